This is an optimization exercise on Yosys and OpenROAD, whose aim is small area, not a production implementation. At most, simulation tests tie the RTL to the original design; equivalence was not proved. Runs are listed by start time; runs that overlapped did not see each other's results, and the first one shown may already differ from the original design. Not every run is shown, and edits may drop behaviour that the tests do not exercise. The RTL of run 1 was laid out without a check of its function. No activity file was given, so power comes from the tool's default toggle rates.

`flow/run.sh`:
```
#!/bin/bash
# synth_recipe.tcl (not shown) runs the flow's synth.tcl, then flattens the netlist and writes it again
# the make line also repeats each setting of config.mk as NAME=value (left out here)
make -C /OpenROAD-flow-scripts/flow DESIGN_CONFIG=/design/flow/config.mk WORK_HOME=/design/flow/orfs CLKGATE_MAP_FILE= SYNTH_SCRIPT=/design/flow/synth_recipe.tcl finish
```
`flow/config.mk`:
```
export PLATFORM = sky130hd
export DESIGN_NAME = ddr3_front_end
export DESIGN_NICKNAME = ddr3_front_end
export VERILOG_FILES = /design/flow/design.v
export SDC_FILE = /design/flow/constraint.sdc
export NUM_CORES = 4
export LEC_CHECK = 0
export CAP_MARGIN = 20
export CORE_MARGIN = 2
export CORE_UTILIZATION = 40
export SLEW_MARGIN = 20
```
`flow/constraint.sdc`:
```
create_clock -name core_clock -period 5.0 [get_ports {afi_clk}]
set_input_delay 1.0000 -clock core_clock [delete_from_list [all_inputs] [get_ports {afi_clk}]]
set_output_delay 1.0000 -clock core_clock [all_outputs]
set_load 0.01 [all_outputs]
```
`flow/design.v`:
```
package ddr3_fe_pkg;
    typedef enum logic [2:0] {
        PROGRAM       = 3'b000,
        SOLID_ISLANDS = 3'b001,
        CORRECTION    = 3'b010,
        DDR3_INIT     = 3'b100,
        DDR3_READ     = 3'b101
    } fe_mode_e;
    typedef enum logic [2:0] {
        S_IDLE   = 3'd0,
        S_INIT   = 3'd1,
        S_HOST   = 3'd2,
        S_FILTER = 3'd3,
        S_DRAIN  = 3'd4
    } seq_state_e;
    localparam int DATA_W_DEF           = 32;
    localparam int ADDR_W_DEF           = 6;
    localparam int MAX_READS_DEF        = 12;  
    localparam int QUEUE_DEPTH_DEF      = 16;
    localparam int QUEUE_FULL_LEVEL_DEF = 12;  
endpackage
module init_sweeper #(
    parameter int ADDR_W = ddr3_fe_pkg::ADDR_W_DEF
) (
    input  logic              afi_clk,
    input  logic              core_rstb,
    input  logic              sweep_en,
    input  logic              avl_ready,
    output logic              sweep_write,
    output logic [ADDR_W-1:0] sweep_addr,
    output logic              init_done
);
    logic [ADDR_W-1:0] addr_cnt;
    logic              accepted;
    assign sweep_write = sweep_en & ~init_done;  
    assign sweep_addr  = addr_cnt;
    assign accepted    = sweep_write & avl_ready;
    always_ff @(posedge afi_clk or negedge core_rstb) begin
        if (!core_rstb) begin
            addr_cnt  <= '0;
            init_done <= 1'b0;
        end else if (!sweep_en) begin
            addr_cnt  <= '0;
            init_done <= 1'b0;
        end else if (accepted) begin
            addr_cnt <= addr_cnt + 1'b1;
            if (addr_cnt == '1) begin
                init_done <= 1'b1;  
            end
        end
    end
endmodule
module cmd_queue #(
    parameter int DATA_W           = ddr3_fe_pkg::DATA_W_DEF,
    parameter int ADDR_W           = ddr3_fe_pkg::ADDR_W_DEF,
    parameter int QUEUE_DEPTH      = ddr3_fe_pkg::QUEUE_DEPTH_DEF,
    parameter int QUEUE_FULL_LEVEL = ddr3_fe_pkg::QUEUE_FULL_LEVEL_DEF
) (
    input  logic              afi_clk,
    input  logic              core_rstb,
    input  logic              flt_wvalid,
    input  logic              flt_rvalid,
    input  logic [ADDR_W-1:0] flt_addr,
    input  logic [DATA_W-1:0] flt_wdata,
    output logic              flt_ready,
    output logic              req_valid,
    output logic              req_write,  
    output logic [ADDR_W-1:0] req_addr,
    output logic [DATA_W-1:0] req_wdata,
    input  logic              req_take    
);
    localparam int ENTRY_W = 1 + ADDR_W + DATA_W;  
    localparam int PTR_W   = $clog2(QUEUE_DEPTH);
    localparam int FILL_W  = $clog2(QUEUE_DEPTH + 1);
    logic [ENTRY_W-1:0] entries [QUEUE_DEPTH];
    logic [PTR_W-1:0]   wr_ptr;
    logic [PTR_W-1:0]   rd_ptr;
    logic [FILL_W-1:0]  fill;
    logic               push;
    logic               pop;
    function automatic logic [PTR_W-1:0] ptr_inc(input logic [PTR_W-1:0] ptr);
        ptr_inc = (ptr == PTR_W'(QUEUE_DEPTH - 1)) ? '0 : ptr + 1'b1;
    endfunction
    assign flt_ready = (fill < FILL_W'(QUEUE_FULL_LEVEL));
    assign push      = (flt_wvalid | flt_rvalid) & flt_ready;  
    assign pop       = req_take;
    assign req_valid = (fill != '0);
    assign {req_write, req_addr, req_wdata} = entries[rd_ptr];
    always_ff @(posedge afi_clk or negedge core_rstb) begin
        if (!core_rstb) begin
            wr_ptr <= '0;
            rd_ptr <= '0;
            fill   <= '0;
        end else begin
            if (push) begin
                wr_ptr <= ptr_inc(wr_ptr);
            end
            if (pop) begin
                rd_ptr <= ptr_inc(rd_ptr);
            end
            case ({push, pop})
                2'b10:   fill <= fill + 1'b1;
                2'b01:   fill <= fill - 1'b1;
                default: ;
            endcase
        end
    end
    always_ff @(posedge afi_clk) begin
        if (push) begin
            entries[wr_ptr] <= {flt_wvalid, flt_addr, flt_wdata};  
        end
    end
endmodule
module port_sequencer #(
    parameter int DATA_W = ddr3_fe_pkg::DATA_W_DEF,
    parameter int ADDR_W = ddr3_fe_pkg::ADDR_W_DEF
) (
    input  logic                 afi_clk,
    input  logic                 core_rstb,
    input  ddr3_fe_pkg::fe_mode_e mode,
    input  logic                 req_valid,
    input  logic                 req_write,
    input  logic [ADDR_W-1:0]    req_addr,
    input  logic [DATA_W-1:0]    req_wdata,
    output logic                 req_take,
    input  logic                 sweep_write,
    input  logic [ADDR_W-1:0]    sweep_addr,
    input  logic                 host_rd_req,
    input  logic [ADDR_W-1:0]    host_rd_addr,
    input  logic                 avl_ready,
    input  logic                 read_allowed,
    input  logic                 reads_idle,
    output logic                 sweep_en,
    output logic                 host_rd_ready,
    output logic                 serving_host,
    output logic                 avl_burstbegin,
    output logic [ADDR_W-1:0]    avl_addr,
    output logic [DATA_W-1:0]    avl_wdata,
    output logic                 avl_read_req,
    output logic                 avl_write_req
);
    ddr3_fe_pkg::seq_state_e state;
    ddr3_fe_pkg::seq_state_e next_state;
    ddr3_fe_pkg::seq_state_e target;
    ddr3_fe_pkg::fe_mode_e   mode_q;  
    always_comb begin
        case (mode)
            ddr3_fe_pkg::DDR3_INIT:                         target = ddr3_fe_pkg::S_INIT;
            ddr3_fe_pkg::DDR3_READ:                         target = ddr3_fe_pkg::S_HOST;
            ddr3_fe_pkg::PROGRAM, ddr3_fe_pkg::SOLID_ISLANDS, ddr3_fe_pkg::CORRECTION: target = ddr3_fe_pkg::S_FILTER;
            default:                           target = ddr3_fe_pkg::S_IDLE;
        endcase
    end
    always_comb begin
        next_state = state;
        if (state == ddr3_fe_pkg::S_DRAIN) begin
            if (reads_idle) begin
                next_state = target;  
            end
        end else if (mode != mode_q || (state == ddr3_fe_pkg::S_IDLE && target != ddr3_fe_pkg::S_IDLE)) begin
            next_state = ddr3_fe_pkg::S_DRAIN;
        end
    end
    always_ff @(posedge afi_clk or negedge core_rstb) begin
        if (!core_rstb) begin
            state        <= ddr3_fe_pkg::S_IDLE;
            mode_q       <= ddr3_fe_pkg::PROGRAM;
            serving_host <= 1'b0;
        end else begin
            state <= next_state;
            if (state == ddr3_fe_pkg::S_DRAIN && reads_idle) begin
                mode_q       <= mode;
                serving_host <= (target == ddr3_fe_pkg::S_HOST);  
            end
        end
    end
    always_comb begin
        avl_read_req  = 1'b0;
        avl_write_req = 1'b0;
        avl_addr      = '0;
        avl_wdata     = '0;  
        case (state)
            ddr3_fe_pkg::S_INIT: begin
                avl_write_req = sweep_write;
                avl_addr      = sweep_addr;
            end
            ddr3_fe_pkg::S_HOST: begin
                avl_read_req = host_rd_req & read_allowed;
                avl_addr     = host_rd_addr;
            end
            ddr3_fe_pkg::S_FILTER: begin
                avl_read_req  = req_valid & ~req_write & read_allowed;
                avl_write_req = req_valid & req_write;
                avl_addr      = req_addr;
                avl_wdata     = req_wdata;
            end
            default: ;  
        endcase
    end
    assign avl_burstbegin = (avl_read_req | avl_write_req) & avl_ready;
    assign req_take   = (state == ddr3_fe_pkg::S_FILTER) & avl_burstbegin;
    assign sweep_en       = (state == ddr3_fe_pkg::S_INIT);
    assign host_rd_ready  = (state == ddr3_fe_pkg::S_HOST) & read_allowed & avl_ready;
endmodule
module read_return #(
    parameter int DATA_W    = ddr3_fe_pkg::DATA_W_DEF,
    parameter int MAX_READS = ddr3_fe_pkg::MAX_READS_DEF
) (
    input  logic              afi_clk,
    input  logic              core_rstb,
    input  logic              read_accepted,
    input  logic              serving_host,
    input  logic              avl_rdata_valid,
    input  logic [DATA_W-1:0] avl_rdata,
    output logic              read_allowed,
    output logic              reads_idle,
    output logic [DATA_W-1:0] host_rdata,
    output logic              host_rdata_valid,
    output logic [DATA_W-1:0] flt_rdata,
    output logic              flt_rdata_valid
);
    localparam int CNT_W = $clog2(MAX_READS + 1);
    logic [CNT_W-1:0] in_flight;  
    always_ff @(posedge afi_clk or negedge core_rstb) begin
        if (!core_rstb) begin
            in_flight <= '0;
        end else begin
            case ({read_accepted, avl_rdata_valid})
                2'b10:   in_flight <= in_flight + 1'b1;
                2'b01:   in_flight <= in_flight - 1'b1;
                default: ;  
            endcase
        end
    end
    assign read_allowed = (in_flight < CNT_W'(MAX_READS));
    assign reads_idle   = (in_flight == '0);
    always_ff @(posedge afi_clk or negedge core_rstb) begin
        if (!core_rstb) begin
            host_rdata_valid <= 1'b0;
            flt_rdata_valid  <= 1'b0;
        end else begin
            host_rdata_valid <= avl_rdata_valid & serving_host;
            flt_rdata_valid  <= avl_rdata_valid & ~serving_host;
        end
    end
    always_ff @(posedge afi_clk) begin
        if (avl_rdata_valid) begin
            if (serving_host) begin
                host_rdata <= avl_rdata;
            end else begin
                flt_rdata <= avl_rdata;
            end
        end
    end
endmodule
module ddr3_front_end #(
    parameter int DATA_W           = ddr3_fe_pkg::DATA_W_DEF,
    parameter int ADDR_W           = ddr3_fe_pkg::ADDR_W_DEF,
    parameter int MAX_READS        = ddr3_fe_pkg::MAX_READS_DEF,
    parameter int QUEUE_DEPTH      = ddr3_fe_pkg::QUEUE_DEPTH_DEF,
    parameter int QUEUE_FULL_LEVEL = ddr3_fe_pkg::QUEUE_FULL_LEVEL_DEF
) (
    input  logic                  afi_clk,
    input  logic                  core_rstb,
    input  logic [2:0]            mode,    
    input  logic                  host_rd_req,
    input  logic [ADDR_W-1:0]     host_rd_addr,
    output logic                  host_rd_ready,
    output logic [DATA_W-1:0]     host_rdata,
    output logic                  host_rdata_valid,
    input  logic                  flt_wvalid,
    input  logic                  flt_rvalid,
    input  logic [ADDR_W-1:0]     flt_addr,
    input  logic [DATA_W-1:0]     flt_wdata,
    output logic                  flt_ready,
    output logic [DATA_W-1:0]     flt_rdata,
    output logic                  flt_rdata_valid,
    output logic                  init_done,
    output logic                  avl_burstbegin,
    output logic [ADDR_W-1:0]     avl_addr,
    output logic [DATA_W-1:0]     avl_wdata,
    output logic                  avl_read_req,
    output logic                  avl_write_req,
    input  logic                  avl_ready,
    input  logic                  avl_rdata_valid,
    input  logic [DATA_W-1:0]     avl_rdata
);
    logic              sweep_en;
    logic              sweep_write;
    logic [ADDR_W-1:0] sweep_addr;
    logic              read_allowed;
    logic              reads_idle;
    logic              serving_host;
    logic              read_accepted;
    logic              req_valid;
    logic              req_write;
    logic [ADDR_W-1:0] req_addr;
    logic [DATA_W-1:0] req_wdata;
    logic              req_take;
    assign read_accepted = avl_read_req & avl_ready;
    init_sweeper #(.ADDR_W(ADDR_W)) u_sweeper (
        .afi_clk     (afi_clk),
        .core_rstb   (core_rstb),
        .sweep_en    (sweep_en),
        .avl_ready   (avl_ready),
        .sweep_write (sweep_write),
        .sweep_addr  (sweep_addr),
        .init_done   (init_done)
    );
    cmd_queue #(
        .DATA_W           (DATA_W),
        .ADDR_W           (ADDR_W),
        .QUEUE_DEPTH      (QUEUE_DEPTH),
        .QUEUE_FULL_LEVEL (QUEUE_FULL_LEVEL)
    ) u_queue (
        .afi_clk    (afi_clk),
        .core_rstb  (core_rstb),
        .flt_wvalid (flt_wvalid),
        .flt_rvalid (flt_rvalid),
        .flt_addr   (flt_addr),
        .flt_wdata  (flt_wdata),
        .flt_ready  (flt_ready),
        .req_valid  (req_valid),
        .req_write  (req_write),
        .req_addr   (req_addr),
        .req_wdata  (req_wdata),
        .req_take   (req_take)
    );
    port_sequencer #(.DATA_W(DATA_W), .ADDR_W(ADDR_W)) u_seq (
        .afi_clk        (afi_clk),
        .core_rstb      (core_rstb),
        .mode           (ddr3_fe_pkg::fe_mode_e'(mode)),
        .req_valid      (req_valid),
        .req_write      (req_write),
        .req_addr       (req_addr),
        .req_wdata      (req_wdata),
        .req_take       (req_take),
        .sweep_write    (sweep_write),
        .sweep_addr     (sweep_addr),
        .host_rd_req    (host_rd_req),
        .host_rd_addr   (host_rd_addr),
        .avl_ready      (avl_ready),
        .read_allowed   (read_allowed),
        .reads_idle     (reads_idle),
        .sweep_en       (sweep_en),
        .host_rd_ready  (host_rd_ready),
        .serving_host   (serving_host),
        .avl_burstbegin (avl_burstbegin),
        .avl_addr       (avl_addr),
        .avl_wdata      (avl_wdata),
        .avl_read_req   (avl_read_req),
        .avl_write_req  (avl_write_req)
    );
    read_return #(.DATA_W(DATA_W), .MAX_READS(MAX_READS)) u_ret (
        .afi_clk          (afi_clk),
        .core_rstb        (core_rstb),
        .read_accepted    (read_accepted),
        .serving_host     (serving_host),
        .avl_rdata_valid  (avl_rdata_valid),
        .avl_rdata        (avl_rdata),
        .read_allowed     (read_allowed),
        .reads_idle       (reads_idle),
        .host_rdata       (host_rdata),
        .host_rdata_valid (host_rdata_valid),
        .flt_rdata        (flt_rdata),
        .flt_rdata_valid  (flt_rdata_valid)
    );
endmodule
```
==> summary.md, run 1 <==
| Metric | Value |
|---|---|
| Clock power share | `37.1%` |
| Arrival @ worst endpoint | `3650 ps` |
| Leading cell type in the layout, fill and taps excluded | `edfxtp_1` |
| Share of the synthesized area in the top cell type | `74.6%` |
| Part of the power in combinational logic | `11.5%` |
| Routed len/inst | `25.4 um` |
| Ranking of synthesized cells by area | `edfxtp_1, mux4_2, dfrtp_1` |
| Dpl cell area | `0.0311 sq mm` |
| Number of remaining DRC errors | `0` |
| Die Y-Extent | `267 um` |
| YS warnings | `4` |
| Post-synthesis cell type count | `51` |
| CTS tree | `built` |
| Psw | `3.55 mW` |
| ANT nets after route | `0` |
| Fmax | `0.215 GHz` |
| RePlAce Congestion | `0.777` |
| Total GRT Usage | `17.8%` |
| First-pass GRT wire length | `91.8 mm` |
| Num Clock Sinks | `721` |
| Worst setup margin | `347 ps` |
| Critical Path End Type | `output pin` |
| Clock skew | `a little under 40 ps` |
| Clk buf depth | `3` |
| Area of the core | `0.0686 sq mm` |
| Die outline width | `267 um` |
| Pwr Density | `~440 mW/mm^2` |
| Switching share of power | `24.1%` |
| # Post-CTS Setup Buffers | `0` |
| Hold EP | `u_queue.fill[4]` |
| Routed WL | `approximately 63 mm` |
| H-tree level count | `3` |
| Synthesized net count | `1323` |
| Hold_buf cts | `0` |
| Port Buffers | `195` |
| Final Max Slew Viols | `0` |
| Share of cells above drive strength 1 | `about a quarter` |
| Root Driver | `clkbuf_16` |
| Post-synth top flop | `edfxtp_1` |
| Register bit total from synthesis | `721` |
| Clock-pin slew on the worst setup and hold paths | `50 ps` |
| Die area | `0.0714 sq mm` |
| Number of flops mapped to enable cells by yosys | `688` |
| Fin. Hold Viols | `0` |
| TritonRoute pass-1 iters | `5` |
| Post-synthesis sequential area ratio | `a little under 80%` |
| Final nets | `1588` |
| Max_slew headroom | `41.0%` |
| Post-route cell area | `0.0335 sq mm` |
| CTS buffer count | `76` |
| Worst Hold Depth | `1` |
| Crit Path Max Fanout | `26` |
| Insertion delay to the later sink of the worst-skew pair | `620 ps` |
| Crit start category | `flip-flop` |
| Post-Syn Area | `0.0277 sq mm` |
| Worst hold slack | `486 ps` |
| Synth Instances | `between 1000 and 1500` |
| Rows | `96` |
| RR Endpoint | `u_queue.fill[4]` |
| Status | `complete, no violations` |
| Most frequent cells in the layout | `edfxtp_1, clkdlybuf4s50_1, mux4_2` |
| Post-route insts no fill | `between 2000 and 2500` |
| CTS resizes | `0` |
| Setup Slack @ Placement | `905 ps` |
| Total chip power | `14.7 mW` |
| Worst-Margin Slew | `885 ps` |
| Initial antenna violation count | `4` |
| Final setup vio count | `0` |
| Dpl hpwl | `35.8 mm` |
| R2R depth | `12` |
| Final Util | `approximately half` |
| Cell accounting for the most synthesized area | `edfxtp_1` |
| Dpl cells | `2340` |
| Syn-to-layout area delta | `21.0%` |
| I/O pin count | `196` |
| Critical Path RT | `4000 ps` |
| Reg-to-reg setup timing slack | `around 1200 ps` |
| Max VDD drop | `0.303 mV` |
| Hold Path Class | `flip-flop to flip-flop` |
| Final Critical Period | `4650 ps` |
| Ys async rst share | `4.58%` |
| Critical R2R Launch | `u_queue.rd_ptr[0]` |
| RSZ-0062 raised after global routing | `no` |
| GR Overflow Total | `0` |
| Vias in the first global route | `~14000` |
| Pin count of the biggest net entering global routing | `49` |
| Part of the power in registers | `51.4%` |
| Internal power | `approximately 11 mW` |
| Final TNS setup | `0 ps` |
| Via Count | `between 10000 and 15000` |
| Leak | `approximately 11 nW` |
| Starting density of the core | `approximately two fifths` |
| Min-Delay Startpoint | `u_queue.fill[4]` |
| Max Cap Viol | `0` |
| Vias per cell | `5.32` |
| Crit Path Class | `flip-flop to output pin` |
| Avg Inst Size Synth | `22.7 sq um` |
| Final Cycle Share | `93.1%` |
| DRT iter0 DRCs | `1330` |
-- power by group through the flow --
| stage | combinational [mW] | clock (mW) | sequential [mW] |
|---|---|---|---|
| global route | 1.84 | 5.83 | 7.62 |
| floorplan | 0.884 | 0 | 7.66 |
| global placement | 1.70 | 0 | 7.66 |
| detailed placement | 1.73 | 0 | 7.69 |
| finish | 1.69 | 5.47 | 7.56 |
| CTS | 1.74 | 5.61 | 7.57 |
-- synthesized netlist by cell type, drive strengths merged, types with 3 or more instances --
| master | number |
|---|---|
| a211o | 4 |
| a21o | 3 |
| a21oi | 9 |
| a22oi | 6 |
| a31oi | 3 |
| and2 | 34 |
| buf | 32 |
| clkbuf | 24 |
| dfrtp | 33 |
| edfxtp | 688 |
| ha | 13 |
| inv | 15 |
| mux2 | 8 |
| mux2i | 17 |
| mux4 | 185 |
| nand2 | 31 |
| nand2b | 3 |
| nand3 | 3 |
| nand3b | 5 |
| nor2 | 25 |
| nor2b | 6 |
| nor3 | 9 |
| o21ai | 17 |
| o221ai | 6 |
| or3 | 4 |
| xnor2 | 6 |
| xor2 | 11 |
-- flip-flops by register name, summed over array words and instances, names as in the netlist --
register,count
u_ret.flt_rdata_valid,1
u_ret.in_flight,4
u_queue.fill,5
u_seq.serving_host,1
u_queue.wr_ptr,4
u_sweeper.init_done,1
u_ret.host_rdata,32
u_queue.rd_ptr,4
u_ret.host_rdata_valid,1
u_queue.entries,624
u_ret.flt_rdata,32
u_seq.state,3
u_seq.mode_q,3
u_sweeper.addr_cnt,6
-- area by class of cell --
class	count	area, sq um
fillers	5500	35100
flip-flops and latches	721	21500
multi-input cells	430	5970
repair buffers	243	2410
clock buffers	94	2020
well taps	931	1160
clock inverters	42	412
inverters	15	56.3
diodes	1	2.50
-- routing by layer --
metal / share of wire [%] / vias to the layer above / track usage (%)
met5: 0.067 / - / 0
met4: 2.0 / 6 / 4.31
met3: 6.4 / 96 / 3.98
met2: 49 / 464 / 29.4
met1: 43 / 6950 / 24.1
li1: - / 5651 / -
-- cell families after synthesis --
logic type | count (synthesis) | synth area share (%)
DFF | 721 | 77.5
muxes | 210 | 16.0
and+or+nand+nor | 130 | 2.44
buffers and inverters | 71 | 1.33
AOI/OAI and AO/OA | 57 | 1.40
xor gates and xnor gates | 17 | 0.537
adders and majority gates | 16 | 0.768
-- worst max path at each step --
stage / cells past startpoint / startpoint / end
3_3_place_gp: 5 / u_queue.rd_ptr[0] / avl_wdata[29]
6_report: 5 / u_queue.rd_ptr[0] / avl_wdata[29]
5_1_grt: 5 / u_queue.rd_ptr[0] / avl_wdata[29]
4_1_cts: 5 / u_queue.rd_ptr[0] / avl_wdata[29]
2_1_floorplan: 3 / flt_rvalid / u_queue.entries[3][0]
3_5_place_dp: 5 / u_queue.rd_ptr[0] / avl_wdata[29]
-- worst max-delay path, cell delays in order, from the launching register on --
cell	delay (ps)
dfrtp_4	790
buf_4	440
mux4_2	560
mux4_2	470
and2_1	180
clkdlybuf4s50_1	570
==> inputs of run 2 (changes only) <==
--- a/flow/design.v
+++ b/flow/design.v
@@ -18,3 +18,3 @@
     localparam int MAX_READS_DEF        = 12;  
-    localparam int QUEUE_DEPTH_DEF      = 16;
+    localparam int QUEUE_DEPTH_DEF      = 12;  
     localparam int QUEUE_FULL_LEVEL_DEF = 12;  
@@ -32,19 +32,13 @@
 );
-    logic [ADDR_W-1:0] addr_cnt;
-    logic              accepted;
-    assign sweep_write = sweep_en & ~init_done;  
-    assign sweep_addr  = addr_cnt;
-    assign accepted    = sweep_write & avl_ready;
+    logic [ADDR_W:0] cnt;
+    assign sweep_addr  = cnt[ADDR_W-1:0];
+    assign init_done   = cnt[ADDR_W];
+    assign sweep_write = sweep_en & ~init_done;
     always_ff @(posedge afi_clk or negedge core_rstb) begin
         if (!core_rstb) begin
-            addr_cnt  <= '0;
-            init_done <= 1'b0;
+            cnt <= '0;
         end else if (!sweep_en) begin
-            addr_cnt  <= '0;
-            init_done <= 1'b0;
-        end else if (accepted) begin
-            addr_cnt <= addr_cnt + 1'b1;
-            if (addr_cnt == '1) begin
-                init_done <= 1'b1;  
-            end
+            cnt <= '0;  
+        end else if (sweep_write & avl_ready) begin
+            cnt <= cnt + 1'b1;
         end
@@ -65,38 +59,30 @@
     output logic              flt_ready,
+    input  logic              head_en,    
     output logic              req_valid,
     output logic              req_write,  
-    output logic [ADDR_W-1:0] req_addr,
-    output logic [DATA_W-1:0] req_wdata,
-    input  logic              req_take    
+    output logic [ADDR_W-1:0] req_addr,   
+    output logic [DATA_W-1:0] req_wdata,  
+    input  logic              req_take
 );
     localparam int ENTRY_W = 1 + ADDR_W + DATA_W;  
-    localparam int PTR_W   = $clog2(QUEUE_DEPTH);
-    localparam int FILL_W  = $clog2(QUEUE_DEPTH + 1);
-    logic [ENTRY_W-1:0] entries [QUEUE_DEPTH];
-    logic [PTR_W-1:0]   wr_ptr;
-    logic [PTR_W-1:0]   rd_ptr;
+    localparam int FILL_W  = $clog2(QUEUE_FULL_LEVEL + 1);
+    logic [ENTRY_W-1:0] entries [QUEUE_FULL_LEVEL];
     logic [FILL_W-1:0]  fill;
     logic               push;
-    logic               pop;
-    function automatic logic [PTR_W-1:0] ptr_inc(input logic [PTR_W-1:0] ptr);
-        ptr_inc = (ptr == PTR_W'(QUEUE_DEPTH - 1)) ? '0 : ptr + 1'b1;
-    endfunction
+    logic [ENTRY_W-1:0] head;
     assign flt_ready = (fill < FILL_W'(QUEUE_FULL_LEVEL));
-    assign push      = (flt_wvalid | flt_rvalid) & flt_ready;  
-    assign pop       = req_take;
+    assign push      = (flt_wvalid | flt_rvalid) & flt_ready;
     assign req_valid = (fill != '0);
-    assign {req_write, req_addr, req_wdata} = entries[rd_ptr];
+    always_comb begin
+        head = '0;
+        for (int i = 0; i < QUEUE_FULL_LEVEL; i++) begin
+            head = head | (entries[i] & {ENTRY_W{head_en && fill == FILL_W'(i + 1)}});
+        end
+    end
+    assign {req_write, req_addr, req_wdata} = head;
     always_ff @(posedge afi_clk or negedge core_rstb) begin
         if (!core_rstb) begin
-            wr_ptr <= '0;
-            rd_ptr <= '0;
-            fill   <= '0;
+            fill <= '0;
         end else begin
-            if (push) begin
-                wr_ptr <= ptr_inc(wr_ptr);
-            end
-            if (pop) begin
-                rd_ptr <= ptr_inc(rd_ptr);
-            end
-            case ({push, pop})
+            case ({push, req_take})
                 2'b10:   fill <= fill + 1'b1;
@@ -109,3 +95,6 @@
         if (push) begin
-            entries[wr_ptr] <= {flt_wvalid, flt_addr, flt_wdata};  
+            entries[0] <= {flt_wvalid, flt_addr, flt_wdata};  
+            for (int i = 1; i < QUEUE_FULL_LEVEL; i++) begin
+                entries[i] <= entries[i-1];
+            end
         end
@@ -121,5 +110,6 @@
     input  logic                 req_valid,
-    input  logic                 req_write,
+    input  logic                 req_write,   
     input  logic [ADDR_W-1:0]    req_addr,
     input  logic [DATA_W-1:0]    req_wdata,
+    output logic                 head_en,
     output logic                 req_take,
@@ -145,2 +135,3 @@
     ddr3_fe_pkg::fe_mode_e   mode_q;  
+    logic                    st_init, st_host, st_filter;
     always_comb begin
@@ -176,29 +167,14 @@
     end
-    always_comb begin
-        avl_read_req  = 1'b0;
-        avl_write_req = 1'b0;
-        avl_addr      = '0;
-        avl_wdata     = '0;  
-        case (state)
-            ddr3_fe_pkg::S_INIT: begin
-                avl_write_req = sweep_write;
-                avl_addr      = sweep_addr;
-            end
-            ddr3_fe_pkg::S_HOST: begin
-                avl_read_req = host_rd_req & read_allowed;
-                avl_addr     = host_rd_addr;
-            end
-            ddr3_fe_pkg::S_FILTER: begin
-                avl_read_req  = req_valid & ~req_write & read_allowed;
-                avl_write_req = req_valid & req_write;
-                avl_addr      = req_addr;
-                avl_wdata     = req_wdata;
-            end
-            default: ;  
-        endcase
-    end
+    assign st_init   = (state == ddr3_fe_pkg::S_INIT);
+    assign st_host   = (state == ddr3_fe_pkg::S_HOST);
+    assign st_filter = (state == ddr3_fe_pkg::S_FILTER);
+    assign head_en   = st_filter;
+    assign avl_write_req = (st_init & sweep_write) | req_write;
+    assign avl_read_req  = ((st_host & host_rd_req) | (st_filter & req_valid & ~req_write)) & read_allowed;
+    assign avl_addr      = ({ADDR_W{st_init}} & sweep_addr) | ({ADDR_W{st_host}} & host_rd_addr) | req_addr;
+    assign avl_wdata     = req_wdata;
     assign avl_burstbegin = (avl_read_req | avl_write_req) & avl_ready;
-    assign req_take   = (state == ddr3_fe_pkg::S_FILTER) & avl_burstbegin;
-    assign sweep_en       = (state == ddr3_fe_pkg::S_INIT);
-    assign host_rd_ready  = (state == ddr3_fe_pkg::S_HOST) & read_allowed & avl_ready;
+    assign req_take       = st_filter & avl_burstbegin;
+    assign sweep_en       = st_init;
+    assign host_rd_ready  = st_host & read_allowed & avl_ready;
 endmodule
@@ -222,3 +198,4 @@
     localparam int CNT_W = $clog2(MAX_READS + 1);
-    logic [CNT_W-1:0] in_flight;  
+    logic [CNT_W-1:0]  in_flight;  
+    logic [DATA_W-1:0] rdata_q;    
     always_ff @(posedge afi_clk or negedge core_rstb) begin
@@ -246,10 +223,6 @@
     always_ff @(posedge afi_clk) begin
-        if (avl_rdata_valid) begin
-            if (serving_host) begin
-                host_rdata <= avl_rdata;
-            end else begin
-                flt_rdata <= avl_rdata;
-            end
-        end
+        rdata_q <= avl_rdata;
     end
+    assign host_rdata = rdata_q;
+    assign flt_rdata  = rdata_q;
 endmodule
@@ -294,2 +267,3 @@
     logic              read_accepted;
+    logic              head_en;
     logic              req_valid;
@@ -322,2 +296,3 @@
         .flt_ready  (flt_ready),
+        .head_en    (head_en),
         .req_valid  (req_valid),
@@ -336,2 +311,3 @@
         .req_wdata      (req_wdata),
+        .head_en        (head_en),
         .req_take       (req_take),
==> summary.md, run 2 <==
| Metric | Value |
|---|---|
| Status | `complete, no violations` |
| Worst-Margin Slew | `a little under 900 ps` |
| Root Driver | `clkbuf_16` |
| CTS buffer count | `54` |
| Critical Path RT | `4000 ps` |
| Routed WL | `46.1 mm` |
| Final setup vio count | `0` |
| Clock-pin slew on the worst setup and hold paths | `60 ps` |
| Hold Path Class | `flip-flop to flip-flop` |
| Die outline width | `223 um` |
| Hold_buf cts | `0` |
| Clock skew | `16.3 ps` |
| TritonRoute pass-1 iters | `8` |
| Final nets | `roughly 1400` |
| Pwr Density | `roughly 590 mW/mm^2` |
| Crit start category | `flip-flop` |
| Crit-path cells | `nor4bb_1, nand2_1, o22ai_1, a211o_1, clkdlybuf4s50_1` |
| Crit Path Max Fanout | `12` |
| CTS tree | `built` |
| Ys async rst share | `4.58%` |
| Die Y-Extent | `around 220 um` |
| Number of flops mapped to enable cells by yosys | `468` |
| Final Cycle Share | `89.8%` |
| RSZ-0062 raised after global routing | `no` |
| Total chip power | `14.0 mW` |
| Slowest Stage Delay on Critical Path | `620 ps` |
| Max VDD drop | `0.386 mV` |
| Leading cell type in the layout, fill and taps excluded | `edfxtp_1` |
| Max_slew headroom | `a little over two fifths` |
| Routed len/inst | `23.7 um` |
| Most frequent cell after synthesis | `edfxtp_1` |
| Number of remaining DRC errors | `0` |
| Most frequent cells in the layout | `edfxtp_1, clkdlybuf4s50_1, a22oi_1` |
| RePlAce Congestion | `0.752` |
| Final Max Slew Viols | `0` |
| Final Util | `49.6%` |
| Cell accounting for the most synthesized area | `edfxtp_1` |
| Via Count | `roughly 11000` |
| Rows | `80` |
| Share of the synthesized area in the top cell type | `73.0%` |
| Dpl hpwl | `27.6 mm` |
| Fillers | `3997` |
| Post-synthesis cell type count | `58` |
| First-pass GRT wire length | `68.2 mm` |
| Starting density of the core | `40.4%` |
| Diodes inserted | `0` |
| Post-route cell area | `0.0236 sq mm` |
| Avg Inst Size Synth | `17.8 sq um` |
| YS warnings | `5` |
| Critical Path Slowest Stage Cell | `nor4bb_1` |
| CP Buf/Inv Count | `1` |
| Post-Syn Area | `0.0192 sq mm` |
| Total GRT Usage | `18.1%` |
| Synth top cells by count | `edfxtp_1, a22oi_1, a221oi_1` |
| Syn-to-layout area delta | `22.8%` |
| Fin. Hold Viols | `0` |
| Arrival @ worst endpoint | `3490 ps` |
| Max Cap Viol | `0` |
| Critical Path End Type | `output pin` |
| Fmax | `between 0.2 and 0.25 GHz` |
| # Post-CTS Setup Buffers | `0` |
| Largest regs | `u_queue.entries: 468 flops, u_ret.rdata_q: 32 flops, u_sweeper.cnt: 7 flops` |
| Post-synth top flop | `edfxtp_1` |
| Port Buffers | `195` |
| CTS resizes | `0` |
| Leak | `8.31 nW` |
| Vias in the first global route | `11000` |
| Area of the core | `0.0476 sq mm` |
| Die area | `between 0.04 and 0.05 sq mm` |
| I/O pin count | `196` |
| Synth Instances | `1081` |
| Initial antenna violation count | `0` |
| H-tree level count | `2` |
| Ranking of synthesized cells by area | `edfxtp_1, a22oi_1, dfxtp_1` |
| Crit Path Class | `flip-flop to output pin` |
| Largest register by flop count | `u_queue.entries` |
| DRT iter0 DRCs | `1387` |
| Final Critical Period | `between 4000 and 5000 ps` |
| Levels on crit path | `5` |
| Register bit total from synthesis | `~520` |
| Worst Hold Depth | `0` |
| Vias per cell | `5.65` |
| GR Overflow Total | `0` |
| R2R depth | `12` |
| Pin count of the biggest net entering global routing | `159` |
| Max FFs per register | `around 470` |
| Dpl cell area | `0.0219 sq mm` |
| Num Clock Sinks | `~520` |
| ANT nets after route | `0` |
| CP delay by family, top | `simple AND/OR/NAND/NOR gates` |
| Share of cells above drive strength 1 | `10.9%` |
| Clk buf depth | `3` |
| Insertion delay to the later sink of the worst-skew pair | `600 ps` |
| Post-synthesis sequential area ratio | `79.5%` |
| Synthesized net count | `between 1000 and 1500` |
==> run 2: cell count changes after synthesis, sizes merged, moves of 10 or more <==
cell,delta
edfxtp,-220
mux2i,+10
dfxtp,+32
buf,+30
nand4,+19
a22o,+31
a222oi,+18
a22oi,+82
and2,-32
mux4,-185
nor2,+10
o2bb2ai,+13
a221oi,+40
nand3,+16
==> run 2: layout make-up <==
| cell class | count | area [sq um] | share of cell area, % |
|---|---|---|---|
| tap | 615 | 769 | 3.26 |
| multi-input combinational | 462 | 3500 | 14.8 |
| inverter | 10 | 41.3 | 0.175 |
| clock buffer | 67 | 1480 | 6.26 |
| sequential | 524 | 15300 | 64.7 |
| clock inverter | 32 | 239 | 1.01 |
| timing repair buffer | 234 | 2310 | 9.77 |
==> run 2: worst paths after layout <==
check                                         endpoint              startpoint  slack [ps]
worst max-delay path                      avl_wdata[0]          u_seq.state[1]         510
worst min-delay path            u_queue.entries[3][10]  u_queue.entries[2][10]         440
worst max register to register         u_queue.fill[3]         u_queue.fill[1]        1440
worst min register to register  u_queue.entries[3][10]  u_queue.entries[2][10]         440
max in group asynchronous              u_seq.mode_q[1]               core_rstb        3980
min in group asynchronous             u_sweeper.cnt[0]               core_rstb         780
==> run 2: cell families after synthesis <==
family	share of synthesized area (%)
AO/OA/AOI/OAI	10.6
XOR/XNOR	0.728
adder cells (fa/ha/maj)	0.806
buffers and inverters	2.73
flip-flops	79.5
multiplexers	1.64
AND/OR/NAND/NOR	3.97
==> run 2: routing by layer <==
layer	track usage, %	share of wire (%)	vias up
li1	-	-	4818
met1	26.6	44	5617
met2	28.1	47	478
met3	2.94	7.5	69
met4	5.27	1.9	0
met5	0	0	-
==> run 2: where the power goes <==
group | switching (mW) | leakage (nW) | internal [mW]
Combinational | 1.18 | 2.23 | 0.541
Clock | 1.65 | 0.862 | 2.25
Sequential | 1.03 | 5.22 | 7.38
Total | 3.86 | 8.31 | 10.2
==> run 2: stage by stage <==
stage,hold WS (ps),setup TNS (ps),instances,worst slack (ps)
floorplan,416,-1675280,1081,-3580
global placement,421,0,1845,1040
detailed placement,433,0,1845,1060
CTS,444,0,1944,459
global route,451,0,1944,270
finish,438,0,1944,509
==> inputs of run 3 (changes only) <==
==> flow/design.v (replaced) <==
package ddr3_fe_pkg;
    typedef enum logic [2:0] {
        PROGRAM       = 3'b000,
        SOLID_ISLANDS = 3'b001,
        CORRECTION    = 3'b010,
        DDR3_INIT     = 3'b100,
        DDR3_READ     = 3'b101
    } fe_mode_e;
    typedef enum logic [2:0] {
        S_IDLE   = 3'd0,
        S_INIT   = 3'd1,
        S_HOST   = 3'd2,
        S_FILTER = 3'd3,
        S_DRAIN  = 3'd4
    } seq_state_e;
    localparam int DATA_W_DEF           = 32;
    localparam int ADDR_W_DEF           = 6;
    localparam int MAX_READS_DEF        = 12;  
    localparam int QUEUE_DEPTH_DEF      = 12;  
    localparam int QUEUE_FULL_LEVEL_DEF = 12;  
endpackage
module cmd_queue #(
    parameter int ENTRY_W = 1 + ddr3_fe_pkg::ADDR_W_DEF + ddr3_fe_pkg::DATA_W_DEF,
    parameter int DEPTH   = ddr3_fe_pkg::QUEUE_FULL_LEVEL_DEF
) (
    input  logic               afi_clk,
    input  logic               push,
    input  logic [ENTRY_W-1:0] wentry,
    input  logic [DEPTH-1:0]   sel,
    output logic [ENTRY_W-1:0] head
);
    logic [ENTRY_W-1:0] entries [DEPTH];
    logic [ENTRY_W-1:0] part    [DEPTH/3];
    always_ff @(posedge afi_clk) begin
        if (push) begin
            entries[0] <= wentry;
            for (int i = 1; i < DEPTH; i++) begin
                entries[i] <= entries[i-1];
            end
        end
    end
    for (genvar g = 0; g < DEPTH / 3; g++) begin : g_aoi
        sel_aoi3 #(.W(ENTRY_W)) u_aoi (
            .a0 (entries[3*g]),   .s0 (sel[3*g]),
            .a1 (entries[3*g+1]), .s1 (sel[3*g+1]),
            .a2 (entries[3*g+2]), .s2 (sel[3*g+2]),
            .y_n(part[g])
        );
    end
    sel_nand4 #(.W(ENTRY_W)) u_nand (
        .a(part[0]), .b(part[1]), .c(part[2]), .d(part[3]), .y(head)
    );
endmodule
module sel_aoi3 #(
    parameter int W = 1
) (
    input  logic [W-1:0] a0,
    input  logic         s0,
    input  logic [W-1:0] a1,
    input  logic         s1,
    input  logic [W-1:0] a2,
    input  logic         s2,
    output logic [W-1:0] y_n
);
    assign y_n = ~((a0 & {W{s0}}) | (a1 & {W{s1}}) | (a2 & {W{s2}}));
endmodule
module sel_nand4 #(
    parameter int W = 1
) (
    input  logic [W-1:0] a,
    input  logic [W-1:0] b,
    input  logic [W-1:0] c,
    input  logic [W-1:0] d,
    output logic [W-1:0] y
);
    assign y = ~(a & b & c & d);
endmodule
module ddr3_front_end #(
    parameter int DATA_W           = ddr3_fe_pkg::DATA_W_DEF,
    parameter int ADDR_W           = ddr3_fe_pkg::ADDR_W_DEF,
    parameter int MAX_READS        = ddr3_fe_pkg::MAX_READS_DEF,
    parameter int QUEUE_DEPTH      = ddr3_fe_pkg::QUEUE_DEPTH_DEF,
    parameter int QUEUE_FULL_LEVEL = ddr3_fe_pkg::QUEUE_FULL_LEVEL_DEF
) (
    input  logic                  afi_clk,
    input  logic                  core_rstb,
    input  logic [2:0]            mode,    
    input  logic                  host_rd_req,
    input  logic [ADDR_W-1:0]     host_rd_addr,
    output logic                  host_rd_ready,
    output logic [DATA_W-1:0]     host_rdata,
    output logic                  host_rdata_valid,
    input  logic                  flt_wvalid,
    input  logic                  flt_rvalid,
    input  logic [ADDR_W-1:0]     flt_addr,
    input  logic [DATA_W-1:0]     flt_wdata,
    output logic                  flt_ready,
    output logic [DATA_W-1:0]     flt_rdata,
    output logic                  flt_rdata_valid,
    output logic                  init_done,
    output logic                  avl_burstbegin,
    output logic [ADDR_W-1:0]     avl_addr,
    output logic [DATA_W-1:0]     avl_wdata,
    output logic                  avl_read_req,
    output logic                  avl_write_req,
    input  logic                  avl_ready,
    input  logic                  avl_rdata_valid,
    input  logic [DATA_W-1:0]     avl_rdata
);
    localparam int ENTRY_W = 1 + ADDR_W + DATA_W;  
    localparam int N       = QUEUE_FULL_LEVEL;     
    localparam int FILL_W  = $clog2(N + 1);
    localparam int CNT_W   = $clog2(MAX_READS + 1);
    logic       st_init, st_host, st_filter, st_drain;
    logic [2:0] mode_q;        
    logic       serving_host;  
    logic       m_init, m_host, m_filter;
    logic       st_idle;
    logic       reads_idle, read_allowed;
    assign m_init   = (mode == ddr3_fe_pkg::DDR3_INIT);
    assign m_host   = (mode == ddr3_fe_pkg::DDR3_READ);
    assign m_filter = (mode == ddr3_fe_pkg::PROGRAM) | (mode == ddr3_fe_pkg::SOLID_ISLANDS) |
                      (mode == ddr3_fe_pkg::CORRECTION);
    assign st_idle  = ~(st_init | st_host | st_filter | st_drain);
    always_ff @(posedge afi_clk or negedge core_rstb) begin
        if (!core_rstb) begin
            st_init      <= 1'b0;
            st_host      <= 1'b0;
            st_filter    <= 1'b0;
            st_drain     <= 1'b0;
            mode_q       <= ddr3_fe_pkg::PROGRAM;
            serving_host <= 1'b0;
        end else if (st_drain) begin
            if (reads_idle) begin
                st_drain     <= 1'b0;
                st_init      <= m_init;
                st_host      <= m_host;
                st_filter    <= m_filter;
                mode_q       <= mode;
                serving_host <= m_host;  
            end
        end else if (mode != mode_q || (st_idle && (m_init | m_host | m_filter))) begin
            st_drain  <= 1'b1;
            st_init   <= 1'b0;
            st_host   <= 1'b0;
            st_filter <= 1'b0;
        end
    end
    logic [ADDR_W:0] sweep_cnt;
    logic            sweep_write;
    assign init_done   = sweep_cnt[ADDR_W];
    assign sweep_write = st_init & ~init_done;
    always_ff @(posedge afi_clk or negedge core_rstb) begin
        if (!core_rstb) begin
            sweep_cnt <= '0;
        end else if (!st_init) begin
            sweep_cnt <= '0;  
        end else if (sweep_write & avl_ready) begin
            sweep_cnt <= sweep_cnt + 1'b1;
        end
    end
    logic [FILL_W-1:0]  fill;
    logic               push, req_take;
    logic [N-1:0]       sel;
    logic [ENTRY_W-1:0] head;
    logic               head_write;
    logic [ADDR_W-1:0]  head_addr;
    logic [DATA_W-1:0]  head_wdata;
    assign flt_ready = (fill < FILL_W'(N));
    assign push      = (flt_wvalid | flt_rvalid) & flt_ready;  
    always_comb begin
        for (int i = 0; i < N; i++) begin
            sel[i] = st_filter & (fill == FILL_W'(i + 1));
        end
    end
    cmd_queue #(.ENTRY_W(ENTRY_W), .DEPTH(N)) u_queue (
        .afi_clk (afi_clk),
        .push    (push),
        .wentry  ({flt_wvalid, flt_addr, flt_wdata}),  
        .sel     (sel),
        .head    (head)
    );
    assign {head_write, head_addr, head_wdata} = head;
    always_ff @(posedge afi_clk or negedge core_rstb) begin
        if (!core_rstb) begin
            fill <= '0;
        end else begin
            case ({push, req_take})
                2'b10:   fill <= fill + 1'b1;
                2'b01:   fill <= fill - 1'b1;
                default: ;
            endcase
        end
    end
    assign avl_write_req  = sweep_write | head_write;
    assign avl_read_req   = ((st_host & host_rd_req) | (st_filter & (fill != '0) & ~head_write)) &
                            read_allowed;
    assign avl_addr       = ({ADDR_W{st_init}} & sweep_cnt[ADDR_W-1:0]) |
                            ({ADDR_W{st_host}} & host_rd_addr) | head_addr;
    assign avl_wdata      = head_wdata;  
    assign avl_burstbegin = (avl_read_req | avl_write_req) & avl_ready;
    assign req_take       = st_filter & avl_burstbegin;
    assign host_rd_ready  = st_host & read_allowed & avl_ready;
    logic [CNT_W-1:0]  in_flight;  
    logic [DATA_W-1:0] rdata_q;    
    always_ff @(posedge afi_clk or negedge core_rstb) begin
        if (!core_rstb) begin
            in_flight <= '0;
        end else begin
            case ({avl_read_req & avl_ready, avl_rdata_valid})
                2'b10:   in_flight <= in_flight + 1'b1;
                2'b01:   in_flight <= in_flight - 1'b1;
                default: ;  
            endcase
        end
    end
    assign read_allowed = (in_flight < CNT_W'(MAX_READS));
    assign reads_idle   = (in_flight == '0);
    always_ff @(posedge afi_clk or negedge core_rstb) begin
        if (!core_rstb) begin
            host_rdata_valid <= 1'b0;
            flt_rdata_valid  <= 1'b0;
        end else begin
            host_rdata_valid <= avl_rdata_valid & serving_host;
            flt_rdata_valid  <= avl_rdata_valid & ~serving_host;
        end
    end
    always_ff @(posedge afi_clk) begin
        rdata_q <= avl_rdata;
    end
    assign host_rdata = rdata_q;
    assign flt_rdata  = rdata_q;
endmodule
--- a/flow/config.mk
+++ b/flow/config.mk
@@ -10,2 +10,6 @@
 export CORE_UTILIZATION = 40
+export CTS_BUF_LIST = sky130_fd_sc_hd__clkbuf_4
+export CTS_CLUSTER_DIAMETER = 40
+export CTS_CLUSTER_SIZE = 10
 export SLEW_MARGIN = 20
+export SYNTH_HIERARCHICAL = 1
==> summary.md, run 3 <==
| Metric | Value |
|---|---|
| Status | `complete, no violations` |
| Largest regs | `u_queue.entries: 468 flops, rdata_q: 32 flops, sweep_cnt: 7 flops` |
| Post-route cell area | `0.0222 sq mm` |
| Total chip power | `13.8 mW` |
| Min-Delay Startpoint | `u_queue.entries[2][7]` |
| Psw | `slightly above 4 mW` |
| Max VDD drop | `~0.35 mV` |
| Register bit total from synthesis | `~530` |
| CTS resizes | `0` |
| Slowest Stage Delay on Critical Path | `560 ps` |
| Cell mode on critical path | `nand2b_1` |
| Clock skew | `38.5 ps` |
| Top sig layer | `met4` |
| Synth top cells by count | `edfxtp_1, a222oi_1, nand4_1` |
| RR Endpoint | `in_flight[2]` |
| Leak | `7.59 nW` |
| CTS tree | `built` |
| Die area | `slightly below 0.05 sq mm` |
| GR Overflow Total | `0` |
| Worst Hold Depth | `0` |
| Rows | `78` |
| Dpl cells | `1672` |
| Dpl hpwl | `about 22 mm` |
| Reg-to-reg setup timing slack | `1480 ps` |
| First-pass GRT wire length | `roughly 60 mm` |
| Routed length on met3 | `4.22 mm` |
| Ranking of synthesized cells by area | `edfxtp_1, a222oi_1, dfxtp_1` |
| Critical Path RT | `roughly 4000 ps` |
| Pin count of the biggest net entering global routing | `102` |
| Dpl cell area | `approximately 0.021 sq mm` |
| Via Count | `10400` |
| Crit Path Max Fanout | `15` |
| Post-synth top flop | `edfxtp_1` |
| RePlAce Congestion | `between 0.7 and 0.8` |
| Part of the power in registers | `60.5%` |
| Part of the power in combinational logic | `18.1%` |
| Avg Inst Size Synth | `~20 sq um` |
| Final nets | `1245` |
| DRT iter0 DRCs | `1756` |
| I/O pin count | `slightly below 200` |
| R2R depth | `14` |
| Die outline width | `220 um` |
| Final Critical Period | `4650 ps` |
| Hold Path Class | `flip-flop to flip-flop` |
| Pwr Density | `624 mW/mm^2` |
| Insertion delay to the later sink of the worst-skew pair | `about 760 ps` |
| YS warnings | `11` |
| Most frequent cells in the layout | `edfxtp_1, clkdlybuf4s50_1, a222oi_1` |
| Initial antenna violation count | `1` |
| Routed len/inst | `22.3 um` |
| Number of remaining DRC errors | `0` |
| Hold_buf cts | `0` |
| Largest register by flop count | `u_queue.entries` |
| Final TNS setup | `0 ps` |
| Fmax | `0.215 GHz` |
| DRT met1 WL | `roughly 17 mm` |
| Met2 WL | `18.2 mm` |
| Root Driver | `clkbuf_4` |
| Crit start category | `flip-flop` |
| Synth Instances | `~940` |
| Worst-Margin Slew | `753 ps` |
| Share of cells above drive strength 1 | `14.1%` |
| Final setup vio count | `0` |
| CP Buf/Inv Count | `1` |
| Clock-pin slew on the worst setup and hold paths | `~120 ps` |
| Share of the synthesized area in the top cell type | `75.6%` |
| Die Y-Extent | `220 um` |
| Clk buf depth | `3` |
| Arrival @ worst endpoint | `3650 ps` |
| Critical R2R Launch | `fill[2]` |
| Vias per cell | `5.74` |
| Hold EP | `u_queue.entries[3][7]` |
| TritonRoute pass-1 iters | `9` |
| # Post-CTS Setup Buffers | `0` |
| Total GRT Usage | `16.5%` |
| Max_slew headroom | `about half` |
| H-tree level count | `3` |
| Ys async rst share | `4.76%` |
| Critical Path End Type | `output pin` |
| Fillers | `3862` |
| Cell accounting for the most synthesized area | `edfxtp_1` |
| Clock power share | `21.4%` |
| Critical Path Slowest Stage Cell | `dfrtp_1` |
| Post-synthesis cell type count | `39` |
| Vias in the first global route | `10200` |
| Max Cap Viol | `0` |
| Final Cycle Share | `92.9%` |
| Internal power | `9.80 mW` |
| RSZ-0062 raised after global routing | `no` |
| Routed WL | `about 40 mm` |
| Crit-path cells | `nand2b_1, nor2_4, a222oi_1, nand4_1, nand2b_1, o21ai_0, a21oi_1, nor2b_1, clkdlybuf4s50_1` |
| Starting density of the core | `slightly above 40%` |
| Num Clock Sinks | `~530` |
| Area of the core | `0.0457 sq mm` |
| Max FFs per register | `between 400 and 500` |
| CTS buffer count | `between 70 and 80` |
| Post-route insts no fill | `~1800` |
| Fin. Hold Viols | `0` |
| Number of flops mapped to enable cells by yosys | `468` |
| ANT nets after route | `0` |
| Syn-to-layout area delta | `19.3%` |
| Post-synthesis sequential area ratio | `82.4%` |
| Leading cell type in the layout, fill and taps excluded | `edfxtp_1` |
| Switching share of power | `29.2%` |
| Post-Syn Area | `0.0186 sq mm` |
| Most frequent cell after synthesis | `edfxtp_1` |
| Synthesized net count | `~1000` |
| CP delay by family, top | `simple AND/OR/NAND/NOR gates` |
| Port Buffers | `195` |
| Crit Path Class | `flip-flop to output pin` |
| Final Max Slew Viols | `0` |
==> run 3: cell count changes after synthesis, moves of 12 or more <==
cell | before | now
a221oi_1 | 40 | 0
a222oi_1 | 18 | 156
a22o_1 | 31 | 0
a22oi_1 | 88 | 0
buf_2 | 27 | 9
buf_6 | 1 | 13
mux2i_1 | 27 | 2
nand3_1 | 19 | 2
nand4_1 | 20 | 41
nor2_1 | 35 | 17
o2bb2ai_1 | 13 | 0
==> run 3: worst max-delay path by stage <==
stage                     startpoint                    end  cells after the start
final                        fill[2]         avl_burstbegin                      9
after global routing         fill[2]         avl_burstbegin                      9
after CTS                    fill[2]         avl_burstbegin                      9
after detailed placement     fill[2]         avl_burstbegin                      9
after global placement       fill[2]         avl_burstbegin                      9
after floorplan           flt_rvalid  u_queue.entries[0][0]                      2
==> run 3: cell type report <==
cell class / instances / area, sq um / area share (%)
diodes: 1 / 2.50 / 0.0113
clock buffers: 99 / 743 / 3.35
clock inverters: 38 / 433 / 1.95
inverters: 5 / 22.5 / 0.102
multi-input cells: 327 / 2770 / 12.5
flip-flops and latches: 525 / 15300 / 69.1
well taps: 600 / 751 / 3.38
repair buffers: 215 / 2140 / 9.64
==> run 3: through the flow <==
stage	hold slack (ps)	worst slack, ps	utilization [%]
after global routing	441	48.2	48.6
after detailed placement	431	1130	46.0
after CTS	431	260	48.6
after floorplan	416	-3580	-
after global placement	428	1120	46.0
final	431	353	48.6
==> run 3: power groups by stage <==
stage / combinational, mW / sequential, mW / clock [mW]
after floorplan: 1.42 / 8.38 / 0
after global placement: 2.52 / 8.33 / 0
after detailed placement: 2.56 / 8.40 / 0
after CTS: 2.56 / 8.35 / 3.08
after global routing: 2.72 / 8.59 / 3.27
final: 2.51 / 8.37 / 2.97
==> run 3: cell families (layout without fill, tap and decap cells) <==
family	count (synthesis)	count (layout)	synth area share (%)
flip-flops	525	525	82.4
other	0	1	0
XOR/XNOR	17	17	0.801
AO/OA/AOI/OAI	179	179	9.35
buffers and inverters	92	357	3.18
AND/OR/NAND/NOR	119	119	3.49
multiplexers	3	3	0.168
adder cells (fa/ha/maj)	9	9	0.606
==> run 3: per-layer routing <==
metal / up-vias / track usage [%]
met3: 52 / 4.09
met4: 0 / 5.50
met5: - / 0
li1: 4510 / -
met1: 5236 / 23.9
met2: 593 / 24.6
==> run 3: worst register-to-register path, cell delays in order, from the launching register on <==
cell and delay (ps):
dfrtp_1 560, nand2b_1 420, nor2_4 190, a222oi_1 280, nand4_1 190, nand2b_1 190
o21ai_0 280, nand3_1 160, ha_1 270, xor2_1 180, ha_1 180, a21oi_1 150
xor2_1 150, nor2_1 60, xor2_1 140
==> inputs of run 4 (changes only) <==
--- a/flow/config.mk
+++ b/flow/config.mk
@@ -10,5 +10,5 @@
 export CORE_UTILIZATION = 40
-export CTS_BUF_LIST = sky130_fd_sc_hd__clkbuf_4
-export CTS_CLUSTER_DIAMETER = 40
-export CTS_CLUSTER_SIZE = 10
+export CTS_BUF_LIST = sky130_fd_sc_hd__clkbuf_8
+export CTS_CLUSTER_DIAMETER = 45
+export CTS_CLUSTER_SIZE = 18
 export SLEW_MARGIN = 20
==> summary.md, run 4 <==
| Metric | Value |
|---|---|
| Status | `complete, no violations` |
| Leading cell type in the layout, fill and taps excluded | `edfxtp_1` |
| Synthesized net count | `between 1000 and 1500` |
| Number of remaining DRC errors | `0` |
| CTS tree | `built` |
| Initial antenna violation count | `0` |
| Register bit total from synthesis | `525` |
| Worst-Margin Slew | `approximately 750 ps` |
| Final TNS setup | `0 ps` |
| First-pass GRT wire length | `between 60 and 70 mm` |
| Rows | `around 80` |
| Most frequent cell after synthesis | `edfxtp_1` |
| Critical Path Slowest Stage Cell | `clkdlybuf4s50_1` |
| RePlAce Congestion | `0.762` |
| Max VDD drop | `between 0.3 and 0.4 mV` |
| Syn-to-layout area delta | `19.5%` |
| Port Buffers | `195` |
| Die Y-Extent | `220 um` |
| CTS resizes | `0` |
| Fmax | `between 0.2 and 0.25 GHz` |
| Pwr Density | `between 600 and 700 mW/mm^2` |
| Share of the synthesized area in the top cell type | `75.6%` |
| Post-route cell area | `~0.022 sq mm` |
| ANT nets after route | `0` |
| Final Util | `48.6%` |
| Synth top cells by count | `edfxtp_1, a222oi_1, nand4_1` |
| Post-synthesis sequential area ratio | `82.4%` |
| DRT iter0 DRCs | `1593` |
| Crit Path Class | `flip-flop to output pin` |
| Clock-pin slew on the worst setup and hold paths | `110 ps` |
| Worst hold slack | `roughly 430 ps` |
| Routed len/inst | `~23 um` |
| Final setup vio count | `0` |
| CTS buffer count | `52` |
| Max FFs per register | `468` |
| CP Buf/Inv Count | `2` |
| Max_slew headroom | `50.2%` |
| Post-Syn Area | `0.0186 sq mm` |
| Die area | `about 0.048 sq mm` |
| Vias per cell | `5.84` |
| Crit-path cells | `inv_1, ha_1, nand2_1, nor3_2, a222oi_1, nand4_1, nand2b_1, o21ai_0, a21oi_1, nor2b_1, clkdlybuf4s50_1` |
| Slowest Stage Delay on Critical Path | `approximately 540 ps` |
| Critical Path RT | `4000 ps` |
| Largest register by flop count | `u_queue.entries` |
| Area of the core | `0.0457 sq mm` |
| Starting density of the core | `40.7%` |
| # Post-CTS Setup Buffers | `0` |
| Synth Instances | `944` |
| Num Clock Sinks | `around 530` |
| Leak | `between 7 and 8 nW` |
| Dpl cells | `1672` |
| Final Max Slew Viols | `0` |
| Pin count of the biggest net entering global routing | `102` |
| H-tree level count | `2` |
| Ys async rst share | `4.76%` |
| Dpl cell area | `0.0210 sq mm` |
| Post-route insts no fill | `1769` |
| Total GRT Usage | `16.4%` |
| Routed WL | `between 40 and 50 mm` |
| RSZ-0062 raised after global routing | `no` |
| Fillers | `3830` |
| Post-synthesis cell type count | `39` |
| Largest regs | `u_queue.entries: 468 flops, rdata_q: 32 flops, sweep_cnt: 7 flops` |
| Post-synth top flop | `edfxtp_1` |
| Clk buf depth | `3` |
| Critical Path End Type | `output pin` |
| Final Cycle Share | `91.0%` |
| Diodes inserted | `0` |
| I/O pin count | `196` |
| Fin. Hold Viols | `0` |
| Hold Path Class | `flip-flop to flip-flop` |
| Number of flops mapped to enable cells by yosys | `between 400 and 500` |
| TritonRoute pass-1 iters | `6` |
| Storage cell area | `between 0.015 and 0.02 sq mm` |
| CP delay by family, top | `simple AND/OR/NAND/NOR gates` |
| Vias in the first global route | `~10000` |
| Clock skew | `between 30 and 40 ps` |
| Most frequent cells in the layout | `edfxtp_1, clkdlybuf4s50_1, a222oi_1` |
| Area of the multi-input gates | `0.00277 sq mm` |
| Cell accounting for the most synthesized area | `edfxtp_1` |
| Die outline width | `220 um` |
| Avg Inst Size Synth | `19.7 sq um` |
| YS warnings | `11` |
| GR Overflow Total | `0` |
| Ranking of synthesized cells by area | `edfxtp_1, a222oi_1, dfxtp_1` |
| Dpl hpwl | `21.7 mm` |
| Arrival @ worst endpoint | `between 3000 and 4000 ps` |
| Crit Path Max Fanout | `5` |
| Hold_buf cts | `0` |
| Final nets | `1221` |
| Via Count | `10300` |
| Share of cells above drive strength 1 | `11.4%` |
| Final Critical Period | `4550 ps` |
| Crit start category | `flip-flop` |
| Root Driver | `clkbuf_8` |
| Max Cap Viol | `0` |
| Insertion delay to the later sink of the worst-skew pair | `660 ps` |
run 4: cell counts after synthesis:
Identical to the previous run, type by type.
run 4: area by class of cell:
type / count / area share (%)
flip-flops and latches: 525 / 69.0
clock inverters: 42 / 2.01
well taps: 600 / 3.38
inverters: 5 / 0.101
repair buffers: 215 / 9.63
clock buffers: 55 / 3.41
multi-input cells: 327 / 12.5
run 4: kinds of logic after synthesis:
logic type	share of synthesized area, %
compound gates	9.35
xor+xnor	0.801
fa+ha+maj	0.606
buf+inv	3.18
flops	82.4
mux	0.168
simple gates	3.49
run 4: per-stage QoR:
stage	setup slack, ps	total power [mW]
floorplan	-3580	9.79
global placement	1120	10.9
detailed placement	1130	11.0
CTS	387	14.0
global route	168	14.6
finish	448	13.9
run 4: where the power goes:
part / internal, mW / switching (mW) / total (mW)
registers: 7.37 / 1.02 / 8.38
logic: 1.01 / 1.51 / 2.52
clock network: 1.29 / 1.68 / 2.97
run 4: metal layers:
metal	vias up	GRT usage, %	wire length (um)
li1	4421	-	-
met1	5252	23.8	17400
met2	587	24.7	18300
met3	63	3.71	3960
met4	0	4.88	822
met5	-	0	0
run 4: worst reg2reg max path, cell delays in order, from the launching register on:
cell and delay, ps:
dfrtp_1 440, inv_1 110, ha_1 210, nand2_1 210, nor3_2 70, a222oi_1 410
nand4_1 220, nand2b_1 190, o21ai_0 270, nand3_1 170, ha_1 270, xor2_1 180
ha_1 180, a21oi_1 150, xor2_1 150, nor2_1 60, xor2_1 140
run 4: path summary, 6_finish.rpt:
path                                   startpoint  slack, ps                endpoint  cells after the start
setup / recovery                          fill[0]        450          avl_burstbegin                     11
hold / removal             u_queue.entries[2][18]        430  u_queue.entries[3][18]                      0
setup reg to reg                          fill[0]       1480            in_flight[2]                     16
min in group asynchronous               core_rstb        710            sweep_cnt[6]                      2
hold reg to reg            u_queue.entries[2][18]        430  u_queue.entries[3][18]                      0
max in group asynchronous               core_rstb       4010               mode_q[2]                      2
==> inputs of run 5 (changes only) <==
--- a/flow/config.mk
+++ b/flow/config.mk
@@ -10,5 +10,2 @@
 export CORE_UTILIZATION = 40
-export CTS_BUF_LIST = sky130_fd_sc_hd__clkbuf_8
-export CTS_CLUSTER_DIAMETER = 45
-export CTS_CLUSTER_SIZE = 18
 export SLEW_MARGIN = 20
==> summary.md, run 5 <==
| Metric | Value |
|---|---|
| Crit start category | `flip-flop` |
| Vias per cell | `just under 6` |
| Worst hold slack | `446 ps` |
| Pwr Density | `651 mW/mm^2` |
| Dpl hpwl | `between 20 and 25 mm` |
| Final Cycle Share | `89.3%` |
| Register bit total from synthesis | `525` |
| Largest register by flop count | `u_queue.entries` |
| Port Buffers | `195` |
| Num Clock Sinks | `525` |
| Crit Path Class | `flip-flop to output pin` |
| Final setup vio count | `0` |
| CTS resizes | `0` |
| Routed WL | `around 40 mm` |
| Die Y-Extent | `220 um` |
| First-pass GRT wire length | `60.3 mm` |
| Post-Syn Area | `0.0186 sq mm` |
| Max Cap Viol | `0` |
| # Post-CTS Setup Buffers | `0` |
| Critical Path RT | `approximately 4000 ps` |
| Worst-Margin Slew | `755 ps` |
| Rows | `78` |
| Hold Path Class | `flip-flop to flip-flop` |
| Via Count | `10300` |
| Insertion delay to the later sink of the worst-skew pair | `590 ps` |
| Clock-pin slew on the worst setup and hold paths | `60 ps` |
| Pin count of the biggest net entering global routing | `around 100` |
| RePlAce Congestion | `0.762` |
| Area of the core | `between 0.04 and 0.05 sq mm` |
| ANT nets after route | `0` |
| Most frequent cells in the layout | `edfxtp_1, clkdlybuf4s50_1, a222oi_1` |
| TritonRoute pass-1 iters | `8` |
| Max FFs per register | `468` |
| Arrival @ worst endpoint | `3470 ps` |
| Synth top cells by count | `edfxtp_1, a222oi_1, nand4_1` |
| Total GRT Usage | `between 10% and 20%` |
| Max_slew headroom | `49.6%` |
| Avg Inst Size Synth | `around 20 sq um` |
| Share of the synthesized area in the top cell type | `between 70% and 80%` |
| YS warnings | `11` |
| Fin. Hold Viols | `0` |
| Clk buf depth | `3` |
| DRT iter0 DRCs | `1674` |
| Diodes inserted | `0` |
| H-tree level count | `2` |
| Setup Slack @ Placement | `1130 ps` |
| Vias in the first global route | `roughly 10000` |
| Syn-to-layout area delta | `22.2%` |
| Post-synthesis cell type count | `39` |
| Initial antenna violation count | `0` |
| Hold_buf cts | `0` |
| Ranking of synthesized cells by area | `edfxtp_1, a222oi_1, dfxtp_1` |
| Number of remaining DRC errors | `0` |
| CTS tree | `built` |
| I/O pin count | `196` |
| Post-synthesis sequential area ratio | `around 82%` |
| Max VDD drop | `0.324 mV` |
| Routed len/inst | `22.7 um` |
| Number of flops mapped to enable cells by yosys | `~470` |
| Post-synth top flop | `edfxtp_1` |
| Clock skew | `approximately 13 ps` |
| Synthesized net count | `1039` |
| Fmax | `0.224 GHz` |
| Synth Instances | `944` |
| Crit Path Max Fanout | `5` |
| Share of cells above drive strength 1 | `9.84%` |
| Starting density of the core | `40.7%` |
| Die outline width | `220 um` |
| RSZ-0062 raised after global routing | `no` |
| Fillers | `3783` |
| Most frequent cell after synthesis | `edfxtp_1` |
| Worst setup margin | `roughly 530 ps` |
| CTS buffer count | `between 50 and 60` |
| Ys async rst share | `4.76%` |
| Root Driver | `clkbuf_16` |
| Leading cell type in the layout, fill and taps excluded | `edfxtp_1` |
| Critical Path End Type | `output pin` |
| Die area | `~0.048 sq mm` |
| Final Critical Period | `4470 ps` |
| Storage cell area | `between 0.015 and 0.02 sq mm` |
| Largest regs | `u_queue.entries: 468 flops, rdata_q: 32 flops, sweep_cnt: 7 flops` |
| GR Overflow Total | `0` |
| Final nets | `between 1000 and 1500` |
| Leak | `7.76 nW` |
| Area of the multi-input gates | `approximately 0.0028 sq mm` |
| Cell accounting for the most synthesized area | `edfxtp_1` |
| Final Max Slew Viols | `0` |
| Status | `complete, no violations` |
-- run 5: layer usage --
metal / wire length, um / track usage [%] / up-vias
met5: 0 / 0 / -
met4: 725 / 4.90 / 0
met3: 3690 / 3.60 / 54
met2: 18300 / 24.6 / 561
met1: 17400 / 23.8 / 5283
li1: - / - / 4426
-- run 5: kinds of logic (layout without fill, tap and decap cells) --
| logic type | count (synthesis) | in the layout | synth area share [%] |
|---|---|---|---|
| XOR/XNOR | 17 | 17 | 0.801 |
| adder cells (fa/ha/maj) | 9 | 9 | 0.606 |
| AO/OA/AOI/OAI | 179 | 179 | 9.35 |
| buffers and inverters | 92 | 317 | 3.18 |
| multiplexers | 3 | 3 | 0.168 |
| AND/OR/NAND/NOR | 119 | 119 | 3.49 |
| flip-flops | 525 | 525 | 82.4 |
-- run 5: final cells by class --
type                            instances  area share, %
Clock buffer                           73           6.40
Timing Repair Buffer                  215           9.42
Tap cell                              600           3.31
Multi-Input combinational cell        327           12.2
Sequential cell                       525           67.4
Inverter                                5         0.0992
Clock inverter                         24           1.12
-- run 5: report_power, final --
part | internal (mW) | total (mW) | switching, mW
combinational | 1.01 | 2.51 | 1.50
sequential | 7.38 | 8.40 | 1.02
clock | 2.29 | 3.88 | 1.59
-- run 5: worst max-delay path, cell delays in order, from the launching register on --
cell	delay [ps]
dfrtp_1	430
inv_1	110
ha_1	210
nand2_1	210
nor3_2	70
a222oi_1	390
nand4_1	210
nand2b_1	180
o21ai_0	280
a21oi_1	130
nor2b_1	120
clkdlybuf4s50_1	540
-- run 5: metrics by stage --
| step | utilization, % | setup TNS, ps | total power [mW] | instance area (sq um) | instances |
|---|---|---|---|---|---|
| floorplan | - | -1675280 | 9.79 | 18600 | 944 |
| global placement | 46.0 | 0 | 10.9 | 21000 | 1672 |
| detailed placement | 46.0 | 0 | 11.0 | 21000 | 1672 |
| CTS | 49.7 | 0 | 14.9 | 22700 | 1769 |
| global route | 49.7 | 0 | 15.5 | 22700 | 1769 |
| finish | 49.7 | 0 | 14.8 | 22700 | 1769 |
-- run 5: final timing paths --
path / start / endpoint / slack (ps) / depth (start not counted)
worst max-delay path: fill[0] / avl_burstbegin / 530 / 11
max in group asynchronous: core_rstb / fill[2] / 3960 / 2
worst min register to register: u_queue.entries[3][37] / u_queue.entries[4][37] / 450 / 0
min in group asynchronous: core_rstb / in_flight[2] / 790 / 2
worst max register to register: fill[0] / in_flight[2] / 1480 / 16
worst min-delay path: u_queue.entries[3][37] / u_queue.entries[4][37] / 450 / 0
==> inputs of run 6 (changes only) <==
--- a/flow/config.mk
+++ b/flow/config.mk
@@ -9,3 +9,6 @@
 export CORE_MARGIN = 2
-export CORE_UTILIZATION = 40
+export CORE_UTILIZATION = 65
+export CTS_BUF_LIST = sky130_fd_sc_hd__clkbuf_8
+export CTS_CLUSTER_DIAMETER = 45
+export CTS_CLUSTER_SIZE = 18
 export SLEW_MARGIN = 20
==> summary.md, run 6 <==
| Metric | Value |
|---|---|
| Rows | `61` |
| Final setup vio count | `0` |
| Total chip power | `13.6 mW` |
| Dpl hpwl | `20.6 mm` |
| Routed WL | `37.4 mm` |
| Total GRT Usage | `24.5%` |
| TritonRoute pass-1 iters | `9` |
| Worst-Margin Slew | `1040 ps` |
| Vias in the first global route | `9874` |
| Ys async rst share | `under 10%` |
| DRT iter0 DRCs | `1822` |
| Most frequent cells in the layout | `edfxtp_1, clkdlybuf4s50_1, a222oi_1` |
| CTS resizes | `0` |
| Worst hold slack | `441 ps` |
| CTS tree | `built` |
| Die outline width | `roughly 170 um` |
| Via Count | `10200` |
| RR Endpoint | `in_flight[2]` |
| Routed len/inst | `24.4 um` |
| Number of flops mapped to enable cells by yosys | `468` |
| I/O pin count | `196` |
| R2R depth | `16` |
| Area of the core | `roughly 0.028 sq mm` |
| Die area | `0.0300 sq mm` |
| Final nets | `1213` |
| Hold_buf cts | `0` |
| Setup Slack @ Placement | `between 800 and 900 ps` |
| Synth top cells by count | `edfxtp_1, a222oi_1, nand4_1` |
| Vias per cell | `6.68` |
| Max VDD drop | `0.464 mV` |
| Port Buffers | `195` |
| Worst setup margin | `between 300 and 400 ps` |
| Crit start category | `flip-flop` |
| RSZ-0062 raised after global routing | `no` |
| Ranking of synthesized cells by area | `edfxtp_1, a222oi_1, dfxtp_1` |
| Clock-pin slew on the worst setup and hold paths | `approximately 90 ps` |
| Cell accounting for the most synthesized area | `edfxtp_1` |
| Status | `complete, no violations` |
| Post-route cell area | `0.0218 sq mm` |
| Max_slew headroom | `between 30 and 40%` |
| Max Cap Viol | `0` |
| Num Clock Sinks | `about 530` |
| Storage cell area | `0.0153 sq mm` |
| ANT nets after route | `0` |
| First-pass GRT wire length | `between 50 and 60 mm` |
| Post-synth top flop | `edfxtp_1` |
| Largest register by flop count | `u_queue.entries` |
| Leading cell type in the layout, fill and taps excluded | `edfxtp_1` |
| Worst Setup SP | `fill[0]` |
| Pin count of the biggest net entering global routing | `179` |
| Leak | `7.46 nW` |
| Syn-to-layout area delta | `17.0%` |
| Clk buf depth | `3` |
| Area of the multi-input gates | `0.00277 sq mm` |
| Post-synthesis sequential area ratio | `82.4%` |
| Min-Delay Startpoint | `u_queue.entries[3][31]` |
| Final Cycle Share | `94.0%` |
| Initial antenna violation count | `0` |
| Crit path capture | `avl_burstbegin` |
| Share of the synthesized area in the top cell type | `75.6%` |
| Diodes inserted | `0` |
| Post-Syn Area | `between 0.015 and 0.02 sq mm` |
| Hold Path Class | `flip-flop to flip-flop` |
| Insertion delay to the later sink of the worst-skew pair | `590 ps` |
| Max FFs per register | `468` |
| Pwr Density | `between 600 and 700 mW/mm^2` |
| Most frequent cell after synthesis | `edfxtp_1` |
| Clock skew | `29.1 ps` |
| Critical Path RT | `4000 ps` |
| Post-synthesis cell type count | `39` |
| Final Critical Period | `between 4000 and 5000 ps` |
| Avg Inst Size Synth | `approximately 20 sq um` |
| RePlAce Congestion | `0.778` |
| Reg-to-reg setup timing slack | `1080 ps` |
| Synth Instances | `944` |
| Share of cells above drive strength 1 | `around a tenth` |
| Fin. Hold Viols | `0` |
| Number of remaining DRC errors | `0` |
| Die Y-Extent | `173 um` |
| Crit Path Class | `flip-flop to output pin` |
| # Post-CTS Setup Buffers | `0` |
| Synthesized net count | `1039` |
| Fillers | `around 1500` |
| GR Overflow Total | `0` |
| Dpl cell area | `0.0207 sq mm` |
| Critical R2R Launch | `fill[0]` |
| Critical Path End Type | `output pin` |
| YS warnings | `11` |
| H-tree level count | `2` |
| Largest regs | `u_queue.entries: 468 flops, rdata_q: 32 flops, sweep_cnt: 7 flops` |
| Fmax | `0.213 GHz` |
| CTS buffer count | `between 40 and 50` |
| Final Max Slew Viols | `0` |
| Root Driver | `clkbuf_8` |
| Arrival @ worst endpoint | `about 3700 ps` |
| Starting density of the core | `66.6%` |
| Crit Path Max Fanout | `15` |
| Register bit total from synthesis | `525` |
run 6: cell types whose count changed in the layout (fill, tap and decap cells not counted), moves of 2 or more:
cell        delta
clkinv_4       +4
clkinv_2       -4
clkbuf_8      +49
inv_8          +3
clkinv_8       +5
bufinv_16      -2
inv_6          +4
clkbuf_16     -55
clkinvlp_4     +2
buf_4          -3
clkinv_1       -6
inv_1          +6
clkbuf_1      -17
run 6: through the flow:
stage / setup TNS, ps / std cells / util [%]
after floorplan: -1675280 / 944 / -
after global placement: 0 / 1447 / 74.1
after detailed placement: 0 / 1447 / 74.1
after CTS: 0 / 1533 / 77.9
after global routing: 0 / 1533 / 77.9
final: 0 / 1533 / 77.9
run 6: worst max-delay path, stage by stage (launching register included):
cell,delay [ps]
dfrtp_1,450
inv_1,120
ha_1,250
nand2_1,230
nor2_4,170
a222oi_1,450
nand4_1,240
nand2b_1,200
o21ai_1,230
a21oi_1,120
nor2b_1,120
clkdlybuf4s50_1,540
run 6: worst min path at each step:
stage	to	depth (start not counted)
floorplan	flt_rdata_valid	1
global placement	u_queue.entries[10][0]	0
detailed placement	u_queue.entries[3][10]	0
CTS	u_queue.entries[4][31]	0
global route	u_queue.entries[4][31]	0
finish	u_queue.entries[4][31]	0
run 6: power breakdown:
part	internal, mW	switching (mW)
combinational	0.993	1.45
clock	1.17	1.52
sequential	7.38	1.05
total	9.54	4.01
run 6: area by class of cell:
| cell class | count | area share (%) |
|---|---|---|
| clock buffers | 50 | 3.16 |
| clock inverters | 36 | 1.72 |
| inverters | 5 | 0.104 |
| multi-input cells | 327 | 12.7 |
| flip-flops and latches | 525 | 70.4 |
| well taps | 378 | 2.17 |
| repair buffers | 212 | 9.69 |
run 6: layer usage:
layer	GRT usage (%)	vias up	wire length, um
met5	0	-	0
met3	4.29	66	3580
met1	37.5	5193	15600
li1	-	4392	-
met4	7.34	0	781
met2	37.2	592	17500
run 6: kinds of logic after synthesis:
| group | count (synthesis) | share of synthesized area, % |
|---|---|---|
| flops | 525 | 82.4 |
| simple gates | 119 | 3.49 |
| fa+ha+maj | 9 | 0.606 |
| xor+xnor | 17 | 0.801 |
| mux | 3 | 0.168 |
| compound gates | 179 | 9.35 |
| buf+inv | 92 | 3.18 |
==> inputs of run 7 (changes only) <==
==> flow/flow/run.sh (new file) <==
#!/bin/bash
# The standard layout, except that the port buffers buffer_ports inserts during
# global placement are the smallest buffer (sky130_fd_sc_hd__buf_1) rather than
# the cell buffer_ports picks by default. Every port still gets its buffer.
set -euo pipefail
export BUFFER_PORTS_ARGS="-buffer_cell sky130_fd_sc_hd__buf_1"
bash standard.sh > standard.log 2>&1
==> flow/standard.sh (new file) <==
#!/bin/bash
# synth_recipe.tcl (not shown) runs the flow's synth.tcl, then flattens the netlist and writes it again
# the make line also repeats each setting of config.mk as NAME=value (left out here)
make -C /OpenROAD-flow-scripts/flow DESIGN_CONFIG=/design/flow/config.mk WORK_HOME=/design/flow/orfs CLKGATE_MAP_FILE= SYNTH_SCRIPT=/design/flow/synth_recipe.tcl "${@:-finish}"
--- a/flow/config.mk
+++ b/flow/config.mk
@@ -9,3 +9,3 @@
 export CORE_MARGIN = 2
-export CORE_UTILIZATION = 65
+export CORE_UTILIZATION = 40
 export CTS_BUF_LIST = sky130_fd_sc_hd__clkbuf_8
removed: flow/run.sh
==> summary.md, run 7 <==
| Metric | Value |
|---|---|
| Dpl hpwl | `around 21 mm` |
| Post-synthesis cell type count | `39` |
| RePlAce Congestion | `0.737` |
| Share of the synthesized area in the top cell type | `75.6%` |
| Area of the multi-input gates | `approximately 0.0028 sq mm` |
| RR Endpoint | `in_flight[2]` |
| Syn-to-layout area delta | `13.3%` |
| Post-synthesis sequential area ratio | `82.4%` |
| Vias per cell | `5.67` |
| Storage cell area | `0.0153 sq mm` |
| Root Driver | `clkbuf_8` |
| Crit-path cells | `inv_1, ha_1, nand2_1, nor2_4, a222oi_1, nand4_1, nand2b_1, o21ai_0, a21oi_1, nor2b_1, buf_1` |
| I/O pin count | `around 200` |
| Clock power share | `23.1%` |
| Starting density of the core | `40.7%` |
| Reg-to-reg setup timing slack | `1330 ps` |
| Max VDD drop | `0.338 mV` |
| GR Overflow Total | `0` |
| Switching share of power | `30.8%` |
| Max_slew headroom | `45.0%` |
| Post-Syn Area | `around 0.019 sq mm` |
| Area of the core | `0.0457 sq mm` |
| Fin. Hold Viols | `0` |
| Status | `complete, no violations` |
| Critical Path Slowest Stage Cell | `dfrtp_1` |
| Final setup vio count | `0` |
| Pwr Density | `roughly 650 mW/mm^2` |
| Largest register by flop count | `u_queue.entries` |
| Routed WL | `39.3 mm` |
| Slowest Stage Delay on Critical Path | `430 ps` |
| Fillers | `3949` |
| Final Util | `about 46%` |
| Most frequent cells in the layout | `edfxtp_1, buf_1, a222oi_1` |
| Final nets | `1217` |
| ANT nets after route | `0` |
| Worst-Margin Slew | `825 ps` |
| Most frequent cell after synthesis | `edfxtp_1` |
| Rows | `78` |
| Clk buf depth | `3` |
| DRT iter0 DRCs | `1726` |
| Part of the power in combinational logic | `15.5%` |
| Synth top cells by count | `edfxtp_1, a222oi_1, nand4_1` |
| Clock-pin slew on the worst setup and hold paths | `approximately 100 ps` |
| Number of flops mapped to enable cells by yosys | `~470` |
| Final Max Slew Viols | `0` |
| Internal power | `9.46 mW` |
| Arrival @ worst endpoint | `3320 ps` |
| Insertion delay to the later sink of the worst-skew pair | `670 ps` |
| Final Cycle Share | `86.4%` |
| Vias in the first global route | `a little under 10000` |
| Cell accounting for the most synthesized area | `edfxtp_1` |
| Share of cells above drive strength 1 | `11.1%` |
| Crit start category | `flip-flop` |
| Critical Path End Type | `output pin` |
| Number of remaining DRC errors | `0` |
| Register bit total from synthesis | `525` |
| Ys async rst share | `between 4 and 5%` |
| Routed len/inst | `22.3 um` |
| Levels on crit path | `11` |
| Part of the power in registers | `61.4%` |
| CTS tree | `built` |
| Critical Path RT | `4000 ps` |
| Leading cell type in the layout, fill and taps excluded | `edfxtp_1` |
| Final Critical Period | `4320 ps` |
| Psw | `between 4 and 5 mW` |
| Fmax | `~0.23 GHz` |
| CTS resizes | `0` |
| First-pass GRT wire length | `58.5 mm` |
| # Post-CTS Setup Buffers | `0` |
| Hold_buf cts | `0` |
| Leak | `slightly above 7 nW` |
| CTS buffer count | `51` |
| Crit Path Max Fanout | `13` |
| Max Cap Viol | `0` |
| Ranking of synthesized cells by area | `edfxtp_1, a222oi_1, dfxtp_1` |
| Setup Slack @ Placement | `about 1300 ps` |
| Die area | `around 0.048 sq mm` |
| Crit Path Class | `flip-flop to output pin` |
| Crit path capture | `avl_burstbegin` |
| CP Buf/Inv Count | `2` |
| Via Count | `approximately 10000` |
| Port Buffers | `slightly below 200` |
| Worst setup margin | `681 ps` |
| Clock skew | `30.3 ps` |
| Critical R2R Launch | `fill[0]` |
| CP delay by family, top | `simple AND/OR/NAND/NOR gates` |
| Avg Inst Size Synth | `19.7 sq um` |
| Worst Setup SP | `fill[0]` |
| Initial antenna violation count | `0` |
| YS warnings | `11` |
| TritonRoute pass-1 iters | `8` |
| Largest regs | `u_queue.entries: 468 flops, rdata_q: 32 flops, sweep_cnt: 7 flops` |
| Max FFs per register | `468` |
| Num Clock Sinks | `525` |
| Total GRT Usage | `15.9%` |
| Pin count of the biggest net entering global routing | `141` |
| Hold Path Class | `input port to async pin` |
| Diodes inserted | `0` |
| Synth Instances | `944` |
| R2R depth | `16` |
| RSZ-0062 raised after global routing | `no` |
| Die outline width | `between 200 and 250 um` |
| H-tree level count | `2` |
| Final TNS setup | `0 ps` |
| Die Y-Extent | `220 um` |
| Post-synth top flop | `edfxtp_1` |
| Synthesized net count | `slightly above 1000` |
## run 7: logic make-up after synthesis
family                   count (synthesis)  synth area share (%)
adder cells (fa/ha/maj)                  9                 0.606
buffers and inverters                   92                  3.18
XOR/XNOR                                17                 0.801
flip-flops                             525                  82.4
multiplexers                             3                 0.168
AO/OA/AOI/OAI                          179                  9.35
AND/OR/NAND/NOR                        119                  3.49
## run 7: power groups by stage
stage                     logic, mW  registers (mW)  clock network [mW]
after floorplan                1.42            8.38                   0
after global placement         2.11            8.33                   0
after detailed placement       2.17            8.41                   0
after CTS                      2.16            8.36                3.26
after global routing           2.33            8.59                3.43
final                          2.12            8.39                3.16
## run 7: worst min-delay path by stage
stage / cells after the start / to / startpoint / slack, ps
finish: 2 / sweep_cnt[5] / core_rstb / 310
global route: 2 / sweep_cnt[3] / core_rstb / 340
global placement: 0 / u_queue.entries[3][2] / u_queue.entries[2][2] / 430
floorplan: 1 / flt_rdata_valid / serving_host / 420
detailed placement: 0 / u_queue.entries[9][34] / u_queue.entries[8][34] / 430
CTS: 2 / sweep_cnt[0] / core_rstb / 280
## run 7: worst reg2reg max path, delay by kind of cell (launching register included)
kind,cells,cell delay (ps)
AO/OA/AOI/OAI,3,790
AND/OR/NAND/NOR,6,1030
buffers and inverters,1,110
flip-flops,1,430
adder cells (fa/ha/maj),3,690
XOR/XNOR,3,480
## run 7: stage by stage
stage	area [sq um]	total power [mW]	hold WS (ps)	std cells
5_1_grt	21100	14.3	336	1764
2_1_floorplan	18600	9.79	416	944
6_report	21100	13.7	315	1764
3_5_place_dp	19800	10.6	432	1669
3_3_place_gp	19800	10.4	430	1668
4_1_cts	21100	13.8	285	1764
## run 7: cell type report
class,instances,area share [%]
Clock buffer,53,3.46
Timing Repair Buffer,212,4.35
Sequential cell,525,72.7
Tap cell,600,3.56
Inverter,5,0.107
Clock inverter,42,2.64
Multi-Input combinational cell,327,13.2
## run 7: per-layer routing
metal | GRT usage (%) | wire length [um] | vias to the layer above
met5 | 0 | 0 | -
met4 | 5.01 | 688 | 0
met3 | 3.30 | 3200 | 51
met2 | 24.2 | 18200 | 457
met1 | 23.0 | 17200 | 5098
li1 | - | - | 4404
==> inputs of run 8 (changes only) <==
==> flow/flow/run.sh (replaced) <==
#!/bin/bash
# The standard layout with two changes:
# - the port buffers buffer_ports inserts during global placement are the
#   smallest buffer (sky130_fd_sc_hd__buf_1); every port still gets its buffer;
# - clock tree synthesis adds no dummy load cells on the clock tree's leaves.
# The clock tree settings repeat config.mk's.
set -euo pipefail
export BUFFER_PORTS_ARGS="-buffer_cell sky130_fd_sc_hd__buf_1"
export CTS_ARGS="-sink_clustering_enable -repair_clock_nets -dont_use_dummy_load -sink_clustering_size 18 -sink_clustering_max_diameter 45 -buf_list sky130_fd_sc_hd__clkbuf_8"
bash standard.sh > standard.log 2>&1
==> summary.md, run 8 <==
| Metric | Value |
|---|---|
| Synth top cells by count | `edfxtp_1, a222oi_1, nand4_1` |
| CTS buffer count | `51` |
| Routed len/inst | `22.8 um` |
| Total GRT Usage | `15.8%` |
| Vias in the first global route | `roughly 9600` |
| Post-synthesis cell type count | `39` |
| Syn-to-layout area delta | `10.2%` |
| Largest regs | `u_queue.entries: 468 flops, rdata_q: 32 flops, sweep_cnt: 7 flops` |
| Arrival @ worst endpoint | `3280 ps` |
| Dpl cell area | `0.0198 sq mm` |
| RePlAce Congestion | `0.737` |
| Leak | `6.77 nW` |
| Share of the synthesized area in the top cell type | `75.6%` |
| DRT iter0 DRCs | `1716` |
| First-pass GRT wire length | `58.3 mm` |
| Register bit total from synthesis | `525` |
| Insertion delay to the later sink of the worst-skew pair | `670 ps` |
| Vias per cell | `5.78` |
| Clk buf depth | `3` |
| H-tree level count | `2` |
| Die Y-Extent | `220 um` |
| Max VDD drop | `0.334 mV` |
| Die area | `0.0482 sq mm` |
| Max FFs per register | `468` |
| Final Max Slew Viols | `0` |
| Fillers | `~4000` |
| Critical Path RT | `around 4000 ps` |
| Root Driver | `clkbuf_8` |
| Number of flops mapped to enable cells by yosys | `468` |
| Final setup vio count | `0` |
| Crit start category | `flip-flop` |
| Crit Path Max Fanout | `18` |
| Dpl hpwl | `21.5 mm` |
| Ys async rst share | `roughly 4.8%` |
| Share of cells above drive strength 1 | `around 8%` |
| Status | `complete, no violations` |
| Most frequent cells in the layout | `edfxtp_1, buf_1, a222oi_1` |
| Final nets | `1217` |
| GR Overflow Total | `0` |
| CTS tree | `built` |
| Worst setup margin | `718 ps` |
| Post-synth top flop | `edfxtp_1` |
| Fmax | `around 0.23 GHz` |
| Via Count | `between 9000 and 10000` |
| Most frequent cell after synthesis | `edfxtp_1` |
| Die outline width | `around 220 um` |
| Hold Path Class | `input port to async pin` |
| Final Util | `about 45%` |
| Routed WL | `between 30 and 40 mm` |
| Rows | `78` |
| Critical Path End Type | `output pin` |
| Synthesized net count | `1039` |
| Post-synthesis sequential area ratio | `82.4%` |
| Pwr Density | `roughly 620 mW/mm^2` |
| Leading cell type in the layout, fill and taps excluded | `edfxtp_1` |
| Port Buffers | `195` |
| Final Critical Period | `4280 ps` |
| Num Clock Sinks | `525` |
| I/O pin count | `196` |
| Final Cycle Share | `a little under nine tenths` |
| Clock-pin slew on the worst setup and hold paths | `90 ps` |
| Initial antenna violation count | `0` |
| Max Cap Viol | `0` |
| Synth Instances | `roughly 940` |
| # Post-CTS Setup Buffers | `0` |
| YS warnings | `11` |
| RSZ-0062 raised after global routing | `no` |
| Max_slew headroom | `44.4%` |
| TritonRoute pass-1 iters | `8` |
| Post-route cell area | `0.0205 sq mm` |
| Clock skew | `61.4 ps` |
| ANT nets after route | `0` |
| Hold_buf cts | `0` |
| Worst-Margin Slew | `832 ps` |
| Fin. Hold Viols | `0` |
| Diodes inserted | `0` |
| Avg Inst Size Synth | `19.7 sq um` |
| Cell accounting for the most synthesized area | `edfxtp_1` |
| Post-Syn Area | `between 0.015 and 0.02 sq mm` |
| Crit Path Class | `flip-flop to output pin` |
| Number of remaining DRC errors | `0` |
| Ranking of synthesized cells by area | `edfxtp_1, a222oi_1, dfxtp_1` |
| Largest register by flop count | `u_queue.entries` |
| CTS resizes | `0` |
| Starting density of the core | `40.7%` |
| Area of the core | `0.0457 sq mm` |
| Pin count of the biggest net entering global routing | `141` |
| Setup Slack @ Placement | `1310 ps` |
[run 8: cell counts after synthesis]
No cell type changed its count.
[run 8: per-layer routing]
layer,vias to the layer above,wire [um],global-route usage [%],share of wire (%)
li1,4349,-,-,-
met1,5085,17100,23.0,44
met2,456,18100,24.0,46
met3,54,3220,3.37,8.2
met4,0,730,4.90,1.9
met5,-,0,0,0
[run 8: final timing paths]
path / start / slack (ps) / cells after the start / end
max: fill[3] / 720 / 9 / avl_burstbegin
min: core_rstb / 330 / 2 / sweep_cnt[0]
max reg2reg: fill[3] / 1330 / 14 / in_flight[2]
min reg2reg: u_queue.entries[6][22] / 400 / 0 / u_queue.entries[7][22]
max in group asynchronous: core_rstb / 4370 / 2 / sweep_cnt[1]
min in group core_clock: u_queue.entries[6][22] / 400 / 0 / u_queue.entries[7][22]
[run 8: logic make-up (layout without fill, tap and decap cells)]
group / after synthesis / in the layout / share of synthesized area, %
compound gates: 179 / 179 / 9.35
xor+xnor: 17 / 17 / 0.801
fa+ha+maj: 9 / 9 / 0.606
buf+inv: 92 / 268 / 3.18
flops: 525 / 525 / 82.4
mux: 3 / 3 / 0.168
simple gates: 119 / 119 / 3.49
[run 8: layout make-up]
cell class / count / area, sq um / share of cell area [%]
Timing Repair Buffer: 212 / 917 / 4.48
Sequential cell: 525 / 15300 / 74.8
Multi-Input combinational cell: 327 / 2770 / 13.5
Tap cell: 600 / 751 / 3.66
Inverter: 5 / 22.5 / 0.110
Clock buffer: 51 / 702 / 3.43
[run 8: per-stage QoR]
step                      power (mW)   TNS, ps  hold WS, ps  cells
after CTS                       12.9         0          308   1720
after detailed placement        10.6         0          432   1669
after global routing            13.4         0          360   1720
final                           12.8         0          333   1720
after global placement          10.4         0          430   1668
after floorplan                 9.79  -1675280          416    944
[run 8: where the power goes]
| part | total (mW) | leakage (nW) | internal [mW] | switching [mW] |
|---|---|---|---|---|
| clock network | 2.24 | 0.367 | 0.905 | 1.34 |
| registers | 8.39 | 5.24 | 7.38 | 1.01 |
| logic | 2.12 | 1.17 | 0.619 | 1.50 |
| total | 12.8 | 6.77 | 8.90 | 3.85 |
[run 8: critical path: stages, from the launching register on]
cell	delay, ps
dfrtp_1	510
nand2b_1	420
nor2_4	220
a222oi_1	420
nand4_1	220
nand2b_1	190
o21ai_0	270
a21oi_1	130
nor2b_1	120
buf_1	160
==> inputs of run 9 (changes only) <==
--- a/flow/design.v
+++ b/flow/design.v
@@ -113,40 +113,32 @@
     localparam int CNT_W   = $clog2(MAX_READS + 1);
-    logic       st_init, st_host, st_filter, st_drain;
-    logic [2:0] mode_q;        
-    logic       serving_host;  
-    logic       m_init, m_host, m_filter;
-    logic       st_idle;
+    logic       active;    
+    logic       draining;  
+    logic [2:0] mode_q;    
+    logic       st_init, st_host, st_filter;
+    logic       serving_host;
     logic       reads_idle, read_allowed;
-    assign m_init   = (mode == ddr3_fe_pkg::DDR3_INIT);
-    assign m_host   = (mode == ddr3_fe_pkg::DDR3_READ);
-    assign m_filter = (mode == ddr3_fe_pkg::PROGRAM) | (mode == ddr3_fe_pkg::SOLID_ISLANDS) |
-                      (mode == ddr3_fe_pkg::CORRECTION);
-    assign st_idle  = ~(st_init | st_host | st_filter | st_drain);
-    always_ff @(posedge afi_clk or negedge core_rstb) begin
-        if (!core_rstb) begin
-            st_init      <= 1'b0;
-            st_host      <= 1'b0;
-            st_filter    <= 1'b0;
-            st_drain     <= 1'b0;
-            mode_q       <= ddr3_fe_pkg::PROGRAM;
-            serving_host <= 1'b0;
-        end else if (st_drain) begin
+    assign serving_host = (mode_q == ddr3_fe_pkg::DDR3_READ);
+    assign st_init      = active & (mode_q == ddr3_fe_pkg::DDR3_INIT);
+    assign st_host      = active & serving_host;
+    assign st_filter    = active & ((mode_q == ddr3_fe_pkg::PROGRAM) |
+                                    (mode_q == ddr3_fe_pkg::SOLID_ISLANDS) |
+                                    (mode_q == ddr3_fe_pkg::CORRECTION));
+    always_ff @(posedge afi_clk or negedge core_rstb) begin
+        if (!core_rstb) begin
+            active   <= 1'b0;
+            draining <= 1'b0;
+            mode_q   <= ddr3_fe_pkg::PROGRAM;
+        end else if (draining) begin
             if (reads_idle) begin
-                st_drain     <= 1'b0;
-                st_init      <= m_init;
-                st_host      <= m_host;
-                st_filter    <= m_filter;
-                mode_q       <= mode;
-                serving_host <= m_host;  
+                draining <= 1'b0;
+                active   <= 1'b1;
+                mode_q   <= mode;
             end
-        end else if (mode != mode_q || (st_idle && (m_init | m_host | m_filter))) begin
-            st_drain  <= 1'b1;
-            st_init   <= 1'b0;
-            st_host   <= 1'b0;
-            st_filter <= 1'b0;
-        end
-    end
-    logic [ADDR_W:0] sweep_cnt;
-    logic            sweep_write;
-    assign init_done   = sweep_cnt[ADDR_W];
+        end else if (!active || mode != mode_q) begin
+            draining <= 1'b1;
+            active   <= 1'b0;
+        end
+    end
+    logic [ADDR_W-1:0] sweep_addr;
+    logic              sweep_write;
     assign sweep_write = st_init & ~init_done;
@@ -154,7 +146,14 @@
         if (!core_rstb) begin
-            sweep_cnt <= '0;
+            init_done <= 1'b0;
         end else if (!st_init) begin
-            sweep_cnt <= '0;  
+            init_done <= 1'b0;  
+        end else if (sweep_write & avl_ready & (sweep_addr == '1)) begin
+            init_done <= 1'b1;  
+        end
+    end
+    always_ff @(posedge afi_clk) begin
+        if (!st_init) begin
+            sweep_addr <= '0;
         end else if (sweep_write & avl_ready) begin
-            sweep_cnt <= sweep_cnt + 1'b1;
+            sweep_addr <= sweep_addr + 1'b1;
         end
@@ -197,3 +196,3 @@
                             read_allowed;
-    assign avl_addr       = ({ADDR_W{st_init}} & sweep_cnt[ADDR_W-1:0]) |
+    assign avl_addr       = ({ADDR_W{st_init}} & sweep_addr) |
                             ({ADDR_W{st_host}} & host_rd_addr) | head_addr;
--- a/flow/config.mk
+++ b/flow/config.mk
@@ -9,3 +9,3 @@
 export CORE_MARGIN = 2
-export CORE_UTILIZATION = 40
+export CORE_UTILIZATION = 60
 export CTS_BUF_LIST = sky130_fd_sc_hd__clkbuf_8
==> summary.md, run 9 <==
| Metric | Value |
|---|---|
| Synth Instances | `917` |
| Port Buffers | `slightly below 200` |
| Synth top cells by count | `edfxtp_1, a222oi_1, nand4_1` |
| Initial antenna violation count | `0` |
| Die area | `0.0321 sq mm` |
| Final nets | `approximately 1200` |
| CTS tree | `built` |
| Hold_buf cts | `0` |
| Max VDD drop | `0.447 mV` |
| Syn-to-layout area delta | `8.64%` |
| Clock-pin slew on the worst setup and hold paths | `around 100 ps` |
| Max_slew headroom | `35.4%` |
| CTS buffer count | `47` |
| Part of the power in registers | `68.1%` |
| Share of the synthesized area in the top cell type | `approximately 76%` |
| Dpl cells | `1444` |
| Post-synthesis cell type count | `42` |
| CP Buf/Inv Count | `2` |
| Num Clock Sinks | `522` |
| Rows | `64` |
| Pin count of the biggest net entering global routing | `220` |
| YS warnings | `11` |
| Fin. Hold Viols | `0` |
| ANT nets after route | `0` |
| Via Count | `around 10000` |
| Fmax | `0.226 GHz` |
| Part of the power in combinational logic | `14.8%` |
| Crit-path cells | `inv_1, a211oi_2, and4b_2, a222oi_1, nand4_1, a21oi_1, a22oi_2, o21ai_1, buf_1` |
| Post-Syn Area | `0.0184 sq mm` |
| Fillers | `2050` |
| DRT iter0 DRCs | `about 1800` |
| Critical Path End Type | `output pin` |
| Pwr Density | `610 mW/mm^2` |
| Starting density of the core | `60.6%` |
| Crit start category | `flip-flop` |
| Final Max Slew Viols | `0` |
| Final setup vio count | `0` |
| Die Y-Extent | `approximately 180 um` |
| Vias per cell | `6.67` |
| Area of the core | `0.0304 sq mm` |
| First-pass GRT wire length | `54.5 mm` |
| Worst-Margin Slew | `969 ps` |
| Routed WL | `36.5 mm` |
| Met1 Resource Use GR | `35.6%` |
| Post-route insts no fill | `1492` |
| Max FFs per register | `~470` |
| Internal power | `8.72 mW` |
| Final Critical Period | `approximately 4400 ps` |
| Psw | `3.50 mW` |
| Met2 Track Usage GR | `between 30% and 40%` |
| Post-synth top flop | `edfxtp_1` |
| Most frequent cell after synthesis | `edfxtp_1` |
| CTS resizes | `0` |
| H-tree level count | `2` |
| # Post-CTS Setup Buffers | `0` |
| Switching share of power | `28.7%` |
| Max Cap Viol | `0` |
| Arrival @ worst endpoint | `3420 ps` |
| Total GRT Usage | `22.3%` |
| Final Cycle Share | `between 80 and 90%` |
| Share of cells above drive strength 1 | `7.48%` |
| Register bit total from synthesis | `522` |
| Leak | `around 6.7 nW` |
| Largest regs | `u_queue.entries: 468 flops, rdata_q: 32 flops, sweep_addr: 6 flops` |
| RePlAce Congestion | `0.797` |
| CP delay by family, top | `compound AO/OA/AOI/OAI gates` |
| Number of remaining DRC errors | `0` |
| Root Driver | `clkbuf_8` |
| TritonRoute pass-1 iters | `8` |
| Setup Slack @ Placement | `between 1000 and 1500 ps` |
| Routed len/inst | `24.5 um` |
| Total chip power | `12.2 mW` |
| Gr busiest metal | `met1` |
| RSZ-0062 raised after global routing | `no` |
| GR Overflow Total | `0` |
| Slowest Stage Delay on Critical Path | `between 700 and 800 ps` |
| Avg Inst Size Synth | `20.1 sq um` |
| Clock power share | `between 10% and 20%` |
| Ranking of synthesized cells by area | `edfxtp_1, a222oi_1, dfxtp_1` |
| Diodes inserted | `0` |
| Clk buf depth | `3` |
| Number of flops mapped to enable cells by yosys | `468` |
| Largest register by flop count | `u_queue.entries` |
| Crit Path Max Fanout | `22` |
| Status | `complete, no violations` |
| Vias in the first global route | `9375` |
| Ys async rst share | `3.07%` |
| Dpl hpwl | `20.5 mm` |
| I/O pin count | `196` |
| Die outline width | `approximately 180 um` |
| Most frequent cells in the layout | `edfxtp_1, buf_1, a222oi_1` |
| Hold Path Class | `flip-flop to flip-flop` |
| Cell accounting for the most synthesized area | `edfxtp_1` |
| Leading cell type in the layout, fill and taps excluded | `edfxtp_1` |
| Critical Path RT | `4000 ps` |
| Global routing usage on met3 | `3.71%` |
| Worst setup margin | `580 ps` |
| Insertion delay to the later sink of the worst-skew pair | `just under 600 ps` |
| Clock skew | `around 65 ps` |
| Post-synthesis sequential area ratio | `82.5%` |
| Critical Path Slowest Stage Cell | `and4b_2` |
| Synthesized net count | `1013` |
| Crit Path Class | `flip-flop to output pin` |
[run 9: through the flow]
step	cell area, sq um	util [%]	hold slack, ps	TNS (ps)
CTS	20000	65.7	434	0
detailed placement	19400	63.6	432	0
global placement	19400	63.6	426	0
floorplan	18500	-	426	-1675280
finish	20000	65.8	435	0
global route	20000	65.8	436	0
[run 9: final cells by class]
cell class | count | area [sq um] | share of cell area [%]
clock buffers | 47 | 647 | 3.23
inverters | 8 | 33.8 | 0.169
multi-input cells | 301 | 2650 | 13.2
flip-flops and latches | 522 | 15200 | 76.0
well taps | 396 | 495 | 2.47
repair buffers | 218 | 987 | 4.93
[run 9: kinds of logic after synthesis]
group	after synthesis	synth area share, %
AND/OR/NAND/NOR	92	3.16
adder cells (fa/ha/maj)	10	0.719
flip-flops	522	82.5
AO/OA/AOI/OAI	179	9.40
buffers and inverters	94	3.20
XOR/XNOR	15	0.713
multiplexers	5	0.292
[run 9: path summary, 6_finish.rpt]
path / slack [ps] / startpoint / to / cells after the start
max: 580 / active / avl_burstbegin / 9
min: 440 / u_queue.entries[4][22] / u_queue.entries[5][22] / 0
max reg2reg: 1020 / active / in_flight[3] / 14
min reg2reg: 440 / u_queue.entries[4][22] / u_queue.entries[5][22] / 0
max in group asynchronous: 3820 / core_rstb / draining / 1
min in group asynchronous: 560 / core_rstb / fill[0] / 1
[run 9: worst register-to-register path: stages (launching register included)]
cell and delay (ps):
dfrtp_1 400, inv_1 100, a211oi_2 640, and4b_2 790, a222oi_1 220, nand4_1 170
a21oi_1 90, a22oi_2 240, or2_1 140, ha_1 190, ha_1 280, a21oi_1 190
a21oi_1 90, nor3_1 220, xor2_1 160
[run 9: power by group through the flow]
stage	Clock (mW)	Combinational, mW	Sequential (mW)
2_1_floorplan	0	1.23	8.33
3_3_place_gp	0	1.79	8.29
3_5_place_dp	0	1.81	8.34
4_1_cts	2.17	1.81	8.29
5_1_grt	2.32	2.00	8.51
6_report	2.09	1.81	8.32
[run 9: metal layers]
layer | vias up | part of all wire (%)
met4 | 0 | 1.7
met2 | 570 | 45
met3 | 58 | 9.3
li1 | 4290 | -
met5 | - | 0
met1 | 5037 | 44
==> inputs of run 10 (changes only) <==
--- a/flow/flow/run.sh
+++ b/flow/flow/run.sh
@@ -8,3 +8,3 @@
 export BUFFER_PORTS_ARGS="-buffer_cell sky130_fd_sc_hd__buf_1"
-export CTS_ARGS="-sink_clustering_enable -repair_clock_nets -dont_use_dummy_load -sink_clustering_size 18 -sink_clustering_max_diameter 45 -buf_list sky130_fd_sc_hd__clkbuf_8"
+export CTS_ARGS="-sink_clustering_enable -repair_clock_nets -dont_use_dummy_load -sink_clustering_size 10 -sink_clustering_max_diameter 40 -buf_list sky130_fd_sc_hd__clkbuf_4"
 bash standard.sh > standard.log 2>&1
--- a/flow/config.mk
+++ b/flow/config.mk
@@ -10,5 +10,5 @@
 export CORE_UTILIZATION = 60
-export CTS_BUF_LIST = sky130_fd_sc_hd__clkbuf_8
-export CTS_CLUSTER_DIAMETER = 45
-export CTS_CLUSTER_SIZE = 18
+export CTS_BUF_LIST = sky130_fd_sc_hd__clkbuf_4
+export CTS_CLUSTER_DIAMETER = 40
+export CTS_CLUSTER_SIZE = 10
 export SLEW_MARGIN = 20
==> summary.md, run 10 <==
| Metric | Value |
|---|---|
| Via Count | `roughly 10000` |
| Post-synthesis sequential area ratio | `82.5%` |
| Number of flops mapped to enable cells by yosys | `roughly 470` |
| Crit Path Class | `flip-flop to output pin` |
| Ranking of synthesized cells by area | `edfxtp_1, a222oi_1, dfxtp_1` |
| Crit Path Max Fanout | `22` |
| Max_slew headroom | `37.4%` |
| Critical Path RT | `4000 ps` |
| Final Max Slew Viols | `0` |
| First-pass GRT wire length | `55.0 mm` |
| Cell accounting for the most synthesized area | `edfxtp_1` |
| Fmax | `around 0.22 GHz` |
| Dpl hpwl | `20.5 mm` |
| Leading cell type in the layout, fill and taps excluded | `edfxtp_1` |
| Num Clock Sinks | `522` |
| Ys async rst share | `3.07%` |
| Port Buffers | `195` |
| Worst Setup SP | `active` |
| ANT nets after route | `0` |
| Pwr Density | `604 mW/mm^2` |
| Register bit total from synthesis | `between 500 and 600` |
| Crit-path cells | `inv_1, a211oi_2, and4b_2, a222oi_1, nand4_1, a21oi_1, a22oi_2, o21ai_1, buf_1` |
| Dpl cell area | `about 0.019 sq mm` |
| Synth top cells by count | `edfxtp_1, a222oi_1, nand4_1` |
| I/O pin count | `196` |
| TritonRoute pass-1 iters | `9` |
| Fin. Hold Viols | `0` |
| Max FFs per register | `468` |
| Largest register by flop count | `u_queue.entries` |
| Vias per cell | `6.64` |
| Clk buf depth | `3` |
| Most frequent cells in the layout | `edfxtp_1, buf_1, a222oi_1` |
| Starting density of the core | `between 60 and 70%` |
| Total chip power | `12.0 mW` |
| Pin count of the biggest net entering global routing | `220` |
| Die Y-Extent | `179 um` |
| Critical Path End Type | `output pin` |
| Max VDD drop | `0.425 mV` |
| YS warnings | `11` |
| Root Driver | `clkbuf_4` |
| Hold Path Class | `input port to flip-flop` |
| Avg Inst Size Synth | `between 20 and 25 sq um` |
| Status | `complete, no violations` |
| Initial antenna violation count | `1` |
| Routed WL | `36.8 mm` |
| CTS buffer count | `67` |
| Most frequent cell after synthesis | `edfxtp_1` |
| Hold_buf cts | `0` |
| Slowest Stage Delay on Critical Path | `800 ps` |
| Final setup vio count | `0` |
| RSZ-0062 raised after global routing | `no` |
| Synthesized net count | `1013` |
| Die outline width | `179 um` |
| Post-Syn Area | `0.0184 sq mm` |
| Die area | `0.0321 sq mm` |
| Final Util | `65.4%` |
| Post-route insts no fill | `1514` |
| Final nets | `1214` |
| DRT iter0 DRCs | `1784` |
| Max Cap Viol | `0` |
| Critical R2R Launch | `active` |
| Arrival @ worst endpoint | `3560 ps` |
| Share of cells above drive strength 1 | `9.14%` |
| Post-synthesis cell type count | `42` |
| Routed len/inst | `around 24 um` |
| RePlAce Congestion | `0.797` |
| H-tree level count | `3` |
| Syn-to-layout area delta | `7.89%` |
| Insertion delay to the later sink of the worst-skew pair | `700 ps` |
| Final Critical Period | `roughly 4600 ps` |
| Worst-Margin Slew | `939 ps` |
| Synth Instances | `917` |
| Area of the core | `0.0304 sq mm` |
| GR Overflow Total | `0` |
| Largest regs | `u_queue.entries: 468 flops, rdata_q: 32 flops, sweep_addr: 6 flops` |
| Clock-pin slew on the worst setup and hold paths | `100 ps` |
| Rows | `64` |
| Total GRT Usage | `around 23%` |
| Dpl cells | `approximately 1400` |
| # Post-CTS Setup Buffers | `0` |
| Post-route cell area | `0.0199 sq mm` |
| Critical Path Slowest Stage Cell | `and4b_2` |
| Min-Delay Startpoint | `avl_rdata[2]` |
| Vias in the first global route | `9534` |
| Clock skew | `roughly 84 ps` |
| Final Cycle Share | `~91%` |
| Worst hold slack | `387 ps` |
| Leak | `roughly 6.7 nW` |
| Post-synth top flop | `edfxtp_1` |
| CTS resizes | `0` |
| Crit start category | `flip-flop` |
| Number of remaining DRC errors | `0` |
| CTS tree | `built` |
| Share of the synthesized area in the top cell type | `around 76%` |
run 10: cell counts after synthesis:
Identical to the previous run, type by type.
run 10: through the flow:
stage / setup TNS (ps) / worst slack (ps)
after floorplan: -1675280 / -3580
after global placement: 0 / 1300
after detailed placement: 0 / 1070
after CTS: 0 / 416
after global routing: 0 / 222
final: 0 / 439
run 10: cell families (layout without fill, tap and decap cells):
| group | count (synthesis) | in the layout | share of synthesized area, % |
|---|---|---|---|
| buffers and inverters | 94 | 293 | 3.20 |
| AND/OR/NAND/NOR | 92 | 92 | 3.16 |
| AO/OA/AOI/OAI | 179 | 179 | 9.40 |
| multiplexers | 5 | 5 | 0.292 |
| other | 0 | 2 | 0 |
| adder cells (fa/ha/maj) | 10 | 10 | 0.719 |
| flip-flops | 522 | 522 | 82.5 |
| XOR/XNOR | 15 | 15 | 0.713 |
run 10: worst paths after layout:
check / to / slack, ps / cells past startpoint
min reg2reg: u_queue.entries[3][25] / 420 / 0
max in group asynchronous: host_rdata_valid / 3960 / 1
min: rdata_q[2] / 390 / 1
max: avl_burstbegin / 440 / 9
min in group asynchronous: fill[0] / 400 / 1
max reg2reg: in_flight[3] / 1010 / 14
run 10: layout make-up:
type	count	area, sq um
clock buffers	67	503
repair buffers	218	987
well taps	396	495
flip-flops and latches	522	15200
fillers	2087	10500
diodes	2	5.00
multi-input cells	301	2650
inverters	8	33.8
run 10: routing by layer:
layer | up-vias | routed length, um | GRT usage [%]
met1 | 5042 | 16300 | 35.4
met2 | 578 | 16400 | 32.5
met5 | - | 0 | 0
met3 | 63 | 3370 | 4.60
met4 | 0 | 818 | 7.93
li1 | 4366 | - | -
run 10: worst max-delay path: cells and delay by family, from the launching register on:
| family | cells | cell delay, ps |
|---|---|---|
| buffers and inverters | 2 | 240 |
| AOI/OAI and AO/OA | 5 | 1270 |
| DFF | 1 | 410 |
| and+or+nand+nor | 2 | 970 |
run 10: power breakdown:
group          total (mW)  switching [mW]  internal, mW
sequential           8.31           0.979          7.33
clock                1.89            1.27         0.621
combinational        1.81            1.27         0.544
total                12.0            3.52          8.50
==> inputs of run 11 (changes only) <==
--- a/flow/config.mk
+++ b/flow/config.mk
@@ -13,2 +13,3 @@
 export CTS_CLUSTER_SIZE = 10
+export GPL_TIMING_DRIVEN = 0
 export SLEW_MARGIN = 20
==> summary.md, run 11 <==
| Metric | Value |
|---|---|
| Post-route cell area | `0.0204 sq mm` |
| First-pass GRT wire length | `~54 mm` |
| Routed WL | `36.7 mm` |
| Switching share of power | `29.1%` |
| Post-synthesis cell type count | `between 40 and 50` |
| Final TNS setup | `0 ps` |
| Starting density of the core | `60.6%` |
| Final Max Slew Viols | `0` |
| Largest regs | `u_queue.entries: 468 flops, rdata_q: 32 flops, sweep_addr: 6 flops` |
| Final setup vio count | `0` |
| Cell accounting for the most synthesized area | `edfxtp_1` |
| Dpl hpwl | `22.3 mm` |
| Max_slew headroom | `approximately 36%` |
| Hold_buf cts | `0` |
| Number of remaining DRC errors | `0` |
| Die outline width | `roughly 180 um` |
| Final Cycle Share | `92.7%` |
| Crit Path Class | `flip-flop to output pin` |
| Critical Path End Type | `output pin` |
| Leak | `6.98 nW` |
| Die area | `between 0.03 and 0.04 sq mm` |
| H-tree level count | `2` |
| Register bit total from synthesis | `about 520` |
| RSZ-0062 raised after global routing | `no` |
| Clk buf depth | `3` |
| CTS resizes | `0` |
| Worst-Margin Slew | `964 ps` |
| Leading cell type in the layout, fill and taps excluded | `edfxtp_1` |
| Rows | `64` |
| ANT nets after route | `0` |
| Largest register by flop count | `u_queue.entries` |
| # Post-CTS Setup Buffers | `0` |
| Crit-path cells | `a211oi_2, clkbuf_1, and3_1, buf_4, a222oi_1, nand4_1, a21oi_1, a22oi_2, a21oi_1, buf_1` |
| Clock skew | `71.5 ps` |
| Number of flops mapped to enable cells by yosys | `about 470` |
| Synth top cells by count | `edfxtp_1, a222oi_1, nand4_1` |
| Most frequent cell after synthesis | `edfxtp_1` |
| Routed len/inst | `around 23 um` |
| Clock power share | `14.9%` |
| Max FFs per register | `~470` |
| Share of cells above drive strength 1 | `11.6%` |
| Post-synthesis sequential area ratio | `82.5%` |
| Vias per cell | `6.42` |
| Avg Inst Size Synth | `20.1 sq um` |
| Crit Path Max Fanout | `10` |
| Final Util | `67.2%` |
| Fmax | `0.216 GHz` |
| Final nets | `1285` |
| Crit start category | `flip-flop` |
| Root Driver | `clkbuf_4` |
| RePlAce Congestion | `0.828` |
| Insertion delay to the later sink of the worst-skew pair | `750 ps` |
| Num Clock Sinks | `about 520` |
| Ranking of synthesized cells by area | `edfxtp_1, a222oi_1, dfxtp_1` |
| Part of the power in registers | `68.3%` |
| CP delay by family, top | `compound AO/OA/AOI/OAI gates` |
| Share of the synthesized area in the top cell type | `76.2%` |
| CP Buf/Inv Count | `3` |
| Status | `complete, no violations` |
| Synthesized net count | `around 1000` |
| Max VDD drop | `0.290 mV` |
| Critical Path Slowest Stage Cell | `dfrtp_1` |
| Post-Syn Area | `0.0184 sq mm` |
| Fin. Hold Viols | `0` |
| Part of the power in combinational logic | `16.8%` |
| DRT iter0 DRCs | `roughly 1800` |
| Cell mode on critical path | `a21oi_1` |
| Ys async rst share | `3.07%` |
| Hold Path Class | `input port to flip-flop` |
| CTS tree | `built` |
| Arrival @ worst endpoint | `3640 ps` |
| Initial antenna violation count | `1` |
| Port Buffers | `195` |
| Pin count of the biggest net entering global routing | `40` |
| Final Critical Period | `approximately 4600 ps` |
| YS warnings | `11` |
| Syn-to-layout area delta | `10.9%` |
| Die Y-Extent | `179 um` |
| I/O pin count | `between 150 and 200` |
| Pwr Density | `591 mW/mm^2` |
| GR Overflow Total | `0` |
| Area of the core | `approximately 0.030 sq mm` |
| Via Count | `10200` |
| Critical Path RT | `4000 ps` |
| TritonRoute pass-1 iters | `11` |
| Vias in the first global route | `9537` |
| Psw | `3.51 mW` |
| Max Cap Viol | `0` |
| Total GRT Usage | `22.5%` |
| Synth Instances | `roughly 920` |
| Most frequent cells in the layout | `edfxtp_1, buf_1, a222oi_1` |
| CTS buffer count | `between 60 and 70` |
| Slowest Stage Delay on Critical Path | `480 ps` |
| Dpl cell area | `approximately 0.020 sq mm` |
| Post-synth top flop | `edfxtp_1` |
| Clock-pin slew on the worst setup and hold paths | `100 ps` |
| Internal power | `8.57 mW` |
## run 11: cell counts after synthesis
Identical to the previous run, type by type.
## run 11: through the flow
step	hold WS [ps]	setup slack, ps	total power, mW	instances
after global routing	242	36.4	12.7	1585
after CTS	252	323	12.2	1583
after global placement	427	-6320	9.62	1508
after floorplan	426	-3580	9.56	917
final	335	363	12.1	1585
after detailed placement	432	999	10.3	1522
## run 11: final cells by class
cell class	count	area (sq um)
repair buffers	209	1030
well taps	396	495
fillers	2113	9990
flip-flops and latches	522	15200
plain buffers	86	559
diodes	2	5.00
clock buffers	61	458
multi-input cells	301	2640
inverters	8	33.8
## run 11: routing by layer
layer / global-route usage, % / vias up / share of wire (%)
met5: 0 / - / 0
met4: 5.85 / 0 / 1.6
li1: - / 4508 / -
met2: 33.6 / 504 / 46
met1: 34.6 / 5113 / 44
met3: 4.01 / 50 / 8.3
## run 11: cell families (layout without fill, tap and decap cells)
family / count (synthesis) / after routing / share of synthesized area, %
AO/OA/AOI/OAI: 179 / 179 / 9.40
flip-flops: 522 / 522 / 82.5
adder cells (fa/ha/maj): 10 / 10 / 0.719
XOR/XNOR: 15 / 15 / 0.713
other: 0 / 2 / 0
multiplexers: 5 / 5 / 0.292
buffers and inverters: 94 / 364 / 3.20
AND/OR/NAND/NOR: 92 / 92 / 3.16
## run 11: power groups by stage
stage | logic (mW) | registers, mW | clock network, mW
2_1_floorplan | 1.23 | 8.33 | 0
3_3_place_gp | 1.66 | 7.96 | 0
3_5_place_dp | 2.06 | 8.28 | 0
4_1_cts | 2.06 | 8.22 | 1.88
5_1_grt | 2.24 | 8.45 | 2.05
6_report | 2.03 | 8.25 | 1.80
## run 11: path summary, 6_finish.rpt
path / from / to / slack [ps] / cells after the start
worst max-delay path: mode_q[0] / avl_read_req / 360 / 10
worst min-delay path: avl_rdata[15] / rdata_q[15] / 330 / 1
worst max register to register: mode_q[0] / in_flight[3] / 880 / 15
worst min register to register: u_queue.entries[7][3] / u_queue.entries[8][3] / 420 / 0
max in group asynchronous: core_rstb / in_flight[0] / 3960 / 1
min in group asynchronous: core_rstb / fill[1] / 370 / 1
==> inputs of run 12 (changes only) <==
--- a/flow/flow/run.sh
+++ b/flow/flow/run.sh
@@ -8,3 +8,3 @@
 export BUFFER_PORTS_ARGS="-buffer_cell sky130_fd_sc_hd__buf_1"
-export CTS_ARGS="-sink_clustering_enable -repair_clock_nets -dont_use_dummy_load -sink_clustering_size 10 -sink_clustering_max_diameter 40 -buf_list sky130_fd_sc_hd__clkbuf_4"
+export CTS_ARGS="-sink_clustering_enable -repair_clock_nets -dont_use_dummy_load -sink_clustering_size 12 -sink_clustering_max_diameter 35 -buf_list sky130_fd_sc_hd__clkbuf_4"
 bash standard.sh > standard.log 2>&1
--- a/flow/config.mk
+++ b/flow/config.mk
@@ -7,3 +7,3 @@
 export LEC_CHECK = 0
-export CAP_MARGIN = 20
+export CAP_MARGIN = 5
 export CORE_MARGIN = 2
@@ -11,6 +11,6 @@
 export CTS_BUF_LIST = sky130_fd_sc_hd__clkbuf_4
-export CTS_CLUSTER_DIAMETER = 40
-export CTS_CLUSTER_SIZE = 10
+export CTS_CLUSTER_DIAMETER = 35
+export CTS_CLUSTER_SIZE = 12
 export GPL_TIMING_DRIVEN = 0
-export SLEW_MARGIN = 20
+export SLEW_MARGIN = 5
 export SYNTH_HIERARCHICAL = 1
==> summary.md, run 12 <==
| Metric | Value |
|---|---|
| Dpl cell area | `0.0199 sq mm` |
| Largest register by flop count | `u_queue.entries` |
| Rows | `64` |
| TritonRoute pass-1 iters | `9` |
| Worst hold slack | `358 ps` |
| Syn-to-layout area delta | `11.1%` |
| Max VDD drop | `0.286 mV` |
| Hold_buf cts | `0` |
| Dpl cells | `1520` |
| Post-route insts no fill | `1595` |
| Critical Path RT | `4000 ps` |
| Max FFs per register | `around 470` |
| Status | `complete, no violations` |
| Fin. Hold Viols | `0` |
| Post-synthesis sequential area ratio | `82.5%` |
| Die outline width | `179 um` |
| Vias in the first global route | `approximately 9700` |
| CTS resizes | `0` |
| Max_slew headroom | `32.5%` |
| GR Overflow Total | `0` |
| Synthesized net count | `1013` |
| Share of the synthesized area in the top cell type | `76.2%` |
| Final TNS setup | `0 ps` |
| Routed len/inst | `about 23 um` |
| Area of the core | `0.0304 sq mm` |
| First-pass GRT wire length | `54.3 mm` |
| Routed WL | `roughly 37 mm` |
| Initial antenna violation count | `1` |
| Vias per cell | `6.42` |
| Crit Path Max Fanout | `10` |
| Total chip power | `12.2 mW` |
| Worst setup margin | `approximately 350 ps` |
| Pwr Density | `596 mW/mm^2` |
| Num Clock Sinks | `522` |
| Cell accounting for the most synthesized area | `edfxtp_1` |
| Starting density of the core | `60.6%` |
| Largest regs | `u_queue.entries: 468 flops, rdata_q: 32 flops, sweep_addr: 6 flops` |
| Ranking of synthesized cells by area | `edfxtp_1, a222oi_1, dfxtp_1` |
| Area of the multi-input gates | `0.00264 sq mm` |
| Clock skew | `about 87 ps` |
| Root Driver | `clkbuf_4` |
| Post-synth top flop | `edfxtp_1` |
| Crit Path Class | `flip-flop to output pin` |
| Setup Slack @ Placement | `~1000 ps` |
| Post-route cell area | `0.0205 sq mm` |
| Fmax | `0.215 GHz` |
| Register bit total from synthesis | `522` |
| Clk buf depth | `3` |
| DRT iter0 DRCs | `1580` |
| Final Critical Period | `between 4000 and 5000 ps` |
| Final Cycle Share | `93.0%` |
| Final nets | `~1300` |
| Die Y-Extent | `around 180 um` |
| CTS tree | `built` |
| Synth Instances | `about 920` |
| Insertion delay to the later sink of the worst-skew pair | `about 730 ps` |
| CTS buffer count | `74` |
| Leak | `7.01 nW` |
| RePlAce Congestion | `about 0.83` |
| Worst-Margin Slew | `1010 ps` |
| Clock-pin slew on the worst setup and hold paths | `110 ps` |
| Arrival @ worst endpoint | `between 3000 and 4000 ps` |
| Leading cell type in the layout, fill and taps excluded | `edfxtp_1` |
| Final Max Slew Viols | `0` |
| Ys async rst share | `3.07%` |
| Number of remaining DRC errors | `0` |
| I/O pin count | `196` |
| Final setup vio count | `0` |
| Post-synthesis cell type count | `42` |
| H-tree level count | `3` |
| Max Cap Viol | `0` |
| Most frequent cell after synthesis | `edfxtp_1` |
| Share of cells above drive strength 1 | `12.4%` |
| YS warnings | `11` |
| Avg Inst Size Synth | `20.1 sq um` |
| Dpl hpwl | `22.0 mm` |
| ANT nets after route | `0` |
| Number of flops mapped to enable cells by yosys | `468` |
| Final Util | `67.3%` |
| Via Count | `10200` |
| Critical Path End Type | `output pin` |
| Port Buffers | `195` |
| Synth top cells by count | `edfxtp_1, a222oi_1, nand4_1` |
| Fillers | `2083` |
| Storage cell area | `0.0152 sq mm` |
| Post-Syn Area | `0.0184 sq mm` |
| Hold Path Class | `input port to flip-flop` |
| Total GRT Usage | `22.6%` |
| Die area | `0.0321 sq mm` |
| Most frequent cells in the layout | `edfxtp_1, buf_1, a222oi_1` |
| Crit start category | `flip-flop` |
| Pin count of the biggest net entering global routing | `46` |
| RSZ-0062 raised after global routing | `no` |
| # Post-CTS Setup Buffers | `0` |
-- run 12: path summary, 6_finish.rpt --
| path | startpoint | to | slack [ps] | cells after the start |
|---|---|---|---|---|
| max | mode_q[0] | avl_burstbegin | 350 | 10 |
| max in group asynchronous | core_rstb | in_flight[1] | 3870 | 1 |
| max reg2reg | mode_q[0] | in_flight[3] | 810 | 15 |
| min in group asynchronous | core_rstb | mode_q[0] | 430 | 1 |
| min | avl_rdata[2] | rdata_q[2] | 360 | 1 |
| min reg2reg | u_queue.entries[9][26] | u_queue.entries[10][26] | 390 | 0 |
-- run 12: worst max-delay path: stages (launching register included) --
cell	delay, ps
dfrtp_1	470
a211oi_2	200
clkbuf_1	230
and3_1	260
buf_4	210
a222oi_1	390
nand4_1	290
a21oi_1	420
a22oi_2	160
o21ai_1	150
buf_1	170
-- run 12: per-layer routing --
layer | GRT usage [%] | up-vias | share of wire (%) | wire length, um
met5 | 0 | - | 0 | 0
met4 | 7.66 | 0 | 1.9 | 710
met3 | 4.28 | 64 | 9.2 | 3370
met2 | 33.8 | 588 | 46 | 16800
met1 | 33.7 | 5055 | 43 | 15800
li1 | - | 4539 | - | -
-- run 12: cell type report --
| cell class | instances | share of cell area, % |
|---|---|---|
| antenna | 1 | 0.0122 |
| buffer | 86 | 2.73 |
| clock buffer | 74 | 2.71 |
| inverter | 8 | 0.165 |
| multi-input combinational | 301 | 12.9 |
| sequential | 522 | 74.3 |
| tap | 396 | 2.42 |
| timing repair buffer | 207 | 4.75 |
-- run 12: cells by family after synthesis --
kind of cell | Yosys count | share of synthesized area (%)
AO/OA/AOI/OAI | 179 | 9.40
adder cells (fa/ha/maj) | 10 | 0.719
XOR/XNOR | 15 | 0.713
flip-flops | 522 | 82.5
multiplexers | 5 | 0.292
AND/OR/NAND/NOR | 92 | 3.16
buffers and inverters | 94 | 3.20
-- run 12: power by group --
group	switching (mW)	internal, mW
combinational	1.32	0.674
clock	1.28	0.681
sequential	0.945	7.31
total	3.54	8.66
==> inputs of run 13 (changes only) <==
--- a/flow/flow/run.sh
+++ b/flow/flow/run.sh
@@ -8,3 +8,3 @@
 export BUFFER_PORTS_ARGS="-buffer_cell sky130_fd_sc_hd__buf_1"
-export CTS_ARGS="-sink_clustering_enable -repair_clock_nets -dont_use_dummy_load -sink_clustering_size 12 -sink_clustering_max_diameter 35 -buf_list sky130_fd_sc_hd__clkbuf_4"
+export CTS_ARGS="-sink_clustering_enable -repair_clock_nets -dont_use_dummy_load -sink_clustering_size 10 -sink_clustering_max_diameter 40 -buf_list sky130_fd_sc_hd__clkbuf_4"
 bash standard.sh > standard.log 2>&1
==> flow/config.mk (replaced) <==
export PLATFORM = sky130hd
export DESIGN_NAME = ddr3_front_end
export DESIGN_NICKNAME = ddr3_front_end
export VERILOG_FILES = /design/flow/design.v
export SDC_FILE = /design/flow/constraint.sdc
export NUM_CORES = 4
export LEC_CHECK = 0
export CAP_MARGIN = 20
export CORE_MARGIN = 2
export CORE_UTILIZATION = 70
export CTS_BUF_LIST = sky130_fd_sc_hd__clkbuf_4
export CTS_CLUSTER_DIAMETER = 40
export CTS_CLUSTER_SIZE = 10
export SLEW_MARGIN = 20
export SYNTH_HIERARCHICAL = 1
==> summary.md, run 13 <==
| Metric | Value |
|---|---|
| Status | `complete, no violations` |
| Area of the multi-input gates | `0.00265 sq mm` |
| Max FFs per register | `468` |
| Starting density of the core | `71.0%` |
| H-tree level count | `2` |
| Max Cap Viol | `0` |
| Reg-to-reg setup timing slack | `890 ps` |
| Total GRT Usage | `26.5%` |
| Crit Path Class | `flip-flop to output pin` |
| Share of cells above drive strength 1 | `roughly 9%` |
| Worst-Margin Slew | `934 ps` |
| YS warnings | `11` |
| Dpl cells | `1392` |
| Synthesized net count | `1013` |
| Num Clock Sinks | `around 520` |
| Post-synth top flop | `edfxtp_1` |
| Synth Instances | `917` |
| Post-Syn Area | `approximately 0.018 sq mm` |
| Part of the power in combinational logic | `between 10% and 20%` |
| Fin. Hold Viols | `0` |
| Crit path capture | `avl_addr[4]` |
| Crit Path Max Fanout | `17` |
| CP delay by family, top | `simple AND/OR/NAND/NOR gates` |
| Hold Path Class | `input port to flip-flop` |
| Arrival @ worst endpoint | `3740 ps` |
| CTS tree | `built` |
| CTS buffer count | `60` |
| Rows | `between 50 and 60` |
| I/O pin count | `196` |
| Cell accounting for the most synthesized area | `edfxtp_1` |
| RSZ-0062 raised after global routing | `no` |
| Insertion delay to the later sink of the worst-skew pair | `730 ps` |
| Die area | `0.0277 sq mm` |
| Critical Path Slowest Stage Cell | `and4b_1` |
| Largest regs | `u_queue.entries: 468 flops, rdata_q: 32 flops, sweep_addr: 6 flops` |
| Clk buf depth | `3` |
| Most frequent cell after synthesis | `edfxtp_1` |
| Leading cell type in the layout, fill and taps excluded | `edfxtp_1` |
| Final nets | `1216` |
| Post-route cell area | `around 0.020 sq mm` |
| Max_slew headroom | `between 30% and 40%` |
| Crit start category | `flip-flop` |
| Largest register by flop count | `u_queue.entries` |
| Slowest Stage Delay on Critical Path | `about 930 ps` |
| Routed len/inst | `25.6 um` |
| Clock skew | `approximately 94 ps` |
| Number of remaining DRC errors | `0` |
| Register bit total from synthesis | `~520` |
| Vias per cell | `7.09` |
| TritonRoute pass-1 iters | `10` |
| Ranking of synthesized cells by area | `edfxtp_1, a222oi_1, dfxtp_1` |
| Dpl cell area | `0.0193 sq mm` |
| Max VDD drop | `0.363 mV` |
| Die outline width | `between 150 and 200 um` |
| RR Endpoint | `in_flight[3]` |
| Port Buffers | `195` |
| Final Critical Period | `4740 ps` |
| RePlAce Congestion | `0.801` |
| Routed WL | `37.2 mm` |
| CP Buf/Inv Count | `2` |
| Via Count | `roughly 10000` |
| Fillers | `1509` |
| Part of the power in registers | `69.6%` |
| Post-synthesis sequential area ratio | `82.5%` |
| Final TNS setup | `0 ps` |
| Post-route insts no fill | `1454` |
| Syn-to-layout area delta | `7.47%` |
| Levels on crit path | `7` |
| First-pass GRT wire length | `56.6 mm` |
| Root Driver | `clkbuf_4` |
| Number of flops mapped to enable cells by yosys | `468` |
| Storage cell area | `0.0152 sq mm` |
| Dpl hpwl | `between 20 and 25 mm` |
| DRT iter0 DRCs | `2063` |
| Share of the synthesized area in the top cell type | `76.2%` |
| Final Max Slew Viols | `0` |
| Psw | `~3.6 mW` |
| Worst Setup SP | `mode_q[1]` |
| Most frequent cells in the layout | `edfxtp_1, buf_1, a222oi_1` |
| Synth top cells by count | `edfxtp_1, a222oi_1, nand4_1` |
| Crit-path cells | `a211oi_2, and4b_1, buf_4, a222oi_1, nand4_1, a221o_1, buf_1` |
| Total chip power | `12.0 mW` |
| Internal power | `8.45 mW` |
| Clock power share | `14.8%` |
| Critical Path RT | `4000 ps` |
| Ys async rst share | `3.07%` |
| Initial antenna violation count | `1` |
| Pin count of the biggest net entering global routing | `85` |
| Fmax | `approximately 0.21 GHz` |
| Critical R2R Launch | `mode_q[1]` |
| Clock-pin slew on the worst setup and hold paths | `100 ps` |
| Pwr Density | `606 mW/mm^2` |
| GR Overflow Total | `0` |
| Final Cycle Share | `94.7%` |
| R2R depth | `13` |
| Switching share of power | `29.6%` |
| Area of the core | `roughly 0.026 sq mm` |
| Critical Path End Type | `output pin` |
| Vias in the first global route | `9920` |
| ANT nets after route | `0` |
| Avg Inst Size Synth | `20.1 sq um` |
| Final setup vio count | `0` |
| Post-synthesis cell type count | `42` |
| Die Y-Extent | `166 um` |
| Leak | `6.70 nW` |
## run 13: cell counts after synthesis
No cell type changed its count.
## run 13: metal layers
metal	routed length (um)	global-route usage (%)	vias up
met5	0	0	-
met4	807	7.50	0
met3	4470	5.03	71
met2	16700	39.0	751
met1	15300	41.7	5112
li1	-	-	4379
## run 13: power groups by stage
| stage | clock network (mW) | logic [mW] | registers [mW] |
|---|---|---|---|
| 6_report | 1.78 | 1.87 | 8.35 |
| 5_1_grt | 1.99 | 2.04 | 8.53 |
| 3_5_place_dp | 0 | 1.87 | 8.36 |
| 4_1_cts | 1.84 | 1.87 | 8.32 |
| 2_1_floorplan | 0 | 1.23 | 8.33 |
| 3_3_place_gp | 0 | 1.83 | 8.30 |
## run 13: worst min-delay path by stage
| stage | endpoint | slack [ps] | from | cells after the start |
|---|---|---|---|---|
| finish | rdata_q[24] | 350 | avl_rdata[24] | 1 |
| global route | rdata_q[4] | 290 | avl_rdata[4] | 1 |
| CTS | rdata_q[19] | 280 | avl_rdata[19] | 1 |
| detailed placement | u_queue.entries[6][23] | 430 | u_queue.entries[5][23] | 0 |
| global placement | u_queue.entries[9][35] | 430 | u_queue.entries[8][35] | 0 |
| floorplan | u_queue.entries[11][0] | 430 | u_queue.entries[10][0] | 0 |
## run 13: layout make-up
type / instances / area share, %
antenna: 1 / 0.0126
inverter: 8 / 0.171
clock buffer: 60 / 2.27
multi-input combinational: 301 / 13.4
sequential: 522 / 76.8
timing repair buffer: 227 / 5.29
tap: 335 / 2.12
## run 13: what timing repair did
action                     CTS  global route
setup endpoints to repair    0             1
resized for setup            0             1
setup buffers                0             0
hold buffers                 0             0
## run 13: logic make-up after synthesis
kind of cell	count (synthesis)	synth area share, %
buffers and inverters	94	3.20
adders and majority gates	10	0.719
AOI/OAI and AO/OA	179	9.40
xor gates and xnor gates	15	0.713
muxes	5	0.292
DFF	522	82.5
and+or+nand+nor	92	3.16
## run 13: stage by stage
| step | utilization [%] | hold WS (ps) | worst slack, ps |
|---|---|---|---|
| after CTS | 76.2 | 280 | 218 |
| after global routing | 76.2 | 285 | 95.2 |
| after global placement | 74.4 | 427 | 1080 |
| final | 76.2 | 355 | 264 |
| after floorplan | - | 426 | -3580 |
| after detailed placement | 74.4 | 432 | 920 |
==> inputs of run 14 (changes only) <==
--- a/flow/flow/run.sh
+++ b/flow/flow/run.sh
@@ -5,2 +5,3 @@
 # - clock tree synthesis adds no dummy load cells on the clock tree's leaves.
+# - after global routing, non-critical cells are downsized (RECOVER_POWER).
 # The clock tree settings repeat config.mk's.
@@ -9,2 +10,3 @@
 export CTS_ARGS="-sink_clustering_enable -repair_clock_nets -dont_use_dummy_load -sink_clustering_size 10 -sink_clustering_max_diameter 40 -buf_list sky130_fd_sc_hd__clkbuf_4"
+export RECOVER_POWER=100
 bash standard.sh > standard.log 2>&1
--- a/flow/config.mk
+++ b/flow/config.mk
@@ -9,3 +9,3 @@
 export CORE_MARGIN = 2
-export CORE_UTILIZATION = 70
+export CORE_UTILIZATION = 60
 export CTS_BUF_LIST = sky130_fd_sc_hd__clkbuf_4
==> summary.md, run 14 <==
| Metric | Value |
|---|---|
| Failed Checks | `capacitance limit, slew limit` |
| Max Cap Viol | `3` |
| Fmax | `0.216 GHz` |
| CTS tree | `built` |
| Rows | `64` |
| Share of cells above drive strength 1 | `8.87%` |
| Critical Path RT | `4000 ps` |
| Most frequent cells in the layout | `edfxtp_1, buf_1, a222oi_1` |
| Gr busiest metal | `met1` |
| # Post-CTS Setup Buffers | `0` |
| YS warnings | `11` |
| Port Buffers | `195` |
| Crit Path Class | `flip-flop to output pin` |
| Leading cell type in the layout, fill and taps excluded | `edfxtp_1` |
| Die outline width | `179 um` |
| Levels on crit path | `8` |
| Hold_buf cts | `0` |
| Root Driver | `clkbuf_4` |
| Final Critical Period | `4620 ps` |
| Worst-Margin Slew | `between 2000 and 2500 ps` |
| Clock-pin slew on the worst setup and hold paths | `100 ps` |
| Vias in the first global route | `between 9000 and 10000` |
| Post-synthesis cell type count | `42` |
| Routed WL | `roughly 37 mm` |
| Pin count of the biggest net entering global routing | `220` |
| Die Y-Extent | `between 150 and 200 um` |
| Max FFs per register | `468` |
| CTS buffer count | `67` |
| Met2 Track Usage GR | `about a third` |
| Final nets | `1214` |
| Avg Inst Size Synth | `20.1 sq um` |
| Post-synth top flop | `edfxtp_1` |
| Vias per cell | `6.63` |
| Total GRT Usage | `a little under a quarter` |
| Global routing usage on met3 | `4.60%` |
| Crit start category | `flip-flop` |
| Final Max Slew Viols | `337` |
| Ys async rst share | `around 3%` |
| Setup Slack @ Placement | `1070 ps` |
| GR Overflow Total | `0` |
| CTS resizes | `0` |
| Final setup vio count | `0` |
| Dpl hpwl | `~20 mm` |
| Syn-to-layout area delta | `7.57%` |
| H-tree level count | `3` |
| Starting density of the core | `60.6%` |
| Register bit total from synthesis | `roughly 520` |
| Pwr Density | `606 mW/mm^2` |
| Post-Syn Area | `0.0184 sq mm` |
| Number of remaining DRC errors | `0` |
| Via Count | `10000` |
| Leak | `around 6.7 nW` |
| CP delay by family, top | `buffers and inverters` |
| Routed len/inst | `24.3 um` |
| Met1 Resource Use GR | `roughly 35%` |
| Worst setup margin | `376 ps` |
| Initial antenna violation count | `1` |
| Synth Instances | `slightly above 900` |
| Arrival @ worst endpoint | `3620 ps` |
| Max_slew headroom | `-53.7%` |
| Status | `finished with violations` |
| CP Buf/Inv Count | `4` |
| Most frequent cell after synthesis | `edfxtp_1` |
| Clock skew | `87.8 ps` |
| Area of the core | `between 0.03 and 0.04 sq mm` |
| Clk buf depth | `3` |
| Hold Path Class | `input port to flip-flop` |
| Post-synthesis sequential area ratio | `82.5%` |
| RePlAce Congestion | `0.797` |
| Slowest Stage Delay on Critical Path | `between 700 and 800 ps` |
| First-pass GRT wire length | `approximately 55 mm` |
| Crit Path Max Fanout | `18` |
| Share of the synthesized area in the top cell type | `76.2%` |
| Final TNS setup | `0 ps` |
| I/O pin count | `196` |
| R2R depth | `14` |
| Worst Hold Depth | `1` |
| RSZ-0062 raised after global routing | `no` |
| Number of flops mapped to enable cells by yosys | `around 470` |
| Crit-path cells | `inv_1, a211oi_2, and4b_1, buf_12, clkbuf_2, a222oi_1, nand4_1, buf_1` |
| DRT iter0 DRCs | `approximately 1800` |
| Fin. Hold Viols | `0` |
| Max VDD drop | `0.393 mV` |
| Critical Path Slowest Stage Cell | `and4b_1` |
| Ranking of synthesized cells by area | `edfxtp_1, a222oi_1, dfxtp_1` |
| Largest regs | `u_queue.entries: 468 flops, rdata_q: 32 flops, sweep_addr: 6 flops` |
| TritonRoute pass-1 iters | `8` |
| Synthesized net count | `1013` |
| ANT nets after route | `0` |
| Critical Path End Type | `output pin` |
| Fillers | `2098` |
| Final Cycle Share | `92.5%` |
| Synth top cells by count | `edfxtp_1, a222oi_1, nand4_1` |
| Die area | `0.0321 sq mm` |
| Insertion delay to the later sink of the worst-skew pair | `~700 ps` |
| Worst hold slack | `385 ps` |
| Cell accounting for the most synthesized area | `edfxtp_1` |
| Largest register by flop count | `u_queue.entries` |
| Num Clock Sinks | `522` |
==> run 14: cell counts after synthesis <==
No cell type changed its count.
==> run 14: final cells by class <==
type                    count  area, sq um  area share [%]
clock buffers              67          503            2.54
diodes                      2         5.00          0.0252
inverters                   8         33.8           0.170
flip-flops and latches    522        15200            76.7
repair buffers            218          952            4.80
multi-input cells         301         2630            13.2
well taps                 396          495            2.50
==> run 14: path summary, 6_finish.rpt <==
kind / startpoint / to / slack [ps]
max in group asynchronous: core_rstb / host_rdata_valid / 3970
min in group asynchronous: core_rstb / fill[0] / 390
worst max-delay path: active / avl_wdata[11] / 380
worst min register to register: u_queue.entries[2][25] / u_queue.entries[3][25] / 420
worst min-delay path: avl_rdata[2] / rdata_q[2] / 380
worst max register to register: active / in_flight[3] / 1010
==> run 14: report_power, final <==
part,internal [mW],leakage [nW],switching (mW)
clock,0.620,0.308,1.27
combinational,0.515,1.19,1.25
sequential,7.38,5.16,0.977
==> run 14: kinds of logic (layout without fill, tap and decap cells) <==
group / after synthesis / count (layout) / share of synthesized area (%)
adders and majority gates: 10 / 10 / 0.719
AOI/OAI and AO/OA: 179 / 179 / 9.40
other: 0 / 2 / 0
muxes: 5 / 5 / 0.292
buffers and inverters: 94 / 293 / 3.20
and+or+nand+nor: 92 / 92 / 3.16
DFF: 522 / 522 / 82.5
xor gates and xnor gates: 15 / 15 / 0.713
==> run 14: metal layers <==
| layer | part of all wire [%] | vias up | routed length (um) |
|---|---|---|---|
| met4 | 2.3 | 0 | 840 |
| met3 | 9.9 | 64 | 3620 |
| met1 | 43 | 4992 | 15900 |
| met5 | 0 | - | 0 |
| met2 | 44 | 611 | 16300 |
| li1 | - | 4367 | - |
==> run 14: per-stage QoR <==
step	util (%)	cells	area [sq um]	total power, mW
after floorplan	-	917	18500	9.56
after global placement	63.6	1444	19400	10.1
after detailed placement	63.6	1444	19400	10.2
after CTS	65.3	1511	19900	12.1
after global routing	65.2	1514	19800	12.6
final	65.2	1514	19800	12.0
==> inputs of run 15 (changes only) <==
--- a/flow/design.v
+++ b/flow/design.v
@@ -186,7 +186,3 @@
         end else begin
-            case ({push, req_take})
-                2'b10:   fill <= fill + 1'b1;
-                2'b01:   fill <= fill - 1'b1;
-                default: ;
-            endcase
+            fill <= fill + {{(FILL_W-1){req_take & ~push}}, push ^ req_take};
         end
@@ -204,2 +200,4 @@
     logic [DATA_W-1:0] rdata_q;    
+    logic              read_accepted;
+    assign read_accepted = avl_read_req & avl_ready;
     always_ff @(posedge afi_clk or negedge core_rstb) begin
@@ -208,7 +206,4 @@
         end else begin
-            case ({avl_read_req & avl_ready, avl_rdata_valid})
-                2'b10:   in_flight <= in_flight + 1'b1;
-                2'b01:   in_flight <= in_flight - 1'b1;
-                default: ;  
-            endcase
+            in_flight <= in_flight + {{(CNT_W-1){avl_rdata_valid & ~read_accepted}},
+                                      read_accepted ^ avl_rdata_valid};
         end
--- a/flow/flow/run.sh
+++ b/flow/flow/run.sh
@@ -5,3 +5,2 @@
 # - clock tree synthesis adds no dummy load cells on the clock tree's leaves.
-# - after global routing, non-critical cells are downsized (RECOVER_POWER).
 # The clock tree settings repeat config.mk's.
@@ -10,3 +9,2 @@
 export CTS_ARGS="-sink_clustering_enable -repair_clock_nets -dont_use_dummy_load -sink_clustering_size 10 -sink_clustering_max_diameter 40 -buf_list sky130_fd_sc_hd__clkbuf_4"
-export RECOVER_POWER=100
 bash standard.sh > standard.log 2>&1
==> summary.md, run 15 <==
| Metric | Value |
|---|---|
| Status | `complete, no violations` |
| Dpl hpwl | `21.6 mm` |
| CTS tree | `built` |
| YS warnings | `11` |
| Via Count | `10000` |
| CTS buffer count | `61` |
| Worst Setup SP | `mode_q[1]` |
| Ys async rst share | `3.07%` |
| Crit start category | `flip-flop` |
| Max_slew headroom | `37.4%` |
| Num Clock Sinks | `between 500 and 600` |
| ANT nets after route | `0` |
| Hold_buf cts | `0` |
| Final Cycle Share | `93.9%` |
| Rows | `64` |
| Critical Path End Type | `output pin` |
| Clock skew | `73.4 ps` |
| Crit path capture | `avl_addr[2]` |
| RePlAce Congestion | `0.794` |
| I/O pin count | `just under 200` |
| RSZ-0062 raised after global routing | `no` |
| Number of flops mapped to enable cells by yosys | `468` |
| Most frequent cells in the layout | `edfxtp_1, buf_1, a222oi_1` |
| Dpl cells | `1448` |
| Worst-Margin Slew | `939 ps` |
| Final setup vio count | `0` |
| Final Max Slew Viols | `0` |
| Most frequent cell after synthesis | `edfxtp_1` |
| Routed len/inst | `24.6 um` |
| Final Critical Period | `4690 ps` |
| Die area | `0.0321 sq mm` |
| Critical Path RT | `4000 ps` |
| Synth Instances | `a little over 900` |
| Initial antenna violation count | `1` |
| RR Endpoint | `fill[2]` |
| Reg-to-reg setup timing slack | `1090 ps` |
| Leading cell type in the layout, fill and taps excluded | `edfxtp_1` |
| Die Y-Extent | `179 um` |
| Post-synthesis sequential area ratio | `82.7%` |
| Largest regs | `u_queue.entries: 468 flops, rdata_q: 32 flops, sweep_addr: 6 flops` |
| Crit Path Max Fanout | `26` |
| Largest register by flop count | `u_queue.entries` |
| Worst hold slack | `about 340 ps` |
| Insertion delay to the later sink of the worst-skew pair | `760 ps` |
| Number of remaining DRC errors | `0` |
| Post-route insts no fill | `1510` |
| DRT iter0 DRCs | `1722` |
| Vias in the first global route | `~9000` |
| Critical R2R Launch | `mode_q[1]` |
| Syn-to-layout area delta | `7.92%` |
| H-tree level count | `2` |
| Area of the core | `0.0304 sq mm` |
| Hold Path Class | `input port to flip-flop` |
| R2R depth | `15` |
| Post-synthesis cell type count | `43` |
| Vias per cell | `6.64` |
| Synth top cells by count | `edfxtp_1, a222oi_1, nand4_1` |
| Clock-pin slew on the worst setup and hold paths | `100 ps` |
| Root Driver | `clkbuf_4` |
| # Post-CTS Setup Buffers | `0` |
| Arrival @ worst endpoint | `about 3700 ps` |
| TritonRoute pass-1 iters | `9` |
| Cell accounting for the most synthesized area | `edfxtp_1` |
| Post-Syn Area | `0.0184 sq mm` |
| Routed WL | `37.1 mm` |
| First-pass GRT wire length | `about 55 mm` |
| Register bit total from synthesis | `~520` |
| CTS resizes | `0` |
| Starting density of the core | `60.5%` |
| Share of the synthesized area in the top cell type | `76.4%` |
| Pin count of the biggest net entering global routing | `199` |
| Max FFs per register | `468` |
| Total GRT Usage | `22.8%` |
| Max Cap Viol | `0` |
| Ranking of synthesized cells by area | `edfxtp_1, a222oi_1, dfxtp_1` |
| Leak | `between 6 and 7 nW` |
| Fin. Hold Viols | `0` |
| Clk buf depth | `3` |
| Die outline width | `179 um` |
| Crit Path Class | `flip-flop to output pin` |
| Avg Inst Size Synth | `20.1 sq um` |
| Post-route cell area | `~0.02 sq mm` |
| Pwr Density | `613 mW/mm^2` |
| Dpl cell area | `0.0194 sq mm` |
| GR Overflow Total | `0` |
| Fmax | `0.213 GHz` |
| Port Buffers | `195` |
| Share of cells above drive strength 1 | `9.88%` |
| Final nets | `1212` |
| Synthesized net count | `1010` |
| Final TNS setup | `0 ps` |
| Post-synth top flop | `edfxtp_1` |
| Max VDD drop | `0.388 mV` |
-- run 15: cell count changes after synthesis, sizes merged, moves of 2 or more --
cell and delta:
a21o +2, o21ai -3, nor2 +8, xor2 -2
and2 -2, and4 -2, nor3 +2, nand3b +2
clkbuf -4, inv +5, and3 -2, and4b -8
nand3 -2
-- run 15: layout make-up --
| type | instances | area, sq um |
|---|---|---|
| inverter | 13 | 65.1 |
| multi-input combinational | 295 | 2660 |
| tap | 396 | 495 |
| timing repair buffer | 222 | 960 |
| clock buffer | 61 | 458 |
| antenna | 1 | 2.50 |
| fill | 2088 | 10600 |
| sequential | 522 | 15200 |
-- run 15: per-stage QoR --
stage                     setup WS (ps)  utilization [%]  total power [mW]
final                               307             65.2              12.2
after global routing                101             65.2              12.8
after CTS                           242             65.2              12.3
after detailed placement           1080             63.7              10.4
after global placement             1140             63.7              10.4
after floorplan                     404                -              9.49
-- run 15: cells by family (layout without fill, tap and decap cells) --
logic type,count (synthesis),count (layout),share of synthesized area (%)
fa+ha+maj,11,11,0.830
flops,522,522,82.7
compound gates,178,178,9.45
buf+inv,96,296,3.26
mux,4,4,0.299
other cells,0,1,0
simple gates,88,88,2.79
xor+xnor,14,14,0.667
-- run 15: where the power goes --
part           internal (mW)  switching [mW]
clock network          0.558            1.25
registers               7.40            1.00
logic                  0.571            1.39
-- run 15: worst min-delay path by stage --
stage / startpoint / to / slack [ps] / depth (start not counted)
CTS: avl_rdata[2] / rdata_q[2] / 240 / 1
global placement: u_queue.entries[4][24] / u_queue.entries[5][24] / 430 / 0
global route: avl_rdata[27] / rdata_q[27] / 270 / 1
detailed placement: u_queue.entries[6][19] / u_queue.entries[7][19] / 430 / 0
finish: avl_rdata[13] / rdata_q[13] / 340 / 1
floorplan: u_queue.entries[10][0] / u_queue.entries[11][0] / 430 / 0
-- run 15: worst max-delay path, stage by stage, from the launching register on --
cell	delay [ps]
dfrtp_1	480
a211oi_2	520
nand3b_1	410
nor2_4	470
buf_4	440
a222oi_1	150
nand4_1	200
a221o_1	150
buf_1	150
-- run 15: per-layer routing --
layer / vias to the layer above / wire [um] / track usage, %
li1: 4344 / - / -
met1: 5089 / 16500 / 37.1
met2: 532 / 16400 / 32.0
met3: 68 / 3340 / 3.67
met4: 0 / 836 / 6.45
met5: - / 0 / 0
==> inputs of run 16 (changes only) <==
--- a/flow/flow/run.sh
+++ b/flow/flow/run.sh
@@ -8,3 +8,3 @@
 export BUFFER_PORTS_ARGS="-buffer_cell sky130_fd_sc_hd__buf_1"
-export CTS_ARGS="-sink_clustering_enable -repair_clock_nets -dont_use_dummy_load -sink_clustering_size 10 -sink_clustering_max_diameter 40 -buf_list sky130_fd_sc_hd__clkbuf_4"
+export CTS_ARGS="-sink_clustering_enable -repair_clock_nets -dont_use_dummy_load -sink_clustering_size 11 -sink_clustering_max_diameter 35 -buf_list sky130_fd_sc_hd__clkbuf_4"
 bash standard.sh > standard.log 2>&1
--- a/flow/config.mk
+++ b/flow/config.mk
@@ -11,4 +11,5 @@
 export CTS_BUF_LIST = sky130_fd_sc_hd__clkbuf_4
-export CTS_CLUSTER_DIAMETER = 40
-export CTS_CLUSTER_SIZE = 10
+export CTS_CLUSTER_DIAMETER = 35
+export CTS_CLUSTER_SIZE = 11
+export PLACE_DENSITY = 0.8
 export SLEW_MARGIN = 20
==> summary.md, run 16 <==
| Metric | Value |
|---|---|
| Status | `complete, no violations` |
| Cell accounting for the most synthesized area | `edfxtp_1` |
| Post-route cell area | `0.0199 sq mm` |
| Arrival @ worst endpoint | `3750 ps` |
| Share of the synthesized area in the top cell type | `76.4%` |
| H-tree level count | `3` |
| Post-synth top flop | `edfxtp_1` |
| Max_slew headroom | `12.5%` |
| Final Cycle Share | `95.0%` |
| CTS buffer count | `75` |
| Fmax | `around 0.21 GHz` |
| Final setup vio count | `0` |
| GR Overflow Total | `0` |
| CTS resizes | `0` |
| Leading cell type in the layout, fill and taps excluded | `edfxtp_1` |
| Synthesized net count | `1010` |
| YS warnings | `11` |
| Dpl cell area | `about 0.019 sq mm` |
| Worst-Margin Slew | `between 1000 and 1500 ps` |
| Hold_buf cts | `0` |
| Clk buf depth | `3` |
| CTS tree | `built` |
| Pin count of the biggest net entering global routing | `240` |
| ANT nets after route | `0` |
| Synth top cells by count | `edfxtp_1, a222oi_1, nand4_1` |
| Die area | `0.0321 sq mm` |
| Hold Path Class | `input port to async pin` |
| Rows | `64` |
| First-pass GRT wire length | `56.6 mm` |
| Total chip power | `12.4 mW` |
| Routed len/inst | `25.0 um` |
| Share of cells above drive strength 1 | `10.5%` |
| # Post-CTS Setup Buffers | `0` |
| Most frequent cell after synthesis | `edfxtp_1` |
| RSZ-0062 raised after global routing | `no` |
| Routed WL | `38.0 mm` |
| Die outline width | `approximately 180 um` |
| Met1 Resource Use GR | `34.2%` |
| Num Clock Sinks | `522` |
| Crit start category | `flip-flop` |
| TritonRoute pass-1 iters | `8` |
| Post-Syn Area | `0.0184 sq mm` |
| Pwr Density | `625 mW/mm^2` |
| Critical Path End Type | `output pin` |
| Ranking of synthesized cells by area | `edfxtp_1, a222oi_1, dfxtp_1` |
| Clock-pin slew on the worst setup and hold paths | `110 ps` |
| Syn-to-layout area delta | `8.11%` |
| Most frequent cells in the layout | `edfxtp_1, buf_1, a222oi_1` |
| Final Critical Period | `4750 ps` |
| Dpl cells | `~1400` |
| Post-route insts no fill | `1516` |
| Dpl hpwl | `approximately 23 mm` |
| Critical Path RT | `4000 ps` |
| Max Cap Viol | `0` |
| Initial antenna violation count | `1` |
| RePlAce Congestion | `between 0.7 and 0.8` |
| Number of flops mapped to enable cells by yosys | `468` |
| Post-synthesis sequential area ratio | `82.7%` |
| I/O pin count | `196` |
| Largest register by flop count | `u_queue.entries` |
| Gr busiest metal | `met1` |
| Final TNS setup | `0 ps` |
| Register bit total from synthesis | `522` |
| Met2 Track Usage GR | `33.5%` |
| Worst setup margin | `252 ps` |
| Synth Instances | `913` |
| Leak | `6.65 nW` |
| Global routing usage on met3 | `5.85%` |
| Starting density of the core | `60.5%` |
| Max VDD drop | `0.375 mV` |
| Vias per cell | `6.82` |
| Max FFs per register | `468` |
| Final nets | `1218` |
| DRT iter0 DRCs | `2045` |
| Die Y-Extent | `179 um` |
| Final Max Slew Viols | `0` |
| Total GRT Usage | `23.4%` |
| Ys async rst share | `3.07%` |
| Insertion delay to the later sink of the worst-skew pair | `700 ps` |
| Post-synthesis cell type count | `43` |
| Largest regs | `u_queue.entries: 468 flops, rdata_q: 32 flops, sweep_addr: 6 flops` |
| Root Driver | `clkbuf_4` |
| Area of the core | `0.0304 sq mm` |
| Via Count | `10300` |
| Port Buffers | `195` |
| Crit Path Max Fanout | `39` |
| Clock skew | `92.0 ps` |
| Vias in the first global route | `9975` |
| Setup Slack @ Placement | `1020 ps` |
| Crit Path Class | `flip-flop to output pin` |
| Avg Inst Size Synth | `20.1 sq um` |
| Number of remaining DRC errors | `0` |
| Fin. Hold Viols | `0` |
run 16: cell types whose count changed in the layout (fill, tap and decap cells not counted):
cell	previous run	this run
clkbuf_2	0	1
buf_4	25	18
buf_12	2	1
and3b_2	0	1
and3b_1	1	0
buf_1	195	194
clkbuf_4	61	75
run 16: path summary, 6_finish.rpt:
kind	from	end	slack [ps]	cells past startpoint
worst max-delay path	mode_q[1]	avl_burstbegin	250	10
worst min-delay path	core_rstb	flt_rdata_valid	220	1
worst max register to register	mode_q[1]	fill[2]	910	15
worst min register to register	u_queue.entries[7][18]	u_queue.entries[8][18]	400	0
max in group asynchronous	core_rstb	in_flight[3]	4370	1
min in group core_clock	avl_rdata[30]	rdata_q[30]	350	1
run 16: metrics by stage:
stage,hold WS (ps),utilization (%)
global route,212,65.4
finish,216,65.4
global placement,427,63.5
detailed placement,432,63.5
CTS,283,65.3
floorplan,426,-
run 16: cells by family (layout without fill, tap and decap cells):
kind of cell | Yosys count | in the layout | share of synthesized area, %
other | 0 | 1 | 0
DFF | 522 | 522 | 82.7
AOI/OAI and AO/OA | 178 | 178 | 9.45
adders and majority gates | 11 | 11 | 0.830
and+or+nand+nor | 88 | 88 | 2.79
buffers and inverters | 96 | 302 | 3.26
muxes | 4 | 4 | 0.299
xor gates and xnor gates | 14 | 14 | 0.667
run 16: layer usage:
layer | up-vias | routed length [um]
met5 | - | 0
li1 | 4337 | -
met4 | 0 | 1540
met3 | 105 | 4950
met2 | 857 | 16700
met1 | 5045 | 14800
run 16: cell type report:
| type | instances | area [sq um] |
|---|---|---|
| Antenna cell | 1 | 2.50 |
| Clock buffer | 75 | 563 |
| Fill cell | 2000 | 10500 |
| Inverter | 13 | 65.1 |
| Multi-Input combinational cell | 295 | 2660 |
| Sequential cell | 522 | 15200 |
| Tap cell | 396 | 495 |
| Timing Repair Buffer | 214 | 888 |
run 16: power breakdown:
part | internal [mW] | total, mW | switching (mW)
clock network | 0.691 | 1.97 | 1.28
logic | 0.552 | 1.97 | 1.42
registers | 7.43 | 8.49 | 1.06
total | 8.67 | 12.4 | 3.76
run 16: worst max-delay path, cell delays in order (launching register included):
cell and delay (ps):
dfrtp_1 460, a211oi_2 480, nand3b_1 360, nor3_2 200, buf_4 490, a222oi_1 250
nand4_1 160, o21bai_1 160, nand2_1 150, o21ai_1 170, buf_1 180
==> inputs of run 17 (changes only) <==
--- a/flow/flow/run.sh
+++ b/flow/flow/run.sh
@@ -8,3 +8,3 @@
 export BUFFER_PORTS_ARGS="-buffer_cell sky130_fd_sc_hd__buf_1"
-export CTS_ARGS="-sink_clustering_enable -repair_clock_nets -dont_use_dummy_load -sink_clustering_size 11 -sink_clustering_max_diameter 35 -buf_list sky130_fd_sc_hd__clkbuf_4"
+export CTS_ARGS="-sink_clustering_enable -repair_clock_nets -dont_use_dummy_load -sink_clustering_size 10 -sink_clustering_max_diameter 40 -buf_list {sky130_fd_sc_hd__clkbuf_4 sky130_fd_sc_hd__clkbuf_8}"
 bash standard.sh > standard.log 2>&1
--- a/flow/config.mk
+++ b/flow/config.mk
@@ -10,5 +10,5 @@
 export CORE_UTILIZATION = 60
-export CTS_BUF_LIST = sky130_fd_sc_hd__clkbuf_4
-export CTS_CLUSTER_DIAMETER = 35
-export CTS_CLUSTER_SIZE = 11
+export CTS_BUF_LIST = sky130_fd_sc_hd__clkbuf_4 sky130_fd_sc_hd__clkbuf_8
+export CTS_CLUSTER_DIAMETER = 40
+export CTS_CLUSTER_SIZE = 10
 export PLACE_DENSITY = 0.8
==> summary.md, run 17 <==
| Metric | Value |
|---|---|
| Status | `complete, no violations` |
| Register bit total from synthesis | `522` |
| Port Buffers | `between 150 and 200` |
| CTS tree | `built` |
| I/O pin count | `196` |
| Fmax | `0.216 GHz` |
| Routed WL | `38.0 mm` |
| Rows | `64` |
| CTS resizes | `0` |
| Most frequent cell after synthesis | `edfxtp_1` |
| Clock skew | `58.9 ps` |
| Die outline width | `179 um` |
| Routed len/inst | `25.2 um` |
| R2R depth | `15` |
| Critical R2R Launch | `mode_q[1]` |
| Syn-to-layout area delta | `10.1%` |
| Clk buf depth | `3` |
| RSZ-0062 raised after global routing | `no` |
| Pin count of the biggest net entering global routing | `240` |
| Final Critical Period | `approximately 4600 ps` |
| Share of cells above drive strength 1 | `9.89%` |
| Total GRT Usage | `23.5%` |
| RR Endpoint | `fill[2]` |
| H-tree level count | `3` |
| Post-synthesis cell type count | `43` |
| Worst-Margin Slew | `1030 ps` |
| Critical Path RT | `around 4000 ps` |
| Internal power | `9.19 mW` |
| Largest register by flop count | `u_queue.entries` |
| Root Driver | `clkbuf_8` |
| Max Cap Viol | `0` |
| Initial antenna violation count | `0` |
| YS warnings | `11` |
| Fin. Hold Viols | `0` |
| Most frequent cells in the layout | `edfxtp_1, buf_1, a222oi_1` |
| Synth top cells by count | `edfxtp_1, a222oi_1, nand4_1` |
| Die Y-Extent | `between 150 and 200 um` |
| Ys async rst share | `3.07%` |
| Number of flops mapped to enable cells by yosys | `468` |
| Final nets | `1211` |
| Hold_buf cts | `0` |
| Max VDD drop | `0.376 mV` |
| Number of remaining DRC errors | `0` |
| Reg-to-reg setup timing slack | `920 ps` |
| CTS buffer count | `between 60 and 70` |
| Post-synth top flop | `edfxtp_1` |
| Leak | `6.80 nW` |
| Critical Path End Type | `output pin` |
| Hold EP | `u_queue.entries[6][33]` |
| Die area | `0.0321 sq mm` |
| Vias in the first global route | `9948` |
| Final Cycle Share | `92.6%` |
| Area of the core | `0.0304 sq mm` |
| Final setup vio count | `0` |
| Switching share of power | `29.5%` |
| Clock power share | `19.7%` |
| Largest regs | `u_queue.entries: 468 flops, rdata_q: 32 flops, sweep_addr: 6 flops` |
| Vias per cell | `6.86` |
| RePlAce Congestion | `between 0.7 and 0.8` |
| Dpl hpwl | `22.7 mm` |
| Max FFs per register | `468` |
| Max_slew headroom | `31.1%` |
| Part of the power in registers | `65.2%` |
| Diodes inserted | `0` |
| Crit start category | `flip-flop` |
| Leading cell type in the layout, fill and taps excluded | `edfxtp_1` |
| # Post-CTS Setup Buffers | `0` |
| Dpl cell area | `0.0193 sq mm` |
| Part of the power in combinational logic | `15.1%` |
| Final Max Slew Viols | `0` |
| Avg Inst Size Synth | `20.1 sq um` |
| Insertion delay to the later sink of the worst-skew pair | `590 ps` |
| Post-Syn Area | `0.0184 sq mm` |
| Routed length on met3 | `4.84 mm` |
| ANT nets after route | `0` |
| Met2 WL | `17.0 mm` |
| Clock-pin slew on the worst setup and hold paths | `70 ps` |
| TritonRoute pass-1 iters | `10` |
| Synthesized net count | `~1000` |
| DRT iter0 DRCs | `2016` |
| Hold Path Class | `flip-flop to flip-flop` |
| Num Clock Sinks | `522` |
| Pwr Density | `643 mW/mm^2` |
| Ranking of synthesized cells by area | `edfxtp_1, a222oi_1, dfxtp_1` |
| Via Count | `10300` |
| Starting density of the core | `60.5%` |
| Arrival @ worst endpoint | `3630 ps` |
| Synth Instances | `913` |
| Worst Hold Depth | `0` |
| GR Overflow Total | `0` |
| First-pass GRT wire length | `56.8 mm` |
| Share of the synthesized area in the top cell type | `76.4%` |
| Min-Delay Startpoint | `u_queue.entries[5][33]` |
| Psw | `3.84 mW` |
| Final TNS setup | `0 ps` |
| Crit Path Max Fanout | `39` |
| Cell accounting for the most synthesized area | `edfxtp_1` |
| Post-route cell area | `0.0203 sq mm` |
| Post-synthesis sequential area ratio | `82.7%` |
| Crit Path Class | `flip-flop to output pin` |
| Top sig layer | `met4` |
| DRT met1 WL | `14.9 mm` |
run 17: cell counts after synthesis:
Identical to the previous run, type by type.
run 17: per-layer routing:
metal / GRT usage [%] / up-vias
li1: - / 4303
met1: 34.3 / 5099
met2: 34.2 / 844
met3: 5.73 / 101
met4: 10.3 / 0
met5: 0 / -
run 17: logic make-up after synthesis:
logic type                 share of synthesized area (%)
DFF                                                 82.7
AOI/OAI and AO/OA                                   9.45
buffers and inverters                               3.26
and+or+nand+nor                                     2.79
xor gates and xnor gates                           0.667
adders and majority gates                          0.830
muxes                                              0.299
run 17: final cells by class:
| cell class | count | area (sq um) |
|---|---|---|
| Fill cell | 1920 | 10200 |
| Clock buffer | 68 | 936 |
| Timing Repair Buffer | 214 | 887 |
| Sequential cell | 522 | 15200 |
| Multi-Input combinational cell | 295 | 2660 |
| Inverter | 13 | 65.1 |
| Tap cell | 396 | 495 |
run 17: worst max path at each step:
| stage | startpoint | endpoint | slack, ps | depth (start not counted) |
|---|---|---|---|---|
| floorplan | flt_rvalid | u_queue.entries[0][0] | 400 | 2 |
| global placement | mode_q[1] | fill[1] | 1190 | 15 |
| detailed placement | mode_q[1] | fill[2] | 1020 | 15 |
| CTS | mode_q[1] | avl_burstbegin | 430 | 10 |
| global route | mode_q[1] | avl_burstbegin | 280 | 10 |
| finish | mode_q[1] | avl_burstbegin | 370 | 10 |
run 17: metrics by stage:
| stage | hold WS [ps] | power, mW | instances | setup WS, ps | utilization (%) |
|---|---|---|---|---|---|
| CTS | 401 | 13.1 | 1508 | 427 | 66.6 |
| global placement | 427 | 10.3 | 1440 | 1190 | 63.5 |
| finish | 400 | 13.0 | 1508 | 371 | 66.6 |
| detailed placement | 432 | 10.5 | 1440 | 1020 | 63.5 |
| floorplan | 426 | 9.49 | 913 | 404 | - |
| global route | 421 | 13.6 | 1508 | 277 | 66.6 |
run 17: power groups by stage:
stage / Clock, mW / Sequential, mW / Combinational, mW
2_1_floorplan: 0 / 8.21 / 1.29
3_3_place_gp: 0 / 8.35 / 1.93
3_5_place_dp: 0 / 8.49 / 1.99
4_1_cts: 2.62 / 8.46 / 1.99
5_1_grt: 2.79 / 8.69 / 2.15
6_report: 2.57 / 8.50 / 1.96
run 17: worst max-delay path: stages, from the launching register on:
cell      delay, ps
dfrtp_1         460
a211oi_2        480
nand3b_1        370
nor3_2          200
buf_4           490
a222oi_1        240
nand4_1         160
o21bai_1        150
nand2_1         150
o21ai_1         170
buf_1           180
==> inputs of run 18 (changes only) <==
--- a/flow/flow/run.sh
+++ b/flow/flow/run.sh
@@ -8,3 +8,3 @@
 export BUFFER_PORTS_ARGS="-buffer_cell sky130_fd_sc_hd__buf_1"
-export CTS_ARGS="-sink_clustering_enable -repair_clock_nets -dont_use_dummy_load -sink_clustering_size 10 -sink_clustering_max_diameter 40 -buf_list {sky130_fd_sc_hd__clkbuf_4 sky130_fd_sc_hd__clkbuf_8}"
+export CTS_ARGS="-sink_clustering_enable -repair_clock_nets -dont_use_dummy_load -sink_clustering_size 10 -sink_clustering_max_diameter 40 -buf_list sky130_fd_sc_hd__clkbuf_4"
 bash standard.sh > standard.log 2>&1
--- a/flow/config.mk
+++ b/flow/config.mk
@@ -10,3 +10,3 @@
 export CORE_UTILIZATION = 60
-export CTS_BUF_LIST = sky130_fd_sc_hd__clkbuf_4 sky130_fd_sc_hd__clkbuf_8
+export CTS_BUF_LIST = sky130_fd_sc_hd__clkbuf_4
 export CTS_CLUSTER_DIAMETER = 40
==> summary.md, run 18 <==
| Metric | Value |
|---|---|
| Status | `complete, no violations` |
| YS warnings | `11` |
| Routed WL | `between 30 and 40 mm` |
| Initial antenna violation count | `1` |
| Max FFs per register | `approximately 470` |
| Dpl hpwl | `approximately 23 mm` |
| Max_slew headroom | `around a fifth` |
| Avg Inst Size Synth | `~20 sq um` |
| Largest register by flop count | `u_queue.entries` |
| CTS tree | `built` |
| Max VDD drop | `0.408 mV` |
| Arrival @ worst endpoint | `3800 ps` |
| Num Clock Sinks | `522` |
| H-tree level count | `3` |
| Rows | `64` |
| DRT iter0 DRCs | `around 2000` |
| Via Count | `10400` |
| ANT nets after route | `0` |
| Dpl cells | `1440` |
| Clk buf depth | `3` |
| Starting density of the core | `between 60% and 70%` |
| Worst Setup SP | `mode_q[1]` |
| Leak | `6.62 nW` |
| Die outline width | `179 um` |
| Final Max Slew Viols | `0` |
| Ys async rst share | `3.07%` |
| Storage cell area | `about 0.015 sq mm` |
| Number of remaining DRC errors | `0` |
| Cell accounting for the most synthesized area | `edfxtp_1` |
| Fin. Hold Viols | `0` |
| Most frequent cell after synthesis | `edfxtp_1` |
| Fmax | `0.209 GHz` |
| RSZ-0062 raised after global routing | `no` |
| CTS resizes | `0` |
| Min-Delay Startpoint | `avl_rdata[28]` |
| Share of the synthesized area in the top cell type | `76.4%` |
| Crit Path Max Fanout | `39` |
| Root Driver | `clkbuf_4` |
| # Post-CTS Setup Buffers | `0` |
| Worst-Margin Slew | `1190 ps` |
| Crit Path Class | `flip-flop to output pin` |
| Vias in the first global route | `about 9900` |
| Post-synthesis mux area share | `0.299%` |
| Largest regs | `u_queue.entries: 468 flops, rdata_q: 32 flops, sweep_addr: 6 flops` |
| Critical Path RT | `4000 ps` |
| Pwr Density | `between 600 and 700 mW/mm^2` |
| Crit start category | `flip-flop` |
| Insertion delay to the later sink of the worst-skew pair | `730 ps` |
| Pin count of the biggest net entering global routing | `240` |
| Number of flops mapped to enable cells by yosys | `468` |
| Fillers | `2012` |
| Clock-pin slew on the worst setup and hold paths | `100 ps` |
| Critical Path Slowest Stage Cell | `a211oi_2` |
| Final Cycle Share | `between 90 and 100%` |
| XOR/XNOR Fraction of Synth Area | `less than 1%` |
| Vias per cell | `~7` |
| Die Y-Extent | `179 um` |
| Max Cap Viol | `0` |
| Critical R2R Launch | `mode_q[1]` |
| I/O pin count | `196` |
| Routed len/inst | `around 25 um` |
| Post-route insts no fill | `between 1500 and 2000` |
| Total chip power | `approximately 12 mW` |
| Final Critical Period | `between 4000 and 5000 ps` |
| Synth top cells by count | `edfxtp_1, a222oi_1, nand4_1` |
| Leading cell type in the layout, fill and taps excluded | `edfxtp_1` |
| Simple-gate share of the synthesized area | `2.79%` |
| Total GRT Usage | `23.4%` |
| Final TNS setup | `0 ps` |
| Final setup vio count | `0` |
| Compound-Gate Fraction of Synth Area | `9.45%` |
| CTS buffer count | `68` |
| Synth Instances | `913` |
| Final nets | `between 1000 and 1500` |
| Largest family of logic cells by synthesized area | `compound AO/OA/AOI/OAI gates` |
| Critical Path End Type | `output pin` |
| Register bit total from synthesis | `522` |
| Hold_buf cts | `0` |
| Hold Path Class | `input port to flip-flop` |
| Clock skew | `71.7 ps` |
| Area of the core | `0.0304 sq mm` |
| Area of the multi-input gates | `roughly 0.0027 sq mm` |
| Syn-to-layout area delta | `7.82%` |
| Synthesized net count | `slightly above 1000` |
| Ranking of synthesized cells by area | `edfxtp_1, a222oi_1, dfxtp_1` |
| RePlAce Congestion | `around 0.8` |
| First-pass GRT wire length | `56.4 mm` |
| GR Overflow Total | `0` |
| Crit-path cells | `a211oi_2, nand3b_1, nor3_2, buf_4, a222oi_1, nand4_1, o21bai_1, nand2_1, o21ai_1, buf_1` |
| Post-synth top flop | `edfxtp_1` |
| Adder-cell share of the synthesized area | `0.830%` |
| Slowest Stage Delay on Critical Path | `490 ps` |
| Die area | `around 0.032 sq mm` |
| Post-Syn Area | `0.0184 sq mm` |
| Share of cells above drive strength 1 | `9.89%` |
| Post-synthesis cell type count | `43` |
| TritonRoute pass-1 iters | `8` |
| Most frequent cells in the layout | `edfxtp_1, buf_1, a222oi_1` |
| Post-synthesis sequential area ratio | `82.7%` |
| Port Buffers | `195` |
run 18: metal layers:
layer	track usage [%]	up-vias	wire length, um
met5	0	-	0
met4	10.1	0	1380
met3	5.53	106	4730
met2	34.0	832	16800
met1	34.2	5120	14900
li1	-	4341	-
run 18: worst paths after layout:
kind,endpoint,slack [ps],cells past startpoint
setup / recovery,avl_burstbegin,200,10
min in group asynchronous,fill[0],420,1
setup reg to reg,in_flight[1],910,15
max in group asynchronous,in_flight[3],3910,1
hold reg to reg,u_queue.entries[8][21],400,0
hold / removal,rdata_q[28],360,1
run 18: power breakdown:
part	total (mW)	internal [mW]	switching, mW	leakage [nW]
logic	1.96	0.552	1.41	1.16
registers	8.50	7.43	1.07	5.14
clock network	1.89	0.628	1.26	0.313
total	12.3	8.61	3.74	6.62
run 18: critical path, delay by kind of cell, from the launching register on:
| family | cells | cell delay, ps |
|---|---|---|
| AO/OA/AOI/OAI | 4 | 1020 |
| AND/OR/NAND/NOR | 4 | 930 |
| buffers and inverters | 2 | 650 |
| flip-flops | 1 | 480 |
run 18: logic make-up (layout without fill, tap and decap cells):
group                      after synthesis  count (layout)
DFF                                    522             522
AOI/OAI and AO/OA                      178             178
muxes                                    4               4
adders and majority gates               11              11
xor gates and xnor gates                14              14
other                                    0               1
and+or+nand+nor                         88              88
buffers and inverters                   96             295
run 18: cell type report:
type,instances,area share (%)
flip-flops and latches,522,76.7
multi-input cells,295,13.4
diodes,1,0.0126
clock buffers,68,2.57
repair buffers,214,4.47
inverters,13,0.328
well taps,396,2.50
run 18: metrics by stage:
| stage | area, sq um | hold WS [ps] | worst slack [ps] | util, % |
|---|---|---|---|---|
| 2_1_floorplan | 18400 | 426 | 404 | - |
| 3_5_place_dp | 19300 | 432 | 1020 | 63.5 |
| 6_report | 19800 | 361 | 204 | 65.2 |
| 3_3_place_gp | 19300 | 427 | 1190 | 63.5 |
| 4_1_cts | 19800 | 295 | 274 | 65.2 |
| 5_1_grt | 19800 | 287 | 88.3 | 65.2 |
==> inputs of run 19 (changes only) <==
--- a/flow/config.mk
+++ b/flow/config.mk
@@ -13,3 +13,3 @@
 export CTS_CLUSTER_SIZE = 10
-export PLACE_DENSITY = 0.8
+export PLACE_DENSITY = 0.9
 export SLEW_MARGIN = 20
==> summary.md, run 19 <==
| Metric | Value |
|---|---|
| Status | `complete, no violations` |
| Routed WL | `between 30 and 40 mm` |
| Synthesized net count | `1010` |
| Register bit total from synthesis | `roughly 520` |
| Final nets | `1205` |
| Ranking of synthesized cells by area | `edfxtp_1, a222oi_1, dfxtp_1` |
| Setup Slack @ Placement | `1060 ps` |
| Dpl cell area | `0.0193 sq mm` |
| Arrival @ worst endpoint | `around 3700 ps` |
| Avg Inst Size Synth | `between 20 and 25 sq um` |
| Leading cell type in the layout, fill and taps excluded | `edfxtp_1` |
| Critical Path Slowest Stage Cell | `buf_4` |
| GR Overflow Total | `0` |
| Worst-Margin Slew | `979 ps` |
| Clock-pin slew on the worst setup and hold paths | `90 ps` |
| Fin. Hold Viols | `0` |
| H-tree level count | `3` |
| DRT iter0 DRCs | `2337` |
| TritonRoute pass-1 iters | `10` |
| I/O pin count | `196` |
| CTS resizes | `0` |
| Die outline width | `179 um` |
| Max_slew headroom | `between 30% and 40%` |
| Starting density of the core | `60.5%` |
| Final TNS setup | `0 ps` |
| Syn-to-layout area delta | `7.64%` |
| Via Count | `10400` |
| Fillers | `1943` |
| Share of the synthesized area in the top cell type | `76.4%` |
| Max VDD drop | `0.488 mV` |
| CTS tree | `built` |
| Largest regs | `u_queue.entries: 468 flops, rdata_q: 32 flops, sweep_addr: 6 flops` |
| Clock skew | `between 80 and 90 ps` |
| Num Clock Sinks | `522` |
| Die Y-Extent | `179 um` |
| Slowest Stage Delay on Critical Path | `480 ps` |
| Pwr Density | `626 mW/mm^2` |
| RePlAce Congestion | `0.850` |
| Dpl cells | `1435` |
| Crit start category | `flip-flop` |
| Ys async rst share | `3.07%` |
| Hold Path Class | `input port to flip-flop` |
| Synth top cells by count | `edfxtp_1, a222oi_1, nand4_1` |
| Reg-to-reg setup timing slack | `940 ps` |
| Post-synth top flop | `edfxtp_1` |
| Leak | `6.59 nW` |
| Synth Instances | `a little over 900` |
| Clk buf depth | `3` |
| Post-synthesis cell type count | `43` |
| Post-route insts no fill | `1503` |
| Most frequent cell after synthesis | `edfxtp_1` |
| Min-Delay Startpoint | `avl_rdata[30]` |
| Critical R2R Launch | `mode_q[1]` |
| Fmax | `0.213 GHz` |
| Routed len/inst | `25.8 um` |
| Initial antenna violation count | `1` |
| Share of cells above drive strength 1 | `9.40%` |
| Cell accounting for the most synthesized area | `edfxtp_1` |
| Crit Path Max Fanout | `39` |
| YS warnings | `11` |
| Max Cap Viol | `0` |
| Number of flops mapped to enable cells by yosys | `468` |
| Number of remaining DRC errors | `0` |
| Crit Path Class | `flip-flop to output pin` |
| Die area | `0.0321 sq mm` |
| Critical Path RT | `4000 ps` |
| Crit-path cells | `a211oi_2, nand3b_1, nor3_2, buf_4, a222oi_1, nand4_1, o21bai_1, nand2_1, o21ai_1, buf_1` |
| Max FFs per register | `between 400 and 500` |
| Final setup vio count | `0` |
| Most frequent cells in the layout | `edfxtp_1, buf_1, a222oi_1` |
| Post-synthesis sequential area ratio | `82.7%` |
| Worst setup margin | `300 ps` |
| Insertion delay to the later sink of the worst-skew pair | `710 ps` |
| Hold EP | `rdata_q[30]` |
| Final Max Slew Viols | `0` |
| RSZ-0062 raised after global routing | `no` |
| Worst Hold Depth | `1` |
| Final Critical Period | `4700 ps` |
| Post-route cell area | `approximately 0.020 sq mm` |
| CTS buffer count | `67` |
| Critical Path End Type | `output pin` |
| First-pass GRT wire length | `57.0 mm` |
| Rows | `64` |
| Dpl hpwl | `23.8 mm` |
| Port Buffers | `~200` |
| Final Cycle Share | `94.0%` |
| Hold_buf cts | `0` |
| Vias per cell | `just under 7` |
| Post-Syn Area | `0.0184 sq mm` |
| Root Driver | `clkbuf_4` |
| Pin count of the biggest net entering global routing | `around 240` |
| ANT nets after route | `0` |
| Total chip power | `12.4 mW` |
| Largest register by flop count | `u_queue.entries` |
| # Post-CTS Setup Buffers | `0` |
| Total GRT Usage | `a little under a quarter` |
| Vias in the first global route | `9930` |
| RR Endpoint | `fill[1]` |
| Area of the core | `0.0304 sq mm` |
| R2R depth | `15` |
## run 19: area by class of cell
cell class                 instances  area (sq um)  area share (%)
timing repair buffer             209           862            4.35
inverter                          13          65.1           0.329
clock buffer                      67           503            2.54
tap                              396           495            2.50
multi-input combinational        295          2660            13.4
sequential                       522         15200            76.8
antenna                            1          2.50          0.0126
## run 19: worst max-delay path: cells and delay by family, from the launching register on
family | cells | cell delay, ps
buf+inv | 2 | 670
simple gates | 4 | 880
flops | 1 | 470
compound gates | 4 | 990
## run 19: logic make-up (layout without fill, tap and decap cells)
kind of cell / count (synthesis) / in the layout / share of synthesized area (%)
flops: 522 / 522 / 82.7
compound gates: 178 / 178 / 9.45
buf+inv: 96 / 289 / 3.26
simple gates: 88 / 88 / 2.79
xor+xnor: 14 / 14 / 0.667
fa+ha+maj: 11 / 11 / 0.830
mux: 4 / 4 / 0.299
other cells: 0 / 1 / 0
## run 19: layer usage
layer	GRT usage [%]	vias to the layer above	part of all wire, %
met4	10.1	0	3.4
met3	5.09	100	12
li1	-	4316	-
met5	0	-	0
met1	33.5	5088	38
met2	36.6	888	47
## run 19: worst max path at each step
stage,cells past startpoint,endpoint,startpoint
floorplan,2,u_queue.entries[0][0],flt_rvalid
global placement,15,fill[1],mode_q[1]
detailed placement,15,fill[2],mode_q[1]
CTS,10,avl_burstbegin,mode_q[1]
global route,10,avl_burstbegin,mode_q[1]
finish,10,avl_burstbegin,mode_q[1]
## run 19: per-stage QoR
stage,util (%),hold slack [ps]
final,65.1,381
after floorplan,-,426
after global routing,65.1,329
after CTS,65.1,319
after detailed placement,63.4,433
after global placement,63.4,428
## run 19: power breakdown
| group | leakage [nW] | internal, mW | switching, mW | total, mW |
|---|---|---|---|---|
| clock | 0.308 | 0.620 | 1.27 | 1.89 |
| sequential | 5.14 | 7.42 | 1.11 | 8.53 |
| combinational | 1.14 | 0.550 | 1.42 | 1.97 |
==> inputs of run 20 (changes only) <==
--- a/flow/design.v
+++ b/flow/design.v
@@ -141,5 +141,13 @@
     end
-    logic [ADDR_W-1:0] sweep_addr;
-    logic              sweep_write;
-    assign sweep_write = st_init & ~init_done;
+    localparam int LO_W = CNT_W;
+    logic [ADDR_W-1:0]      sweep_addr;
+    logic [ADDR_W-LO_W-1:0] sweep_hi;
+    logic                   sweep_write;
+    logic                   sweep_accepted;
+    logic                   leave_init;
+    logic [CNT_W-1:0]       in_flight;
+    assign sweep_write    = st_init & ~init_done;
+    assign sweep_accepted = sweep_write & avl_ready;
+    assign sweep_addr     = {sweep_hi, in_flight};
+    assign leave_init     = st_init & (mode != mode_q);
     always_ff @(posedge afi_clk or negedge core_rstb) begin
@@ -149,3 +157,3 @@
             init_done <= 1'b0;  
-        end else if (sweep_write & avl_ready & (sweep_addr == '1)) begin
+        end else if (sweep_accepted & (sweep_addr == '1)) begin
             init_done <= 1'b1;  
@@ -155,5 +163,5 @@
         if (!st_init) begin
-            sweep_addr <= '0;
-        end else if (sweep_write & avl_ready) begin
-            sweep_addr <= sweep_addr + 1'b1;
+            sweep_hi <= '0;
+        end else if (sweep_accepted & (in_flight == '1)) begin
+            sweep_hi <= sweep_hi + 1'b1;
         end
@@ -198,12 +206,13 @@
     assign host_rd_ready  = st_host & read_allowed & avl_ready;
-    logic [CNT_W-1:0]  in_flight;  
     logic [DATA_W-1:0] rdata_q;    
-    logic              read_accepted;
-    assign read_accepted = avl_read_req & avl_ready;
-    always_ff @(posedge afi_clk or negedge core_rstb) begin
-        if (!core_rstb) begin
+    logic              count_up;
+    assign count_up = (avl_read_req | sweep_write) & avl_ready;
+    always_ff @(posedge afi_clk or negedge core_rstb) begin
+        if (!core_rstb) begin
+            in_flight <= '0;
+        end else if (leave_init) begin
             in_flight <= '0;
         end else begin
-            in_flight <= in_flight + {{(CNT_W-1){avl_rdata_valid & ~read_accepted}},
-                                      read_accepted ^ avl_rdata_valid};
+            in_flight <= in_flight + {{(CNT_W-1){avl_rdata_valid & ~count_up}},
+                                      count_up ^ avl_rdata_valid};
         end
--- a/flow/config.mk
+++ b/flow/config.mk
@@ -13,3 +13,3 @@
 export CTS_CLUSTER_SIZE = 10
-export PLACE_DENSITY = 0.9
+export PLACE_DENSITY = 0.8
 export SLEW_MARGIN = 20
==> summary.md, run 20 <==
| Metric | Value |
|---|---|
| RR Endpoint | `in_flight[2]` |
| Largest register by flop count | `u_queue.entries` |
| Slowest Stage Delay on Critical Path | `460 ps` |
| DRT iter0 DRCs | `1673` |
| Syn-to-layout area delta | `7.93%` |
| Final setup vio count | `0` |
| Num Clock Sinks | `slightly above 500` |
| Starting density of the core | `just over 60%` |
| YS warnings | `11` |
| CTS resizes | `0` |
| RSZ-0062 raised after global routing | `no` |
| CTS tree | `built` |
| # Post-CTS Setup Buffers | `0` |
| Pwr Density | `617 mW/mm^2` |
| Crit Path Max Fanout | `30` |
| Clock-pin slew on the worst setup and hold paths | `roughly 110 ps` |
| Most frequent cell after synthesis | `edfxtp_1` |
| Final Critical Period | `4700 ps` |
| Final nets | `around 1200` |
| ANT nets after route | `0` |
| Routed WL | `35.0 mm` |
| Largest regs | `u_queue.entries: 468 flops, rdata_q: 32 flops` |
| Root Driver | `clkbuf_4` |
| Routed len/inst | `between 20 and 25 um` |
| CTS buffer count | `60` |
| Critical R2R Launch | `mode_q[0]` |
| Hold_buf cts | `0` |
| Max VDD drop | `approximately 0.3 mV` |
| Number of flops mapped to enable cells by yosys | `468` |
| Post-synth top flop | `edfxtp_1` |
| Crit start category | `flip-flop` |
| Ranking of synthesized cells by area | `edfxtp_1, a222oi_1, dfxtp_1` |
| R2R depth | `15` |
| Die Y-Extent | `179 um` |
| Status | `complete, no violations` |
| RePlAce Congestion | `around 0.81` |
| Register bit total from synthesis | `518` |
| Reg-to-reg setup timing slack | `1000 ps` |
| TritonRoute pass-1 iters | `9` |
| Leading cell type in the layout, fill and taps excluded | `edfxtp_1` |
| Avg Inst Size Synth | `20.2 sq um` |
| Total GRT Usage | `21.4%` |
| Vias per cell | `a little under 7` |
| Arrival @ worst endpoint | `3700 ps` |
| Hold Path Class | `input port to async pin` |
| Most frequent cells in the layout | `edfxtp_1, buf_1, a222oi_1` |
| Share of cells above drive strength 1 | `9.39%` |
| Post-Syn Area | `0.0183 sq mm` |
| Dpl hpwl | `roughly 21 mm` |
| H-tree level count | `2` |
| CP delay by family, top | `simple AND/OR/NAND/NOR gates` |
| Leak | `between 6 and 7 nW` |
| Critical Path Slowest Stage Cell | `dfrtp_1` |
| Die outline width | `around 180 um` |
| Pin count of the biggest net entering global routing | `96` |
| Setup Slack @ Placement | `about 1100 ps` |
| Port Buffers | `195` |
| Critical Path End Type | `output pin` |
| Synth top cells by count | `edfxtp_1, a222oi_1, nand4_1` |
| Fmax | `0.213 GHz` |
| Initial antenna violation count | `1` |
| Post-synthesis sequential area ratio | `82.8%` |
| Share of the synthesized area in the top cell type | `76.9%` |
| Insertion delay to the later sink of the worst-skew pair | `around 740 ps` |
| Clk buf depth | `3` |
| Number of remaining DRC errors | `0` |
| Max_slew headroom | `39.4%` |
| Via Count | `10000` |
| First-pass GRT wire length | `52.5 mm` |
| Worst Setup SP | `mode_q[2]` |
| Vias in the first global route | `9488` |
| Final Max Slew Viols | `0` |
| Crit-path cells | `nor2b_1, nand4b_1, nor2_4, buf_4, a222oi_1, nand4_1, a21oi_2, o221ai_1, buf_1` |
| Final Cycle Share | `93.9%` |
| Clock skew | `41.8 ps` |
| Die area | `roughly 0.032 sq mm` |
| Area of the core | `0.0298 sq mm` |
| Max FFs per register | `~470` |
| Rows | `63` |
| Post-synthesis cell type count | `44` |
| Fin. Hold Viols | `0` |
| GR Overflow Total | `0` |
| Synth Instances | `904` |
| Critical Path RT | `4000 ps` |
| Max Cap Viol | `0` |
| Crit Path Class | `flip-flop to output pin` |
| Worst setup margin | `304 ps` |
| CP Buf/Inv Count | `2` |
| Worst-Margin Slew | `908 ps` |
| I/O pin count | `196` |
| Worst hold slack | `342 ps` |
| Cell accounting for the most synthesized area | `edfxtp_1` |
| Synthesized net count | `1001` |
| Ys async rst share | `3.09%` |
[run 20: area by class of cell]
| class | count | area [sq um] |
|---|---|---|
| Fill cell | 1972 | 10100 |
| Timing Repair Buffer | 216 | 965 |
| Clock buffer | 60 | 450 |
| Antenna cell | 1 | 2.50 |
| Multi-Input combinational cell | 295 | 2660 |
| Tap cell | 390 | 488 |
| Sequential cell | 518 | 15100 |
| Inverter | 8 | 33.8 |
[run 20: worst reg2reg max path: stages, from the launching register on]
cell      delay [ps]
dfrtp_1          460
nand2_1          180
nand4b_1         390
nor2_4           130
buf_4            290
a222oi_1         470
nand4_1          240
inv_1            120
nand4_1          110
a311o_1          390
ha_1             270
inv_1             40
ha_1             200
fa_1             400
xnor2_1          160
nor2_1            60
[run 20: where the power goes]
group          switching (mW)  internal (mW)
combinational            1.38          0.621
clock                    1.23          0.549
sequential               1.04           7.35
[run 20: logic make-up after synthesis]
| group | count (synthesis) | share of synthesized area [%] |
|---|---|---|
| XOR/XNOR | 8 | 0.383 |
| flip-flops | 518 | 82.8 |
| AND/OR/NAND/NOR | 92 | 3.03 |
| multiplexers | 5 | 0.356 |
| AO/OA/AOI/OAI | 179 | 9.45 |
| adder cells (fa/ha/maj) | 11 | 0.835 |
| buffers and inverters | 91 | 3.18 |
[run 20: per-layer routing]
layer  track usage (%)  vias up  part of all wire [%]  routed length (um)
met5                 0        -                     0                   0
met4              7.28        0                   2.1                 741
met3              4.43       57                    11                3750
met2              32.3      673                    47               16300
met1              31.7     4964                    41               14200
li1                  -     4308                     -                   -
[run 20: how the worst max path moves through the flow]
stage                                  endpoint  slack, ps  cells after the start
after CTS                        avl_burstbegin        310                      9
final                            avl_burstbegin        300                      9
after detailed placement           in_flight[2]       1080                     15
after floorplan           u_queue.entries[0][0]      -3580                      2
after global routing             avl_burstbegin         70                      9
after global placement              avl_addr[5]       1260                      9
[run 20: metrics by stage]
stage | utilization (%) | TNS (ps) | power (mW) | area, sq um | std cells
after global routing | 66.2 | 0 | 12.8 | 19700 | 1488
after CTS | 66.2 | 0 | 12.2 | 19700 | 1487
after detailed placement | 64.7 | 0 | 10.4 | 19300 | 1427
after global placement | 64.7 | 0 | 10.2 | 19300 | 1427
after floorplan | - | -1675280 | 9.65 | 18300 | 904
final | 66.2 | 0 | 12.2 | 19700 | 1488

[re-timing with driven ports]
The flow's constraints put no driver on any port. The routed layouts listed below were extracted and timed again, unchanged, in two steps.
Step 1 sets driving cells, clkbuf_16 on the clock port and buf_2 on the other inputs (assumed; they add their load-dependent delay and slew).
Step 2 moves the port delays by t, midway between the first and last clock arrival at a register: inputs arrive t later, outputs are due t later. That takes back most of the time a late clock gives input paths.
a / b / c = no drivers / after step 1 / after step 2; a / b = the first two.
run	t, ns	slack for setup (ns)	hold WS [ns]	worst register clock-pin slew, ns	pins driven straight from the clock port
run 1	0.665	0.347 / 0.287 / 0.897	0.486 / 0.486 / 0.486	0.06 / 0.06	1
run 2	0.646	0.509 / 0.455 / 1.061	0.438 / 0.438 / 0.438	0.07 / 0.07	1
run 3	0.800	0.353 / 0.304 / 1.105	0.431 / 0.431 / 0.431	0.12 / 0.12	1
run 4	0.688	0.448 / 0.401 / 1.088	0.433 / 0.433 / 0.433	0.11 / 0.11	1
run 5	0.630	0.534 / 0.483 / 1.113	0.446 / 0.446 / 0.446	0.06 / 0.06	1
run 6	0.619	0.302 / 0.254 / 0.873	0.441 / 0.441 / 0.441	0.11 / 0.11	1
run 7	0.697	0.681 / 0.631 / 1.328	0.315 / 0.288 / 0.441	0.11 / 0.11	1
run 8	0.673	0.718 / 0.668 / 1.326	0.333 / 0.306 / 0.404	0.11 / 0.11	1
run 9	0.602	0.580 / 0.532 / 1.017	0.435 / 0.435 / 0.435	0.10 / 0.10	1
run 10	0.709	0.439 / 0.391 / 1.011	0.387 / 0.364 / 0.423	0.11 / 0.11	1
run 11	0.764	0.363 / 0.315 / 0.878	0.335 / 0.310 / 0.423	0.11 / 0.11	1
run 12	0.737	0.352 / 0.305 / 0.811	0.358 / 0.337 / 0.390	0.12 / 0.12	1
run 13	0.728	0.264 / 0.219 / 0.889	0.355 / 0.334 / 0.425	0.11 / 0.11	1
run 14	0.711	0.376 / 0.328 / 0.858	0.385 / 0.361 / 0.421	0.11 / 0.11	1
run 15	0.762	0.307 / 0.262 / 1.025	0.336 / 0.316 / 0.406	0.11 / 0.11	1
run 16	0.712	0.252 / 0.208 / 0.909	0.216 / 0.204 / 0.399	0.11 / 0.11	1
run 17	0.607	0.371 / 0.326 / 0.923	0.400 / 0.400 / 0.400	0.07 / 0.07	1
run 18	0.722	0.204 / 0.160 / 0.881	0.361 / 0.341 / 0.403	0.11 / 0.11	1
run 19	0.711	0.300 / 0.250 / 0.944	0.381 / 0.357 / 0.418	0.11 / 0.11	1
run 20	0.751	0.304 / 0.260 / 1.003	0.342 / 0.325 / 0.432	0.11 / 0.11	1
